What follows belongs to an exercise in optimizing a design on an open flow for small area, a short achievable clock period and few clock cycles per item; a production flow would make more cautious choices. At most, simulation tests tie the RTL to the original design; equivalence was not proved. Runs are listed by start time; runs that overlapped did not see each other's results, and the first one shown may already differ from the original design. Not every run is shown, and edits may drop behaviour that the tests do not exercise. Only the layout flow was run in runs 2 to 5, 8 and 9; the RTL was not checked for function there. Power figures rest on the tool's default switching activity, not on a simulated workload.

==> design.v <==
package mjl_pkg;
    localparam int NUM_STATES_DEF = 4;
    localparam int QUEUE_DEPTH    = 4;
    localparam int NOISE_W        = 53;
    localparam int WORK_W         = 1 + 32 + 2 + 16 + 32 + NOISE_W;
    localparam logic MODE_START = 1'b0;
    localparam logic MODE_STEP  = 1'b1;
    localparam logic signed [34:0] TWO_PI_THIRD = 35'sd137258;
    localparam logic [2:0] REG_LEAVE_PROB = 3'd0;
    localparam logic [2:0] REG_CDF_S0     = 3'd1;
    localparam logic [2:0] REG_CDF_S1     = 3'd2;
    localparam logic [2:0] REG_CDF_S2     = 3'd3;
    localparam logic [2:0] REG_CDF_S3     = 3'd4;
    localparam logic [2:0] REG_REST_ANGLE = 3'd5;
    localparam logic [2:0] REG_HOLD_GAIN  = 3'd6;
    localparam logic [2:0] REG_NOISE_GAIN = 3'd7;
    localparam logic [16:0] HOLD_GAIN_RST = 17'd65536;
    typedef struct packed {
        logic               mode;
        logic signed [31:0] start_angle;
        logic [1:0]         start_state;
        logic [15:0]        uniform_event;
        logic [15:0]        uniform_choice;
        logic signed [15:0] gaussian_sample;
    } t_in;
    typedef struct packed {
        logic signed [31:0] angle_out;
        logic [1:0]         state_out;
        logic signed [31:0] target_angle_out;
        logic signed [15:0] rotations_out;
    } t_out;
    typedef struct packed {
        logic [63:0]      leave_prob;
        logic [3:0][47:0] choice_cdf;
        logic [63:0]      rest_angle;
        logic [16:0]      hold_gain;
        logic [31:0]      noise_gain;
    } t_cfg;
    typedef struct packed {
        logic               mode;
        logic signed [31:0] start_angle;
        logic [1:0]         state;
        logic signed [15:0] rotations;
        logic signed [15:0] gaussian;
    } t_cls;
    typedef struct packed {
        logic                      mode;
        logic signed [31:0]        start_angle;
        logic [1:0]                state;
        logic signed [15:0]        rotations;
        logic signed [31:0]        target;
        logic signed [NOISE_W-1:0] noise;
    } t_work;
    function automatic logic signed [31:0] sat32(input logic signed [39:0] v);
        logic signed [31:0] r;
        if (v > 40'sd2147483647) begin
            r = 32'sh7fffffff;
        end else if (v < -40'sd2147483648) begin
            r = 32'sh80000000;
        end else begin
            r = v[31:0];
        end
        sat32 = r;
    endfunction
endpackage
module mjl_queue (
    input  logic           i_clk,
    input  logic           i_rst_n,
    input  logic           i_push,
    input  mjl_pkg::t_work i_work,
    input  logic           i_pop,
    output mjl_pkg::t_work o_work,
    output logic           o_full,
    output logic           o_empty
);
    localparam int PW = $clog2(mjl_pkg::QUEUE_DEPTH);
    logic [mjl_pkg::WORK_W-1:0] r_mem [0:mjl_pkg::QUEUE_DEPTH-1];
    logic [PW-1:0]    r_wr, r_rd;
    logic [PW:0]      r_cnt;
    assign o_full  = (r_cnt == (PW+1)'(mjl_pkg::QUEUE_DEPTH));
    assign o_empty = (r_cnt == '0);
    assign o_work  = r_mem[r_rd];
    always_ff @(posedge i_clk) begin
        if (!i_rst_n) begin
            r_wr  <= '0;
            r_rd  <= '0;
            r_cnt <= '0;
        end else begin
            if (i_push) r_wr <= r_wr + 1'b1;
            if (i_pop)  r_rd <= r_rd + 1'b1;
            if (i_push && !i_pop) begin
                r_cnt <= r_cnt + 1'b1;
            end else if (i_pop && !i_push) begin
                r_cnt <= r_cnt - 1'b1;
            end
        end
    end
    always_ff @(posedge i_clk) begin
        if (i_push) begin
            r_mem[r_wr] <= i_work;
        end
    end
endmodule
module mjl_front #(
    parameter int NUM_STATES = mjl_pkg::NUM_STATES_DEF
) (
    input  logic           i_clk,
    input  logic           i_rst_n,
    input  logic           i_in_valid,
    output logic           o_in_ready,
    input  mjl_pkg::t_in   i_in_payload,
    input  mjl_pkg::t_cfg  i_cfg,
    input  logic           i_full,
    output logic           o_push,
    output mjl_pkg::t_work o_work
);
    localparam logic [1:0] LAST = 2'(NUM_STATES - 1);
    localparam logic [1:0] LAST_CHOICE = 2'(NUM_STATES - 2);
    logic               r_state, n_dummy;
    logic [1:0]         r_cur, n_cur;
    logic signed [15:0] r_rot, n_rot;
    mjl_pkg::t_cls               r_cls, n_cls;
    logic               r_cls_valid;
    logic               accept;
    logic [1:0]         idx;
    logic [1:0]         nxt;
    logic [47:0]        cdf;
    assign o_in_ready = !r_cls_valid || !i_full;
    assign accept     = i_in_valid && o_in_ready;
    assign o_push     = r_cls_valid && !i_full;
    assign n_dummy    = 1'b0;
    always_comb begin
        n_cur = r_cur;
        n_rot = r_rot;
        idx   = LAST_CHOICE;
        nxt   = r_cur;
        cdf   = i_cfg.choice_cdf[r_cur];
        if (i_in_payload.mode == mjl_pkg::MODE_START) begin
            n_cur = (i_in_payload.start_state > LAST) ? LAST : i_in_payload.start_state;
            n_rot = 16'sd0;
        end else if (i_in_payload.uniform_event < i_cfg.leave_prob[r_cur*16 +: 16]) begin
            for (int i = NUM_STATES - 2; i >= 0; i--) begin
                if (cdf[i*16 +: 16] > i_in_payload.uniform_choice) begin
                    idx = 2'(i);
                end
            end
            nxt   = (idx < r_cur) ? idx : idx + 2'd1;
            n_cur = nxt;
            if (r_cur == LAST && nxt == 2'd0) begin
                if (r_rot != 16'sh7fff) n_rot = r_rot + 16'sd1;
            end else if (r_cur == 2'd0 && nxt == LAST) begin
                if (r_rot != 16'sh8000) n_rot = r_rot - 16'sd1;
            end
        end
        n_cls.mode        = i_in_payload.mode;
        n_cls.start_angle = i_in_payload.start_angle;
        n_cls.state       = n_cur;
        n_cls.rotations   = n_rot;
        n_cls.gaussian    = i_in_payload.gaussian_sample;
    end
    always_ff @(posedge i_clk) begin
        if (!i_rst_n) begin
            r_cur       <= 2'd0;
            r_rot       <= 16'sd0;
            r_cls_valid <= 1'b0;
            r_state     <= 1'b0;
        end else begin
            r_state <= n_dummy;
            if (accept) begin
                r_cur       <= n_cur;
                r_rot       <= n_rot;
                r_cls_valid <= 1'b1;
            end else if (o_push) begin
                r_cls_valid <= 1'b0;
            end
        end
    end
    always_ff @(posedge i_clk) begin
        if (accept) begin
            r_cls <= n_cls;
        end
    end
    logic signed [34:0] turn;
    logic signed [39:0] target_sum;
    logic signed [48:0] nprod;
    always_comb begin
        turn       = 35'(r_cls.rotations) * mjl_pkg::TWO_PI_THIRD;
        target_sum = 40'($signed({1'b0, i_cfg.rest_angle[r_cls.state*16 +: 16], 3'b000}))
                   + 40'(turn);
        nprod      = $signed({1'b0, i_cfg.noise_gain}) * r_cls.gaussian;
        o_work.mode        = r_cls.mode;
        o_work.start_angle = r_cls.start_angle;
        o_work.state       = r_cls.state;
        o_work.rotations   = r_cls.rotations;
        o_work.target      = mjl_pkg::sat32(target_sum);
        o_work.noise       = {nprod, 4'b0000};
    end
endmodule
module mjl_back (
    input  logic           i_clk,
    input  logic           i_rst_n,
    input  mjl_pkg::t_work i_work,
    input  logic           i_empty,
    input  logic [16:0]    i_hold_gain,
    output logic           o_pop,
    output logic           o_out_valid,
    input  logic           i_out_ready,
    output mjl_pkg::t_out  o_out_payload
);
    logic signed [31:0] r_angle, n_angle;
    logic               r_valid;
    mjl_pkg::t_out               r_out;
    logic signed [32:0] dev;
    logic signed [50:0] prod;
    logic signed [53:0] sum;
    logic signed [39:0] relax;
    assign o_pop         = !i_empty && (!r_valid || i_out_ready);
    assign o_out_valid   = r_valid;
    assign o_out_payload = r_out;
    always_comb begin
        dev   = 33'(r_angle) - 33'(i_work.target);
        prod  = dev * $signed({1'b0, i_hold_gain});
        sum   = 54'(prod) + 54'(i_work.noise) + 54'sd32768;
        relax = 40'($signed(sum[53:16])) + 40'(i_work.target);
        if (i_work.mode == mjl_pkg::MODE_START) begin
            n_angle = i_work.start_angle;
        end else begin
            n_angle = mjl_pkg::sat32(relax);
        end
    end
    always_ff @(posedge i_clk) begin
        if (!i_rst_n) begin
            r_angle <= 32'sd0;
            r_valid <= 1'b0;
        end else begin
            if (o_pop) begin
                r_angle <= n_angle;
                r_valid <= 1'b1;
            end else if (i_out_ready) begin
                r_valid <= 1'b0;
            end
        end
    end
    always_ff @(posedge i_clk) begin
        if (o_pop) begin
            r_out.angle_out        <= n_angle;
            r_out.state_out        <= i_work.state;
            r_out.target_angle_out <= i_work.target;
            r_out.rotations_out    <= i_work.rotations;
        end
    end
endmodule
module markov_jump_langevin_angle_step_top #(
    parameter int NUM_STATES = mjl_pkg::NUM_STATES_DEF
) (
    input  logic        i_clk,
    input  logic        i_rst_n,
    input  logic        i_in_valid,
    output logic        o_in_ready,
    input  logic        i_mode,
    input  logic [31:0] i_start_angle,
    input  logic [1:0]  i_start_state,
    input  logic [15:0] i_uniform_event,
    input  logic [15:0] i_uniform_choice,
    input  logic [15:0] i_gaussian_sample,
    output logic        o_out_valid,
    input  logic        i_out_ready,
    output logic [31:0] o_angle,
    output logic [1:0]  o_state,
    output logic [31:0] o_target_angle,
    output logic [15:0] o_rotations,
    input  logic        i_cfg_we,
    input  logic [2:0]  i_cfg_idx,
    input  logic [63:0] i_cfg_data
);
    mjl_pkg::t_cfg  r_cfg;
    mjl_pkg::t_work front_work, head_work;
    logic  push, pop, full, empty;
    mjl_pkg::t_in   in_payload;
    mjl_pkg::t_out  out_payload;
    always_comb begin
        in_payload.mode            = i_mode;
        in_payload.start_angle     = i_start_angle;
        in_payload.start_state     = i_start_state;
        in_payload.uniform_event   = i_uniform_event;
        in_payload.uniform_choice  = i_uniform_choice;
        in_payload.gaussian_sample = i_gaussian_sample;
    end
    assign o_angle        = out_payload.angle_out;
    assign o_state        = out_payload.state_out;
    assign o_target_angle = out_payload.target_angle_out;
    assign o_rotations    = out_payload.rotations_out;
    always_ff @(posedge i_clk) begin
        if (!i_rst_n) begin
            r_cfg.leave_prob <= '0;
            r_cfg.choice_cdf <= '0;
            r_cfg.rest_angle <= '0;
            r_cfg.hold_gain  <= mjl_pkg::HOLD_GAIN_RST;
            r_cfg.noise_gain <= '0;
        end else if (i_cfg_we) begin
            case (i_cfg_idx)
                mjl_pkg::REG_LEAVE_PROB: r_cfg.leave_prob    <= i_cfg_data;
                mjl_pkg::REG_CDF_S0:     r_cfg.choice_cdf[0] <= i_cfg_data[47:0];
                mjl_pkg::REG_CDF_S1:     r_cfg.choice_cdf[1] <= i_cfg_data[47:0];
                mjl_pkg::REG_CDF_S2:     r_cfg.choice_cdf[2] <= i_cfg_data[47:0];
                mjl_pkg::REG_CDF_S3:     r_cfg.choice_cdf[3] <= i_cfg_data[47:0];
                mjl_pkg::REG_REST_ANGLE: r_cfg.rest_angle    <= i_cfg_data;
                mjl_pkg::REG_HOLD_GAIN:  r_cfg.hold_gain     <= i_cfg_data[16:0];
                mjl_pkg::REG_NOISE_GAIN: r_cfg.noise_gain    <= i_cfg_data[31:0];
                default: ;
            endcase
        end
    end
    mjl_front #(.NUM_STATES(NUM_STATES)) u_front (
        .i_clk   (i_clk),
        .i_rst_n (i_rst_n),
        .i_in_valid   (i_in_valid),
        .o_in_ready   (o_in_ready),
        .i_in_payload (in_payload),
        .i_cfg   (r_cfg),
        .i_full  (full),
        .o_push  (push),
        .o_work  (front_work)
    );
    mjl_queue u_queue (
        .i_clk   (i_clk),
        .i_rst_n (i_rst_n),
        .i_push  (push),
        .i_work  (front_work),
        .i_pop   (pop),
        .o_work  (head_work),
        .o_full  (full),
        .o_empty (empty)
    );
    mjl_back u_back (
        .i_clk       (i_clk),
        .i_rst_n     (i_rst_n),
        .i_work      (head_work),
        .i_empty     (empty),
        .i_hold_gain (r_cfg.hold_gain),
        .o_pop       (pop),
        .o_out_valid   (o_out_valid),
        .i_out_ready   (i_out_ready),
        .o_out_payload (out_payload)
    );
endmodule
==> run.sh <==
#!/bin/bash
# synth_recipe.tcl (not shown) runs the flow's synth.tcl, then flattens the netlist and writes it again
# the make line also repeats each setting of config.mk as NAME=value (left out here)
make -C /OpenROAD-flow-scripts/flow DESIGN_CONFIG=/design/flow/config.mk WORK_HOME=/design/flow/orfs CLKGATE_MAP_FILE= SYNTH_SCRIPT=/design/flow/synth_recipe.tcl finish
==> config.mk <==
export PLATFORM = sky130hd
export DESIGN_NAME = markov_jump_langevin_angle_step_top
export DESIGN_NICKNAME = markov_jump_langevin_angle_step_top
export VERILOG_FILES = /design/flow/design.v
export SDC_FILE = /design/flow/constraint.sdc
export NUM_CORES = 4
export LEC_CHECK = 0
export CAP_MARGIN = 20
export CORE_MARGIN = 2
export CORE_UTILIZATION = 40
export SLEW_MARGIN = 20
==> constraint.sdc <==
create_clock -name core_clock -period 14.0 [get_ports {i_clk}]
set_input_delay 2.8000 -clock core_clock [delete_from_list [all_inputs] [get_ports {i_clk}]]
set_output_delay 2.8000 -clock core_clock [all_outputs]
set_load 0.01 [all_outputs]
==> results.toml, run 1 <==
[logic_synthesis]
synth_edf_count = 677
yosysWarnings = 4
ys_async_sr_fraction_pct = 0
synth_cells = 8402
yosys-top-cells-area = "fa_1 24%, edfxtp_1 23%, ha_1 8.8%"
synth_top_area_share_pct = 24.17
synthTopCellsByCount = "1332 x nand2_1, 1300 x inv_1, 1060 x fa_1"
synth.most_common_cell = "nand2_1"
yosys_most_used_dff = "edfxtp_1"
synth_seq_cells = 1043
synth_nets = 10235
synth_area_sq_um = 87810
synth_area_leader_cell = "fa_1"
ys_seq_area_share_pct = 31.50
postSynthAreaPerCell_sq_um = 10.45
synth.distinct_cells = 104

[clock_tree]
clockRootBuffer = "clkbuf_16"
cts_tree = "built"
clock_path_buffers = 3
clkSinkCount = 1043
clk_pin_slew_ns = 0.06
numCtsBuffers = 110
cts_htree_levels = 3
cts_hold_buf = 0
clk_latency_ns = 0.79

[route]
post_drt_wl_per_cell_um = 21.57
drc = 0
drt_iter0_markers = 4335
drt_pre_antenna_iters = 6
vias = 61254
wirelength_um = 247800
postRouteAntennaNets = 0
post_drt_via_cell_ratio = 5.332

[setup_path]
cp-end-kind = "flop"
crit_arrival_ns = 14.12
critPathTopFamily = "compound AO/OA/AOI/OAI gates"
worst-path-buf-inv = 6
critPathMaxStageDelay_ns = 0.62
critPathMaxFanout = 20
path_class = "flop to flop"
worstPathRequired_ns = 14.69
critPathMostFrequentCell = "fa_1"
crit_path_start_kind = "flop"
crit_path_top_delay_cell = "mux4_2"

[global_route]
grt_pass1_vias = 64204
grtUsageMet1_pct = 31.04
met2_usage_pct = 36.56
met3_usage_pct = 3.353
grt_pass1_wl_um = 383900
top_usage_layer = "met2"
grt_use_total_pct = 22.36
grt_antenna_before_repair = 7
grt_max_degree = 226
grt_overflow_total = 0

[timing]
max-slew-margin-rel_pct = 27.21
finClkSkew_ns = 0.07754
drv_slew = 0
setup_viol = 0
fin_crit_sh_pct = 95.92
fin_crit_ns = 13.43
hold_viol = 0
worst_slew_pin_slew_ns = 1.084
max_freq_mhz = 74.47
worst_slack_ns = 0.5713

[placement]
place_ws_ns = -0.1813
dpl.hpwl_um = 186700
io_buffers = 238
gp_congestion = 0.9187

[floorplanning]
core-area_sq_um = 217600
dieArea_sq_um = 223300
pin_count = 239
start_util_pct = 40.36
die-height_um = 472.5
die_w_um = 472.5
fp-row-count = 171

[outcome]
status = "finished clean"

[cells_and_area]
drive_gt1_share_pct = 8.246
diodes = 0
postLayoutCoreUtil_pct = 44.96
syn2layout_area_growth_pct = 11.40
fin_nets = 10379

[job]
maxCapViolations = 0

[min_path]
hp-class = "flop to flop"
==> worst paths after layout <==
| path | startpoint | endpoint | slack [ns] | cells after the start |
|---|---|---|---|---|
| max | flop | u_back.r_angle[21]$_SDFFE_PN0P_ | 0.57 | 49 |
| min | r_cfg[92]$_SDFFE_PN0P_ | r_cfg[92]$_SDFFE_PN0P_ | 0.45 | 2 |
| max reg2reg | flop | u_back.r_angle[21]$_SDFFE_PN0P_ | 0.57 | 49 |
| min reg2reg | r_cfg[92]$_SDFFE_PN0P_ | r_cfg[92]$_SDFFE_PN0P_ | 0.45 | 2 |
==> cell usage in the layout (no fill, tap or decap), types with 25 or more instances in the layout <==
cell type / instances
o21ai_0: 101
xnor2_1: 106
nor3_1: 55
nand3_1: 72
clkbuf_16: 112
xor2_1: 79
nor2_1: 218
dfxtp_1: 356
nand2b_1: 79
mux4_2: 196
o31ai_1: 49
nand4_1: 42
edfxtp_1: 677
a21o_1: 86
clkdlybuf4s50_1: 238
o21a_1: 36
a211oi_1: 25
a21oi_1: 512
nor2b_1: 55
fa_1: 1060
buf_4: 191
o21ai_2: 28
ha_1: 617
and2_1: 491
nand2_1: 1331
inv_1: 1299
==> registers in the layout (all words and copies together) (netlist names), 3 cells and up, named ones only <==
register and flops:
u_queue.r_mem 528, r_cfg 305, u_back.r_out 82, u_front.r_cls 67, u_back.r_angle 32, u_front.r_rot 16
u_queue.r_cnt 3
==> metrics by stage <==
step                hold slack, ns  instance area (sq um)  cells  setup TNS, ns
floorplan                   0.4331                  87810   8402              0
global placement            0.4382                  93770  11278         -10.32
detailed placement          0.4436                  93780  11278         -6.436
CTS                         0.4518                  97530  11479              0
global route                0.4679                  97820  11489        -0.1708
finish                      0.4508                  97820  11489              0
==> layer usage <==
metal	wire length (um)	vias up
li1	-	27745
met1	108500	31238
met2	116700	1922
met3	15980	345
met4	6612	4
met5	30	-
==> layout make-up <==
| type | count | area, sq um |
|---|---|---|
| Clock buffer | 137 | 2955 |
| Clock inverter | 64 | 752.0 |
| Fill cell | 20179 | 119800 |
| Inverter | 1303 | 4901 |
| Multi-Input combinational cell | 5651 | 54020 |
| Sequential cell | 1043 | 27680 |
| Tap cell | 2854 | 3571 |
| Timing Repair Buffer | 437 | 3946 |
==> kinds of logic after synthesis <==
| kind of cell | after synthesis | synth area share [%] |
|---|---|---|
| xor gates and xnor gates | 194 | 1.935 |
| adders and majority gates | 1678 | 32.97 |
| and+or+nand+nor | 2491 | 13.28 |
| muxes | 206 | 5.148 |
| DFF | 1043 | 31.50 |
| buffers and inverters | 1708 | 7.387 |
| AOI/OAI and AO/OA | 1082 | 7.781 |
==> worst reg2reg max path, delay by kind of cell, from the launching register on <==
| family | cells | cell delay, ns |
|---|---|---|
| buf+inv | 6 | 0.58 |
| compound gates | 22 | 4.88 |
| flops | 1 | 0.44 |
| fa+ha+maj | 10 | 4.50 |
| xor+xnor | 2 | 0.36 |
| simple gates | 8 | 1.98 |
| mux | 1 | 0.62 |
==> repair_timing <==
action	CTS	global route
setup endpoints to repair	58	64
resized for setup	7	48
cloned	0	1
pin swaps	0	5
endpoints found under the hold margin	0	0
setup buffers	0	9
Testbench counts, summed over its fixed seeds: cycles 16,024, items 16,000.
Power of run 1 is not shown: default switching activity piles up to over one toggle a cycle in this logic, so the estimate is an artifact.
## Run 2: large edit since run 1, in outline
design.v: 346 -> 2018 lines; modules unchanged: 0
  mjl_queue: edited, 38 -> 35 lines
  mjl_front: edited, 95 -> 29 lines
  mjl_loop_tree: new, 886 lines, shown in part
  mjl_noise_tree: new, 822 lines, not shown
  markov_jump_langevin_angle_step_top: edited, 94 -> 232 lines
  removed: mjl_back
  code outside the modules changed too, not shown
==> module mjl_queue as of run 2 <==
module mjl_queue (
    input  logic                       i_clk,
    input  logic                       i_rst_n,
    input  logic                       i_accept,
    input  logic [mjl_pkg::WORD_W-1:0] i_word,
    input  logic                       i_adv,
    output logic                       o_ready,
    output logic                       o_valid,
    output logic [mjl_pkg::WORD_W-1:0] o_word
);
    logic                       r_sk_v;
    logic [mjl_pkg::WORD_W-1:0] r_sk_w;
    assign o_ready = !r_sk_v;
    always_ff @(posedge i_clk) begin
        if (!i_rst_n) begin
            o_valid <= 1'b0;
            r_sk_v  <= 1'b0;
        end else if (i_adv) begin
            o_valid <= r_sk_v || i_accept;
            r_sk_v  <= 1'b0;
        end else if (i_accept) begin
            if (!o_valid) o_valid <= 1'b1;
            else          r_sk_v  <= 1'b1;
        end
    end
    always_ff @(posedge i_clk) begin
        if (i_adv) begin
            if (r_sk_v) o_word <= r_sk_w;
            else if (i_accept) o_word <= i_word;
        end else if (i_accept && !o_valid) begin
            o_word <= i_word;
        end
        if (!i_adv && i_accept && o_valid) r_sk_w <= i_word;
    end
endmodule
==> module mjl_front as of run 2 <==
module mjl_front (
    input  logic        i_mode,
    input  logic [31:0] i_start_angle,
    input  logic [1:0]  i_start_state,
    input  logic [15:0] i_uniform_event,
    input  logic [15:0] i_uniform_choice,
    input  logic [15:0] i_gaussian_sample,
    input  logic [63:0] i_leave,
    input  logic [63:0] i_cdf0,
    input  logic [63:0] i_cdf1,
    output logic [mjl_pkg::WORD_W-1:0] o_word
);
    logic [7:0] nxt;
    always_comb begin
        for (int s = 0; s < 4; s++) begin
            logic [1:0] p;
            logic [1:0] to;
            if (i_cdf0[16*s +: 16] > i_uniform_choice)      p = 2'd0;
            else if (i_cdf1[16*s +: 16] > i_uniform_choice) p = 2'd1;
            else                                            p = 2'd2;
            to = (p < 2'(s)) ? p : p + 2'd1;
            nxt[2*s +: 2] = (i_uniform_event < i_leave[16*s +: 16]) ? to : 2'(s);
        end
        if (i_mode == mjl_pkg::MODE_START)
            o_word = {i_mode, i_start_state, i_start_angle};
        else
            o_word = {i_mode, 10'd0, i_gaussian_sample, nxt};
    end
endmodule
==> module mjl_loop_tree as of run 2, first 31 of 886 lines <==
module mjl_loop_tree (
    input  logic [32:0] i_e,
    input  logic [7:0]  i_kn,
    input  logic [8:0]  i_k1,
    input  logic [8:0]  i_k2,
    input  logic [52:0] i_dp,
    output logic [52:0] o_s,
    output logic [52:0] o_c
);
    wire p1 = ((i_k1[0] & i_e[0]) ^ i_kn[0]);
    wire p2 = (((i_k1[0] & i_e[1]) | (i_k2[0] & i_e[0])) ^ i_kn[0]);
    wire p3 = (((i_k1[0] & i_e[2]) | (i_k2[0] & i_e[1])) ^ i_kn[0]);
    wire p4 = (((i_k1[0] & i_e[3]) | (i_k2[0] & i_e[2])) ^ i_kn[0]);
    wire p5 = (((i_k1[0] & i_e[4]) | (i_k2[0] & i_e[3])) ^ i_kn[0]);
    wire p6 = (((i_k1[0] & i_e[5]) | (i_k2[0] & i_e[4])) ^ i_kn[0]);
    wire p7 = (((i_k1[0] & i_e[6]) | (i_k2[0] & i_e[5])) ^ i_kn[0]);
    wire p8 = (((i_k1[0] & i_e[7]) | (i_k2[0] & i_e[6])) ^ i_kn[0]);
    wire p9 = (((i_k1[0] & i_e[8]) | (i_k2[0] & i_e[7])) ^ i_kn[0]);
    wire p10 = (((i_k1[0] & i_e[9]) | (i_k2[0] & i_e[8])) ^ i_kn[0]);
    wire p11 = (((i_k1[0] & i_e[10]) | (i_k2[0] & i_e[9])) ^ i_kn[0]);
    wire p12 = (((i_k1[0] & i_e[11]) | (i_k2[0] & i_e[10])) ^ i_kn[0]);
    wire p13 = (((i_k1[0] & i_e[12]) | (i_k2[0] & i_e[11])) ^ i_kn[0]);
    wire p14 = (((i_k1[0] & i_e[13]) | (i_k2[0] & i_e[12])) ^ i_kn[0]);
    wire p15 = (((i_k1[0] & i_e[14]) | (i_k2[0] & i_e[13])) ^ i_kn[0]);
    wire p16 = (((i_k1[0] & i_e[15]) | (i_k2[0] & i_e[14])) ^ i_kn[0]);
    wire p17 = (((i_k1[0] & i_e[16]) | (i_k2[0] & i_e[15])) ^ i_kn[0]);
    wire p18 = (((i_k1[0] & i_e[17]) | (i_k2[0] & i_e[16])) ^ i_kn[0]);
    wire p19 = (((i_k1[0] & i_e[18]) | (i_k2[0] & i_e[17])) ^ i_kn[0]);
    wire p20 = (((i_k1[0] & i_e[19]) | (i_k2[0] & i_e[18])) ^ i_kn[0]);
    wire p21 = (((i_k1[0] & i_e[20]) | (i_k2[0] & i_e[19])) ^ i_kn[0]);
    wire p22 = (((i_k1[0] & i_e[21]) | (i_k2[0] & i_e[20])) ^ i_kn[0]);
==> module markov_jump_langevin_angle_step_top as of run 2 <==
module markov_jump_langevin_angle_step_top (
    input  logic        i_clk,
    input  logic        i_rst_n,
    input  logic        i_in_valid,
    output logic        o_in_ready,
    input  logic        i_mode,
    input  logic [31:0] i_start_angle,
    input  logic [1:0]  i_start_state,
    input  logic [15:0] i_uniform_event,
    input  logic [15:0] i_uniform_choice,
    input  logic [15:0] i_gaussian_sample,
    output logic        o_out_valid,
    input  logic        i_out_ready,
    output logic [31:0] o_angle,
    output logic [1:0]  o_state,
    output logic [31:0] o_target_angle,
    output logic [15:0] o_rotations,
    input  logic        i_cfg_we,
    input  logic [2:0]  i_cfg_idx,
    input  logic [63:0] i_cfg_data
);
    logic [63:0] r_leave;
    logic [63:0] r_cdf0, r_cdf1;    
    logic [63:0] r_rest;
    logic [7:0]  r_kn;              
    logic [8:0]  r_k1, r_k2;
    logic [31:0] r_gain;
    logic [7:0] kn_w;
    logic [8:0] k1_w, k2_w;
    always_comb begin
        logic [18:0] k;
        k = {1'b0, i_cfg_data[16:0], 1'b0};
        for (int i = 0; i < 9; i++) begin
            logic b2, b1, b0;
            b2 = k[2*i+2]; b1 = k[2*i+1]; b0 = k[2*i];
            if (i < 8) kn_w[i] = b2 & ~(b1 & b0);
            k1_w[i] = b1 ^ b0;
            k2_w[i] = (b2 & ~b1 & ~b0) | (~b2 & b1 & b0);
        end
    end
    always_ff @(posedge i_clk) begin
        if (!i_rst_n) begin
            r_leave <= '0;
            r_cdf0  <= '0;
            r_cdf1  <= '0;
            r_rest  <= '0;
            r_kn    <= '0;
            r_k1    <= 9'h100;    
            r_k2    <= '0;
            r_gain  <= '0;
        end else if (i_cfg_we) begin
            case (i_cfg_idx)
                mjl_pkg::REG_LEAVE_PROB: r_leave <= i_cfg_data;
                mjl_pkg::REG_CDF_S0: begin r_cdf0[15:0]  <= i_cfg_data[15:0]; r_cdf1[15:0]  <= i_cfg_data[31:16]; end
                mjl_pkg::REG_CDF_S1: begin r_cdf0[31:16] <= i_cfg_data[15:0]; r_cdf1[31:16] <= i_cfg_data[31:16]; end
                mjl_pkg::REG_CDF_S2: begin r_cdf0[47:32] <= i_cfg_data[15:0]; r_cdf1[47:32] <= i_cfg_data[31:16]; end
                mjl_pkg::REG_CDF_S3: begin r_cdf0[63:48] <= i_cfg_data[15:0]; r_cdf1[63:48] <= i_cfg_data[31:16]; end
                mjl_pkg::REG_REST_ANGLE: r_rest <= i_cfg_data;
                mjl_pkg::REG_HOLD_GAIN: begin r_kn <= kn_w; r_k1 <= k1_w; r_k2 <= k2_w; end
                mjl_pkg::REG_NOISE_GAIN: r_gain <= i_cfg_data[31:0];
                default: ;
            endcase
        end
    end
    logic                       adv;       
    logic                       accept;
    logic [mjl_pkg::WORD_W-1:0] new_word, i_word;
    logic                       i_v;
    assign adv    = !o_out_valid || i_out_ready;
    assign accept = i_in_valid && o_in_ready;
    mjl_front u_front (
        .i_mode            (i_mode),
        .i_start_angle     (i_start_angle),
        .i_start_state     (i_start_state),
        .i_uniform_event   (i_uniform_event),
        .i_uniform_choice  (i_uniform_choice),
        .i_gaussian_sample (i_gaussian_sample),
        .i_leave           (r_leave),
        .i_cdf0            (r_cdf0),
        .i_cdf1            (r_cdf1),
        .o_word            (new_word)
    );
    mjl_queue u_queue (
        .i_clk    (i_clk),
        .i_rst_n  (i_rst_n),
        .i_accept (accept),
        .i_word   (new_word),
        .i_adv    (adv),
        .o_ready  (o_in_ready),
        .o_valid  (i_v),
        .o_word   (i_word)
    );
    logic               r1_v, r1_mode;
    logic [31:0]        r1_x;       
    logic [1:0]         r_s;        
    logic signed [15:0] r_r;        
    logic signed [33:0] r_tr;       
    logic signed [31:0] r1_t;       
    logic               w_mode;
    logic [1:0]         s_new;
    logic               up, dn;
    logic signed [15:0] r_new;
    logic signed [33:0] tr_new;
    logic signed [34:0] t_sum;
    logic signed [31:0] t_new;
    always_comb begin
        w_mode = i_word[34];
        if (w_mode == mjl_pkg::MODE_START) s_new = i_word[33:32];
        else                               s_new = i_word[2*r_s +: 2];
        up = w_mode && r_s == 2'd3 && s_new == 2'd0 && r_r != 16'sh7fff;
        dn = w_mode && r_s == 2'd0 && s_new == 2'd3 && r_r != 16'sh8000;
        if (w_mode == mjl_pkg::MODE_START) begin
            r_new  = 16'sd0;
            tr_new = 34'sd0;
        end else begin
            r_new  = r_r + $signed({{15{dn}}, up | dn});
            tr_new = r_tr + (up ? mjl_pkg::TWO_PI_THIRD : dn ? -mjl_pkg::TWO_PI_THIRD : 34'sd0);
        end
        t_sum = $signed({16'd0, r_rest[16*s_new +: 16], 3'b000}) + 35'(tr_new);
        if (t_sum > 35'sd2147483647)       t_new = 32'sh7fffffff;
        else if (t_sum < -35'sd2147483648) t_new = 32'sh80000000;
        else                               t_new = t_sum[31:0];
    end
    always_ff @(posedge i_clk) begin
        if (!i_rst_n) begin
            r1_v <= 1'b0;
            r_s  <= 2'd0;
            r_r  <= 16'sd0;
            r_tr <= 34'sd0;
        end else if (adv) begin
            r1_v <= i_v;
            if (i_v) begin
                r_s  <= s_new;
                r_r  <= r_new;
                r_tr <= tr_new;
            end
        end
    end
    always_ff @(posedge i_clk) begin
        if (adv && i_v) begin
            r1_mode <= w_mode;
            r1_x    <= i_word[31:0];
            r1_t    <= t_new;
        end
    end
    logic               r2_v, r2_mode;
    logic [48:0]        r2_x;       
    logic [1:0]         r2_s;
    logic signed [15:0] r2_r;
    logic signed [31:0] r2_t;
    logic [52:0] n_s, n_c, dp;
    mjl_noise_tree u_noise (
        .i_gn (r_gain),
        .i_g  (r1_x[23:8]),
        .i_t  (r1_t),
        .o_s  (n_s),
        .o_c  (n_c)
    );
    assign dp = n_s + n_c;
    always_ff @(posedge i_clk) begin
        if (!i_rst_n) r2_v <= 1'b0;
        else if (adv) r2_v <= r1_v;
    end
    always_ff @(posedge i_clk) begin
        if (adv && r1_v) begin
            r2_mode <= r1_mode;
            r2_x    <= (r1_mode == mjl_pkg::MODE_START) ? {17'd0, r1_x} : dp[52:4];
            r2_s    <= r_s;
            r2_r    <= r_r;
            r2_t    <= r1_t;
        end
    end
    logic signed [32:0] r_e;        
    logic signed [32:0] tnext;      
    logic [52:0]        l_s, l_c, x1, x2;
    logic [52:16]       s2, c2;
    logic [36:0]        w_neg;
    logic               ovf;
    logic signed [31:0] a_step, a_new;
    logic signed [32:0] e_step, e_new, y, cmax, cmin;
    mjl_loop_tree u_loop (
        .i_e  (r_e),
        .i_kn (r_kn),
        .i_k1 (r_k1),
        .i_k2 (r_k2),
        .i_dp ({r2_x, 4'b0000}),
        .o_s  (l_s),
        .o_c  (l_c)
    );
    always_comb begin
        tnext = r1_v ? 33'(r1_t) : 33'sd0;
        x1    = l_s + l_c;
        w_neg = ~{{4{tnext[32]}}, tnext};
        for (int k = 16; k < 53; k++) begin
            s2[k] = l_s[k] ^ l_c[k] ^ w_neg[k-16];
            if (k < 52)
                c2[k+1] = (l_s[k] & l_c[k]) | (l_s[k] & w_neg[k-16]) | (l_c[k] & w_neg[k-16]);
        end
        c2[16] = 1'b1;
        x2   = {s2, l_s[15:0]} + {c2, l_c[15:0]};
        ovf  = !(&x1[52:47] || !(|x1[52:47]));
        cmax = 33'sd2147483647 - tnext;
        cmin = -33'sd2147483648 - tnext;
        if (ovf) begin
            a_step = x1[52] ? 32'sh80000000 : 32'sh7fffffff;
            e_step = x1[52] ? cmin : cmax;
        end else begin
            a_step = x1[47:16];
            e_step = x2[48:16];
        end
        y     = (r2_v ? 33'($signed(r2_x[31:0])) : r_e) - tnext;
        a_new = (r2_mode == mjl_pkg::MODE_STEP) ? a_step : r2_x[31:0];
        e_new = (r2_v && r2_mode == mjl_pkg::MODE_STEP) ? e_step : y;
    end
    always_ff @(posedge i_clk) begin
        if (!i_rst_n) begin
            r_e         <= 33'sd0;
            o_out_valid <= 1'b0;
        end else if (adv) begin
            r_e         <= e_new;
            o_out_valid <= r2_v;
        end
    end
    always_ff @(posedge i_clk) begin
        if (adv && r2_v) begin
            o_angle        <= a_new;
            o_state        <= r2_s;
            o_target_angle <= r2_t;
            o_rotations    <= r2_r;
        end
    end
endmodule
==> results.toml, run 2 <==
[timing]
drv_slew = 0
fin_crit_ns = 9.283
fin_crit_sh_pct = 66.31
max_freq_mhz = 107.7
finClkSkew_ns = 0.04476
setup_viol = 0
worst_slew_pin_slew_ns = 1.158
fin_tns_setup_ns = 0
max-slew-margin-rel_pct = 22.59
grt_setup_unrepaired = "false"
hold_viol = 0

[setup_path]
critPathMostFrequentCell = "fa_1"
critPathMaxStageDelay_ns = 0.66
cp-end-kind = "flop"
crit_path_start_kind = "flop"
worstPathRequired_ns = 14.55
crit_arrival_ns = 9.84
critPathMaxFanout = 34
crit_path_cell_trace = "inv_2 > xnor2_1 > fa_1 > inv_1 > fa_1 > fa_1 > fa_1 > ha_1 > a21oi_1 > nand2_1 > a2111oi_0 > a31oi_1 > nor4b_1 > nor4_1 > o21ai_0 > or4b_2 > nor4_1 > o2bb2ai_4 > buf_4 > nor3_1 > a2111oi_0 > nor3_1"
crit_path_top_delay_cell = "dfxtp_1"
path_class = "flop to flop"
crit_path_start = "r_kn[4]$_SDFFE_PN0P_"
r2r_start = "r_kn[4]$_SDFFE_PN0P_"

[cells_and_area]
mostFrequentLayoutCells = "889 x nand2_1, 887 x inv_1, 637 x a21oi_1, 507 x fa_1, 503 x a22oi_1"
multi_input_area_sq_um = 44370
regArea_sq_um = 17620
fill_cells = 16183
syn2layout_area_growth_pct = 10.73
drive_gt1_share_pct = 6.409
fin_nets = 8701
layout_commonest_cell = "nand2_1"

[clock_tree]
clk_latency_ns = 0.75
cts_setup_buffers = 0
clkSinkCount = 721
cts_tree = "built"
cts_hold_buf = 0
clockRootBuffer = "clkbuf_16"
numCtsBuffers = 85
cts-resized-gates = 0
clk_pin_slew_ns = 0.06
clock_path_buffers = 3
cts_htree_levels = 3

[logic_synthesis]
synth_area_leader_cell = "fa_1"
ys_seq_area_share_pct = 26.16
yosys_most_used_dff = "dfxtp_1"
ys_async_sr_fraction_pct = 0
synth_cells = 7657
yosysWarnings = 3
postSynthAreaPerCell_sq_um = 8.791
synthTopCellsByCount = "892 x nand2_1, 888 x inv_1, 638 x a21oi_1"
synth.distinct_cells = 95
synth_seq_cells = 721
synth_top_area_share_pct = 15.08
synth_edf_count = 317
synth_nets = 8785
synth_area_sq_um = 67310
synth.most_common_cell = "nand2_1"
yosys-top-cells-area = "fa_1 15%, edfxtp_1 14%, dfxtp_1 12%"

[power]
p_leak_nw = 29.82
p_per_area_nw_per_um2 = 217.9
total_power_mw = 16.24
ir_drop_mv = 0.3102

[global_route]
grt_antenna_before_repair = 9
grt_use_total_pct = 27.91
grt_pass1_wl_um = 363500
grt_max_degree = 146
grt_overflow_total = 0
grt_pass1_vias = 56488

[placement]
io_buffers = 238
dpl.hpwl_um = 178300
gp_congestion = 1.011

[route]
post_drt_wl_per_cell_um = 24.80
drt_pre_antenna_iters = 8
wirelength_um = 244400
drt_iter0_markers = 5365
vias = 56830
post_drt_via_cell_ratio = 5.767
drc = 0
postRouteAntennaNets = 0

[floorplanning]
dieArea_sq_um = 171600
core-area_sq_um = 167200
start_util_pct = 40.25
die_w_um = 414.2
die-height_um = 414.2
pin_count = 239
fp-row-count = 150

[min_path]
hold_start = "r2_r[9]$_DFFE_PP_"
hp-class = "flop to flop"

[job]
maxCapViolations = 0

[outcome]
status = "finished clean"
==> run 2: changes by cell type after synthesis, sizes merged, moves of 122 or more <==
cell | previous run | this run
a21oi | 519 | 641
a22oi | 19 | 503
and2 | 495 | 17
edfxtp | 677 | 317
fa | 1060 | 507
ha | 618 | 466
inv | 1301 | 895
mux4 | 196 | 1
nand2 | 1333 | 892
xnor2 | 112 | 502
xor2 | 82 | 249
==> run 2: path summary, 6_finish.rpt <==
check	endpoint	slack, ns	depth (start not counted)
setup / recovery	r_e[8]$_SDFFE_PN0N_	4.72	22
hold / removal	o_rotations[9]$_DFFE_PP_	0.41	0
setup reg to reg	r_e[8]$_SDFFE_PN0N_	4.72	22
hold reg to reg	o_rotations[9]$_DFFE_PP_	0.41	0
==> run 2: area by class of cell <==
type,instances,area share [%]
diodes,5,0.01679
well taps,2204,3.700
clock buffers,116,3.186
clock inverters,43,0.7336
flip-flops and latches,721,23.63
inverters,899,4.544
multi-input cells,5482,59.53
repair buffers,384,4.653
==> run 2: cell families after synthesis <==
logic type      count (synthesis)  synth area share [%]
simple gates                 1742                 11.56
compound gates               1863                 18.06
fa+ha+maj                     974                 23.76
mux                           152                 2.511
xor+xnor                      751                 9.772
flops                         721                 26.16
buf+inv                      1454                 8.175
==> run 2: routing by layer <==
layer,global-route usage (%),share of wire [%],vias to the layer above
met3,4.270,7.8,492
met2,43.91,45,2445
met1,36.81,41,28082
met4,15.30,5.9,2
li1,-,-,25809
met5,0,0.0065,-
==> run 2: power by group <==
part           switching [mW]  internal [mW]  total (mW)
clock                    1.00           1.34        2.34
combinational            6.83           4.39        11.2
sequential              0.252           2.43        2.69
total                    8.09           8.16        16.2
==> run 2: metrics by stage <==
step / cell area (sq um) / hold WS, ns / utilization (%) / cells / setup WS (ns)
after global routing: 74530 / 0.4135 / 44.57 / 9851 / 4.243
after CTS: 74520 / 0.4011 / 44.56 / 9849 / 4.885
final: 74540 / 0.4069 / 44.57 / 9854 / 4.717
after floorplan: 67310 / 0.4003 / - / 7657 / 6.398
after global placement: 71600 / 0.4012 / 42.82 / 9690 / 5.042
after detailed placement: 71600 / 0.4045 / 42.82 / 9690 / 4.906
==> run 2: worst max-delay path, delay by kind of cell (launching register included) <==
kind,cells,cell delay [ns]
adder cells (fa/ha/maj),5,2.48
flip-flops,1,0.66
buffers and inverters,3,1.14
AND/OR/NAND/NOR,7,2.07
AO/OA/AOI/OAI,6,2.44
XOR/XNOR,1,0.31
==> run 3, diff against run 2 <==
--- a/design.v
+++ b/design.v
@@ -10,7 +10,7 @@
     localparam logic [2:0] REG_REST_ANGLE = 3'd5;
     localparam logic [2:0] REG_HOLD_GAIN  = 3'd6;
     localparam logic [2:0] REG_NOISE_GAIN = 3'd7;
-    localparam int WORD_W = 35;
+    localparam int WORD_W = 49;
 endpackage
 module mjl_queue (
     input  logic                       i_clk,
@@ -48,32 +48,44 @@
     end
 endmodule
 module mjl_front (
-    input  logic        i_mode,
-    input  logic [31:0] i_start_angle,
-    input  logic [1:0]  i_start_state,
-    input  logic [15:0] i_uniform_event,
-    input  logic [15:0] i_uniform_choice,
-    input  logic [15:0] i_gaussian_sample,
-    input  logic [63:0] i_leave,
-    input  logic [63:0] i_cdf0,
-    input  logic [63:0] i_cdf1,
-    output logic [mjl_pkg::WORD_W-1:0] o_word
+    input  logic [mjl_pkg::WORD_W-1:0] i_word,
+    input  logic [1:0]                 i_s,
+    input  logic signed [15:0]         i_r,
+    input  logic signed [33:0]         i_tr,
+    input  logic [63:0]                i_leave,
+    input  logic [63:0]                i_cdf0,
+    input  logic [63:0]                i_cdf1,
+    output logic [1:0]                 o_s,
+    output logic signed [15:0]         o_r,
+    output logic signed [33:0]         o_tr
 );
-    logic [7:0] nxt;
+    logic        mode;
+    logic [15:0] ue, uc, lv, c0, c1;
+    logic [1:0]  p, to;
+    logic        up, dn;
     always_comb begin
-        for (int s = 0; s < 4; s++) begin
-            logic [1:0] p;
-            logic [1:0] to;
-            if (i_cdf0[16*s +: 16] > i_uniform_choice)      p = 2'd0;
-            else if (i_cdf1[16*s +: 16] > i_uniform_choice) p = 2'd1;
-            else                                            p = 2'd2;
-            to = (p < 2'(s)) ? p : p + 2'd1;
-            nxt[2*s +: 2] = (i_uniform_event < i_leave[16*s +: 16]) ? to : 2'(s);
+        mode = i_word[48];
+        ue   = i_word[47:32];
+        uc   = i_word[31:16];
+        lv   = i_leave[16*i_s +: 16];
+        c0   = i_cdf0[16*i_s +: 16];
+        c1   = i_cdf1[16*i_s +: 16];
+        if (c0 > uc)      p = 2'd0;
+        else if (c1 > uc) p = 2'd1;
+        else              p = 2'd2;
+        to = (p < i_s) ? p : p + 2'd1;
+        if (mode == mjl_pkg::MODE_START) o_s = i_word[33:32];
+        else if (ue < lv)                o_s = to;
+        else                             o_s = i_s;
+        up = mode && i_s == 2'd3 && o_s == 2'd0 && i_r != 16'sh7fff;
+        dn = mode && i_s == 2'd0 && o_s == 2'd3 && i_r != 16'sh8000;
+        if (mode == mjl_pkg::MODE_START) begin
+            o_r  = 16'sd0;
+            o_tr = 34'sd0;
+        end else begin
+            o_r  = i_r + $signed({{15{dn}}, up | dn});
+            o_tr = i_tr + (up ? mjl_pkg::TWO_PI_THIRD : dn ? -mjl_pkg::TWO_PI_THIRD : 34'sd0);
         end
-        if (i_mode == mjl_pkg::MODE_START)
-            o_word = {i_mode, i_start_state, i_start_angle};
-        else
-            o_word = {i_mode, 10'd0, i_gaussian_sample, nxt};
     end
 endmodule
 module mjl_loop_tree (
@@ -1267,522 +1279,526 @@
     wire p270 = (((g1[7] & gx[31]) | (g2[7] & gx[30])) ^ gn[7]);
     wire p271 = (((g1[7] & gx[32]) | (g2[7] & gx[31])) ^ gn[7]);
     wire p272 = (((g1[7] & gx[32]) | (g2[7] & gx[32])) ^ gn[7]);
-    wire s273 = p15 ^ p47;
-    wire c274 = p15 & p47;
-    wire s275 = p16 ^ p48;
-    wire c276 = p16 & p48;
-    wire s277 = p17 ^ p49;
-    wire c278 = p17 & p49;
-    wire s279 = p18 ^ p50;
-    wire c280 = p18 & p50;
-    wire s281 = p19 ^ p51;
-    wire c282 = p19 & p51;
-    wire s283 = p20 ^ p52;
-    wire c284 = p20 & p52;
-    wire s285 = p21 ^ p53;
-    wire c286 = p21 & p53;
-    wire s287 = p22 ^ p54;
-    wire c288 = p22 & p54;
-    wire s289 = p23 ^ p55;
-    wire c290 = p23 & p55;
-    wire s291 = p24 ^ p56;
-    wire c292 = p24 & p56;
-    wire s293 = p25 ^ p57;
-    wire c294 = p25 & p57;
-    wire s295 = p26 ^ p58;
-    wire c296 = p26 & p58;
-    wire s297 = p27 ^ p59;
-    wire c298 = p27 & p59;
-    wire s299 = p28 ^ p60;
-    wire c300 = p28 & p60;
-    wire s301 = p29 ^ p61;
-    wire c302 = p29 & p61;
-    wire s303 = p30 ^ p62 ^ p94;
-    wire c304 = (p30 & p62) | (p30 & p94) | (p62 & p94);
-    wire s305 = p31 ^ p63 ^ p95;
-    wire c306 = (p31 & p63) | (p31 & p95) | (p63 & p95);
-    wire s307 = p32 ^ p64;
-    wire c308 = p32 & p64;
-    wire s309 = p33 ^ p65 ^ p97;
-    wire c310 = (p33 & p65) | (p33 & p97) | (p65 & p97);
-    wire s311 = ~p34 ^ p66 ^ p98;
-    wire c312 = (~p34 & p66) | (~p34 & p98) | (p66 & p98);
-    wire s313 = p11 ^ p43;
-    wire c314 = p11 & p43;
-    wire s315 = p12 ^ p44 ^ p76;
-    wire c316 = (p12 & p44) | (p12 & p76) | (p44 & p76);
-    wire s317 = p13 ^ p45 ^ p77;
-    wire c318 = (p13 & p45) | (p13 & p77) | (p45 & p77);
-    wire s319 = p109 ^ p141 ^ p173;
-    wire c320 = (p109 & p141) | (p109 & p173) | (p141 & p173);
-    wire s321 = p14 ^ p46 ^ p78;
-    wire c322 = (p14 & p46) | (p14 & p78) | (p46 & p78);
-    wire s323 = p110 ^ p142 ^ p174;
-    wire c324 = (p110 & p142) | (p110 & p174) | (p142 & p174);
-    wire s325 = p79 ^ p111 ^ p143;
-    wire c326 = (p79 & p111) | (p79 & p143) | (p111 & p143);
-    wire s327 = p175 ^ p207 ^ p239;
-    wire c328 = (p175 & p207) | (p175 & p239) | (p207 & p239);
-    wire s329 = gn[7] ^ i_t[2];
-    wire c330 = gn[7] & i_t[2];
-    wire s331 = p80 ^ p112 ^ p144;
-    wire c332 = (p80 & p112) | (p80 & p144) | (p112 & p144);
-    wire s333 = p176 ^ p208 ^ p240;
-    wire c334 = (p176 & p208) | (p176 & p240) | (p208 & p240);
-    wire s335 = i_t[3] ^ c274 ^ s275;
-    wire c336 = (i_t[3] & c274) | (i_t[3] & s275) | (c274 & s275);
-    wire s337 = p81 ^ p113 ^ p145;
-    wire c338 = (p81 & p113) | (p81 & p145) | (p113 & p145);
-    wire s339 = p177 ^ p209 ^ p241;
-    wire c340 = (p177 & p209) | (p177 & p241) | (p209 & p241);
-    wire s341 = i_t[4] ^ c276 ^ s277;
-    wire c342 = (i_t[4] & c276) | (i_t[4] & s277) | (c276 & s277);
-    wire s343 = p82 ^ p114 ^ p146;
-    wire c344 = (p82 & p114) | (p82 & p146) | (p114 & p146);
-    wire s345 = p178 ^ p210 ^ p242;
-    wire c346 = (p178 & p210) | (p178 & p242) | (p210 & p242);
-    wire s347 = i_t[5] ^ c278 ^ s279;
-    wire c348 = (i_t[5] & c278) | (i_t[5] & s279) | (c278 & s279);
-    wire s349 = p83 ^ p115 ^ p147;
-    wire c350 = (p83 & p115) | (p83 & p147) | (p115 & p147);
-    wire s351 = p179 ^ p211 ^ p243;
-    wire c352 = (p179 & p211) | (p179 & p243) | (p211 & p243);
-    wire s353 = i_t[6] ^ c280 ^ s281;
-    wire c354 = (i_t[6] & c280) | (i_t[6] & s281) | (c280 & s281);
-    wire s355 = p84 ^ p116 ^ p148;
-    wire c356 = (p84 & p116) | (p84 & p148) | (p116 & p148);
-    wire s357 = p180 ^ p212 ^ p244;
-    wire c358 = (p180 & p212) | (p180 & p244) | (p212 & p244);
-    wire s359 = i_t[7] ^ c282 ^ s283;
-    wire c360 = (i_t[7] & c282) | (i_t[7] & s283) | (c282 & s283);
-    wire s361 = p85 ^ p117 ^ p149;
-    wire c362 = (p85 & p117) | (p85 & p149) | (p117 & p149);
-    wire s363 = p181 ^ p213 ^ p245;
-    wire c364 = (p181 & p213) | (p181 & p245) | (p213 & p245);
-    wire s365 = i_t[8] ^ c284 ^ s285;
-    wire c366 = (i_t[8] & c284) | (i_t[8] & s285) | (c284 & s285);
-    wire s367 = p86 ^ p118 ^ p150;
-    wire c368 = (p86 & p118) | (p86 & p150) | (p118 & p150);
-    wire s369 = p182 ^ p214 ^ p246;
-    wire c370 = (p182 & p214) | (p182 & p246) | (p214 & p246);
-    wire s371 = i_t[9] ^ c286 ^ s287;
-    wire c372 = (i_t[9] & c286) | (i_t[9] & s287) | (c286 & s287);
-    wire s373 = p87 ^ p119 ^ p151;
-    wire c374 = (p87 & p119) | (p87 & p151) | (p119 & p151);
-    wire s375 = p183 ^ p215 ^ p247;
-    wire c376 = (p183 & p215) | (p183 & p247) | (p215 & p247);
-    wire s377 = i_t[10] ^ c288 ^ s289;
-    wire c378 = (i_t[10] & c288) | (i_t[10] & s289) | (c288 & s289);
-    wire s379 = p88 ^ p120 ^ p152;
-    wire c380 = (p88 & p120) | (p88 & p152) | (p120 & p152);
-    wire s381 = p184 ^ p216 ^ p248;
-    wire c382 = (p184 & p216) | (p184 & p248) | (p216 & p248);
-    wire s383 = i_t[11] ^ c290 ^ s291;
-    wire c384 = (i_t[11] & c290) | (i_t[11] & s291) | (c290 & s291);
-    wire s385 = p89 ^ p121 ^ p153;
-    wire c386 = (p89 & p121) | (p89 & p153) | (p121 & p153);
-    wire s387 = p185 ^ p217 ^ p249;
-    wire c388 = (p185 & p217) | (p185 & p249) | (p217 & p249);
-    wire s389 = i_t[12] ^ c292 ^ s293;
-    wire c390 = (i_t[12] & c292) | (i_t[12] & s293) | (c292 & s293);
-    wire s391 = p90 ^ p122 ^ p154;
-    wire c392 = (p90 & p122) | (p90 & p154) | (p122 & p154);
-    wire s393 = p186 ^ p218 ^ p250;
-    wire c394 = (p186 & p218) | (p186 & p250) | (p218 & p250);
-    wire s395 = i_t[13] ^ c294 ^ s295;
-    wire c396 = (i_t[13] & c294) | (i_t[13] & s295) | (c294 & s295);
-    wire s397 = p91 ^ p123 ^ p155;
-    wire c398 = (p91 & p123) | (p91 & p155) | (p123 & p155);
-    wire s399 = p187 ^ p219 ^ p251;
-    wire c400 = (p187 & p219) | (p187 & p251) | (p219 & p251);
-    wire s401 = i_t[14] ^ c296 ^ s297;
-    wire c402 = (i_t[14] & c296) | (i_t[14] & s297) | (c296 & s297);
-    wire s403 = p92 ^ p124 ^ p156;
-    wire c404 = (p92 & p124) | (p92 & p156) | (p124 & p156);
-    wire s405 = p188 ^ p220 ^ p252;
-    wire c406 = (p188 & p220) | (p188 & p252) | (p220 & p252);
-    wire s407 = i_t[15] ^ c298 ^ s299;
-    wire c408 = (i_t[15] & c298) | (i_t[15] & s299) | (c298 & s299);
-    wire s409 = p93 ^ p125 ^ p157;
-    wire c410 = (p93 & p125) | (p93 & p157) | (p125 & p157);
-    wire s411 = p189 ^ p221 ^ p253;
-    wire c412 = (p189 & p221) | (p189 & p253) | (p221 & p253);
-    wire s413 = i_t[16] ^ c300 ^ s301;
-    wire c414 = (i_t[16] & c300) | (i_t[16] & s301) | (c300 & s301);
-    wire s415 = p126 ^ p158 ^ p190;
-    wire c416 = (p126 & p158) | (p126 & p190) | (p158 & p190);
-    wire s417 = p222 ^ p254 ^ i_t[17];
-    wire c418 = (p222 & p254) | (p222 & i_t[17]) | (p254 & i_t[17]);
-    wire s419 = 1'b1 ^ c302 ^ s303;
-    wire c420 = (1'b1 & c302) | (1'b1 & s303) | (c302 & s303);
-    wire s421 = p127 ^ p159 ^ p191;
-    wire c422 = (p127 & p159) | (p127 & p191) | (p159 & p191);
-    wire s423 = p223 ^ p255 ^ i_t[18];
-    wire c424 = (p223 & p255) | (p223 & i_t[18]) | (p255 & i_t[18]);
-    wire s425 = 1'b1 ^ c304 ^ s305;
-    wire c426 = (1'b1 & c304) | (1'b1 & s305) | (c304 & s305);
-    wire s427 = p96 ^ p128 ^ p160;
-    wire c428 = (p96 & p128) | (p96 & p160) | (p128 & p160);
-    wire s429 = p192 ^ p224 ^ p256;
-    wire c430 = (p192 & p224) | (p192 & p256) | (p224 & p256);
-    wire s431 = i_t[19] ^ c306 ^ s307;
-    wire c432 = (i_t[19] & c306) | (i_t[19] & s307) | (c306 & s307);
-    wire s433 = p129 ^ p161 ^ p193;
-    wire c434 = (p129 & p161) | (p129 & p193) | (p161 & p193);
-    wire s435 = p225 ^ p257 ^ i_t[20];
-    wire c436 = (p225 & p257) | (p225 & i_t[20]) | (p257 & i_t[20]);
-    wire s437 = 1'b1 ^ c308 ^ s309;
-    wire c438 = (1'b1 & c308) | (1'b1 & s309) | (c308 & s309);
-    wire s439 = p130 ^ p162 ^ p194;
-    wire c440 = (p130 & p162) | (p130 & p194) | (p162 & p194);
-    wire s441 = p226 ^ p258 ^ i_t[21];
-    wire c442 = (p226 & p258) | (p226 & i_t[21]) | (p258 & i_t[21]);
-    wire s443 = 1'b1 ^ c310 ^ s311;
-    wire c444 = (1'b1 & c310) | (1'b1 & s311) | (c310 & s311);
-    wire s445 = p67 ^ p99 ^ p131;
-    wire c446 = (p67 & p99) | (p67 & p131) | (p99 & p131);
-    wire s447 = p163 ^ p195 ^ p227;
-    wire c448 = (p163 & p195) | (p163 & p227) | (p195 & p227);
-    wire s449 = p259 ^ i_t[22] ^ c312;
-    wire c450 = (p259 & i_t[22]) | (p259 & c312) | (i_t[22] & c312);
-    wire s451 = ~p68 ^ p100 ^ p132;
-    wire c452 = (~p68 & p100) | (~p68 & p132) | (p100 & p132);
-    wire s453 = p164 ^ p196 ^ p228;
-    wire c454 = (p164 & p196) | (p164 & p228) | (p196 & p228);
-    wire s455 = p260 ^ i_t[23] ^ 1'b1;
-    wire c456 = (p260 & i_t[23]) | (p260 & 1'b1) | (i_t[23] & 1'b1);
-    wire s457 = p101 ^ p133 ^ p165;
-    wire c458 = (p101 & p133) | (p101 & p165) | (p133 & p165);
-    wire s459 = p197 ^ p229 ^ p261;
-    wire c460 = (p197 & p229) | (p197 & p261) | (p229 & p261);
-    wire s461 = ~p102 ^ p134 ^ p166;
-    wire c462 = (~p102 & p134) | (~p102 & p166) | (p134 & p166);
-    wire s463 = p198 ^ p230 ^ p262;
-    wire c464 = (p198 & p230) | (p198 & p262) | (p230 & p262);
-    wire s465 = p135 ^ p167 ^ p199;
-    wire c466 = (p135 & p167) | (p135 & p199) | (p167 & p199);
-    wire s467 = ~p136 ^ p168 ^ p200;
-    wire c468 = (~p136 & p168) | (~p136 & p200) | (p168 & p200);
-    wire s469 = p7 ^ p39;
-    wire c470 = p7 & p39;
-    wire s471 = p8 ^ p40;
-    wire c472 = p8 & p40;
-    wire s473 = p9 ^ p41 ^ p73;
-    wire c474 = (p9 & p41) | (p9 & p73) | (p41 & p73);
-    wire s475 = p105 ^ p137;
-    wire c476 = p105 & p137;
-    wire s477 = p10 ^ p42 ^ p74;
-    wire c478 = (p10 & p42) | (p10 & p74) | (p42 & p74);
-    wire s479 = p106 ^ p138;
-    wire c480 = p106 & p138;
-    wire s481 = p75 ^ p107 ^ p139;
-    wire c482 = (p75 & p107) | (p75 & p139) | (p107 & p139);
-    wire s483 = p171 ^ gn[5] ^ s313;
-    wire c484 = (p171 & gn[5]) | (p171 & s313) | (gn[5] & s313);
-    wire s485 = p108 ^ p140 ^ p172;
-    wire c486 = (p108 & p140) | (p108 & p172) | (p140 & p172);
-    wire s487 = 1'b1 ^ c314 ^ s315;
-    wire c488 = (1'b1 & c314) | (1'b1 & s315) | (c314 & s315);
-    wire s489 = p205 ^ gn[6] ^ i_t[0];
-    wire c490 = (p205 & gn[6]) | (p205 & i_t[0]) | (gn[6] & i_t[0]);
-    wire s491 = c316 ^ s317 ^ s319;
-    wire c492 = (c316 & s317) | (c316 & s319) | (s317 & s319);
-    wire s493 = p206 ^ i_t[1] ^ c318;
-    wire c494 = (p206 & i_t[1]) | (p206 & c318) | (i_t[1] & c318);
-    wire s495 = c320 ^ s321 ^ s323;
-    wire c496 = (c320 & s321) | (c320 & s323) | (s321 & s323);
-    wire s497 = s273 ^ c322 ^ c324;
-    wire c498 = (s273 & c322) | (s273 & c324) | (c322 & c324);
-    wire s499 = s325 ^ s327 ^ s329;
-    wire c500 = (s325 & s327) | (s325 & s329) | (s327 & s329);
-    wire s501 = c326 ^ c328 ^ c330;
-    wire c502 = (c326 & c328) | (c326 & c330) | (c328 & c330);
-    wire s503 = s331 ^ s333 ^ s335;
-    wire c504 = (s331 & s333) | (s331 & s335) | (s333 & s335);
-    wire s505 = c332 ^ c334 ^ c336;
-    wire c506 = (c332 & c334) | (c332 & c336) | (c334 & c336);
-    wire s507 = s337 ^ s339 ^ s341;
-    wire c508 = (s337 & s339) | (s337 & s341) | (s339 & s341);
-    wire s509 = c338 ^ c340 ^ c342;
-    wire c510 = (c338 & c340) | (c338 & c342) | (c340 & c342);
-    wire s511 = s343 ^ s345 ^ s347;
-    wire c512 = (s343 & s345) | (s343 & s347) | (s345 & s347);
-    wire s513 = c344 ^ c346 ^ c348;
-    wire c514 = (c344 & c346) | (c344 & c348) | (c346 & c348);
-    wire s515 = s349 ^ s351 ^ s353;
-    wire c516 = (s349 & s351) | (s349 & s353) | (s351 & s353);
-    wire s517 = c350 ^ c352 ^ c354;
-    wire c518 = (c350 & c352) | (c350 & c354) | (c352 & c354);
-    wire s519 = s355 ^ s357 ^ s359;
-    wire c520 = (s355 & s357) | (s355 & s359) | (s357 & s359);
-    wire s521 = c356 ^ c358 ^ c360;
-    wire c522 = (c356 & c358) | (c356 & c360) | (c358 & c360);
-    wire s523 = s361 ^ s363 ^ s365;
-    wire c524 = (s361 & s363) | (s361 & s365) | (s363 & s365);
-    wire s525 = c362 ^ c364 ^ c366;
-    wire c526 = (c362 & c364) | (c362 & c366) | (c364 & c366);
-    wire s527 = s367 ^ s369 ^ s371;
-    wire c528 = (s367 & s369) | (s367 & s371) | (s369 & s371);
-    wire s529 = c368 ^ c370 ^ c372;
-    wire c530 = (c368 & c370) | (c368 & c372) | (c370 & c372);
-    wire s531 = s373 ^ s375 ^ s377;
-    wire c532 = (s373 & s375) | (s373 & s377) | (s375 & s377);
-    wire s533 = c374 ^ c376 ^ c378;
-    wire c534 = (c374 & c376) | (c374 & c378) | (c376 & c378);
-    wire s535 = s379 ^ s381 ^ s383;
-    wire c536 = (s379 & s381) | (s379 & s383) | (s381 & s383);
-    wire s537 = c380 ^ c382 ^ c384;
-    wire c538 = (c380 & c382) | (c380 & c384) | (c382 & c384);
-    wire s539 = s385 ^ s387 ^ s389;
-    wire c540 = (s385 & s387) | (s385 & s389) | (s387 & s389);
-    wire s541 = c386 ^ c388 ^ c390;
-    wire c542 = (c386 & c388) | (c386 & c390) | (c388 & c390);
-    wire s543 = s391 ^ s393 ^ s395;
-    wire c544 = (s391 & s393) | (s391 & s395) | (s393 & s395);
-    wire s545 = c392 ^ c394 ^ c396;
-    wire c546 = (c392 & c394) | (c392 & c396) | (c394 & c396);
-    wire s547 = s397 ^ s399 ^ s401;
-    wire c548 = (s397 & s399) | (s397 & s401) | (s399 & s401);
-    wire s549 = c398 ^ c400 ^ c402;
-    wire c550 = (c398 & c400) | (c398 & c402) | (c400 & c402);
-    wire s551 = s403 ^ s405 ^ s407;
-    wire c552 = (s403 & s405) | (s403 & s407) | (s405 & s407);
-    wire s553 = c404 ^ c406 ^ c408;
-    wire c554 = (c404 & c406) | (c404 & c408) | (c406 & c408);
-    wire s555 = s409 ^ s411 ^ s413;
-    wire c556 = (s409 & s411) | (s409 & s413) | (s411 & s413);
-    wire s557 = c410 ^ c412 ^ c414;
-    wire c558 = (c410 & c412) | (c410 & c414) | (c412 & c414);
-    wire s559 = s415 ^ s417 ^ s419;
-    wire c560 = (s415 & s417) | (s415 & s419) | (s417 & s419);
-    wire s561 = c416 ^ c418 ^ c420;
-    wire c562 = (c416 & c418) | (c416 & c420) | (c418 & c420);
-    wire s563 = s421 ^ s423 ^ s425;
-    wire c564 = (s421 & s423) | (s421 & s425) | (s423 & s425);
-    wire s565 = c422 ^ c424 ^ c426;
-    wire c566 = (c422 & c424) | (c422 & c426) | (c424 & c426);
-    wire s567 = s427 ^ s429 ^ s431;
-    wire c568 = (s427 & s429) | (s427 & s431) | (s429 & s431);
-    wire s569 = c428 ^ c430 ^ c432;
-    wire c570 = (c428 & c430) | (c428 & c432) | (c430 & c432);
-    wire s571 = s433 ^ s435 ^ s437;
-    wire c572 = (s433 & s435) | (s433 & s437) | (s435 & s437);
-    wire s573 = c434 ^ c436 ^ c438;
-    wire c574 = (c434 & c436) | (c434 & c438) | (c436 & c438);
-    wire s575 = s439 ^ s441 ^ s443;
-    wire c576 = (s439 & s441) | (s439 & s443) | (s441 & s443);
-    wire s577 = c440 ^ c442 ^ c444;
-    wire c578 = (c440 & c442) | (c440 & c444) | (c442 & c444);
-    wire s579 = s445 ^ s447 ^ s449;
-    wire c580 = (s445 & s447) | (s445 & s449) | (s447 & s449);
-    wire s581 = c446 ^ c448 ^ c450;
-    wire c582 = (c446 & c448) | (c446 & c450) | (c448 & c450);
-    wire s583 = s451 ^ s453 ^ s455;
-    wire c584 = (s451 & s453) | (s451 & s455) | (s453 & s455);
-    wire s585 = i_t[24] ^ c452 ^ c454;
-    wire c586 = (i_t[24] & c452) | (i_t[24] & c454) | (c452 & c454);
-    wire s587 = c456 ^ s457 ^ s459;
-    wire c588 = (c456 & s457) | (c456 & s459) | (s457 & s459);
-    wire s589 = i_t[25] ^ 1'b1 ^ c458;
-    wire c590 = (i_t[25] & 1'b1) | (i_t[25] & c458) | (1'b1 & c458);
-    wire s591 = c460 ^ s461 ^ s463;
-    wire c592 = (c460 & s461) | (c460 & s463) | (s461 & s463);
-    wire s593 = p231 ^ p263 ^ i_t[26];
-    wire c594 = (p231 & p263) | (p231 & i_t[26]) | (p263 & i_t[26]);
-    wire s595 = c462 ^ c464 ^ s465;
-    wire c596 = (c462 & c464) | (c462 & s465) | (c464 & s465);
-    wire s597 = p232 ^ p264 ^ i_t[27];
-    wire c598 = (p232 & p264) | (p232 & i_t[27]) | (p264 & i_t[27]);
-    wire s599 = 1'b1 ^ c466 ^ s467;
-    wire c600 = (1'b1 & c466) | (1'b1 & s467) | (c466 & s467);
-    wire s601 = p169 ^ p201 ^ p233;
-    wire c602 = (p169 & p201) | (p169 & p233) | (p201 & p233);
-    wire s603 = p265 ^ i_t[28] ^ c468;
-    wire c604 = (p265 & i_t[28]) | (p265 & c468) | (i_t[28] & c468);
-    wire s605 = ~p170 ^ p202 ^ p234;
-    wire c606 = (~p170 & p202) | (~p170 & p234) | (p202 & p234);
-    wire s607 = p266 ^ i_t[29] ^ 1'b1;
-    wire c608 = (p266 & i_t[29]) | (p266 & 1'b1) | (i_t[29] & 1'b1);
-    wire s609 = p203 ^ p235 ^ p267;
-    wire c610 = (p203 & p235) | (p203 & p267) | (p235 & p267);
-    wire s611 = ~p204 ^ p236;
-    wire c612 = ~p204 & p236;
-    wire s613 = p5 ^ p37;
-    wire c614 = p5 & p37;
-    wire s615 = p6 ^ p38;
-    wire c616 = p6 & p38;
-    wire s617 = p71 ^ p103 ^ gn[3];
-    wire c618 = (p71 & p103) | (p71 & gn[3]) | (p103 & gn[3]);
-    wire s619 = p72 ^ p104 ^ c470;
-    wire c620 = (p72 & p104) | (p72 & c470) | (p104 & c470);
-    wire s621 = gn[4] ^ c472 ^ s473;
-    wire c622 = (gn[4] & c472) | (gn[4] & s473) | (c472 & s473);
-    wire s623 = c474 ^ c476 ^ s477;
-    wire c624 = (c474 & c476) | (c474 & s477) | (c476 & s477);
-    wire s625 = c478 ^ c480 ^ s481;
-    wire c626 = (c478 & c480) | (c478 & s481) | (c480 & s481);
-    wire s627 = c482 ^ c484 ^ s485;
-    wire c628 = (c482 & c484) | (c482 & s485) | (c484 & s485);
-    wire s629 = c486 ^ c488 ^ s489;
-    wire c630 = (c486 & c488) | (c486 & s489) | (c488 & s489);
-    wire s631 = c490 ^ c492 ^ s493;
-    wire c632 = (c490 & c492) | (c490 & s493) | (c492 & s493);
-    wire s633 = c494 ^ c496 ^ s497;
-    wire c634 = (c494 & c496) | (c494 & s497) | (c496 & s497);
-    wire s635 = c498 ^ c500 ^ s501;
-    wire c636 = (c498 & c500) | (c498 & s501) | (c500 & s501);
-    wire s637 = c502 ^ c504 ^ s505;
-    wire c638 = (c502 & c504) | (c502 & s505) | (c504 & s505);
-    wire s639 = c506 ^ c508 ^ s509;
-    wire c640 = (c506 & c508) | (c506 & s509) | (c508 & s509);
-    wire s641 = c510 ^ c512 ^ s513;
-    wire c642 = (c510 & c512) | (c510 & s513) | (c512 & s513);
-    wire s643 = c514 ^ c516 ^ s517;
-    wire c644 = (c514 & c516) | (c514 & s517) | (c516 & s517);
-    wire s645 = c518 ^ c520 ^ s521;
-    wire c646 = (c518 & c520) | (c518 & s521) | (c520 & s521);
-    wire s647 = c522 ^ c524 ^ s525;
-    wire c648 = (c522 & c524) | (c522 & s525) | (c524 & s525);
-    wire s649 = c526 ^ c528 ^ s529;
-    wire c650 = (c526 & c528) | (c526 & s529) | (c528 & s529);
-    wire s651 = c530 ^ c532 ^ s533;
-    wire c652 = (c530 & c532) | (c530 & s533) | (c532 & s533);
-    wire s653 = c534 ^ c536 ^ s537;
-    wire c654 = (c534 & c536) | (c534 & s537) | (c536 & s537);
-    wire s655 = c538 ^ c540 ^ s541;
-    wire c656 = (c538 & c540) | (c538 & s541) | (c540 & s541);
-    wire s657 = c542 ^ c544 ^ s545;
-    wire c658 = (c542 & c544) | (c542 & s545) | (c544 & s545);
-    wire s659 = c546 ^ c548 ^ s549;
-    wire c660 = (c546 & c548) | (c546 & s549) | (c548 & s549);
-    wire s661 = c550 ^ c552 ^ s553;
-    wire c662 = (c550 & c552) | (c550 & s553) | (c552 & s553);
-    wire s663 = c554 ^ c556 ^ s557;
-    wire c664 = (c554 & c556) | (c554 & s557) | (c556 & s557);
-    wire s665 = c558 ^ c560 ^ s561;
-    wire c666 = (c558 & c560) | (c558 & s561) | (c560 & s561);
-    wire s667 = c562 ^ c564 ^ s565;
-    wire c668 = (c562 & c564) | (c562 & s565) | (c564 & s565);
-    wire s669 = c566 ^ c568 ^ s569;
-    wire c670 = (c566 & c568) | (c566 & s569) | (c568 & s569);
-    wire s671 = c570 ^ c572 ^ s573;
-    wire c672 = (c570 & c572) | (c570 & s573) | (c572 & s573);
-    wire s673 = c574 ^ c576 ^ s577;
-    wire c674 = (c574 & c576) | (c574 & s577) | (c576 & s577);
-    wire s675 = c578 ^ c580 ^ s581;
-    wire c676 = (c578 & c580) | (c578 & s581) | (c580 & s581);
-    wire s677 = c582 ^ c584 ^ s585;
-    wire c678 = (c582 & c584) | (c582 & s585) | (c584 & s585);
-    wire s679 = c586 ^ c588 ^ s589;
-    wire c680 = (c586 & c588) | (c586 & s589) | (c588 & s589);
-    wire s681 = c590 ^ c592 ^ s593;
-    wire c682 = (c590 & c592) | (c590 & s593) | (c592 & s593);
-    wire s683 = c594 ^ c596 ^ s597;
-    wire c684 = (c594 & c596) | (c594 & s597) | (c596 & s597);
-    wire s685 = c598 ^ c600 ^ s601;
-    wire c686 = (c598 & c600) | (c598 & s601) | (c600 & s601);
-    wire s687 = c602 ^ c604 ^ s605;
-    wire c688 = (c602 & c604) | (c602 & s605) | (c604 & s605);
-    wire s689 = i_t[30] ^ c606 ^ c608;
-    wire c690 = (i_t[30] & c606) | (i_t[30] & c608) | (c606 & c608);
-    wire s691 = p268 ^ ~i_t[31] ^ c610;
-    wire c692 = (p268 & ~i_t[31]) | (p268 & c610) | (~i_t[31] & c610);
-    wire s693 = p237 ^ p269;
-    wire c694 = p237 & p269;
-    wire s695 = ~p238 ^ p270;
-    wire c696 = ~p238 & p270;
-    wire s697 = p3 ^ p35;
-    wire c698 = p3 & p35;
-    wire s699 = p4 ^ p36;
-    wire c700 = p4 & p36;
-    wire s701 = p69 ^ gn[2] ^ s613;
-    wire c702 = (p69 & gn[2]) | (p69 & s613) | (gn[2] & s613);
-    wire s703 = p70 ^ c614 ^ s615;
-    wire c704 = (p70 & c614) | (p70 & s615) | (c614 & s615);
-    wire s705 = s469 ^ c616 ^ s617;
-    wire c706 = (s469 & c616) | (s469 & s617) | (c616 & s617);
-    wire s707 = s471 ^ c618 ^ s619;
-    wire c708 = (s471 & c618) | (s471 & s619) | (c618 & s619);
-    wire s709 = s475 ^ c620 ^ s621;
-    wire c710 = (s475 & c620) | (s475 & s621) | (c620 & s621);
-    wire s711 = s479 ^ c622 ^ s623;
-    wire c712 = (s479 & c622) | (s479 & s623) | (c622 & s623);
-    wire s713 = s483 ^ c624 ^ s625;
-    wire c714 = (s483 & c624) | (s483 & s625) | (c624 & s625);
-    wire s715 = s487 ^ c626 ^ s627;
-    wire c716 = (s487 & c626) | (s487 & s627) | (c626 & s627);
-    wire s717 = s491 ^ c628 ^ s629;
-    wire c718 = (s491 & c628) | (s491 & s629) | (c628 & s629);
-    wire s719 = s495 ^ c630 ^ s631;
-    wire c720 = (s495 & c630) | (s495 & s631) | (c630 & s631);
-    wire s721 = s499 ^ c632 ^ s633;
-    wire c722 = (s499 & c632) | (s499 & s633) | (c632 & s633);
-    wire s723 = s503 ^ c634 ^ s635;
-    wire c724 = (s503 & c634) | (s503 & s635) | (c634 & s635);
-    wire s725 = s507 ^ c636 ^ s637;
-    wire c726 = (s507 & c636) | (s507 & s637) | (c636 & s637);
-    wire s727 = s511 ^ c638 ^ s639;
-    wire c728 = (s511 & c638) | (s511 & s639) | (c638 & s639);
-    wire s729 = s515 ^ c640 ^ s641;
-    wire c730 = (s515 & c640) | (s515 & s641) | (c640 & s641);
-    wire s731 = s519 ^ c642 ^ s643;
-    wire c732 = (s519 & c642) | (s519 & s643) | (c642 & s643);
-    wire s733 = s523 ^ c644 ^ s645;
-    wire c734 = (s523 & c644) | (s523 & s645) | (c644 & s645);
-    wire s735 = s527 ^ c646 ^ s647;
-    wire c736 = (s527 & c646) | (s527 & s647) | (c646 & s647);
-    wire s737 = s531 ^ c648 ^ s649;
-    wire c738 = (s531 & c648) | (s531 & s649) | (c648 & s649);
-    wire s739 = s535 ^ c650 ^ s651;
-    wire c740 = (s535 & c650) | (s535 & s651) | (c650 & s651);
-    wire s741 = s539 ^ c652 ^ s653;
-    wire c742 = (s539 & c652) | (s539 & s653) | (c652 & s653);
-    wire s743 = s543 ^ c654 ^ s655;
-    wire c744 = (s543 & c654) | (s543 & s655) | (c654 & s655);
-    wire s745 = s547 ^ c656 ^ s657;
-    wire c746 = (s547 & c656) | (s547 & s657) | (c656 & s657);
-    wire s747 = s551 ^ c658 ^ s659;
-    wire c748 = (s551 & c658) | (s551 & s659) | (c658 & s659);
-    wire s749 = s555 ^ c660 ^ s661;
-    wire c750 = (s555 & c660) | (s555 & s661) | (c660 & s661);
-    wire s751 = s559 ^ c662 ^ s663;
-    wire c752 = (s559 & c662) | (s559 & s663) | (c662 & s663);
-    wire s753 = s563 ^ c664 ^ s665;
-    wire c754 = (s563 & c664) | (s563 & s665) | (c664 & s665);
-    wire s755 = s567 ^ c666 ^ s667;
-    wire c756 = (s567 & c666) | (s567 & s667) | (c666 & s667);
-    wire s757 = s571 ^ c668 ^ s669;
-    wire c758 = (s571 & c668) | (s571 & s669) | (c668 & s669);
-    wire s759 = s575 ^ c670 ^ s671;
-    wire c760 = (s575 & c670) | (s575 & s671) | (c670 & s671);
-    wire s761 = s579 ^ c672 ^ s673;
-    wire c762 = (s579 & c672) | (s579 & s673) | (c672 & s673);
-    wire s763 = s583 ^ c674 ^ s675;
-    wire c764 = (s583 & c674) | (s583 & s675) | (c674 & s675);
-    wire s765 = s587 ^ c676 ^ s677;
-    wire c766 = (s587 & c676) | (s587 & s677) | (c676 & s677);
-    wire s767 = s591 ^ c678 ^ s679;
-    wire c768 = (s591 & c678) | (s591 & s679) | (c678 & s679);
-    wire s769 = s595 ^ c680 ^ s681;
-    wire c770 = (s595 & c680) | (s595 & s681) | (c680 & s681);
-    wire s771 = s599 ^ c682 ^ s683;
-    wire c772 = (s599 & c682) | (s599 & s683) | (c682 & s683);
-    wire s773 = s603 ^ c684 ^ s685;
-    wire c774 = (s603 & c684) | (s603 & s685) | (c684 & s685);
-    wire s775 = s607 ^ c686 ^ s687;
-    wire c776 = (s607 & c686) | (s607 & s687) | (c686 & s687);
-    wire s777 = s609 ^ c688 ^ s689;
-    wire c778 = (s609 & c688) | (s609 & s689) | (c688 & s689);
-    wire s779 = s611 ^ c690 ^ s691;
-    wire c780 = (s611 & c690) | (s611 & s691) | (c690 & s691);
-    wire s781 = c612 ^ c692 ^ s693;
-    wire c782 = (c612 & c692) | (c612 & s693) | (c692 & s693);
-    wire s783 = 1'b1 ^ c694 ^ s695;
-    wire c784 = (1'b1 & c694) | (1'b1 & s695) | (c694 & s695);
-    wire s785 = p271 ^ c696;
-    wire c786 = p271 & c696;
-    assign o_s = {1'b1, ~p272, c784, c782, c780, c778, c776, c774, c772, c770, c768, c766, c764, c762, c760, c758, c756, c754, c752, c750, c748, c746, c744, c742, c740, c738, c736, c734, c732, c730, c728, c726, c724, c722, c720, c718, c716, c714, c712, c710, c708, c706, c704, c702, c700, c698, gn[1], p2, p1, 1'b0, 1'b0, 1'b0, 1'b0};
-    assign o_c = {1'b0, c786, s785, s783, s781, s779, s777, s775, s773, s771, s769, s767, s765, s763, s761, s759, s757, s755, s753, s751, s749, s747, s745, s743, s741, s739, s737, s735, s733, s731, s729, s727, s725, s723, s721, s719, s717, s715, s713, s711, s709, s707, s705, s703, s701, s699, s697, 1'b0, gn[0], 1'b0, 1'b0, 1'b0, 1'b0};
+    wire s273 = p11 ^ p43;
+    wire c274 = p11 & p43;
+    wire s275 = p12 ^ p44 ^ p76;
+    wire c276 = (p12 & p44) | (p12 & p76) | (p44 & p76);
+    wire s277 = p13 ^ p45 ^ p77;
+    wire c278 = (p13 & p45) | (p13 & p77) | (p45 & p77);
+    wire s279 = p109 ^ p141;
+    wire c280 = p109 & p141;
+    wire s281 = p14 ^ p46 ^ p78;
+    wire c282 = (p14 & p46) | (p14 & p78) | (p46 & p78);
+    wire s283 = p110 ^ p142;
+    wire c284 = p110 & p142;
+    wire s285 = p15 ^ p47 ^ p79;
+    wire c286 = (p15 & p47) | (p15 & p79) | (p47 & p79);
+    wire s287 = p111 ^ p143 ^ p175;
+    wire c288 = (p111 & p143) | (p111 & p175) | (p143 & p175);
+    wire s289 = p207 ^ p239;
+    wire c290 = p207 & p239;
+    wire s291 = p16 ^ p48 ^ p80;
+    wire c292 = (p16 & p48) | (p16 & p80) | (p48 & p80);
+    wire s293 = p112 ^ p144 ^ p176;
+    wire c294 = (p112 & p144) | (p112 & p176) | (p144 & p176);
+    wire s295 = p208 ^ p240;
+    wire c296 = p208 & p240;
+    wire s297 = p17 ^ p49 ^ p81;
+    wire c298 = (p17 & p49) | (p17 & p81) | (p49 & p81);
+    wire s299 = p113 ^ p145 ^ p177;
+    wire c300 = (p113 & p145) | (p113 & p177) | (p145 & p177);
+    wire s301 = p209 ^ p241;
+    wire c302 = p209 & p241;
+    wire s303 = p18 ^ p50 ^ p82;
+    wire c304 = (p18 & p50) | (p18 & p82) | (p50 & p82);
+    wire s305 = p114 ^ p146 ^ p178;
+    wire c306 = (p114 & p146) | (p114 & p178) | (p146 & p178);
+    wire s307 = p210 ^ p242;
+    wire c308 = p210 & p242;
+    wire s309 = p19 ^ p51 ^ p83;
+    wire c310 = (p19 & p51) | (p19 & p83) | (p51 & p83);
+    wire s311 = p115 ^ p147 ^ p179;
+    wire c312 = (p115 & p147) | (p115 & p179) | (p147 & p179);
+    wire s313 = p211 ^ p243;
+    wire c314 = p211 & p243;
+    wire s315 = p20 ^ p52 ^ p84;
+    wire c316 = (p20 & p52) | (p20 & p84) | (p52 & p84);
+    wire s317 = p116 ^ p148 ^ p180;
+    wire c318 = (p116 & p148) | (p116 & p180) | (p148 & p180);
+    wire s319 = p212 ^ p244;
+    wire c320 = p212 & p244;
+    wire s321 = p21 ^ p53 ^ p85;
+    wire c322 = (p21 & p53) | (p21 & p85) | (p53 & p85);
+    wire s323 = p117 ^ p149 ^ p181;
+    wire c324 = (p117 & p149) | (p117 & p181) | (p149 & p181);
+    wire s325 = p213 ^ p245;
+    wire c326 = p213 & p245;
+    wire s327 = p22 ^ p54 ^ p86;
+    wire c328 = (p22 & p54) | (p22 & p86) | (p54 & p86);
+    wire s329 = p118 ^ p150 ^ p182;
+    wire c330 = (p118 & p150) | (p118 & p182) | (p150 & p182);
+    wire s331 = p214 ^ p246;
+    wire c332 = p214 & p246;
+    wire s333 = p23 ^ p55 ^ p87;
+    wire c334 = (p23 & p55) | (p23 & p87) | (p55 & p87);
+    wire s335 = p119 ^ p151 ^ p183;
+    wire c336 = (p119 & p151) | (p119 & p183) | (p151 & p183);
+    wire s337 = p215 ^ p247;
+    wire c338 = p215 & p247;
+    wire s339 = p24 ^ p56 ^ p88;
+    wire c340 = (p24 & p56) | (p24 & p88) | (p56 & p88);
+    wire s341 = p120 ^ p152 ^ p184;
+    wire c342 = (p120 & p152) | (p120 & p184) | (p152 & p184);
+    wire s343 = p216 ^ p248;
+    wire c344 = p216 & p248;
+    wire s345 = p25 ^ p57 ^ p89;
+    wire c346 = (p25 & p57) | (p25 & p89) | (p57 & p89);
+    wire s347 = p121 ^ p153 ^ p185;
+    wire c348 = (p121 & p153) | (p121 & p185) | (p153 & p185);
+    wire s349 = p217 ^ p249;
+    wire c350 = p217 & p249;
+    wire s351 = p26 ^ p58 ^ p90;
+    wire c352 = (p26 & p58) | (p26 & p90) | (p58 & p90);
+    wire s353 = p122 ^ p154 ^ p186;
+    wire c354 = (p122 & p154) | (p122 & p186) | (p154 & p186);
+    wire s355 = p218 ^ p250;
+    wire c356 = p218 & p250;
+    wire s357 = p27 ^ p59 ^ p91;
+    wire c358 = (p27 & p59) | (p27 & p91) | (p59 & p91);
+    wire s359 = p123 ^ p155 ^ p187;
+    wire c360 = (p123 & p155) | (p123 & p187) | (p155 & p187);
+    wire s361 = p219 ^ p251;
+    wire c362 = p219 & p251;
+    wire s363 = p28 ^ p60 ^ p92;
+    wire c364 = (p28 & p60) | (p28 & p92) | (p60 & p92);
+    wire s365 = p124 ^ p156 ^ p188;
+    wire c366 = (p124 & p156) | (p124 & p188) | (p156 & p188);
+    wire s367 = p220 ^ p252;
+    wire c368 = p220 & p252;
+    wire s369 = p29 ^ p61 ^ p93;
+    wire c370 = (p29 & p61) | (p29 & p93) | (p61 & p93);
+    wire s371 = p125 ^ p157 ^ p189;
+    wire c372 = (p125 & p157) | (p125 & p189) | (p157 & p189);
+    wire s373 = p221 ^ p253;
+    wire c374 = p221 & p253;
+    wire s375 = p30 ^ p62 ^ p94;
+    wire c376 = (p30 & p62) | (p30 & p94) | (p62 & p94);
+    wire s377 = p126 ^ p158 ^ p190;
+    wire c378 = (p126 & p158) | (p126 & p190) | (p158 & p190);
+    wire s379 = p222 ^ p254 ^ 1'b1;
+    wire c380 = (p222 & p254) | (p222 & 1'b1) | (p254 & 1'b1);
+    wire s381 = p31 ^ p63 ^ p95;
+    wire c382 = (p31 & p63) | (p31 & p95) | (p63 & p95);
+    wire s383 = p127 ^ p159 ^ p191;
+    wire c384 = (p127 & p159) | (p127 & p191) | (p159 & p191);
+    wire s385 = p223 ^ p255 ^ 1'b1;
+    wire c386 = (p223 & p255) | (p223 & 1'b1) | (p255 & 1'b1);
+    wire s387 = p32 ^ p64 ^ p96;
+    wire c388 = (p32 & p64) | (p32 & p96) | (p64 & p96);
+    wire s389 = p128 ^ p160 ^ p192;
+    wire c390 = (p128 & p160) | (p128 & p192) | (p160 & p192);
+    wire s391 = p224 ^ p256;
+    wire c392 = p224 & p256;
+    wire s393 = p33 ^ p65 ^ p97;
+    wire c394 = (p33 & p65) | (p33 & p97) | (p65 & p97);
+    wire s395 = p129 ^ p161 ^ p193;
+    wire c396 = (p129 & p161) | (p129 & p193) | (p161 & p193);
+    wire s397 = p225 ^ p257 ^ 1'b1;
+    wire c398 = (p225 & p257) | (p225 & 1'b1) | (p257 & 1'b1);
+    wire s399 = ~p34 ^ p66 ^ p98;
+    wire c400 = (~p34 & p66) | (~p34 & p98) | (p66 & p98);
+    wire s401 = p130 ^ p162 ^ p194;
+    wire c402 = (p130 & p162) | (p130 & p194) | (p162 & p194);
+    wire s403 = p226 ^ p258 ^ 1'b1;
+    wire c404 = (p226 & p258) | (p226 & 1'b1) | (p258 & 1'b1);
+    wire s405 = p67 ^ p99 ^ p131;
+    wire c406 = (p67 & p99) | (p67 & p131) | (p99 & p131);
+    wire s407 = p163 ^ p195 ^ p227;
+    wire c408 = (p163 & p195) | (p163 & p227) | (p195 & p227);
+    wire s409 = ~p68 ^ p100 ^ p132;
+    wire c410 = (~p68 & p100) | (~p68 & p132) | (p100 & p132);
+    wire s411 = p164 ^ p196 ^ p228;
+    wire c412 = (p164 & p196) | (p164 & p228) | (p196 & p228);
+    wire s413 = p101 ^ p133 ^ p165;
+    wire c414 = (p101 & p133) | (p101 & p165) | (p133 & p165);
+    wire s415 = ~p102 ^ p134 ^ p166;
+    wire c416 = (~p102 & p134) | (~p102 & p166) | (p134 & p166);
+    wire s417 = p7 ^ p39;
+    wire c418 = p7 & p39;
+    wire s419 = p8 ^ p40;
+    wire c420 = p8 & p40;
+    wire s421 = p9 ^ p41 ^ p73;
+    wire c422 = (p9 & p41) | (p9 & p73) | (p41 & p73);
+    wire s423 = p105 ^ p137;
+    wire c424 = p105 & p137;
+    wire s425 = p10 ^ p42 ^ p74;
+    wire c426 = (p10 & p42) | (p10 & p74) | (p42 & p74);
+    wire s427 = p106 ^ p138;
+    wire c428 = p106 & p138;
+    wire s429 = p75 ^ p107 ^ p139;
+    wire c430 = (p75 & p107) | (p75 & p139) | (p107 & p139);
+    wire s431 = p171 ^ gn[5] ^ s273;
+    wire c432 = (p171 & gn[5]) | (p171 & s273) | (gn[5] & s273);
+    wire s433 = p108 ^ p140 ^ p172;
+    wire c434 = (p108 & p140) | (p108 & p172) | (p140 & p172);
+    wire s435 = 1'b1 ^ c274 ^ s275;
+    wire c436 = (1'b1 & c274) | (1'b1 & s275) | (c274 & s275);
+    wire s437 = p173 ^ p205 ^ gn[6];
+    wire c438 = (p173 & p205) | (p173 & gn[6]) | (p205 & gn[6]);
+    wire s439 = c276 ^ s277 ^ s279;
+    wire c440 = (c276 & s277) | (c276 & s279) | (s277 & s279);
+    wire s441 = p174 ^ p206 ^ c278;
+    wire c442 = (p174 & p206) | (p174 & c278) | (p206 & c278);
+    wire s443 = c280 ^ s281 ^ s283;
+    wire c444 = (c280 & s281) | (c280 & s283) | (s281 & s283);
+    wire s445 = gn[7] ^ c282 ^ c284;
+    wire c446 = (gn[7] & c282) | (gn[7] & c284) | (c282 & c284);
+    wire s447 = s285 ^ s287 ^ s289;
+    wire c448 = (s285 & s287) | (s285 & s289) | (s287 & s289);
+    wire s449 = c286 ^ c288 ^ c290;
+    wire c450 = (c286 & c288) | (c286 & c290) | (c288 & c290);
+    wire s451 = s291 ^ s293 ^ s295;
+    wire c452 = (s291 & s293) | (s291 & s295) | (s293 & s295);
+    wire s453 = c292 ^ c294 ^ c296;
+    wire c454 = (c292 & c294) | (c292 & c296) | (c294 & c296);
+    wire s455 = s297 ^ s299 ^ s301;
+    wire c456 = (s297 & s299) | (s297 & s301) | (s299 & s301);
+    wire s457 = c298 ^ c300 ^ c302;
+    wire c458 = (c298 & c300) | (c298 & c302) | (c300 & c302);
+    wire s459 = s303 ^ s305 ^ s307;
+    wire c460 = (s303 & s305) | (s303 & s307) | (s305 & s307);
+    wire s461 = c304 ^ c306 ^ c308;
+    wire c462 = (c304 & c306) | (c304 & c308) | (c306 & c308);
+    wire s463 = s309 ^ s311 ^ s313;
+    wire c464 = (s309 & s311) | (s309 & s313) | (s311 & s313);
+    wire s465 = c310 ^ c312 ^ c314;
+    wire c466 = (c310 & c312) | (c310 & c314) | (c312 & c314);
+    wire s467 = s315 ^ s317 ^ s319;
+    wire c468 = (s315 & s317) | (s315 & s319) | (s317 & s319);
+    wire s469 = c316 ^ c318 ^ c320;
+    wire c470 = (c316 & c318) | (c316 & c320) | (c318 & c320);
+    wire s471 = s321 ^ s323 ^ s325;
+    wire c472 = (s321 & s323) | (s321 & s325) | (s323 & s325);
+    wire s473 = c322 ^ c324 ^ c326;
+    wire c474 = (c322 & c324) | (c322 & c326) | (c324 & c326);
+    wire s475 = s327 ^ s329 ^ s331;
+    wire c476 = (s327 & s329) | (s327 & s331) | (s329 & s331);
+    wire s477 = c328 ^ c330 ^ c332;
+    wire c478 = (c328 & c330) | (c328 & c332) | (c330 & c332);
+    wire s479 = s333 ^ s335 ^ s337;
+    wire c480 = (s333 & s335) | (s333 & s337) | (s335 & s337);
+    wire s481 = c334 ^ c336 ^ c338;
+    wire c482 = (c334 & c336) | (c334 & c338) | (c336 & c338);
+    wire s483 = s339 ^ s341 ^ s343;
+    wire c484 = (s339 & s341) | (s339 & s343) | (s341 & s343);
+    wire s485 = c340 ^ c342 ^ c344;
+    wire c486 = (c340 & c342) | (c340 & c344) | (c342 & c344);
+    wire s487 = s345 ^ s347 ^ s349;
+    wire c488 = (s345 & s347) | (s345 & s349) | (s347 & s349);
+    wire s489 = c346 ^ c348 ^ c350;
+    wire c490 = (c346 & c348) | (c346 & c350) | (c348 & c350);
+    wire s491 = s351 ^ s353 ^ s355;
+    wire c492 = (s351 & s353) | (s351 & s355) | (s353 & s355);
+    wire s493 = c352 ^ c354 ^ c356;
+    wire c494 = (c352 & c354) | (c352 & c356) | (c354 & c356);
+    wire s495 = s357 ^ s359 ^ s361;
+    wire c496 = (s357 & s359) | (s357 & s361) | (s359 & s361);
+    wire s497 = c358 ^ c360 ^ c362;
+    wire c498 = (c358 & c360) | (c358 & c362) | (c360 & c362);
+    wire s499 = s363 ^ s365 ^ s367;
+    wire c500 = (s363 & s365) | (s363 & s367) | (s365 & s367);
+    wire s501 = c364 ^ c366 ^ c368;
+    wire c502 = (c364 & c366) | (c364 & c368) | (c366 & c368);
+    wire s503 = s369 ^ s371 ^ s373;
+    wire c504 = (s369 & s371) | (s369 & s373) | (s371 & s373);
+    wire s505 = c370 ^ c372 ^ c374;
+    wire c506 = (c370 & c372) | (c370 & c374) | (c372 & c374);
+    wire s507 = s375 ^ s377 ^ s379;
+    wire c508 = (s375 & s377) | (s375 & s379) | (s377 & s379);
+    wire s509 = c376 ^ c378 ^ c380;
+    wire c510 = (c376 & c378) | (c376 & c380) | (c378 & c380);
+    wire s511 = s381 ^ s383 ^ s385;
+    wire c512 = (s381 & s383) | (s381 & s385) | (s383 & s385);
+    wire s513 = c382 ^ c384 ^ c386;
+    wire c514 = (c382 & c384) | (c382 & c386) | (c384 & c386);
+    wire s515 = s387 ^ s389 ^ s391;
+    wire c516 = (s387 & s389) | (s387 & s391) | (s389 & s391);
+    wire s517 = c388 ^ c390 ^ c392;
+    wire c518 = (c388 & c390) | (c388 & c392) | (c390 & c392);
+    wire s519 = s393 ^ s395 ^ s397;
+    wire c520 = (s393 & s395) | (s393 & s397) | (s395 & s397);
+    wire s521 = c394 ^ c396 ^ c398;
+    wire c522 = (c394 & c396) | (c394 & c398) | (c396 & c398);
+    wire s523 = s399 ^ s401 ^ s403;
+    wire c524 = (s399 & s401) | (s399 & s403) | (s401 & s403);
+    wire s525 = p259 ^ c400 ^ c402;
+    wire c526 = (p259 & c400) | (p259 & c402) | (c400 & c402);
+    wire s527 = c404 ^ s405 ^ s407;
+    wire c528 = (c404 & s405) | (c404 & s407) | (s405 & s407);
+    wire s529 = p260 ^ 1'b1 ^ c406;
+    wire c530 = (p260 & 1'b1) | (p260 & c406) | (1'b1 & c406);
+    wire s531 = c408 ^ s409 ^ s411;
+    wire c532 = (c408 & s409) | (c408 & s411) | (s409 & s411);
+    wire s533 = p197 ^ p229 ^ p261;
+    wire c534 = (p197 & p229) | (p197 & p261) | (p229 & p261);
+    wire s535 = c410 ^ c412 ^ s413;
+    wire c536 = (c410 & c412) | (c410 & s413) | (c412 & s413);
+    wire s537 = p198 ^ p230 ^ p262;
+    wire c538 = (p198 & p230) | (p198 & p262) | (p230 & p262);
+    wire s539 = 1'b1 ^ c414 ^ s415;
+    wire c540 = (1'b1 & c414) | (1'b1 & s415) | (c414 & s415);
+    wire s541 = p135 ^ p167 ^ p199;
+    wire c542 = (p135 & p167) | (p135 & p199) | (p167 & p199);
+    wire s543 = p231 ^ p263 ^ c416;
+    wire c544 = (p231 & p263) | (p231 & c416) | (p263 & c416);
+    wire s545 = ~p136 ^ p168 ^ p200;
+    wire c546 = (~p136 & p168) | (~p136 & p200) | (p168 & p200);
+    wire s547 = p232 ^ p264 ^ 1'b1;
+    wire c548 = (p232 & p264) | (p232 & 1'b1) | (p264 & 1'b1);
+    wire s549 = p169 ^ p201 ^ p233;
+    wire c550 = (p169 & p201) | (p169 & p233) | (p201 & p233);
+    wire s551 = ~p170 ^ p202 ^ p234;
+    wire c552 = (~p170 & p202) | (~p170 & p234) | (p202 & p234);
+    wire s553 = p5 ^ p37;
+    wire c554 = p5 & p37;
+    wire s555 = p6 ^ p38;
+    wire c556 = p6 & p38;
+    wire s557 = p71 ^ p103 ^ gn[3];
+    wire c558 = (p71 & p103) | (p71 & gn[3]) | (p103 & gn[3]);
+    wire s559 = p72 ^ p104 ^ c418;
+    wire c560 = (p72 & p104) | (p72 & c418) | (p104 & c418);
+    wire s561 = gn[4] ^ c420 ^ s421;
+    wire c562 = (gn[4] & c420) | (gn[4] & s421) | (c420 & s421);
+    wire s563 = c422 ^ c424 ^ s425;
+    wire c564 = (c422 & c424) | (c422 & s425) | (c424 & s425);
+    wire s565 = c426 ^ c428 ^ s429;
+    wire c566 = (c426 & c428) | (c426 & s429) | (c428 & s429);
+    wire s567 = c430 ^ c432 ^ s433;
+    wire c568 = (c430 & c432) | (c430 & s433) | (c432 & s433);
+    wire s569 = c434 ^ c436 ^ s437;
+    wire c570 = (c434 & c436) | (c434 & s437) | (c436 & s437);
+    wire s571 = c438 ^ c440 ^ s441;
+    wire c572 = (c438 & c440) | (c438 & s441) | (c440 & s441);
+    wire s573 = c442 ^ c444 ^ s445;
+    wire c574 = (c442 & c444) | (c442 & s445) | (c444 & s445);
+    wire s575 = c446 ^ c448 ^ s449;
+    wire c576 = (c446 & c448) | (c446 & s449) | (c448 & s449);
+    wire s577 = c450 ^ c452 ^ s453;
+    wire c578 = (c450 & c452) | (c450 & s453) | (c452 & s453);
+    wire s579 = c454 ^ c456 ^ s457;
+    wire c580 = (c454 & c456) | (c454 & s457) | (c456 & s457);
+    wire s581 = c458 ^ c460 ^ s461;
+    wire c582 = (c458 & c460) | (c458 & s461) | (c460 & s461);
+    wire s583 = c462 ^ c464 ^ s465;
+    wire c584 = (c462 & c464) | (c462 & s465) | (c464 & s465);
+    wire s585 = c466 ^ c468 ^ s469;
+    wire c586 = (c466 & c468) | (c466 & s469) | (c468 & s469);
+    wire s587 = c470 ^ c472 ^ s473;
+    wire c588 = (c470 & c472) | (c470 & s473) | (c472 & s473);
+    wire s589 = c474 ^ c476 ^ s477;
+    wire c590 = (c474 & c476) | (c474 & s477) | (c476 & s477);
+    wire s591 = c478 ^ c480 ^ s481;
+    wire c592 = (c478 & c480) | (c478 & s481) | (c480 & s481);
+    wire s593 = c482 ^ c484 ^ s485;
+    wire c594 = (c482 & c484) | (c482 & s485) | (c484 & s485);
+    wire s595 = c486 ^ c488 ^ s489;
+    wire c596 = (c486 & c488) | (c486 & s489) | (c488 & s489);
+    wire s597 = c490 ^ c492 ^ s493;
+    wire c598 = (c490 & c492) | (c490 & s493) | (c492 & s493);
+    wire s599 = c494 ^ c496 ^ s497;
+    wire c600 = (c494 & c496) | (c494 & s497) | (c496 & s497);
+    wire s601 = c498 ^ c500 ^ s501;
+    wire c602 = (c498 & c500) | (c498 & s501) | (c500 & s501);
+    wire s603 = c502 ^ c504 ^ s505;
+    wire c604 = (c502 & c504) | (c502 & s505) | (c504 & s505);
+    wire s605 = c506 ^ c508 ^ s509;
+    wire c606 = (c506 & c508) | (c506 & s509) | (c508 & s509);
+    wire s607 = c510 ^ c512 ^ s513;
+    wire c608 = (c510 & c512) | (c510 & s513) | (c512 & s513);
+    wire s609 = c514 ^ c516 ^ s517;
+    wire c610 = (c514 & c516) | (c514 & s517) | (c516 & s517);
+    wire s611 = c518 ^ c520 ^ s521;
+    wire c612 = (c518 & c520) | (c518 & s521) | (c520 & s521);
+    wire s613 = c522 ^ c524 ^ s525;
+    wire c614 = (c522 & c524) | (c522 & s525) | (c524 & s525);
+    wire s615 = c526 ^ c528 ^ s529;
+    wire c616 = (c526 & c528) | (c526 & s529) | (c528 & s529);
+    wire s617 = c530 ^ c532 ^ s533;
+    wire c618 = (c530 & c532) | (c530 & s533) | (c532 & s533);
+    wire s619 = c534 ^ c536 ^ s537;
+    wire c620 = (c534 & c536) | (c534 & s537) | (c536 & s537);
+    wire s621 = c538 ^ c540 ^ s541;
+    wire c622 = (c538 & c540) | (c538 & s541) | (c540 & s541);
+    wire s623 = c542 ^ c544 ^ s545;
+    wire c624 = (c542 & c544) | (c542 & s545) | (c544 & s545);
+    wire s625 = p265 ^ c546 ^ c548;
+    wire c626 = (p265 & c546) | (p265 & c548) | (c546 & c548);
+    wire s627 = p266 ^ 1'b1 ^ c550;
+    wire c628 = (p266 & 1'b1) | (p266 & c550) | (1'b1 & c550);
+    wire s629 = p203 ^ p235 ^ p267;
+    wire c630 = (p203 & p235) | (p203 & p267) | (p235 & p267);
+    wire s631 = ~p204 ^ p236;
+    wire c632 = ~p204 & p236;
+    wire s633 = p3 ^ p35;
+    wire c634 = p3 & p35;
+    wire s635 = p4 ^ p36;
+    wire c636 = p4 & p36;
+    wire s637 = p69 ^ gn[2] ^ s553;
+    wire c638 = (p69 & gn[2]) | (p69 & s553) | (gn[2] & s553);
+    wire s639 = p70 ^ c554 ^ s555;
+    wire c640 = (p70 & c554) | (p70 & s555) | (c554 & s555);
+    wire s641 = s417 ^ c556 ^ s557;
+    wire c642 = (s417 & c556) | (s417 & s557) | (c556 & s557);
+    wire s643 = s419 ^ c558 ^ s559;
+    wire c644 = (s419 & c558) | (s419 & s559) | (c558 & s559);
+    wire s645 = s423 ^ c560 ^ s561;
+    wire c646 = (s423 & c560) | (s423 & s561) | (c560 & s561);
+    wire s647 = s427 ^ c562 ^ s563;
+    wire c648 = (s427 & c562) | (s427 & s563) | (c562 & s563);
+    wire s649 = s431 ^ c564 ^ s565;
+    wire c650 = (s431 & c564) | (s431 & s565) | (c564 & s565);
+    wire s651 = s435 ^ c566 ^ s567;
+    wire c652 = (s435 & c566) | (s435 & s567) | (c566 & s567);
+    wire s653 = s439 ^ c568 ^ s569;
+    wire c654 = (s439 & c568) | (s439 & s569) | (c568 & s569);
+    wire s655 = s443 ^ c570 ^ s571;
+    wire c656 = (s443 & c570) | (s443 & s571) | (c570 & s571);
+    wire s657 = s447 ^ c572 ^ s573;
+    wire c658 = (s447 & c572) | (s447 & s573) | (c572 & s573);
+    wire s659 = s451 ^ c574 ^ s575;
+    wire c660 = (s451 & c574) | (s451 & s575) | (c574 & s575);
+    wire s661 = s455 ^ c576 ^ s577;
+    wire c662 = (s455 & c576) | (s455 & s577) | (c576 & s577);
+    wire s663 = s459 ^ c578 ^ s579;
+    wire c664 = (s459 & c578) | (s459 & s579) | (c578 & s579);
+    wire s665 = s463 ^ c580 ^ s581;
+    wire c666 = (s463 & c580) | (s463 & s581) | (c580 & s581);
+    wire s667 = s467 ^ c582 ^ s583;
+    wire c668 = (s467 & c582) | (s467 & s583) | (c582 & s583);
+    wire s669 = s471 ^ c584 ^ s585;
+    wire c670 = (s471 & c584) | (s471 & s585) | (c584 & s585);
+    wire s671 = s475 ^ c586 ^ s587;
+    wire c672 = (s475 & c586) | (s475 & s587) | (c586 & s587);
+    wire s673 = s479 ^ c588 ^ s589;
+    wire c674 = (s479 & c588) | (s479 & s589) | (c588 & s589);
+    wire s675 = s483 ^ c590 ^ s591;
+    wire c676 = (s483 & c590) | (s483 & s591) | (c590 & s591);
+    wire s677 = s487 ^ c592 ^ s593;
+    wire c678 = (s487 & c592) | (s487 & s593) | (c592 & s593);
+    wire s679 = s491 ^ c594 ^ s595;
+    wire c680 = (s491 & c594) | (s491 & s595) | (c594 & s595);
+    wire s681 = s495 ^ c596 ^ s597;
+    wire c682 = (s495 & c596) | (s495 & s597) | (c596 & s597);
+    wire s683 = s499 ^ c598 ^ s599;
+    wire c684 = (s499 & c598) | (s499 & s599) | (c598 & s599);
+    wire s685 = s503 ^ c600 ^ s601;
+    wire c686 = (s503 & c600) | (s503 & s601) | (c600 & s601);
+    wire s687 = s507 ^ c602 ^ s603;
+    wire c688 = (s507 & c602) | (s507 & s603) | (c602 & s603);
+    wire s689 = s511 ^ c604 ^ s605;
+    wire c690 = (s511 & c604) | (s511 & s605) | (c604 & s605);
+    wire s691 = s515 ^ c606 ^ s607;
+    wire c692 = (s515 & c606) | (s515 & s607) | (c606 & s607);
+    wire s693 = s519 ^ c608 ^ s609;
+    wire c694 = (s519 & c608) | (s519 & s609) | (c608 & s609);
+    wire s695 = s523 ^ c610 ^ s611;
+    wire c696 = (s523 & c610) | (s523 & s611) | (c610 & s611);
+    wire s697 = s527 ^ c612 ^ s613;
+    wire c698 = (s527 & c612) | (s527 & s613) | (c612 & s613);
+    wire s699 = s531 ^ c614 ^ s615;
+    wire c700 = (s531 & c614) | (s531 & s615) | (c614 & s615);
+    wire s701 = s535 ^ c616 ^ s617;
+    wire c702 = (s535 & c616) | (s535 & s617) | (c616 & s617);
+    wire s703 = s539 ^ c618 ^ s619;
+    wire c704 = (s539 & c618) | (s539 & s619) | (c618 & s619);
+    wire s705 = s543 ^ c620 ^ s621;
+    wire c706 = (s543 & c620) | (s543 & s621) | (c620 & s621);
+    wire s707 = s547 ^ c622 ^ s623;
+    wire c708 = (s547 & c622) | (s547 & s623) | (c622 & s623);
+    wire s709 = s549 ^ c624 ^ s625;
+    wire c710 = (s549 & c624) | (s549 & s625) | (c624 & s625);
+    wire s711 = s551 ^ c626 ^ s627;
+    wire c712 = (s551 & c626) | (s551 & s627) | (c626 & s627);
+    wire s713 = c552 ^ c628 ^ s629;
+    wire c714 = (c552 & c628) | (c552 & s629) | (c628 & s629);
+    wire s715 = p268 ^ c630 ^ s631;
+    wire c716 = (p268 & c630) | (p268 & s631) | (c630 & s631);
+    wire s717 = p237 ^ p269 ^ c632;
+    wire c718 = (p237 & p269) | (p237 & c632) | (p269 & c632);
+    wire s719 = ~p238 ^ p270 ^ 1'b1;
+    wire c720 = (~p238 & p270) | (~p238 & 1'b1) | (p270 & 1'b1);
+    wire s721 = c652 ^ s653;
+    wire c722 = c652 & s653;
+    wire s723 = c654 ^ s655 ^ i_t[1];
+    wire c724 = (c654 & s655) | (c654 & i_t[1]) | (s655 & i_t[1]);
+    wire s725 = c656 ^ s657 ^ i_t[2];
+    wire c726 = (c656 & s657) | (c656 & i_t[2]) | (s657 & i_t[2]);
+    wire s727 = c658 ^ s659 ^ i_t[3];
+    wire c728 = (c658 & s659) | (c658 & i_t[3]) | (s659 & i_t[3]);
+    wire s729 = c660 ^ s661 ^ i_t[4];
+    wire c730 = (c660 & s661) | (c660 & i_t[4]) | (s661 & i_t[4]);
+    wire s731 = c662 ^ s663 ^ i_t[5];
+    wire c732 = (c662 & s663) | (c662 & i_t[5]) | (s663 & i_t[5]);
+    wire s733 = c664 ^ s665 ^ i_t[6];
+    wire c734 = (c664 & s665) | (c664 & i_t[6]) | (s665 & i_t[6]);
+    wire s735 = c666 ^ s667 ^ i_t[7];
+    wire c736 = (c666 & s667) | (c666 & i_t[7]) | (s667 & i_t[7]);
+    wire s737 = c668 ^ s669 ^ i_t[8];
+    wire c738 = (c668 & s669) | (c668 & i_t[8]) | (s669 & i_t[8]);
+    wire s739 = c670 ^ s671 ^ i_t[9];
+    wire c740 = (c670 & s671) | (c670 & i_t[9]) | (s671 & i_t[9]);
+    wire s741 = c672 ^ s673 ^ i_t[10];
+    wire c742 = (c672 & s673) | (c672 & i_t[10]) | (s673 & i_t[10]);
+    wire s743 = c674 ^ s675 ^ i_t[11];
+    wire c744 = (c674 & s675) | (c674 & i_t[11]) | (s675 & i_t[11]);
+    wire s745 = c676 ^ s677 ^ i_t[12];
+    wire c746 = (c676 & s677) | (c676 & i_t[12]) | (s677 & i_t[12]);
+    wire s747 = c678 ^ s679 ^ i_t[13];
+    wire c748 = (c678 & s679) | (c678 & i_t[13]) | (s679 & i_t[13]);
+    wire s749 = c680 ^ s681 ^ i_t[14];
+    wire c750 = (c680 & s681) | (c680 & i_t[14]) | (s681 & i_t[14]);
+    wire s751 = c682 ^ s683 ^ i_t[15];
+    wire c752 = (c682 & s683) | (c682 & i_t[15]) | (s683 & i_t[15]);
+    wire s753 = c684 ^ s685 ^ i_t[16];
+    wire c754 = (c684 & s685) | (c684 & i_t[16]) | (s685 & i_t[16]);
+    wire s755 = c686 ^ s687 ^ i_t[17];
+    wire c756 = (c686 & s687) | (c686 & i_t[17]) | (s687 & i_t[17]);
+    wire s757 = c688 ^ s689 ^ i_t[18];
+    wire c758 = (c688 & s689) | (c688 & i_t[18]) | (s689 & i_t[18]);
+    wire s759 = c690 ^ s691 ^ i_t[19];
+    wire c760 = (c690 & s691) | (c690 & i_t[19]) | (s691 & i_t[19]);
+    wire s761 = c692 ^ s693 ^ i_t[20];
+    wire c762 = (c692 & s693) | (c692 & i_t[20]) | (s693 & i_t[20]);
+    wire s763 = c694 ^ s695 ^ i_t[21];
+    wire c764 = (c694 & s695) | (c694 & i_t[21]) | (s695 & i_t[21]);
+    wire s765 = c696 ^ s697 ^ i_t[22];
+    wire c766 = (c696 & s697) | (c696 & i_t[22]) | (s697 & i_t[22]);
+    wire s767 = c698 ^ s699 ^ i_t[23];
+    wire c768 = (c698 & s699) | (c698 & i_t[23]) | (s699 & i_t[23]);
+    wire s769 = c700 ^ s701 ^ i_t[24];
+    wire c770 = (c700 & s701) | (c700 & i_t[24]) | (s701 & i_t[24]);
+    wire s771 = c702 ^ s703 ^ i_t[25];
+    wire c772 = (c702 & s703) | (c702 & i_t[25]) | (s703 & i_t[25]);
+    wire s773 = c704 ^ s705 ^ i_t[26];
+    wire c774 = (c704 & s705) | (c704 & i_t[26]) | (s705 & i_t[26]);
+    wire s775 = c706 ^ s707 ^ i_t[27];
+    wire c776 = (c706 & s707) | (c706 & i_t[27]) | (s707 & i_t[27]);
+    wire s777 = c708 ^ s709 ^ i_t[28];
+    wire c778 = (c708 & s709) | (c708 & i_t[28]) | (s709 & i_t[28]);
+    wire s779 = c710 ^ s711 ^ i_t[29];
+    wire c780 = (c710 & s711) | (c710 & i_t[29]) | (s711 & i_t[29]);
+    wire s781 = c712 ^ s713 ^ i_t[30];
+    wire c782 = (c712 & s713) | (c712 & i_t[30]) | (s713 & i_t[30]);
+    wire s783 = c714 ^ s715 ^ ~i_t[31];
+    wire c784 = (c714 & s715) | (c714 & ~i_t[31]) | (s715 & ~i_t[31]);
+    wire s785 = c716 ^ s717;
+    wire c786 = c716 & s717;
+    wire s787 = c718 ^ s719;
+    wire c788 = c718 & s719;
+    wire s789 = p271 ^ c720;
+    wire c790 = p271 & c720;
+    assign o_s = {1'b1, ~p272, c788, c786, c784, c782, c780, c778, c776, c774, c772, c770, c768, c766, c764, c762, c760, c758, c756, c754, c752, c750, c748, c746, c744, c742, c740, c738, c736, c734, c732, c730, c728, c726, c724, c722, i_t[0], c650, c648, c646, c644, c642, c640, c638, c636, c634, gn[1], p2, p1, 1'b0, 1'b0, 1'b0, 1'b0};
+    assign o_c = {1'b0, c790, s789, s787, s785, s783, s781, s779, s777, s775, s773, s771, s769, s767, s765, s763, s761, s759, s757, s755, s753, s751, s749, s747, s745, s743, s741, s739, s737, s735, s733, s731, s729, s727, s725, s723, s721, s651, s649, s647, s645, s643, s641, s639, s637, s635, s633, 1'b0, gn[0], 1'b0, 1'b0, 1'b0, 1'b0};
 endmodule
 module markov_jump_langevin_angle_step_top (
     input  logic        i_clk,
@@ -1852,20 +1868,11 @@
     logic                       accept;
     logic [mjl_pkg::WORD_W-1:0] new_word, i_word;
     logic                       i_v;
-    assign adv    = !o_out_valid || i_out_ready;
-    assign accept = i_in_valid && o_in_ready;
-    mjl_front u_front (
-        .i_mode            (i_mode),
-        .i_start_angle     (i_start_angle),
-        .i_start_state     (i_start_state),
-        .i_uniform_event   (i_uniform_event),
-        .i_uniform_choice  (i_uniform_choice),
-        .i_gaussian_sample (i_gaussian_sample),
-        .i_leave           (r_leave),
-        .i_cdf0            (r_cdf0),
-        .i_cdf1            (r_cdf1),
-        .o_word            (new_word)
-    );
+    assign adv      = !o_out_valid || i_out_ready;
+    assign accept   = i_in_valid && o_in_ready;
+    assign new_word = (i_mode == mjl_pkg::MODE_START)
+                    ? {i_mode, 14'd0, i_start_state, i_start_angle}
+                    : {i_mode, i_uniform_event, i_uniform_choice, i_gaussian_sample};
     mjl_queue u_queue (
         .i_clk    (i_clk),
         .i_rst_n  (i_rst_n),
@@ -1881,32 +1888,21 @@
     logic [1:0]         r_s;        
     logic signed [15:0] r_r;        
     logic signed [33:0] r_tr;       
-    logic signed [31:0] r1_t;       
-    logic               w_mode;
     logic [1:0]         s_new;
-    logic               up, dn;
     logic signed [15:0] r_new;
     logic signed [33:0] tr_new;
-    logic signed [34:0] t_sum;
-    logic signed [31:0] t_new;
-    always_comb begin
-        w_mode = i_word[34];
-        if (w_mode == mjl_pkg::MODE_START) s_new = i_word[33:32];
-        else                               s_new = i_word[2*r_s +: 2];
-        up = w_mode && r_s == 2'd3 && s_new == 2'd0 && r_r != 16'sh7fff;
-        dn = w_mode && r_s == 2'd0 && s_new == 2'd3 && r_r != 16'sh8000;
-        if (w_mode == mjl_pkg::MODE_START) begin
-            r_new  = 16'sd0;
-            tr_new = 34'sd0;
-        end else begin
-            r_new  = r_r + $signed({{15{dn}}, up | dn});
-            tr_new = r_tr + (up ? mjl_pkg::TWO_PI_THIRD : dn ? -mjl_pkg::TWO_PI_THIRD : 34'sd0);
-        end
-        t_sum = $signed({16'd0, r_rest[16*s_new +: 16], 3'b000}) + 35'(tr_new);
-        if (t_sum > 35'sd2147483647)       t_new = 32'sh7fffffff;
-        else if (t_sum < -35'sd2147483648) t_new = 32'sh80000000;
-        else                               t_new = t_sum[31:0];
-    end
+    mjl_front u_front (
+        .i_word  (i_word),
+        .i_s     (r_s),
+        .i_r     (r_r),
+        .i_tr    (r_tr),
+        .i_leave (r_leave),
+        .i_cdf0  (r_cdf0),
+        .i_cdf1  (r_cdf1),
+        .o_s     (s_new),
+        .o_r     (r_new),
+        .o_tr    (tr_new)
+    );
     always_ff @(posedge i_clk) begin
         if (!i_rst_n) begin
             r1_v <= 1'b0;
@@ -1924,21 +1920,28 @@
     end
     always_ff @(posedge i_clk) begin
         if (adv && i_v) begin
-            r1_mode <= w_mode;
+            r1_mode <= i_word[48];
             r1_x    <= i_word[31:0];
-            r1_t    <= t_new;
         end
     end
-    logic               r2_v, r2_mode;
+    logic               r2_v;
     logic [48:0]        r2_x;       
     logic [1:0]         r2_s;
     logic signed [15:0] r2_r;
     logic signed [31:0] r2_t;
-    logic [52:0] n_s, n_c, dp;
+    logic signed [34:0] t_sum;
+    logic signed [31:0] t1;         
+    logic [52:0]        n_s, n_c, dp;
+    always_comb begin
+        t_sum = $signed({16'd0, r_rest[16*r_s +: 16], 3'b000}) + 35'(r_tr);
+        if (t_sum > 35'sd2147483647)       t1 = 32'sh7fffffff;
+        else if (t_sum < -35'sd2147483648) t1 = 32'sh80000000;
+        else                               t1 = t_sum[31:0];
+    end
     mjl_noise_tree u_noise (
         .i_gn (r_gain),
-        .i_g  (r1_x[23:8]),
-        .i_t  (r1_t),
+        .i_g  ((r1_mode == mjl_pkg::MODE_STEP) ? r1_x[15:0] : 16'd0),
+        .i_t  ((r1_mode == mjl_pkg::MODE_STEP) ? t1 : r1_x),
         .o_s  (n_s),
         .o_c  (n_c)
     );
@@ -1949,11 +1952,10 @@
     end
     always_ff @(posedge i_clk) begin
         if (adv && r1_v) begin
-            r2_mode <= r1_mode;
-            r2_x    <= (r1_mode == mjl_pkg::MODE_START) ? {17'd0, r1_x} : dp[52:4];
-            r2_s    <= r_s;
-            r2_r    <= r_r;
-            r2_t    <= r1_t;
+            r2_x <= dp[52:4];
+            r2_s <= r_s;
+            r2_r <= r_r;
+            r2_t <= t1;
         end
     end
     logic signed [32:0] r_e;        
@@ -1962,7 +1964,7 @@
     logic [52:16]       s2, c2;
     logic [36:0]        w_neg;
     logic               ovf;
-    logic signed [31:0] a_step, a_new;
+    logic signed [31:0] a_step;
     logic signed [32:0] e_step, e_new, y, cmax, cmin;
     mjl_loop_tree u_loop (
         .i_e  (r_e),
@@ -1974,7 +1976,7 @@
         .o_c  (l_c)
     );
     always_comb begin
-        tnext = r1_v ? 33'(r1_t) : 33'sd0;
+        tnext = r1_v ? 33'(t1) : 33'sd0;
         x1    = l_s + l_c;
         w_neg = ~{{4{tnext[32]}}, tnext};
         for (int k = 16; k < 53; k++) begin
@@ -1994,9 +1996,10 @@
             a_step = x1[47:16];
             e_step = x2[48:16];
         end
-        y     = (r2_v ? 33'($signed(r2_x[31:0])) : r_e) - tnext;
-        a_new = (r2_mode == mjl_pkg::MODE_STEP) ? a_step : r2_x[31:0];
-        e_new = (r2_v && r2_mode == mjl_pkg::MODE_STEP) ? e_step : y;
+        y = r_e - tnext;
+        if (r1_v && r1_mode == mjl_pkg::MODE_START) e_new = 33'sd0;
+        else if (r2_v)                              e_new = e_step;
+        else                                        e_new = y;
     end
     always_ff @(posedge i_clk) begin
         if (!i_rst_n) begin
@@ -2009,7 +2012,7 @@
     end
     always_ff @(posedge i_clk) begin
         if (adv && r2_v) begin
-            o_angle        <= a_new;
+            o_angle        <= a_step;
             o_state        <= r2_s;
             o_target_angle <= r2_t;
             o_rotations    <= r2_r;
--- a/config.mk
+++ b/config.mk
@@ -8,4 +8,5 @@
 export CAP_MARGIN = 20
 export CORE_MARGIN = 2
 export CORE_UTILIZATION = 40
+export SETUP_SLACK_MARGIN = 5
 export SLEW_MARGIN = 20
==> results.toml, run 3 <==
[outcome]
status = "finished clean"

[route]
post_drt_via_cell_ratio = 5.723
vias = 53351
drc = 0
postRouteAntennaNets = 0
drt_pre_antenna_iters = 8
wirelength_um = 224000
drt_iter0_markers = 5252
post_drt_wl_per_cell_um = 24.02

[cells_and_area]
fin_nets = 8083
postLayoutCoreUtil_pct = 44.87
mostFrequentLayoutCells = "886 x nand2_1, 799 x inv_1, 552 x a22oi_1, 508 x fa_1, 437 x xnor2_1"
drive_gt1_share_pct = 8.118
regArea_sq_um = 17460
multi_input_area_sq_um = 43230
fill_cells = 15634
layout_commonest_cell = "nand2_1"
syn2layout_area_growth_pct = 11.49
fin_cells = 9322

[power]
p_per_area_nw_per_um2 = 212.9
clock_power_share_pct = 14.8
p_switching_mw = 7.631
p_comb_share_pct = 68.4
ir_drop_mv = 0.3136
sequentialPowerShare_pct = 16.7
p_leak_nw = 28.99
switching_share_pct = 49.07
intPower_mw = 7.919

[logic_synthesis]
postSynthAreaPerCell_sq_um = 9.207
synth_area_sq_um = 65510
yosysWarnings = 3
yosys_most_used_dff = "dfxtp_1"
ys_seq_area_share_pct = 26.62
synth_top_area_share_pct = 15.52
synth_edf_count = 312
synth_nets = 8127
yosys-top-cells-area = "fa_1 16%, edfxtp_1 14%, dfxtp_1 12%"
synth_seq_cells = 715
synth.distinct_cells = 101
synth_cells = 7115
synthTopCellsByCount = "893 x nand2_1, 801 x inv_1, 553 x a22oi_1"
synth.most_common_cell = "nand2_1"
synth_area_leader_cell = "fa_1"
ys_async_sr_fraction_pct = 0

[clock_tree]
clock_path_buffers = 3
cts_tree = "built"
clk_pin_slew_ns = 0.07
cts_hold_buf = 0
clockRootBuffer = "clkbuf_16"
clk_latency_ns = 0.73
cts_htree_levels = 3
clkSinkCount = 715
numCtsBuffers = 86

[setup_path]
critPathMaxFanout = 28
cp-end-kind = "flop"
crit_path_top_delay_cell = "fa_1"
critPathMostFrequentCell = "fa_1"
crit_arrival_ns = 9.19
path_class = "flop to flop"
critPathMaxStageDelay_ns = 0.54
worstPathRequired_ns = 14.45
crit_path_start_kind = "flop"

[timing]
hold_viol = 0
fin_crit_ns = 8.740
max-slew-margin-rel_pct = 22.79
setup_viol = 0
worst_slew_pin_slew_ns = 1.155
fin_crit_sh_pct = 62.43
fin_tns_setup_ns = 0
drv_slew = 0
grt_setup_unrepaired = "true"
max_freq_mhz = 114.4
worst_slack_ns = 5.260
finClkSkew_ns = 0.06025

[min_path]
hp-class = "flop to flop"

[placement]
place_ws_ns = 4.271
io_buffers = 238
gp_congestion = 0.9505
dpl.hpwl_um = 165400
dp.cells = 9144

[floorplanning]
core-area_sq_um = 162800
dieArea_sq_um = 167000
start_util_pct = 40.25
die-height_um = 408.7
die_w_um = 408.7
pin_count = 239
fp-row-count = 148

[global_route]
grt_use_total_pct = 26.24
grt_max_degree = 117
grt_overflow_total = 0
grt_pass1_vias = 52486
grt_pass1_wl_um = 335400
grt_antenna_before_repair = 6

[job]
maxCapViolations = 0
run 3: changes by cell type after synthesis, sizes merged, moves of 56 or more:
cell,change
xor2,+56
mux4,+63
o21ai,+66
inv,-89
a21oi,-434
xnor2,-64
nor2,-152
ha,-117
a21boi,+324
run 3: worst max-delay path: cells and delay by family, from the launching register on:
family	cells	cell delay, ns
xor gates and xnor gates	2	0.35
AOI/OAI and AO/OA	11	2.21
adders and majority gates	7	3.23
and+or+nand+nor	2	0.83
DFF	1	0.32
buffers and inverters	7	1.52
run 3: final timing paths:
check	start	endpoint	slack [ns]	cells past startpoint
worst max-delay path	r1_x[1]$_DFFE_PP_	r2_x[46]$_DFFE_PP_	5.26	29
worst max register to register	r1_x[1]$_DFFE_PP_	r2_x[46]$_DFFE_PP_	5.26	29
worst min register to register	r2_t[16]$_DFFE_PP_	o_target_angle[16]$_DFFE_PP_	0.42	0
worst min-delay path	r2_t[16]$_DFFE_PP_	o_target_angle[16]$_DFFE_PP_	0.42	0
run 3: routing by layer:
| layer | global-route usage [%] | up-vias | part of all wire (%) |
|---|---|---|---|
| li1 | - | 24093 | - |
| met1 | 34.49 | 26377 | 41 |
| met2 | 41.25 | 2395 | 45 |
| met3 | 4.938 | 484 | 8.1 |
| met4 | 13.19 | 2 | 5.6 |
| met5 | 0 | - | 0.0054 |
run 3: metrics by stage:
stage | hold slack, ns | total power [mW] | instance area, sq um
4_1_cts | 0.3959 | 15.41 | 72850
5_1_grt | 0.4152 | 16.75 | 73040
2_1_floorplan | 0.4003 | 10.12 | 65510
3_3_place_gp | 0.4031 | 12.97 | 69830
6_report | 0.4156 | 15.55 | 73040
3_5_place_dp | 0.4045 | 13.04 | 69840
run 3: what timing repair did:
item | in CTS | in global routing
setup endpoints to repair | 42 | 35
setup buffers | 2 | 12
pin swaps | 0 | 3
resized for setup | 16 | 22
run 3: cell families after synthesis:
group / Yosys count / synth area share [%]
compound gates: 1741 / 18.65
simple gates: 1531 / 10.57
buf+inv: 1340 / 7.771
fa+ha+maj: 857 / 22.19
xor+xnor: 743 / 9.934
flops: 715 / 26.62
mux: 188 / 4.269
run 3: area by class of cell:
cell class,instances,area share [%]
Clock inverter,51,0.7281
Sequential cell,715,23.91
Timing Repair Buffer,399,5.014
Tap cell,2175,3.726
Antenna cell,2,0.006852
Clock buffer,111,3.262
Multi-Input combinational cell,5060,59.19
Inverter,809,4.170
run 3: power groups by stage:
| stage | combinational (mW) | clock, mW | sequential [mW] |
|---|---|---|---|
| 2_1_floorplan | 7.54 | 0 | 2.58 |
| 3_3_place_gp | 10.3 | 0 | 2.65 |
| 3_5_place_dp | 10.4 | 0 | 2.65 |
| 4_1_cts | 10.5 | 2.34 | 2.60 |
| 5_1_grt | 11.7 | 2.43 | 2.61 |
| 6_report | 10.6 | 2.30 | 2.60 |
==> run 4, diff against run 3 <==
==> flow/run.sh (new file) <==
#!/bin/bash
# Standard layout, with repair_timing aiming at a setup slack margin of
# SETUP_MARGIN ns instead of 0.
set -euo pipefail
bash standard.sh SETUP_SLACK_MARGIN=${SETUP_MARGIN:-9} finish > standard.log 2>&1
==> standard.sh (new file) <==
#!/bin/bash
# synth_recipe.tcl (not shown) runs the flow's synth.tcl, then flattens the netlist and writes it again
# the make line also repeats each setting of config.mk as NAME=value (left out here)
make -C /OpenROAD-flow-scripts/flow DESIGN_CONFIG=/design/flow/config.mk WORK_HOME=/design/flow/orfs CLKGATE_MAP_FILE= SYNTH_SCRIPT=/design/flow/synth_recipe.tcl "${@:-finish}"
--- a/config.mk
+++ b/config.mk
@@ -8,5 +8,4 @@
 export CAP_MARGIN = 20
 export CORE_MARGIN = 2
 export CORE_UTILIZATION = 40
-export SETUP_SLACK_MARGIN = 5
 export SLEW_MARGIN = 20
removed: run.sh
==> results.toml, run 4 <==
[global_route]
grt_max_degree = 279
grt_antenna_before_repair = 14
grt_pass1_wl_um = 369100
grt_use_total_pct = 29.34
grt_overflow_total = 0
grt_pass1_vias = 55670

[clock_tree]
cts_htree_levels = 3
clock_path_buffers = 3
clockRootBuffer = "clkbuf_16"
clk_pin_slew_ns = 0.06
clk_latency_ns = 0.76
clkSinkCount = 715
cts_hold_buf = 0
cts_tree = "built"
numCtsBuffers = 86

[route]
wirelength_um = 253700
vias = 56962
drc = 0
postRouteAntennaNets = 0
drt_pre_antenna_iters = 9
post_drt_wl_per_cell_um = 25.95
post_drt_via_cell_ratio = 5.827
drt_iter0_markers = 5977

[logic_synthesis]
synth_nets = 8127
synth_area_leader_cell = "fa_1"
yosys_most_used_dff = "dfxtp_1"
yosysWarnings = 3
yosys-top-cells-area = "fa_1 16%, edfxtp_1 14%, dfxtp_1 12%"
synth_area_sq_um = 65510
synthTopCellsByCount = "893 x nand2_1, 801 x inv_1, 553 x a22oi_1"
postSynthAreaPerCell_sq_um = 9.207
synth_top_area_share_pct = 15.52
synth.most_common_cell = "nand2_1"
ys_seq_area_share_pct = 26.62
synth_cells = 7115
synth_edf_count = 312
synth.distinct_cells = 101
synth_seq_cells = 715
ys_async_sr_fraction_pct = 0

[setup_path]
worstPathRequired_ns = 14.68
cp-end-kind = "flop"
worst-path-buf-inv = 4
critPathMaxFanout = 4
crit_path_start_kind = "flop"
path_class = "flop to flop"
crit_arrival_ns = 8.06
critPathMaxStageDelay_ns = 0.52
critPathTopFamily = "compound AO/OA/AOI/OAI gates"
crit_path_top_delay_cell = "mux4_2"

[timing]
hold_viol = 0
fin_tns_setup_ns = 0
max_freq_mhz = 135.6
setup_viol = 0
grt_setup_unrepaired = "true"
max-slew-margin-rel_pct = 15.76
drv_slew = 0
fin_crit_sh_pct = 52.67
finClkSkew_ns = 0.06878
worst_slew_pin_slew_ns = 1.260
fin_crit_ns = 7.374

[cells_and_area]
layout_commonest_cell = "nand2_1"
mostFrequentLayoutCells = "857 x nand2_1, 764 x inv_1, 489 x a22oi_1, 452 x fa_1, 380 x xnor2_1"
postLayoutCoreUtil_pct = 51.10
fill_cells = 14615
syn2layout_area_growth_pct = 26.95
fin_nets = 8530
drive_gt1_share_pct = 22.09

[power]
ir_drop_mv = 0.4652
p_leak_nw = 32.80
p_per_area_nw_per_um2 = 248.3

[min_path]
hp-class = "flop to flop"

[placement]
io_buffers = 238
gp_congestion = 0.9419
dpl.hpwl_um = 169600

[job]
maxCapViolations = 0

[floorplanning]
die_w_um = 408.7
dieArea_sq_um = 167000
start_util_pct = 40.25
fp-row-count = 148
die-height_um = 408.7
pin_count = 239
core-area_sq_um = 162800

[outcome]
status = "finished clean"
[run 4: cell counts after synthesis]
Identical to the previous run, type by type.
[run 4: cell families (layout without fill, tap and decap cells)]
family          count (synthesis)  in the layout  synth area share, %
compound gates               1741           1743                18.65
simple gates                 1531           1540                10.57
buf+inv                      1340           1806                7.771
fa+ha+maj                     857            857                22.19
xor+xnor                      743            743                9.934
flops                         715            715                26.62
mux                           188            188                4.269
other cells                     0              9                    0
[run 4: worst paths after layout]
path                               startpoint                    end  slack, ns  depth (start not counted)
setup / recovery          r_s[0]$_SDFFE_PN0P_  r_tr[33]$_SDFFE_PN0P_       6.63                         34
hold / removal    u_queue.o_word[6]$_DFFE_PP_      r1_x[6]$_DFFE_PP_       0.40                          0
setup reg to reg          r_s[0]$_SDFFE_PN0P_  r_tr[33]$_SDFFE_PN0P_       6.63                         34
hold reg to reg   u_queue.o_word[6]$_DFFE_PP_      r1_x[6]$_DFFE_PP_       0.40                          0
[run 4: through the flow]
step           hold WS [ns]  worst slack [ns]  total power, mW  area [sq um]  cells
3_5_place_dp         0.4045             4.421            13.96         71080   9125
2_1_floorplan        0.4003             7.055            10.95         68010   7115
5_1_grt              0.4128             6.463            21.83         83160   9771
6_report             0.4001             6.626            20.65         83170   9776
3_3_place_gp         0.4047             4.513            13.92         71080   9125
4_1_cts              0.4104             6.692            19.00         80920   9650
[run 4: metal layers]
| metal | vias up | track usage, % | share of wire (%) |
|---|---|---|---|
| li1 | 25005 | - | - |
| met3 | 810 | 6.131 | 8.8 |
| met4 | 4 | 16.36 | 6.6 |
| met5 | - | 0 | 0.0095 |
| met1 | 28270 | 37.22 | 39 |
| met2 | 2873 | 46.53 | 46 |
[run 4: where the power goes]
group | switching [mW] | total, mW | internal (mW)
combinational | 8.68 | 15.6 | 6.89
sequential | 0.147 | 2.63 | 2.48
clock | 1.02 | 2.44 | 1.42
[run 4: what timing repair did]
action,4_1_cts,5_1_grt
endpoints found under the setup margin,225,176
setup buffers,323,114
gates cloned,40,3
pin swaps,279,226
resized for setup,710,270
[run 4: worst register-to-register path, delay by kind of cell (launching register included)]
family | cells | cell delay (ns)
AOI/OAI and AO/OA | 19 | 3.60
xor gates and xnor gates | 1 | 0.22
adders and majority gates | 4 | 0.96
buffers and inverters | 4 | 0.50
DFF | 1 | 0.37
muxes | 2 | 0.84
and+or+nand+nor | 4 | 0.84
[run 4: final cells by class]
cell class	count	area (sq um)	share of cell area [%]
antenna	9	22.52	0.02708
clock buffer	118	2541	3.055
clock inverter	44	554.3	0.6665
inverter	809	3113	3.743
multi-input combinational	5071	47600	57.23
sequential	715	17530	21.07
tap	2175	2721	3.272
timing repair buffer	834	9084	10.92
timing repair inverter	1	8.758	0.01053
==> run 5, diff against run 4 <==
--- a/design.v
+++ b/design.v
@@ -22,29 +22,13 @@
     output logic                       o_valid,
     output logic [mjl_pkg::WORD_W-1:0] o_word
 );
-    logic                       r_sk_v;
-    logic [mjl_pkg::WORD_W-1:0] r_sk_w;
-    assign o_ready = !r_sk_v;
+    assign o_ready = !o_valid || i_adv;
     always_ff @(posedge i_clk) begin
-        if (!i_rst_n) begin
-            o_valid <= 1'b0;
-            r_sk_v  <= 1'b0;
-        end else if (i_adv) begin
-            o_valid <= r_sk_v || i_accept;
-            r_sk_v  <= 1'b0;
-        end else if (i_accept) begin
-            if (!o_valid) o_valid <= 1'b1;
-            else          r_sk_v  <= 1'b1;
-        end
+        if (!i_rst_n)     o_valid <= 1'b0;
+        else if (o_ready) o_valid <= i_accept;
     end
     always_ff @(posedge i_clk) begin
-        if (i_adv) begin
-            if (r_sk_v) o_word <= r_sk_w;
-            else if (i_accept) o_word <= i_word;
-        end else if (i_accept && !o_valid) begin
-            o_word <= i_word;
-        end
-        if (!i_adv && i_accept && o_valid) r_sk_w <= i_word;
+        if (i_accept) o_word <= i_word;
     end
 endmodule
 module mjl_front (
@@ -60,25 +44,25 @@
     output logic signed [33:0]         o_tr
 );
     logic        mode;
-    logic [15:0] ue, uc, lv, c0, c1;
-    logic [1:0]  p, to;
+    logic [15:0] ue, uc;
+    logic [7:0]  nxt;               
     logic        up, dn;
     always_comb begin
         mode = i_word[48];
         ue   = i_word[47:32];
         uc   = i_word[31:16];
-        lv   = i_leave[16*i_s +: 16];
-        c0   = i_cdf0[16*i_s +: 16];
-        c1   = i_cdf1[16*i_s +: 16];
-        if (c0 > uc)      p = 2'd0;
-        else if (c1 > uc) p = 2'd1;
-        else              p = 2'd2;
-        to = (p < i_s) ? p : p + 2'd1;
+        for (int s = 0; s < 4; s++) begin
+            logic [1:0] p, to;
+            if (i_cdf0[16*s +: 16] > uc)      p = 2'd0;
+            else if (i_cdf1[16*s +: 16] > uc) p = 2'd1;
+            else                              p = 2'd2;
+            to = (p < 2'(s)) ? p : p + 2'd1;
+            nxt[2*s +: 2] = (ue < i_leave[16*s +: 16]) ? to : 2'(s);
+        end
         if (mode == mjl_pkg::MODE_START) o_s = i_word[33:32];
-        else if (ue < lv)                o_s = to;
-        else                             o_s = i_s;
-        up = mode && i_s == 2'd3 && o_s == 2'd0 && i_r != 16'sh7fff;
-        dn = mode && i_s == 2'd0 && o_s == 2'd3 && i_r != 16'sh8000;
+        else                             o_s = nxt[2*i_s +: 2];
+        up = mode && i_s == 2'd3 && nxt[7:6] == 2'd0 && i_r != 16'sh7fff;
+        dn = mode && i_s == 2'd0 && nxt[1:0] == 2'd3 && i_r != 16'sh8000;
         if (mode == mjl_pkg::MODE_START) begin
             o_r  = 16'sd0;
             o_tr = 34'sd0;
@@ -1868,7 +1852,7 @@
     logic                       accept;
     logic [mjl_pkg::WORD_W-1:0] new_word, i_word;
     logic                       i_v;
-    assign adv      = !o_out_valid || i_out_ready;
+    assign adv      = (!o_out_valid || i_out_ready) && !r_ovf;
     assign accept   = i_in_valid && o_in_ready;
     assign new_word = (i_mode == mjl_pkg::MODE_START)
                     ? {i_mode, 14'd0, i_start_state, i_start_angle}
@@ -1886,6 +1870,7 @@
     logic               r1_v, r1_mode;
     logic [31:0]        r1_x;       
     logic [1:0]         r_s;        
+    logic [15:0]        r1_rest;    
     logic signed [15:0] r_r;        
     logic signed [33:0] r_tr;       
     logic [1:0]         s_new;
@@ -1922,9 +1907,10 @@
         if (adv && i_v) begin
             r1_mode <= i_word[48];
             r1_x    <= i_word[31:0];
+            r1_rest <= r_rest[16*s_new +: 16];
         end
     end
-    logic               r2_v;
+    logic               r2_v, r2_mode;
     logic [48:0]        r2_x;       
     logic [1:0]         r2_s;
     logic signed [15:0] r2_r;
@@ -1933,7 +1919,7 @@
     logic signed [31:0] t1;         
     logic [52:0]        n_s, n_c, dp;
     always_comb begin
-        t_sum = $signed({16'd0, r_rest[16*r_s +: 16], 3'b000}) + 35'(r_tr);
+        t_sum = $signed({16'd0, r1_rest, 3'b000}) + 35'(r_tr);
         if (t_sum > 35'sd2147483647)       t1 = 32'sh7fffffff;
         else if (t_sum < -35'sd2147483648) t1 = 32'sh80000000;
         else                               t1 = t_sum[31:0];
@@ -1953,19 +1939,21 @@
     always_ff @(posedge i_clk) begin
         if (adv && r1_v) begin
             r2_x <= dp[52:4];
+            r2_mode <= r1_mode;
             r2_s <= r_s;
             r2_r <= r_r;
             r2_t <= t1;
         end
     end
     logic signed [32:0] r_e;        
+    logic               r_ovf, r_ovf_neg, r_out_v;
     logic signed [32:0] tnext;      
     logic [52:0]        l_s, l_c, x1, x2;
     logic [52:16]       s2, c2;
     logic [36:0]        w_neg;
     logic               ovf;
-    logic signed [31:0] a_step;
-    logic signed [32:0] e_step, e_new, y, cmax, cmin;
+    logic signed [31:0] a_clamp;
+    logic signed [32:0] e_new, y, e_fix;
     mjl_loop_tree u_loop (
         .i_e  (r_e),
         .i_kn (r_kn),
@@ -1987,35 +1975,39 @@
         c2[16] = 1'b1;
         x2   = {s2, l_s[15:0]} + {c2, l_c[15:0]};
         ovf  = !(&x1[52:47] || !(|x1[52:47]));
-        cmax = 33'sd2147483647 - tnext;
-        cmin = -33'sd2147483648 - tnext;
-        if (ovf) begin
-            a_step = x1[52] ? 32'sh80000000 : 32'sh7fffffff;
-            e_step = x1[52] ? cmin : cmax;
-        end else begin
-            a_step = x1[47:16];
-            e_step = x2[48:16];
-        end
         y = r_e - tnext;
-        if (r1_v && r1_mode == mjl_pkg::MODE_START) e_new = 33'sd0;
-        else if (r2_v)                              e_new = e_step;
+        a_clamp = r_ovf_neg ? 32'sh80000000 : 32'sh7fffffff;
+        e_fix   = 33'(a_clamp) - ((r2_v && r2_mode == mjl_pkg::MODE_STEP) ? 33'(r2_t) : 33'sd0);
+        if (r_ovf)                                  e_new = (r2_v && r2_mode == mjl_pkg::MODE_START) ? r_e : e_fix;
+        else if (r1_v && r1_mode == mjl_pkg::MODE_START) e_new = 33'sd0;
+        else if (r2_v)                              e_new = x2[48:16];
         else                                        e_new = y;
     end
+    assign o_out_valid = r_out_v && !r_ovf;
     always_ff @(posedge i_clk) begin
         if (!i_rst_n) begin
-            r_e         <= 33'sd0;
-            o_out_valid <= 1'b0;
-        end else if (adv) begin
-            r_e         <= e_new;
-            o_out_valid <= r2_v;
+            r_e     <= 33'sd0;
+            r_out_v <= 1'b0;
+            r_ovf   <= 1'b0;
+        end else begin
+            if (adv || r_ovf) r_e <= e_new;
+            if (adv) begin
+                r_out_v <= r2_v;
+                r_ovf   <= r2_v && ovf;
+            end else begin
+                r_ovf   <= 1'b0;
+            end
         end
     end
     always_ff @(posedge i_clk) begin
         if (adv && r2_v) begin
-            o_angle        <= a_step;
+            o_angle        <= x1[47:16];
+            r_ovf_neg      <= x1[52];
             o_state        <= r2_s;
             o_target_angle <= r2_t;
             o_rotations    <= r2_r;
+        end else if (r_ovf) begin
+            o_angle        <= a_clamp;
         end
     end
 endmodule
==> run.sh (new file) <==
#!/bin/bash
# synth_recipe.tcl (not shown) runs the flow's synth.tcl, then flattens the netlist and writes it again
# the make line also repeats each setting of config.mk as NAME=value (left out here)
make -C /OpenROAD-flow-scripts/flow DESIGN_CONFIG=/design/flow/config.mk WORK_HOME=/design/flow/orfs CLKGATE_MAP_FILE= SYNTH_SCRIPT=/design/flow/synth_recipe.tcl finish
--- a/config.mk
+++ b/config.mk
@@ -8,4 +8,5 @@
 export CAP_MARGIN = 20
 export CORE_MARGIN = 2
 export CORE_UTILIZATION = 40
+export SETUP_SLACK_MARGIN = 5
 export SLEW_MARGIN = 20
removed: flow/run.sh
removed: standard.sh
==> results.toml, run 5 <==
[clock_tree]
cts_hold_buf = 0
cts-resized-gates = 0
clockRootBuffer = "clkbuf_16"
cts_htree_levels = 3
cts_setup_buffers = 0
cts_tree = "built"
clk_pin_slew_ns = 0.06
numCtsBuffers = 80
clk_latency_ns = 0.73
clkSinkCount = 684
clock_path_buffers = 3

[global_route]
grt_use_total_pct = 26.05
grt_pass1_vias = 53644
grt_antenna_before_repair = 12
grt_overflow_total = 0
grt_max_degree = 135
met2_usage_pct = 40.85
grt_pass1_wl_um = 336600
grtUsageMet1_pct = 34.34
met3_usage_pct = 5.981
top_usage_layer = "met2"

[route]
post_drt_via_cell_ratio = 5.628
drt_iter0_markers = 4867
vias = 54291
drc = 0
wirelength_um = 224700
postRouteAntennaNets = 0
post_drt_wl_per_cell_um = 23.29
drt_pre_antenna_iters = 6

[logic_synthesis]
ys_async_sr_fraction_pct = 0
synth_top_area_share_pct = 15.31
synth_edf_count = 281
synth.most_common_cell = "nand2_1"
synth_seq_cells = 684
yosys-top-cells-area = "fa_1 15%, edfxtp_1 13%, dfxtp_1 12%"
synthTopCellsByCount = "903 x nand2_1, 888 x inv_1, 532 x a22oi_1"
postSynthAreaPerCell_sq_um = 8.967
synth_nets = 8607
synth_area_leader_cell = "fa_1"
synth.distinct_cells = 100
synth_cells = 7423
yosysWarnings = 3
yosys_most_used_dff = "dfxtp_1"
synth_area_sq_um = 66560
ys_seq_area_share_pct = 24.80

[placement]
io_buffers = 238
gp_congestion = 0.9759
dp.cells = 9489
place_ws_ns = 5.626
dpl.hpwl_um = 160200

[timing]
worst_hold_slack_ns = 0.4123
drv_slew = 0
max-slew-margin-rel_pct = 22.38
worst_slack_ns = 5.502
fin_crit_ns = 8.498
fin_crit_sh_pct = 60.70
max_freq_mhz = 117.7
worst_slew_pin_slew_ns = 1.164
hold_viol = 0
setup_viol = 0
finClkSkew_ns = 0.06481
fin_tns_setup_ns = 0
grt_setup_unrepaired = "false"

[floorplanning]
die_w_um = 411.9
dieArea_sq_um = 169700
fp-row-count = 149
start_util_pct = 40.30
core-area_sq_um = 165200
pin_count = 239
die-height_um = 411.9

[setup_path]
path_class = "flop to flop"
crit_path_start_kind = "flop"
r2r_start = "r1_mode$_DFFE_PP_"
critPathMaxFanout = 32
cp-end-kind = "flop"
crit_arrival_ns = 8.96
worstPathRequired_ns = 14.46
crit_path_start = "r1_mode$_DFFE_PP_"

[cells_and_area]
layout_commonest_cell = "nand2_1"
postLayoutCoreUtil_pct = 44.74
fill_cells = 16159
mostFrequentLayoutCells = "900 x nand2_1, 886 x inv_1, 532 x a22oi_1, 520 x ha_1, 509 x fa_1"
fin_nets = 8567
syn2layout_area_growth_pct = 11.03
drive_gt1_share_pct = 5.878
fin_cells = 9647

[min_path]
hp-class = "flop to flop"
hold_start = "r2_r[2]$_DFFE_PP_"

[power]
p_per_area_nw_per_um2 = 247.2
p_leak_nw = 30.05
ir_drop_mv = 0.3199

[outcome]
status = "finished clean"

[job]
maxCapViolations = 0
==> run 5: final cells by class <==
type	count	area [sq um]	share of cell area, %
diodes	7	17.52	0.02370
repair buffers	385	3498	4.734
well taps	2189	2739	3.706
multi-input cells	5336	44860	60.71
clock inverters	48	680.7	0.9211
clock buffers	102	2220	3.004
inverters	896	3363	4.551
flip-flops and latches	684	16520	22.35
==> run 5: stage by stage <==
stage / total power [mW] / instance area [sq um]
floorplan: 12.42 / 66560
global placement: 15.64 / 70950
detailed placement: 15.74 / 70950
CTS: 18.14 / 73850
global route: 19.81 / 73890
finish: 18.26 / 73900
==> run 5: critical path: stages, from the launching register on <==
cell	delay, ns
edfxtp_1	0.32
buf_4	0.33
clkinv_1	0.77
a21oi_4	0.34
buf_4	0.45
a22oi_1	0.15
xnor2_1	0.20
fa_1	0.53
inv_1	0.05
fa_1	0.43
fa_1	0.51
fa_1	0.52
inv_1	0.06
fa_1	0.51
inv_1	0.05
ha_1	0.37
a21o_1	0.18
a21o_1	0.16
a21oi_1	0.24
nor2_1	0.07
o21ai_0	0.28
o2111ai_2	0.22
a31oi_2	0.34
o22ai_1	0.19
or4_1	0.46
a31o_1	0.23
a21oi_1	0.16
xor2_1	0.09
==> run 5: routing by layer <==
metal | up-vias | routed length (um)
met2 | 2296 | 100800
met3 | 429 | 19500
met1 | 26468 | 94320
li1 | 25092 | -
met5 | - | 32
met4 | 6 | 10020
==> run 5: logic make-up (layout without fill, tap and decap cells) <==
group | after synthesis | after routing | synth area share (%)
compound gates | 1850 | 1850 | 19.52
simple gates | 1581 | 1581 | 10.72
buf+inv | 1403 | 1431 | 8.036
fa+ha+maj | 1029 | 1029 | 25.08
xor+xnor | 751 | 751 | 9.893
flops | 684 | 684 | 24.80
mux | 125 | 125 | 1.953
other cells | 0 | 7 | 0
==> run 5: where the power goes <==
| part | leakage, nW | switching (mW) | total [mW] | internal, mW |
|---|---|---|---|---|
| Combinational | 22.7 | 7.94 | 13.3 | 5.32 |
| Sequential | 5.92 | 0.146 | 2.70 | 2.55 |
| Clock | 1.40 | 0.962 | 2.31 | 1.35 |
| Total | 30.1 | 9.04 | 18.3 | 9.22 |
==> run 5: path summary, 6_finish.rpt <==
kind	slack (ns)	endpoint	cells after the start
min reg2reg	0.41	o_rotations[2]$_DFFE_PP_	0
max reg2reg	5.50	r2_x[47]$_DFFE_PP_	27
min	0.41	o_rotations[2]$_DFFE_PP_	0
max	5.50	r2_x[47]$_DFFE_PP_	27
==> run 6, diff against run 5 <==
--- a/design.v
+++ b/design.v
@@ -47,17 +47,23 @@
     logic [15:0] ue, uc;
     logic [7:0]  nxt;               
     logic        up, dn;
+    logic [3:0]  jump, c0_gt, c1_gt;
+    for (genvar s = 0; s < 4; s++) begin : g_cmp
+        mjl_lt16 u_jump (.i_a(i_word[47:32]), .i_b(i_leave[16*s +: 16]), .o_lt(jump[s]));
+        mjl_lt16 u_c0   (.i_a(i_word[31:16]), .i_b(i_cdf0[16*s +: 16]),  .o_lt(c0_gt[s]));
+        mjl_lt16 u_c1   (.i_a(i_word[31:16]), .i_b(i_cdf1[16*s +: 16]),  .o_lt(c1_gt[s]));
+    end
     always_comb begin
         mode = i_word[48];
         ue   = i_word[47:32];
         uc   = i_word[31:16];
         for (int s = 0; s < 4; s++) begin
             logic [1:0] p, to;
-            if (i_cdf0[16*s +: 16] > uc)      p = 2'd0;
-            else if (i_cdf1[16*s +: 16] > uc) p = 2'd1;
-            else                              p = 2'd2;
+            if (c0_gt[s])      p = 2'd0;
+            else if (c1_gt[s]) p = 2'd1;
+            else               p = 2'd2;
             to = (p < 2'(s)) ? p : p + 2'd1;
-            nxt[2*s +: 2] = (ue < i_leave[16*s +: 16]) ? to : 2'(s);
+            nxt[2*s +: 2] = jump[s] ? to : 2'(s);
         end
         if (mode == mjl_pkg::MODE_START) o_s = i_word[33:32];
         else                             o_s = nxt[2*i_s +: 2];
@@ -72,6 +78,33 @@
         end
     end
 endmodule
+module mjl_lt16 (
+    input  logic [15:0] i_a,
+    input  logic [15:0] i_b,
+    output logic        o_lt
+);
+    logic [15:0] lt0, le0;
+    logic [7:0]  lt1, le1;
+    logic [3:0]  lt2, le2;
+    logic [1:0]  lt3, le3;
+    always_comb begin
+        lt0 = ~i_a & i_b;
+        le0 = ~i_a | i_b;
+        for (int i = 0; i < 8; i++) begin
+            lt1[i] = lt0[2*i+1] | (le0[2*i+1] & lt0[2*i]);
+            le1[i] = lt0[2*i+1] | (le0[2*i+1] & le0[2*i]);
+        end
+        for (int i = 0; i < 4; i++) begin
+            lt2[i] = lt1[2*i+1] | (le1[2*i+1] & lt1[2*i]);
+            le2[i] = lt1[2*i+1] | (le1[2*i+1] & le1[2*i]);
+        end
+        for (int i = 0; i < 2; i++) begin
+            lt3[i] = lt2[2*i+1] | (le2[2*i+1] & lt2[2*i]);
+            le3[i] = lt2[2*i+1] | (le2[2*i+1] & le2[2*i]);
+        end
+        o_lt = lt3[1] | (le3[1] & lt3[0]);
+    end
+endmodule
 module mjl_loop_tree (
     input  logic [32:0] i_e,
     input  logic [7:0]  i_kn,
@@ -960,37 +993,14 @@
 endmodule
 module mjl_noise_tree (
     input  logic [31:0] i_gn,
-    input  logic [15:0] i_g,
+    input  logic [7:0]  gn,
+    input  logic [7:0]  g1,
+    input  logic [7:0]  g2,
     input  logic [31:0] i_t,
     output logic [52:0] o_s,
     output logic [52:0] o_c
 );
-    logic [7:0] gn, g1, g2;
     wire [32:0] gx = {1'b0, i_gn};
-    assign gn[0] = i_g[1] & ~(i_g[0] & 1'b0);
-    assign g1[0] = i_g[0] ^ 1'b0;
-    assign g2[0] = (i_g[1] & ~i_g[0] & ~1'b0) | (~i_g[1] & i_g[0] & 1'b0);
-    assign gn[1] = i_g[3] & ~(i_g[2] & i_g[1]);
-    assign g1[1] = i_g[2] ^ i_g[1];
-    assign g2[1] = (i_g[3] & ~i_g[2] & ~i_g[1]) | (~i_g[3] & i_g[2] & i_g[1]);
-    assign gn[2] = i_g[5] & ~(i_g[4] & i_g[3]);
-    assign g1[2] = i_g[4] ^ i_g[3];
-    assign g2[2] = (i_g[5] & ~i_g[4] & ~i_g[3]) | (~i_g[5] & i_g[4] & i_g[3]);
-    assign gn[3] = i_g[7] & ~(i_g[6] & i_g[5]);
-    assign g1[3] = i_g[6] ^ i_g[5];
-    assign g2[3] = (i_g[7] & ~i_g[6] & ~i_g[5]) | (~i_g[7] & i_g[6] & i_g[5]);
-    assign gn[4] = i_g[9] & ~(i_g[8] & i_g[7]);
-    assign g1[4] = i_g[8] ^ i_g[7];
-    assign g2[4] = (i_g[9] & ~i_g[8] & ~i_g[7]) | (~i_g[9] & i_g[8] & i_g[7]);
-    assign gn[5] = i_g[11] & ~(i_g[10] & i_g[9]);
-    assign g1[5] = i_g[10] ^ i_g[9];
-    assign g2[5] = (i_g[11] & ~i_g[10] & ~i_g[9]) | (~i_g[11] & i_g[10] & i_g[9]);
-    assign gn[6] = i_g[13] & ~(i_g[12] & i_g[11]);
-    assign g1[6] = i_g[12] ^ i_g[11];
-    assign g2[6] = (i_g[13] & ~i_g[12] & ~i_g[11]) | (~i_g[13] & i_g[12] & i_g[11]);
-    assign gn[7] = i_g[15] & ~(i_g[14] & i_g[13]);
-    assign g1[7] = i_g[14] ^ i_g[13];
-    assign g2[7] = (i_g[15] & ~i_g[14] & ~i_g[13]) | (~i_g[15] & i_g[14] & i_g[13]);
     wire p1 = ((g1[0] & gx[0]) ^ gn[0]);
     wire p2 = (((g1[0] & gx[1]) | (g2[0] & gx[0])) ^ gn[0]);
     wire p3 = (((g1[0] & gx[2]) | (g2[0] & gx[1])) ^ gn[0]);
@@ -1869,6 +1879,7 @@
     );
     logic               r1_v, r1_mode;
     logic [31:0]        r1_x;       
+    logic [23:0]        g_enc;
     logic [1:0]         r_s;        
     logic [15:0]        r1_rest;    
     logic signed [15:0] r_r;        
@@ -1903,10 +1914,19 @@
             end
         end
     end
+    always_comb begin
+        logic [16:0] g;
+        g = {i_word[15:0], 1'b0};
+        for (int i = 0; i < 8; i++) begin
+            g_enc[16+i] = g[2*i+2] & ~(g[2*i+1] & g[2*i]);
+            g_enc[8+i]  = g[2*i+1] ^ g[2*i];
+            g_enc[i]    = (g[2*i+2] & ~g[2*i+1] & ~g[2*i]) | (~g[2*i+2] & g[2*i+1] & g[2*i]);
+        end
+    end
     always_ff @(posedge i_clk) begin
         if (adv && i_v) begin
             r1_mode <= i_word[48];
-            r1_x    <= i_word[31:0];
+            r1_x    <= (i_word[48] == mjl_pkg::MODE_STEP) ? {8'd0, g_enc} : i_word[31:0];
             r1_rest <= r_rest[16*s_new +: 16];
         end
     end
@@ -1926,7 +1946,9 @@
     end
     mjl_noise_tree u_noise (
         .i_gn (r_gain),
-        .i_g  ((r1_mode == mjl_pkg::MODE_STEP) ? r1_x[15:0] : 16'd0),
+        .gn   ((r1_mode == mjl_pkg::MODE_STEP) ? r1_x[23:16] : 8'd0),
+        .g1   ((r1_mode == mjl_pkg::MODE_STEP) ? r1_x[15:8] : 8'd0),
+        .g2   ((r1_mode == mjl_pkg::MODE_STEP) ? r1_x[7:0] : 8'd0),
         .i_t  ((r1_mode == mjl_pkg::MODE_STEP) ? t1 : r1_x),
         .o_s  (n_s),
         .o_c  (n_c)
==> flow/run.sh (new file) <==
#!/bin/bash
# Standard layout, with repair_timing aiming at a setup slack margin of
# SETUP_MARGIN ns instead of 0.
set -euo pipefail
bash standard.sh SETUP_SLACK_MARGIN=${SETUP_MARGIN:-7.5} finish > standard.log 2>&1
==> standard.sh (new file) <==
#!/bin/bash
# synth_recipe.tcl (not shown) runs the flow's synth.tcl, then flattens the netlist and writes it again
# the make line also repeats each setting of config.mk as NAME=value (left out here)
make -C /OpenROAD-flow-scripts/flow DESIGN_CONFIG=/design/flow/config.mk WORK_HOME=/design/flow/orfs CLKGATE_MAP_FILE= SYNTH_SCRIPT=/design/flow/synth_recipe.tcl "${@:-finish}"
--- a/config.mk
+++ b/config.mk
@@ -8,5 +8,4 @@
 export CAP_MARGIN = 20
 export CORE_MARGIN = 2
 export CORE_UTILIZATION = 40
-export SETUP_SLACK_MARGIN = 5
 export SLEW_MARGIN = 20
removed: run.sh
==> results.toml, run 6 <==
[route]
drt_iter0_markers = 5763
post_drt_wl_per_cell_um = 23.97
vias = 57412
wirelength_um = 237700
drt_pre_antenna_iters = 6
drc = 0
postRouteAntennaNets = 0
post_drt_via_cell_ratio = 5.790

[setup_path]
crit_path_top_delay_cell = "edfxtp_1"
rr_worst_depth = 31
critPathMostFrequentCell = "a21o_1"
crit_arrival_ns = 7.44
critPathMaxStageDelay_ns = 0.42
worstPathRequired_ns = 14.61
critPathMaxFanout = 8
crit_path_start_kind = "flop"
path_class = "flop to flop"
cp-end-kind = "flop"

[clock_tree]
numCtsBuffers = 81
cts_hold_buf = 0
cts_htree_levels = 3
clkSinkCount = 684
clock_path_buffers = 3
cts_tree = "built"
clk_pin_slew_ns = 0.07
clockRootBuffer = "clkbuf_16"
clk_latency_ns = 0.72

[cells_and_area]
drive_gt1_share_pct = 14.51
fill_cells = 15331
layout_commonest_cell = "nand2_1"
postLayoutCoreUtil_pct = 48.24
fin_nets = 8665
mostFrequentLayoutCells = "869 x nand2_1, 720 x inv_1, 547 x a21oi_1, 527 x a22oi_1, 474 x fa_1"
syn2layout_area_growth_pct = 20.16

[power]
ir_drop_mv = 0.3482
p_leak_nw = 30.22
p_per_area_nw_per_um2 = 247.9

[logic_synthesis]
postSynthAreaPerCell_sq_um = 8.737
synth.most_common_cell = "nand2_1"
synth_area_sq_um = 65120
synth_seq_cells = 684
synth_area_leader_cell = "fa_1"
yosysWarnings = 4
synth.distinct_cells = 96
ys_async_sr_fraction_pct = 0
synthTopCellsByCount = "899 x nand2_1, 761 x inv_1, 588 x a21oi_1"
synth_edf_count = 281
synth_nets = 8449
ys_seq_area_share_pct = 25.35
yosys_most_used_dff = "dfxtp_1"
synth_top_area_share_pct = 15.65
synth_cells = 7454
yosys-top-cells-area = "fa_1 16%, edfxtp_1 13%, dfxtp_1 12%"

[timing]
max-slew-margin-rel_pct = 17.23
fin_crit_sh_pct = 48.78
fin_crit_ns = 6.829
hold_viol = 0
grt_setup_unrepaired = "true"
fin_tns_setup_ns = 0
finClkSkew_ns = 0.05592
worst_slew_pin_slew_ns = 1.225
setup_viol = 0
max_freq_mhz = 146.4
drv_slew = 0

[floorplanning]
pin_count = 239
dieArea_sq_um = 166100
fp-row-count = 148
start_util_pct = 40.15
core-area_sq_um = 162200
die-height_um = 407.5
die_w_um = 407.5

[placement]
gp_congestion = 0.9656
dpl.hpwl_um = 165300
io_buffers = 238

[global_route]
grt_max_degree = 211
grt_overflow_total = 0
grt_pass1_wl_um = 350700
grt_pass1_vias = 56189
grt_use_total_pct = 27.49
grt_antenna_before_repair = 2

[min_path]
holdPathStages = 0
hp-class = "flop to flop"

[job]
maxCapViolations = 0

[outcome]
status = "finished clean"
run 6: worst max-delay path, delay by kind of cell (launching register included):
| kind | cells | cell delay, ns |
|---|---|---|
| DFF | 1 | 0.42 |
| and+or+nand+nor | 3 | 0.54 |
| buffers and inverters | 5 | 0.74 |
| AOI/OAI and AO/OA | 19 | 3.84 |
| adders and majority gates | 4 | 1.15 |
run 6: power by group:
part | internal, mW | leakage [nW] | switching (mW) | total [mW]
Combinational | 6.57 | 23.0 | 8.13 | 14.7
Sequential | 2.38 | 5.88 | 0.130 | 2.51
Clock | 1.25 | 1.32 | 0.942 | 2.19
run 6: final timing paths:
| kind | start | end | slack [ns] |
|---|---|---|---|
| worst max-delay path | r1_rest[0]$_DFFE_PP_ | r_e[29]$_SDFFE_PN0P_ | 7.17 |
| worst min-delay path | r2_s[1]$_DFFE_PP_ | o_state[1]$_DFFE_PP_ | 0.42 |
| worst max register to register | r1_rest[0]$_DFFE_PP_ | r_e[29]$_SDFFE_PN0P_ | 7.17 |
| worst min register to register | r2_s[1]$_DFFE_PP_ | o_state[1]$_DFFE_PP_ | 0.42 |
run 6: metrics by stage:
stage	hold WS (ns)	cells	setup WS, ns	power (mW)	cell area (sq um)
2_1_floorplan	0.4003	7454	7.491	10.27	65310
3_3_place_gp	0.4035	9476	5.242	13.22	69450
3_5_place_dp	0.4045	9482	5.377	13.27	69500
4_1_cts	0.4172	9820	7.289	17.23	76130
5_1_grt	0.4284	9915	6.970	20.63	78250
6_report	0.4158	9916	7.171	19.40	78250
run 6: area by class of cell:
type	count	area [sq um]	area share, %
inverters	778	2990	3.821
repair buffers	673	6964	8.900
multi-input cells	5452	46260	59.11
clock buffers	115	2277	2.910
clock inverters	37	467.9	0.5980
well taps	2175	2721	3.478
flip-flops and latches	684	16570	21.18
diodes	2	5.005	0.006396
run 6: cell families after synthesis:
kind of cell / Yosys count / share of synthesized area, %
flops: 684 / 25.35
simple gates: 1718 / 12.04
mux: 130 / 2.088
compound gates: 1964 / 20.01
xor+xnor: 750 / 10.09
buf+inv: 1320 / 7.677
fa+ha+maj: 888 / 22.75
run 6: per-layer routing:
metal / vias up / GRT usage [%] / routed length, um
met1: 28190 / 34.54 / 93870
met2: 2632 / 44.58 / 109900
met4: 2 / 14.56 / 14100
li1: 25956 / - / -
met3: 632 / 5.419 / 19780
met5: - / 0 / 12
run 6: repair_timing:
item / 4_1_cts / 5_1_grt
setup buffers: 167 / 90
pin swaps: 200 / 229
resized for setup: 489 / 307
cloned: 19 / 4
hold endpoints to repair: 0 / 0
setup endpoints to repair: 93 / 74
Testbench counts for the RTL of run 6, summed over its fixed seeds: cycles 16,032, items 16,000.
==> run 7, diff against run 6 <==
==> flow/run.sh (replaced) <==
#!/bin/bash
# Standard layout, with repair_timing aiming at a setup slack margin of
# SETUP_MARGIN ns instead of 0.
set -euo pipefail
bash standard.sh SETUP_SLACK_MARGIN=${SETUP_MARGIN:-8.5} finish > standard.log 2>&1
--- a/config.mk
+++ b/config.mk
@@ -7,5 +7,5 @@
 export LEC_CHECK = 0
 export CAP_MARGIN = 20
 export CORE_MARGIN = 2
-export CORE_UTILIZATION = 40
+export CORE_UTILIZATION = 50
 export SLEW_MARGIN = 20
==> results.toml, run 7 <==
[setup_path]
crit_arrival_ns = 7.26
worst-path-buf-inv = 10
crit_path_top_delay_cell = "fa_1"
path_class = "flop to flop"
critPathMaxStageDelay_ns = 0.58
cp-end-kind = "flop"
worstPathRequired_ns = 14.55
reg2reg_slack_ns = 7.29
cp_num_cells = 28
r2r_start = "r_e[17]$_SDFFE_PN0P_"
rr_worst_depth = 28
crit_path_start_kind = "flop"
critPathMaxFanout = 20
critPathTopFamily = "adder cells"
r2r-end = "r_e[18]$_SDFFE_PN0P_"

[timing]
max-slew-margin-rel_pct = 21.74
grt_setup_unrepaired = "true"
setup_viol = 0
hold_viol = 0
max_freq_mhz = 149.0
fin_tns_setup_ns = 0
fin_crit_sh_pct = 47.95
worst_hold_slack_ns = 0.4175
fin_crit_ns = 6.714
worst_slew_pin_slew_ns = 1.170
drv_slew = 0
finClkSkew_ns = 0.04403

[clock_tree]
cts_htree_levels = 3
numCtsBuffers = 81
clock_path_buffers = 3
clockRootBuffer = "clkbuf_16"
clk_pin_slew_ns = 0.06
clk_latency_ns = 0.73
cts_hold_buf = 0
clkSinkCount = 684
cts_tree = "built"

[logic_synthesis]
synth_area_sq_um = 65120
ys_seq_area_share_pct = 25.35
synthTopCellsByCount = "899 x nand2_1, 761 x inv_1, 588 x a21oi_1"
synth_nets = 8449
postSynthAreaPerCell_sq_um = 8.737
synth_top_area_share_pct = 15.65
synth_edf_count = 281
yosys-top-cells-area = "fa_1 16%, edfxtp_1 13%, dfxtp_1 12%"
yosysWarnings = 4
synth.distinct_cells = 96
synth_cells = 7454
synth_area_leader_cell = "fa_1"
synth.most_common_cell = "nand2_1"
synth_seq_cells = 684
ys_async_sr_fraction_pct = 0
yosys_most_used_dff = "dfxtp_1"

[min_path]
holdPathStages = 0
hold_start = "r2_r[13]$_DFFE_PP_"
hp-class = "flop to flop"
hold_end = "o_rotations[13]$_DFFE_PP_"

[global_route]
grt_max_degree = 180
grt_pass1_vias = 56482
grt_pass1_wl_um = 359000
grt_overflow_total = 0
grt_antenna_before_repair = 9
grt_use_total_pct = 35.70

[route]
drc = 0
drt_pre_antenna_iters = 7
post_drt_via_cell_ratio = 6.054
postRouteAntennaNets = 0
drt_iter0_markers = 5989
vias = 57922
post_drt_wl_per_cell_um = 25.49
wirelength_um = 243800

[floorplanning]
start_util_pct = 50.36
dieArea_sq_um = 133200
core-area_sq_um = 129300
die_w_um = 364.9
pin_count = 239
fp-row-count = 132
die-height_um = 364.9

[power]
p_per_area_nw_per_um2 = 267.1
ir_drop_mv = 0.3773
p_leak_nw = 30.95

[cells_and_area]
layout_commonest_cell = "nand2_1"
fin_nets = 8748
fill_cells = 11239
syn2layout_area_growth_pct = 22.58
drive_gt1_share_pct = 16.98
mostFrequentLayoutCells = "862 x nand2_1, 721 x inv_1, 525 x a21oi_1, 506 x a22oi_1, 455 x fa_1"
final_area_sq_um = 79830

[placement]
dpl.hpwl_um = 164900
gp_congestion = 0.9542
place_area_sq_um = 69700
io_buffers = 238

[job]
maxCapViolations = 0

[outcome]
status = "finished clean"
run 7: worst max-delay path by stage:
stage / end / slack [ns] / from
global placement: r2_x[47]$_DFFE_PP_ / 5.63 / r1_rest[0]$_DFFE_PP_
finish: r_e[18]$_SDFFE_PN0P_ / 7.29 / r_e[17]$_SDFFE_PN0P_
global route: r2_x[45]$_DFFE_PP_ / 7.09 / r1_mode$_DFFE_PP_
CTS: r2_x[45]$_DFFE_PP_ / 7.37 / r1_mode$_DFFE_PP_
detailed placement: r2_x[47]$_DFFE_PP_ / 5.90 / r1_mode$_DFFE_PP_
floorplan: r2_x[47]$_DFFE_PP_ / 7.76 / r1_mode$_DFFE_PP_
run 7: logic make-up (layout without fill, tap and decap cells):
| kind of cell | count (synthesis) | after routing | synth area share, % |
|---|---|---|---|
| AO/OA/AOI/OAI | 1964 | 1965 | 20.01 |
| AND/OR/NAND/NOR | 1718 | 1721 | 12.04 |
| buffers and inverters | 1320 | 1684 | 7.677 |
| adder cells (fa/ha/maj) | 888 | 888 | 22.75 |
| XOR/XNOR | 750 | 750 | 10.09 |
| flip-flops | 684 | 684 | 25.35 |
| multiplexers | 130 | 130 | 2.088 |
| other | 0 | 4 | 0 |
run 7: where the power goes:
part	leakage, nW	internal (mW)	total (mW)	switching [mW]
Combinational	23.7	7.66	16.6	8.91
Sequential	5.88	2.38	2.53	0.144
Clock	1.35	1.29	2.23	0.946
run 7: worst register-to-register path: cells and delay by family, from the launching register on:
kind	cells	cell delay, ns
compound gates	9	1.34
xor+xnor	1	0.19
fa+ha+maj	7	3.20
buf+inv	10	1.18
flops	1	0.38
simple gates	1	0.30
run 7: metrics by stage:
stage	cells	util [%]	setup slack, ns	power [mW]
after floorplan	7454	-	7.758	11.02
after global placement	9043	53.88	5.632	14.06
after detailed placement	9046	53.90	5.904	14.14
after CTS	9478	60.40	7.372	19.55
after global routing	9564	61.72	7.095	22.53
final	9568	61.73	7.286	21.32
run 7: layout make-up:
class                   instances  area [sq um]  area share [%]
multi-input cells            5454         47280           59.23
flip-flops and latches        684         16560           20.74
repair buffers                754          8010           10.03
inverters                     778          2987           3.741
clock buffers                 122          2345           2.937
well taps                    1742          2180           2.730
clock inverters                30         456.7          0.5721
diodes                          4         10.01         0.01254
run 7: repair_timing:
action | 4_1_cts | 5_1_grt
setup buffers | 253 | 80
setup endpoints to repair | 147 | 108
resized for setup | 643 | 209
gates cloned | 27 | 5
pin swaps | 279 | 175
run 7: routing by layer:
metal  GRT usage (%)  vias to the layer above  part of all wire, %
met4           16.16                       10                  5.3
met5               0                        -                0.025
li1                -                    26117                    -
met3           7.566                      608                  9.4
met2           56.00                     2887                   45
met1           47.26                    28300                   41
==> run 8, diff against run 7 <==
--- a/design.v
+++ b/design.v
@@ -12,6 +12,39 @@
     localparam logic [2:0] REG_NOISE_GAIN = 3'd7;
     localparam int WORD_W = 49;
 endpackage
+module mjl_add #(
+    parameter int W = 8
+) (
+    input  logic [W-1:0] i_a,
+    input  logic [W-1:0] i_b,
+    input  logic         i_ci,
+    output logic [W-1:0] o_s
+);
+    localparam int L = $clog2(W);
+    logic [L:0][W-1:0] g, p;
+    logic [W:0]        c;
+    always_comb begin
+        g[0] = i_a & i_b;
+        p[0] = i_a ^ i_b;
+        g[0][0] = g[0][0] | (p[0][0] & i_ci);
+        for (int l = 0; l < L; l++) begin
+            for (int i = 0; i < W; i++) begin
+                if ((i >> l) & 1) begin
+                    int j;
+                    j = ((i >> l) << l) - 1;
+                    g[l+1][i] = g[l][i] | (p[l][i] & g[l][j]);
+                    p[l+1][i] = p[l][i] & p[l][j];
+                end else begin
+                    g[l+1][i] = g[l][i];
+                    p[l+1][i] = p[l][i];
+                end
+            end
+        end
+        c[0] = i_ci;
+        for (int i = 0; i < W; i++) c[i+1] = g[L][i];
+        o_s = p[0] ^ c[W-1:0];
+    end
+endmodule
 module mjl_queue (
     input  logic                       i_clk,
     input  logic                       i_rst_n,
@@ -41,13 +74,19 @@
     input  logic [63:0]                i_cdf1,
     output logic [1:0]                 o_s,
     output logic signed [15:0]         o_r,
-    output logic signed [33:0]         o_tr
+    input  logic [63:0]                i_rest,
+    output logic signed [33:0]         o_tr,
+    output logic signed [34:0]         o_u      
 );
     logic        mode;
     logic [15:0] ue, uc;
     logic [7:0]  nxt;               
     logic        up, dn;
     logic [3:0]  jump, c0_gt, c1_gt;
+    logic signed [33:0] delta, trx;
+    logic [34:0] ua, ub, uc3, us, uc2;
+    mjl_add #(.W(34)) u_add_tr (.i_a(trx), .i_b(delta), .i_ci(1'b0), .o_s(o_tr));
+    mjl_add #(.W(35)) u_add_u  (.i_a(us), .i_b(uc2), .i_ci(1'b0), .o_s(o_u));
     for (genvar s = 0; s < 4; s++) begin : g_cmp
         mjl_lt16 u_jump (.i_a(i_word[47:32]), .i_b(i_leave[16*s +: 16]), .o_lt(jump[s]));
         mjl_lt16 u_c0   (.i_a(i_word[31:16]), .i_b(i_cdf0[16*s +: 16]),  .o_lt(c0_gt[s]));
@@ -69,13 +108,15 @@
         else                             o_s = nxt[2*i_s +: 2];
         up = mode && i_s == 2'd3 && nxt[7:6] == 2'd0 && i_r != 16'sh7fff;
         dn = mode && i_s == 2'd0 && nxt[1:0] == 2'd3 && i_r != 16'sh8000;
-        if (mode == mjl_pkg::MODE_START) begin
-            o_r  = 16'sd0;
-            o_tr = 34'sd0;
-        end else begin
-            o_r  = i_r + $signed({{15{dn}}, up | dn});
-            o_tr = i_tr + (up ? mjl_pkg::TWO_PI_THIRD : dn ? -mjl_pkg::TWO_PI_THIRD : 34'sd0);
-        end
+        if (mode == mjl_pkg::MODE_START) o_r = 16'sd0;
+        else                             o_r = i_r + $signed({{15{dn}}, up | dn});
+        trx   = (mode == mjl_pkg::MODE_START) ? 34'sd0 : i_tr;
+        delta = up ? mjl_pkg::TWO_PI_THIRD : dn ? -mjl_pkg::TWO_PI_THIRD : 34'sd0;
+        ua  = {16'd0, i_rest[16*o_s +: 16], 3'b000};
+        ub  = 35'(trx);
+        uc3 = 35'(delta);
+        us  = ua ^ ub ^ uc3;
+        uc2 = {((ua[33:0] & ub[33:0]) | (ua[33:0] & uc3[33:0]) | (ub[33:0] & uc3[33:0])), 1'b0};
     end
 endmodule
 module mjl_lt16 (
@@ -1881,7 +1922,8 @@
     logic [31:0]        r1_x;       
     logic [23:0]        g_enc;
     logic [1:0]         r_s;        
-    logic [15:0]        r1_rest;    
+    logic signed [34:0] r1_u;       
+    logic signed [34:0] u_new;
     logic signed [15:0] r_r;        
     logic signed [33:0] r_tr;       
     logic [1:0]         s_new;
@@ -1897,7 +1939,9 @@
         .i_cdf1  (r_cdf1),
         .o_s     (s_new),
         .o_r     (r_new),
-        .o_tr    (tr_new)
+        .i_rest  (r_rest),
+        .o_tr    (tr_new),
+        .o_u     (u_new)
     );
     always_ff @(posedge i_clk) begin
         if (!i_rst_n) begin
@@ -1927,7 +1971,7 @@
         if (adv && i_v) begin
             r1_mode <= i_word[48];
             r1_x    <= (i_word[48] == mjl_pkg::MODE_STEP) ? {8'd0, g_enc} : i_word[31:0];
-            r1_rest <= r_rest[16*s_new +: 16];
+            r1_u    <= u_new;
         end
     end
     logic               r2_v, r2_mode;
@@ -1939,7 +1983,7 @@
     logic signed [31:0] t1;         
     logic [52:0]        n_s, n_c, dp;
     always_comb begin
-        t_sum = $signed({16'd0, r1_rest, 3'b000}) + 35'(r_tr);
+        t_sum = r1_u;
         if (t_sum > 35'sd2147483647)       t1 = 32'sh7fffffff;
         else if (t_sum < -35'sd2147483648) t1 = 32'sh80000000;
         else                               t1 = t_sum[31:0];
@@ -1953,7 +1997,7 @@
         .o_s  (n_s),
         .o_c  (n_c)
     );
-    assign dp = n_s + n_c;
+    mjl_add #(.W(53)) u_add_dp (.i_a(n_s), .i_b(n_c), .i_ci(1'b0), .o_s(dp));
     always_ff @(posedge i_clk) begin
         if (!i_rst_n) r2_v <= 1'b0;
         else if (adv) r2_v <= r1_v;
@@ -1985,9 +2029,10 @@
         .o_s  (l_s),
         .o_c  (l_c)
     );
+    mjl_add #(.W(53)) u_add_x1 (.i_a(l_s), .i_b(l_c), .i_ci(1'b0), .o_s(x1));
+    mjl_add #(.W(53)) u_add_x2 (.i_a({s2, l_s[15:0]}), .i_b({c2, l_c[15:0]}), .i_ci(1'b0), .o_s(x2));
     always_comb begin
         tnext = r1_v ? 33'(t1) : 33'sd0;
-        x1    = l_s + l_c;
         w_neg = ~{{4{tnext[32]}}, tnext};
         for (int k = 16; k < 53; k++) begin
             s2[k] = l_s[k] ^ l_c[k] ^ w_neg[k-16];
@@ -1995,7 +2040,6 @@
                 c2[k+1] = (l_s[k] & l_c[k]) | (l_s[k] & w_neg[k-16]) | (l_c[k] & w_neg[k-16]);
         end
         c2[16] = 1'b1;
-        x2   = {s2, l_s[15:0]} + {c2, l_c[15:0]};
         ovf  = !(&x1[52:47] || !(|x1[52:47]));
         y = r_e - tnext;
         a_clamp = r_ovf_neg ? 32'sh80000000 : 32'sh7fffffff;
==> flow/run.sh (replaced) <==
#!/bin/bash
# Standard synthesis; then flow/pol.py removes inverters around the full
# adders of the synthesized netlist (same function, same registers); then the
# standard layout, with repair_timing aiming at a setup slack margin of
# SETUP_MARGIN ns instead of 0.
set -euo pipefail
R=$PWD/orfs/results/sky130hd/markov_jump_langevin_angle_step_top/base
bash standard.sh $R/1_2_yosys.v > synth.log 2>&1
cp $R/1_2_yosys.v yosys_before_pol.v
python3 flow/pol.py yosys_before_pol.v $R/1_2_yosys.v > pol.log 2>&1
touch $R/1_2_yosys.v
bash standard.sh SETUP_SLACK_MARGIN=${SETUP_MARGIN:-7.5} finish > standard.log 2>&1
==> flow/pol.py (new file) <==
#!/usr/bin/env python3
"""Inverter clean-up around full adders in a mapped sky130 netlist.

A full adder is self-dual: FA(~a, ~b, ~c) = (~sum, ~cout). Synthesis leaves
many inverters between full adders; this picks, for each full adder, whether
it computes on inverted signals, so that as few signals as possible need an
inverter, then rebuilds the inverters: at most one per signal, shared by all
pins that need that signal inverted. The function of every port and register
input is unchanged.

usage: pol.py IN.v OUT.v
"""
import random
import re
import sys

OUTPINS = {"X", "Y", "Q", "Q_N", "SUM", "COUT", "HI", "LO"}


def parse(path):
    lines = open(path).read().split("\n")
    head, cells, tail = [], [], []
    i = 0
    cell_start = re.compile(r"^\s+(sky130_fd_sc_hd__\w+)\s+(\S+)\s*\($")
    pin_re = re.compile(r"^\s*\.(\w+)\((.*)\),?$")
    state = 0
    while i < len(lines):
        ln = lines[i]
        m = cell_start.match(ln)
        if m:
            state = 1
            typ, name = m.group(1), m.group(2)
            pins = []
            i += 1
            while not lines[i].strip().startswith(");"):
                pm = pin_re.match(lines[i])
                assert pm, lines[i]
                pins.append([pm.group(1), pm.group(2).strip()])
                i += 1
            cells.append([typ, name, pins])
            i += 1
            continue
        if state == 0:
            head.append(ln)
        else:
            tail.append(ln)
        i += 1
    return head, cells, tail


def main():
    src, dst = sys.argv[1], sys.argv[2]
    head, cells, tail = parse(src)
    assert all(not t.strip().startswith("assign") for t in tail + head), "assign found"
    ports = set()
    for ln in head:
        m = re.match(r"^\s*(input|output)\s+(\[[^\]]*\]\s*)?(\S+);", ln)
        if m:
            ports.add(m.group(3))

    def is_port(net):
        n = net.lstrip("\\").split("[")[0].strip()
        return n in ports

    def is_net(net):
        return not re.match(r"^\d+'", net) and not net.startswith("{")

    driver = {}
    for ci, (typ, name, pins) in enumerate(cells):
        for p, n in pins:
            if p in OUTPINS:
                driver[n] = (ci, p)
    inv_cells = set()
    for ci, (typ, name, pins) in enumerate(cells):
        if typ.startswith("sky130_fd_sc_hd__inv_"):
            pm = dict(pins)
            if is_net(pm["A"]) and not is_port(pm["Y"]):
                inv_cells.add(ci)

    def base(net):
        par = 0
        while net in driver and driver[net][0] in inv_cells:
            ci = driver[net][0]
            net = dict(cells[ci][2])["A"]
            par ^= 1
        return net, par

    fa = [ci for ci, c in enumerate(cells) if c[0].startswith("sky130_fd_sc_hd__fa_")]
    fa_set = set(fa)
    x = {}
    for ci in fa:
        pm = dict(cells[ci][2])
        if all(is_net(pm[p]) for p in ("A", "B", "CIN")):
            x[ci] = 0
    # sinks: (cell, pin index, base net, parity)
    sinks = []
    for ci, (typ, name, pins) in enumerate(cells):
        if ci in inv_cells:
            continue
        for pi, (p, n) in enumerate(pins):
            if p in OUTPINS or not is_net(n):
                continue
            b, q = base(n)
            sinks.append((ci, pi, b, q))
    by_base = {}
    for s in sinks:
        by_base.setdefault(s[2], []).append(s)
    base_fa = {}   # base net -> FA cell driving it (its polarity follows x)
    for b in by_base:
        if b in driver and driver[b][0] in x:
            base_fa[b] = driver[b][0]
    fa_bases = {ci: [] for ci in x}
    for ci in x:
        for p, n in cells[ci][2]:
            if p in ("SUM", "COUT") and n in by_base:
                fa_bases[ci].append(n)
    fa_in_bases = {ci: set() for ci in x}
    for s in sinks:
        if s[0] in x:
            fa_in_bases[s[0]].add(s[2])

    def pi_of(b):
        return x[base_fa[b]] if b in base_fa else 0

    def need(b):
        pb = pi_of(b)
        for ci, _, _, q in by_base[b]:
            r = q ^ (x[ci] if ci in x else 0)
            if r ^ pb:
                return 1
        return 0

    def touched(ci):
        return set(fa_bases[ci]) | fa_in_bases[ci]

    cost0 = sum(need(b) for b in by_base)
    best = dict(x)
    best_cost = cost0
    rng = random.Random(1)
    order = list(x)
    for rnd in range(6):
        improved = True
        while improved:
            improved = False
            rng.shuffle(order)
            for ci in order:
                t = touched(ci)
                before = sum(need(b) for b in t)
                x[ci] ^= 1
                after = sum(need(b) for b in t)
                if after < before or (after == before and rng.random() < 0.1):
                    if after < before:
                        improved = True
                else:
                    x[ci] ^= 1
        cost = sum(need(b) for b in by_base)
        if cost < best_cost:
            best_cost, best = cost, dict(x)
        # perturb
        x = dict(best)
        for ci in rng.sample(order, len(order) // 20):
            x[ci] ^= 1
    x = best
    # rebuild
    comp = {}
    new_cells = []
    new_wires = []
    k = 0
    for b in by_base:
        if need(b):
            cn = f"_pol{k}_"
            k += 1
            comp[b] = cn
            new_wires.append(f"  wire {cn};")
            new_cells.append(["sky130_fd_sc_hd__inv_1", f"_polinv{k}_", [["A", b], ["Y", cn]]])
    for ci, pi, b, q in sinks:
        r = q ^ (x[ci] if ci in x else 0)
        phys = r ^ pi_of(b)
        cells[ci][2][pi][1] = comp[b] if phys else b
    out_cells = [c for ci, c in enumerate(cells) if ci not in inv_cells] + new_cells
    with open(dst, "w") as f:
        f.write("\n".join(head + new_wires) + "\n")
        for typ, name, pins in out_cells:
            f.write(f"  {typ} {name} (\n")
            f.write(",\n".join(f"    .{p}({n} )" if n.startswith("\\") else f"    .{p}({n})"
                                for p, n in pins))
            f.write("\n  );\n")
        f.write("\n".join(tail))
    print(f"pol: {len(inv_cells)} inverters before, {k} after; "
          f"{sum(x.values())} of {len(x)} full adders inverted; cost {cost0} -> {best_cost}")


if __name__ == "__main__":
    main()
--- a/config.mk
+++ b/config.mk
@@ -7,5 +7,5 @@
 export LEC_CHECK = 0
 export CAP_MARGIN = 20
 export CORE_MARGIN = 2
-export CORE_UTILIZATION = 50
+export CORE_UTILIZATION = 40
 export SLEW_MARGIN = 20
==> results.toml, run 8 <==
[job]
maxCapViolations = 0

[route]
wl_met3_um = 19690
drc = 0
drt_iter0_markers = 5428
routed.top_layer = "met5"
drt_pre_antenna_iters = 6
drt-met1-wl_um = 90110
vias = 54081
post_drt_wl_per_cell_um = 25.74
postRouteAntennaNets = 0
met2_wirelength_um = 109100
wirelength_um = 236200
post_drt_via_cell_ratio = 5.895

[setup_path]
crit_path_start_kind = "flop"
crit_path_top_delay_cell = "fa_1"
critPathMostFrequentCell = "maj3_2"
worst-path-buf-inv = 5
cp-end-kind = "flop"
critPathMaxStageDelay_ns = 0.49
path_class = "flop to flop"
crit_arrival_ns = 7.88
worstPathRequired_ns = 14.48
critPathTopFamily = "adder cells"
critPathMaxFanout = 5

[timing]
max-slew-margin-rel_pct = 13.65
worst_slew_pin_slew_ns = 1.295
max_freq_mhz = 135.1
hold_viol = 0
fin_crit_ns = 7.400
grt_setup_unrepaired = "true"
fin_crit_sh_pct = 52.86
setup_viol = 0
drv_slew = 0
finClkSkew_ns = 0.04452
fin_tns_setup_ns = 0

[global_route]
grt_antenna_before_repair = 8
grt_max_degree = 140
grt_use_total_pct = 28.01
grt_overflow_total = 0
grt_pass1_vias = 53373
grt_pass1_wl_um = 344000

[clock_tree]
clk_latency_ns = 0.73
numCtsBuffers = 85
cts_hold_buf = 0
cts_tree = "built"
clock_path_buffers = 3
clockRootBuffer = "clkbuf_16"
clkSinkCount = 704
clk_pin_slew_ns = 0.06
cts_htree_levels = 3

[floorplanning]
die-height_um = 404.6
core-area_sq_um = 160000
start_util_pct = 40.12
pin_count = 239
die_w_um = 404.6
dieArea_sq_um = 163700
fp-row-count = 147

[power]
total_power_mw = 17.79
intPower_mw = 9.648
p_leak_nw = 29.31
p_per_area_nw_per_um2 = 231.0
ir_drop_mv = 0.4578
clock_power_share_pct = 13.2
p_comb_share_pct = 72.3
switching_share_pct = 45.75
sequentialPowerShare_pct = 14.5
p_switching_mw = 8.137

[outcome]
status = "finished clean"

[logic_synthesis]
synth_area_sq_um = 64200
synth_cells = 6875
postSynthAreaPerCell_sq_um = 9.339
yosysWarnings = 7
synth_nets = 7925

[placement]
io_buffers = 238
dpl.hpwl_um = 160300
gp_congestion = 0.9343

[cells_and_area]
drive_gt1_share_pct = 15.25
fin_nets = 8065
syn2layout_area_growth_pct = 19.90
layout_commonest_cell = "nand2_1"
mostFrequentLayoutCells = "895 x nand2_1, 469 x a22oi_1, 450 x fa_1, 442 x xnor2_1, 408 x inv_1"

[min_path]
hp-class = "flop to flop"
## run 8: metrics by stage
step | instances | instance area, sq um | setup WS [ns] | utilization (%) | hold slack [ns]
6_report | 9174 | 76980 | 6.600 | 48.11 | 0.4176
2_1_floorplan | 6875 | 64480 | 6.986 | - | 0.4003
3_3_place_gp | 8789 | 68360 | 5.921 | 42.72 | 0.4036
5_1_grt | 9173 | 76980 | 6.344 | 48.11 | 0.4249
3_5_place_dp | 8789 | 68370 | 5.868 | 42.73 | 0.4045
4_1_cts | 9097 | 74820 | 6.730 | 46.76 | 0.4194
## run 8: final cells by class
| cell class | instances | area [sq um] |
|---|---|---|
| inverters | 436 | 1673 |
| multi-input cells | 5203 | 45970 |
| flip-flops and latches | 704 | 17160 |
| clock buffers | 111 | 2380 |
| well taps | 2086 | 2610 |
| diodes | 1 | 2.502 |
| fillers | 14738 | 83040 |
| clock inverters | 48 | 591.8 |
| repair buffers | 585 | 6598 |
## run 8: final timing paths
check | endpoint | startpoint | slack [ns] | cells past startpoint
min | o_state[0]$_DFFE_PP_ | r2_s[0]$_DFFE_PP_ | 0.42 | 0
max | r1_u[32]$_DFFE_PP_ | u_queue.o_word[17]$_DFFE_PP_ | 6.60 | 31
min reg2reg | o_state[0]$_DFFE_PP_ | r2_s[0]$_DFFE_PP_ | 0.42 | 0
max reg2reg | r1_u[32]$_DFFE_PP_ | u_queue.o_word[17]$_DFFE_PP_ | 6.60 | 31
## run 8: timing repair
action	in CTS	in global routing
pin swaps	131	203
setup buffers	116	71
setup endpoints to repair	136	99
hold endpoints to repair	0	0
gates resized for setup	407	345
gates cloned	33	5
## run 8: power by group through the flow
| stage | Clock, mW | Combinational [mW] | Sequential (mW) |
|---|---|---|---|
| 6_report | 2.35 | 12.9 | 2.58 |
| 3_3_place_gp | 0 | 9.25 | 2.60 |
| 4_1_cts | 2.39 | 10.8 | 2.58 |
| 2_1_floorplan | 0 | 6.81 | 2.55 |
| 5_1_grt | 2.46 | 13.7 | 2.59 |
| 3_5_place_dp | 0 | 9.38 | 2.60 |
## run 8: worst register-to-register path, delay by kind of cell (launching register included)
kind / cells / cell delay [ns]
fa+ha+maj: 9 / 3.08
compound gates: 9 / 2.03
simple gates: 6 / 0.66
buf+inv: 5 / 0.55
flops: 1 / 0.46
mux: 2 / 0.33
## run 8: routing by layer
metal | vias to the layer above | track usage [%]
met5 | - | 0
met4 | 4 | 17.26
met3 | 744 | 5.767
met2 | 2653 | 45.64
met1 | 26689 | 33.93
li1 | 23991 | -
==> run 9, diff against run 8 <==
==> flow/run.sh (replaced) <==
#!/bin/bash
# Standard layout, with repair_timing aiming at a setup slack margin of
# SETUP_MARGIN ns instead of 0.
set -euo pipefail
bash standard.sh SETUP_SLACK_MARGIN=${SETUP_MARGIN:-7.5} finish > standard.log 2>&1
removed: flow/pol.py
==> results.toml, run 9 <==
[floorplanning]
die-height_um = 410.2
die_w_um = 410.2
pin_count = 239
fp-row-count = 149
core-area_sq_um = 164400
start_util_pct = 40.15
dieArea_sq_um = 168300

[setup_path]
worstPathRequired_ns = 14.49
path_class = "flop to flop"
cp_num_cells = 30
crit_arrival_ns = 8.04
r2r-end = "r1_u[32]$_DFFE_PP_"
crit_end = "r1_u[32]$_DFFE_PP_"
crit_path_top_delay_cell = "fa_1"
r2r_start = "u_queue.o_word[16]$_DFFE_PP_"
critPathMostFrequentCell = "maj3_2"
rr_worst_depth = 30
reg2reg_slack_ns = 6.45
crit_path_start_kind = "flop"
critPathMaxFanout = 6
cp-end-kind = "flop"
critPathTopFamily = "adder cells"
crit_path_start = "u_queue.o_word[16]$_DFFE_PP_"
worst-path-buf-inv = 2
critPathMaxStageDelay_ns = 0.53

[logic_synthesis]
yosys_most_used_dff = "dfxtp_1"
ys_seq_area_share_pct = 25.90
synthTopCellsByCount = "910 x nand2_1, 900 x inv_1, 546 x fa_1"
synth_seq_cells = 704
ys_async_sr_fraction_pct = 0
synth.most_common_cell = "nand2_1"
synth_area_sq_um = 66010
yosys-top-cells-area = "fa_1 17%, edfxtp_1 14%, dfxtp_1 12%"
yosysWarnings = 7
postSynthAreaPerCell_sq_um = 8.973
synth_edf_count = 300
synth_area_leader_cell = "fa_1"
synth_top_area_share_pct = 16.56
synth.distinct_cells = 88
synth_nets = 8407
synth_cells = 7357

[route]
post_drt_wl_per_cell_um = 24.74
drt_iter0_markers = 5328
drt_pre_antenna_iters = 7
postRouteAntennaNets = 0
post_drt_via_cell_ratio = 5.707
drc = 0
vias = 55998
wirelength_um = 242700

[job]
maxCapViolations = 0

[cells_and_area]
postLayoutCoreUtil_pct = 48.43
syn2layout_area_growth_pct = 20.63
layout_commonest_cell = "nand2_1"
drive_gt1_share_pct = 15.21
mostFrequentLayoutCells = "893 x nand2_1, 861 x inv_1, 481 x fa_1, 458 x a22oi_1, 440 x xnor2_1"
fin_nets = 8597

[timing]
hold_viol = 0
grt_setup_unrepaired = "true"
worst_slew_pin_slew_ns = 1.125
drv_slew = 0
finClkSkew_ns = 0.05854
fin_crit_sh_pct = 53.94
fin_tns_setup_ns = 0
setup_viol = 0
max_freq_mhz = 132.4
max-slew-margin-rel_pct = 24.88
worst_hold_slack_ns = 0.4181
fin_crit_ns = 7.551

[placement]
gp_congestion = 0.9390
dpl.hpwl_um = 163100
io_buffers = 238

[power]
ir_drop_mv = 0.4237
p_per_area_nw_per_um2 = 226.6
total_power_mw = 18.04
p_leak_nw = 31.76

[clock_tree]
cts_tree = "built"
clkSinkCount = 704
cts_htree_levels = 3
clk_latency_ns = 0.73
clockRootBuffer = "clkbuf_16"
clk_pin_slew_ns = 0.06
clock_path_buffers = 3
numCtsBuffers = 84

[min_path]
hp-class = "flop to flop"

[global_route]
grt_pass1_wl_um = 351000
grt_use_total_pct = 27.69
grt_max_degree = 247
grt_pass1_vias = 54669
grt_antenna_before_repair = 10
grt_overflow_total = 0

[outcome]
status = "finished clean"
-- run 9: logic make-up after synthesis --
logic type | share of synthesized area (%)
flip-flops | 25.90
buffers and inverters | 8.349
XOR/XNOR | 9.739
adder cells (fa/ha/maj) | 23.99
AO/OA/AOI/OAI | 18.92
AND/OR/NAND/NOR | 10.92
multiplexers | 2.184
-- run 9: through the flow --
| step | setup WS [ns] | cell area [sq um] | std cells |
|---|---|---|---|
| after global placement | 6.017 | 70270 | 9379 |
| after detailed placement | 5.983 | 70270 | 9379 |
| after CTS | 6.528 | 76850 | 9686 |
| after global routing | 6.198 | 79620 | 9808 |
| final | 6.449 | 79630 | 9812 |
| after floorplan | 7.072 | 66240 | 7357 |
-- run 9: layout make-up --
cell class | count | area, sq um
Clock buffer | 102 | 2283
Sequential cell | 704 | 17180
Antenna cell | 5 | 12.51
Multi-Input combinational cell | 5201 | 45960
Tap cell | 2189 | 2739
Fill cell | 15284 | 84800
Inverter | 918 | 3482
Timing Repair Buffer | 638 | 7295
Clock inverter | 55 | 681.9
-- run 9: what timing repair did --
item                                    in CTS  in global routing
gates cloned                                34                 11
gates resized for setup                    420                386
setup buffers                              116                110
hold buffers                                 0                  0
pin swaps                                  141                247
endpoints found under the setup margin     130                111
-- run 9: report_power, final --
part | switching [mW] | internal (mW) | total (mW)
sequential | 0.136 | 2.45 | 2.58
clock | 0.995 | 1.37 | 2.36
combinational | 7.27 | 5.82 | 13.1
-- run 9: worst min-delay path by stage --
| stage | slack [ns] | to | from | depth (start not counted) |
|---|---|---|---|---|
| global route | 0.43 | o_rotations[7]$_DFFE_PP_ | r2_r[7]$_DFFE_PP_ | 0 |
| floorplan | 0.40 | o_rotations[0]$_DFFE_PP_ | r2_r[0]$_DFFE_PP_ | 0 |
| detailed placement | 0.40 | o_rotations[5]$_DFFE_PP_ | r2_r[5]$_DFFE_PP_ | 0 |
| global placement | 0.40 | o_rotations[5]$_DFFE_PP_ | r2_r[5]$_DFFE_PP_ | 0 |
| finish | 0.42 | o_rotations[5]$_DFFE_PP_ | r2_r[5]$_DFFE_PP_ | 0 |
| CTS | 0.42 | o_rotations[5]$_DFFE_PP_ | r2_r[5]$_DFFE_PP_ | 0 |
-- run 9: layer usage --
metal,vias to the layer above,GRT usage (%),part of all wire [%]
met5,-,0,0.0082
met4,2,15.82,6.9
met3,744,5.467,8.4
met2,2590,45.23,46
met1,27601,34.04,38
li1,25061,-,-
==> run 10, diff against run 9 <==
==> design.v: back to that of run 6 <==
==> flow/run.sh (replaced) <==
#!/bin/bash
# Standard synthesis; then flow/pol.py removes inverters around the full
# adders of the synthesized netlist (same function, same registers); then the
# standard layout, with repair_timing aiming at a setup slack margin of
# SETUP_MARGIN ns instead of 0.
set -euo pipefail
R=$PWD/orfs/results/sky130hd/markov_jump_langevin_angle_step_top/base
bash standard.sh $R/1_2_yosys.v > synth.log 2>&1
cp $R/1_2_yosys.v yosys_before_pol.v
python3 flow/pol.py yosys_before_pol.v $R/1_2_yosys.v > pol.log 2>&1
touch $R/1_2_yosys.v
bash standard.sh SETUP_SLACK_MARGIN=${SETUP_MARGIN:-8.2} finish > standard.log 2>&1
==> flow/pol.py: back to that of run 8 <==
==> results.toml, run 10 <==
[floorplanning]
dieArea_sq_um = 162700
start_util_pct = 40.28
die_w_um = 403.3
die-height_um = 403.3
fp-row-count = 146
pin_count = 239
core-area_sq_um = 158400

[job]
maxCapViolations = 0

[clock_tree]
clk_latency_ns = 0.73
clockRootBuffer = "clkbuf_16"
clk_pin_slew_ns = 0.06
numCtsBuffers = 82
cts_htree_levels = 3
cts_tree = "built"
clkSinkCount = 684
clock_path_buffers = 3

[setup_path]
crit_arrival_ns = 7.34
path_class = "flop to flop"
worstPathRequired_ns = 14.59
r2r_start = "r1_rest[0]$_DFFE_PP_"
crit_end = "r_e[29]$_SDFFE_PN0P_"
critPathMostFrequentCell = "a21o_1"
rr_worst_depth = 29
crit_path_top_delay_cell = "fa_1"
critPathMaxStageDelay_ns = 0.52
r2r-end = "r_e[29]$_SDFFE_PN0P_"
reg2reg_slack_ns = 7.25
critPathMaxFanout = 8
crit_path_start = "r1_rest[0]$_DFFE_PP_"
crit_path_start_kind = "flop"
cp-end-kind = "flop"

[logic_synthesis]
synth_cells = 7099
synth_area_sq_um = 63790
yosysWarnings = 4
postSynthAreaPerCell_sq_um = 8.986
synth_nets = 8094

[global_route]
grt_max_degree = 203
grt_antenna_before_repair = 5
grt_overflow_total = 0
grt_use_total_pct = 28.51
grt_pass1_vias = 54702
grt_pass1_wl_um = 352100

[timing]
fin_crit_sh_pct = 48.22
fin_crit_ns = 6.751
drv_slew = 0
max-slew-margin-rel_pct = 18.71
finClkSkew_ns = 0.06557
worst_slew_pin_slew_ns = 1.216
setup_viol = 0
max_freq_mhz = 148.1
hold_viol = 0
grt_setup_unrepaired = "true"
fin_tns_setup_ns = 0

[min_path]
hp-class = "flop to flop"
holdPathStages = 0

[placement]
place_area_sq_um = 68630
gp_congestion = 0.9688
dpl.hpwl_um = 165800
io_buffers = 238
dp.cells = 9010

[route]
drt_iter0_markers = 5744
vias = 56412
post_drt_via_cell_ratio = 5.939
post_drt_wl_per_cell_um = 25.30
postRouteAntennaNets = 0
drc = 0
wirelength_um = 240300
drt_pre_antenna_iters = 6

[power]
ir_drop_mv = 0.3325
p_leak_nw = 29.25
total_power_mw = 20.49
p_per_area_nw_per_um2 = 263.1

[cells_and_area]
layout_commonest_cell = "nand2_1"
final_area_sq_um = 77870
drive_gt1_share_pct = 16.80
syn2layout_area_growth_pct = 22.08
mostFrequentLayoutCells = "868 x nand2_1, 537 x a21oi_1, 512 x a22oi_1, 452 x xnor2_1, 421 x fa_1"
fin_cells = 9498
postLayoutCoreUtil_pct = 49.17
fin_nets = 8349
fill_cells = 14550

[outcome]
status = "finished clean"
==> run 10: repair_timing <==
action,CTS,global route
hold buffers,0,0
pin swaps,223,155
cloned,25,6
resized for setup,541,211
setup endpoints to repair,116,98
setup buffers,207,94
==> run 10: worst max-delay path, delay by kind of cell, from the launching register on <==
| kind | cells | cell delay, ns |
|---|---|---|
| adders and majority gates | 4 | 1.34 |
| AOI/OAI and AO/OA | 19 | 3.64 |
| buffers and inverters | 3 | 0.63 |
| and+or+nand+nor | 3 | 0.55 |
| DFF | 1 | 0.42 |
==> run 10: area by class of cell <==
class,instances,area [sq um],share of cell area [%]
tap,2072,2592,3.329
antenna,4,10.01,0.01285
multi-input combinational,5453,46640,59.89
sequential,684,16570,21.28
inverter,423,1677,2.153
clock buffer,108,2251,2.890
clock inverter,44,640.6,0.8226
timing repair buffer,710,7491,9.619
==> run 10: how the worst min path moves through the flow <==
stage / from / end / slack [ns]
global route: r2_r[1]$_DFFE_PP_ / o_rotations[1]$_DFFE_PP_ / 0.42
detailed placement: r2_r[3]$_DFFE_PP_ / o_rotations[3]$_DFFE_PP_ / 0.40
CTS: r2_r[3]$_DFFE_PP_ / o_rotations[3]$_DFFE_PP_ / 0.42
floorplan: r2_r[0]$_DFFE_PP_ / o_rotations[0]$_DFFE_PP_ / 0.40
global placement: r2_r[13]$_DFFE_PP_ / o_rotations[13]$_DFFE_PP_ / 0.40
finish: r2_r[4]$_DFFE_PP_ / o_rotations[4]$_DFFE_PP_ / 0.42
==> run 10: power by group <==
part	total, mW	internal, mW	leakage (nW)	switching [mW]
Combinational	15.7	7.20	22.0	8.48
Sequential	2.52	2.38	5.88	0.138
Clock	2.29	1.34	1.40	0.949
Total	20.5	10.9	29.3	9.57
==> run 10: layer usage <==
| metal | vias to the layer above | global-route usage, % | share of wire [%] |
|---|---|---|---|
| li1 | 25315 | - | - |
| met1 | 27740 | 36.25 | 39 |
| met2 | 2707 | 46.24 | 46 |
| met3 | 648 | 5.135 | 8.4 |
| met4 | 2 | 14.90 | 6.2 |
| met5 | - | 0 | 0.0079 |
==> run 10: per-stage QoR <==
step / hold WS, ns / setup slack (ns)
6_report: 0.4175 / 7.249
5_1_grt: 0.4232 / 7.084
4_1_cts: 0.4172 / 7.326
3_5_place_dp: 0.4045 / 6.327
3_3_place_gp: 0.4019 / 6.327
2_1_floorplan: 0.4003 / 7.790
Testbench counts for the RTL of run 10, summed over its fixed seeds: cycles 16,032, items 16,000.
==> run 11, diff against run 10 <==
--- a/flow/run.sh
+++ b/flow/run.sh
@@ -9,4 +9,4 @@
 cp $R/1_2_yosys.v yosys_before_pol.v
 python3 flow/pol.py yosys_before_pol.v $R/1_2_yosys.v > pol.log 2>&1
 touch $R/1_2_yosys.v
-bash standard.sh SETUP_SLACK_MARGIN=${SETUP_MARGIN:-8.2} finish > standard.log 2>&1
+bash standard.sh SETUP_SLACK_MARGIN=${SETUP_MARGIN:-7.5} finish > standard.log 2>&1
==> results.toml, run 11 <==
[outcome]
status = "finished clean"

[logic_synthesis]
postSynthAreaPerCell_sq_um = 8.986
synth_nets = 8094
synth_area_sq_um = 63790
yosysWarnings = 4
synth_cells = 7099

[timing]
fin_crit_sh_pct = 48.80
drv_slew = 0
setup_viol = 0
finClkSkew_ns = 0.07454
worst_slew_pin_slew_ns = 1.203
max-slew-margin-rel_pct = 19.53
fin_tns_setup_ns = 0
max_freq_mhz = 146.4
grt_setup_unrepaired = "true"
fin_crit_ns = 6.831
hold_viol = 0

[route]
wirelength_um = 234700
drt_pre_antenna_iters = 9
vias = 55154
drc = 0
post_drt_via_cell_ratio = 5.904
postRouteAntennaNets = 0
post_drt_wl_per_cell_um = 25.13
drt_iter0_markers = 5604

[setup_path]
crit_arrival_ns = 7.44
worstPathRequired_ns = 14.61
critPathMostFrequentCell = "a21o_1"
cp-end-kind = "flop"
critPathMaxStageDelay_ns = 0.58
crit_path_top_delay_cell = "fa_2"
path_class = "flop to flop"
critPathMaxFanout = 7
crit_path_start_kind = "flop"

[placement]
io_buffers = 238
dpl.hpwl_um = 166000
gp_congestion = 0.9678
dp.cells = 9013

[job]
maxCapViolations = 0

[cells_and_area]
layout_commonest_cell = "nand2_1"
fill_cells = 15038
drive_gt1_share_pct = 10.97
syn2layout_area_growth_pct = 16.33
fin_nets = 8192
fin_cells = 9342
mostFrequentLayoutCells = "881 x nand2_1, 562 x a21oi_1, 558 x a22oi_1, 484 x fa_1, 471 x xnor2_1"

[floorplanning]
start_util_pct = 40.28
die_w_um = 403.3
core-area_sq_um = 158400
dieArea_sq_um = 162700
fp-row-count = 146
die-height_um = 403.3
pin_count = 239

[power]
p_per_area_nw_per_um2 = 235.7
ir_drop_mv = 0.3002
p_leak_nw = 28.04

[clock_tree]
cts_hold_buf = 0
numCtsBuffers = 81
clk_pin_slew_ns = 0.06
cts_tree = "built"
clockRootBuffer = "clkbuf_16"
clock_path_buffers = 3
clk_latency_ns = 0.74
clkSinkCount = 684
cts_htree_levels = 3

[global_route]
grt_use_total_pct = 28.08
grt_max_degree = 207
grt_pass1_vias = 54238
grt_antenna_before_repair = 7
grt_pass1_wl_um = 347000
grt_overflow_total = 0

[min_path]
hp-class = "flop to flop"
run 11: critical path: cells and delay by family, from the launching register on:
kind,cells,cell delay (ns)
compound gates,19,3.90
fa+ha+maj,4,1.36
simple gates,3,0.63
buf+inv,3,0.43
flops,1,0.38
run 11: metal layers:
layer	up-vias	global-route usage, %	part of all wire, %
li1	25006	-	-
met1	27037	36.03	40
met2	2547	46.33	47
met3	558	4.649	7.7
met4	6	12.73	5.3
met5	-	0	0.062
run 11: area by class of cell:
type                            count  area (sq um)  area share, %
Sequential cell                   684         16540          22.29
Inverter                          423          1644          2.216
Antenna cell                        5         12.51        0.01686
Clock inverter                     36         430.4         0.5800
Multi-Input combinational cell   5451         45050          60.70
Tap cell                         2072          2592          3.494
Timing Repair Buffer              556          5665          7.635
Clock buffer                      115          2277          3.069
run 11: worst paths after layout:
path                         from                        end  slack (ns)  depth (start not counted)
min reg2reg    r2_r[12]$_DFFE_PP_  o_rotations[12]$_DFFE_PP_        0.42                          0
max reg2reg  r1_rest[0]$_DFFE_PP_       r_e[29]$_SDFFE_PN0P_        7.17                         29
min            r2_r[12]$_DFFE_PP_  o_rotations[12]$_DFFE_PP_        0.42                          0
max          r1_rest[0]$_DFFE_PP_       r_e[29]$_SDFFE_PN0P_        7.17                         29
run 11: power breakdown:
part           internal (mW)  total, mW  switching [mW]
combinational           5.52       12.8            7.29
sequential              2.38       2.51           0.133
clock                   1.23       2.17           0.939
total                   9.12       17.5            8.37
run 11: what timing repair did:
action                     CTS  global route
setup endpoints to repair   81            74
setup buffers               99            60
resized for setup          279           208
gates cloned                13             1
pin swaps                   87           115
run 11: through the flow:
step	utilization, %	power, mW	instance area (sq um)	hold WS [ns]	worst slack [ns]
after global routing	46.85	18.63	74200	0.4195	7.010
after detailed placement	42.87	13.23	67900	0.4071	5.885
after floorplan	-	10.11	63870	0.4003	7.470
after CTS	45.98	16.35	72820	0.4155	7.272
after global placement	42.87	13.21	67890	0.4032	5.872
final	46.85	17.49	74210	0.4166	7.169
==> run 12, diff against run 11 <==
--- a/design.v
+++ b/design.v
@@ -12,6 +12,39 @@
     localparam logic [2:0] REG_NOISE_GAIN = 3'd7;
     localparam int WORD_W = 49;
 endpackage
+module mjl_add #(
+    parameter int W = 8
+) (
+    input  logic [W-1:0] i_a,
+    input  logic [W-1:0] i_b,
+    input  logic         i_ci,
+    output logic [W-1:0] o_s
+);
+    localparam int L = $clog2(W);
+    logic [L:0][W-1:0] g, p;
+    logic [W:0]        c;
+    always_comb begin
+        g[0] = i_a & i_b;
+        p[0] = i_a ^ i_b;
+        g[0][0] = g[0][0] | (p[0][0] & i_ci);
+        for (int l = 0; l < L; l++) begin
+            for (int i = 0; i < W; i++) begin
+                if ((i >> l) & 1) begin
+                    int j;
+                    j = ((i >> l) << l) - 1;
+                    g[l+1][i] = g[l][i] | (p[l][i] & g[l][j]);
+                    p[l+1][i] = p[l][i] & p[l][j];
+                end else begin
+                    g[l+1][i] = g[l][i];
+                    p[l+1][i] = p[l][i];
+                end
+            end
+        end
+        c[0] = i_ci;
+        for (int i = 0; i < W; i++) c[i+1] = g[L][i];
+        o_s = p[0] ^ c[W-1:0];
+    end
+endmodule
 module mjl_queue (
     input  logic                       i_clk,
     input  logic                       i_rst_n,
@@ -1935,11 +1968,12 @@
     logic [1:0]         r2_s;
     logic signed [15:0] r2_r;
     logic signed [31:0] r2_t;
-    logic signed [34:0] t_sum;
+    logic signed [34:0] t_sum, t_add;
+    mjl_add #(.W(35)) u_add_t (.i_a({16'd0, r1_rest, 3'b000}), .i_b(35'(r_tr)), .i_ci(1'b0), .o_s(t_add));
     logic signed [31:0] t1;         
     logic [52:0]        n_s, n_c, dp;
     always_comb begin
-        t_sum = $signed({16'd0, r1_rest, 3'b000}) + 35'(r_tr);
+        t_sum = t_add;
         if (t_sum > 35'sd2147483647)       t1 = 32'sh7fffffff;
         else if (t_sum < -35'sd2147483648) t1 = 32'sh80000000;
         else                               t1 = t_sum[31:0];
@@ -1953,7 +1987,7 @@
         .o_s  (n_s),
         .o_c  (n_c)
     );
-    assign dp = n_s + n_c;
+    mjl_add #(.W(53)) u_add_dp (.i_a(n_s), .i_b(n_c), .i_ci(1'b0), .o_s(dp));
     always_ff @(posedge i_clk) begin
         if (!i_rst_n) r2_v <= 1'b0;
         else if (adv) r2_v <= r1_v;
@@ -1985,9 +2019,10 @@
         .o_s  (l_s),
         .o_c  (l_c)
     );
+    mjl_add #(.W(53)) u_add_x1 (.i_a(l_s), .i_b(l_c), .i_ci(1'b0), .o_s(x1));
+    mjl_add #(.W(53)) u_add_x2 (.i_a({s2, l_s[15:0]}), .i_b({c2, l_c[15:0]}), .i_ci(1'b0), .o_s(x2));
     always_comb begin
         tnext = r1_v ? 33'(t1) : 33'sd0;
-        x1    = l_s + l_c;
         w_neg = ~{{4{tnext[32]}}, tnext};
         for (int k = 16; k < 53; k++) begin
             s2[k] = l_s[k] ^ l_c[k] ^ w_neg[k-16];
@@ -1995,7 +2030,6 @@
                 c2[k+1] = (l_s[k] & l_c[k]) | (l_s[k] & w_neg[k-16]) | (l_c[k] & w_neg[k-16]);
         end
         c2[16] = 1'b1;
-        x2   = {s2, l_s[15:0]} + {c2, l_c[15:0]};
         ovf  = !(&x1[52:47] || !(|x1[52:47]));
         y = r_e - tnext;
         a_clamp = r_ovf_neg ? 32'sh80000000 : 32'sh7fffffff;
--- a/flow/run.sh
+++ b/flow/run.sh
@@ -9,4 +9,4 @@
 cp $R/1_2_yosys.v yosys_before_pol.v
 python3 flow/pol.py yosys_before_pol.v $R/1_2_yosys.v > pol.log 2>&1
 touch $R/1_2_yosys.v
-bash standard.sh SETUP_SLACK_MARGIN=${SETUP_MARGIN:-7.5} finish > standard.log 2>&1
+bash standard.sh SETUP_SLACK_MARGIN=${SETUP_MARGIN:-6.8} finish > standard.log 2>&1
==> results.toml, run 12 <==
[timing]
worst_hold_slack_ns = 0.4162
max-slew-margin-rel_pct = 23.88
hold_viol = 0
max_freq_mhz = 141.3
fin_tns_setup_ns = 0
finClkSkew_ns = 0.04983
worst_slew_pin_slew_ns = 1.141
fin_crit_ns = 7.075
setup_viol = 0
fin_crit_sh_pct = 50.54
drv_slew = 0
grt_setup_unrepaired = "true"

[global_route]
grt_use_total_pct = 26.71
met3_usage_pct = 4.369
grt_pass1_wl_um = 321900
grt_overflow_total = 0
grtUsageMet1_pct = 35.43
met2_usage_pct = 43.73
grt_antenna_before_repair = 7
top_usage_layer = "met2"
grt_max_degree = 175
grt_pass1_vias = 49970

[setup_path]
critPathTopFamily = "buffers and inverters"
worst-path-buf-inv = 2
path_class = "input port to primary output"
crit_path_start = "i_out_ready"
critPathMostFrequentCell = "clkdlybuf4s50_1"
crit_path_cell_trace = "clkdlybuf4s50_1 > nand2b_2 > nand2b_4 > nand2_1 > clkdlybuf4s50_1"
critPathMaxFanout = 6
cp-end-kind = "primary output"
crit_path_start_kind = "input port"
worstPathRequired_ns = 11.20
r2r_start = "r_k1[0]$_SDFFE_PN0P_"
critPathMaxStageDelay_ns = 0.55
crit_path_top_delay_cell = "clkdlybuf4s50_1"
crit_arrival_ns = 4.28

[clock_tree]
clock_path_buffers = 3
clk_pin_slew_ns = 0.06
cts_tree = "built"
clockRootBuffer = "clkbuf_16"
numCtsBuffers = 81
cts_htree_levels = 3
clk_latency_ns = 0.72
clkSinkCount = 684

[placement]
io_buffers = 238
dpl.hpwl_um = 156500
gp_congestion = 0.9786
dp.cells = 8658

[floorplanning]
die_w_um = 398.1
fp-row-count = 144
pin_count = 239
dieArea_sq_um = 158500
core-area_sq_um = 154200
start_util_pct = 40.28
die-height_um = 398.1

[cells_and_area]
layout_commonest_cell = "nand2_1"
syn2layout_area_growth_pct = 12.89
drive_gt1_share_pct = 7.818
fin_nets = 7744
fin_cells = 8853
mostFrequentLayoutCells = "851 x nand2_1, 572 x a22oi_1, 518 x fa_1, 426 x xnor2_1, 423 x inv_1"
fill_cells = 14862

[logic_synthesis]
synth_cells = 6760
synth_nets = 7767
synth_area_sq_um = 62120
postSynthAreaPerCell_sq_um = 9.189
yosysWarnings = 6

[route]
drt_pre_antenna_iters = 8
drt_iter0_markers = 5280
postRouteAntennaNets = 0
drc = 0
post_drt_wl_per_cell_um = 24.51
wirelength_um = 217000
vias = 51417
post_drt_via_cell_ratio = 5.808

[job]
maxCapViolations = 0

[min_path]
hp-class = "flop to flop"
hold_start = "r2_s[0]$_DFFE_PP_"

[power]
ir_drop_mv = 0.2637
p_leak_nw = 25.79
p_per_area_nw_per_um2 = 210.2

[outcome]
status = "finished clean"
[run 12: cell count changes in the layout (fill, tap and decap cells not counted), moves of 27 or more]
cell,delta
a21oi_1,-183
a21boi_0,+151
buf_4,-74
mux2i_1,-60
xnor2_1,-45
xor2_1,+41
o211ai_1,-39
fa_1,+34
inv_1,+31
nand2_1,-30
nor2b_1,-27
[run 12: worst paths after layout]
| check | end | slack [ns] | cells after the start |
|---|---|---|---|
| setup / recovery | o_in_ready | 6.92 | 5 |
| hold reg to reg | o_state[0]$_DFFE_PP_ | 0.42 | 0 |
| setup reg to reg | o_angle[29]$_DFFE_PP_ | 6.93 | 22 |
| hold / removal | o_state[0]$_DFFE_PP_ | 0.42 | 0 |
[run 12: cell type report]
type                            count  area, sq um  share of cell area (%)
Clock inverter                     43        523.0                  0.7458
Clock buffer                      108         2260                   3.222
Timing Repair Buffer              417         3986                   5.685
Antenna cell                        4        10.01                 0.01427
Sequential cell                   684        16520                   23.56
Tap cell                         2044         2557                   3.647
Multi-Input combinational cell   5114        42590                   60.73
Inverter                          439         1674                   2.387
[run 12: per-layer routing]
metal / vias up / part of all wire, %
li1: 23357 / -
met1: 25310 / 41
met2: 2310 / 47
met3: 438 / 8.1
met4: 2 / 4.0
met5: - / 0.0060
[run 12: where the power goes]
part	switching, mW	internal, mW
combinational	5.96	4.09
sequential	0.115	2.37
clock	0.948	1.27
[run 12: repair_timing]
| action | CTS | global route |
|---|---|---|
| resized for setup | 86 | 80 |
| cloned | 1 | 3 |
| endpoints found under the setup margin | 60 | 57 |
| hold buffers | 0 | 0 |
| pin swaps | 11 | 13 |
| setup buffers | 20 | 16 |
[run 12: stage by stage]
step           power, mW  instance area, sq um  util, %  worst slack, ns
5_1_grt            15.78                 70110    45.46            6.719
4_1_cts            14.45                 69510    45.07            6.780
2_1_floorplan      9.286                 62120        -            6.963
3_5_place_dp       11.99                 66200    42.93            5.546
6_report           14.74                 70120    45.47            6.925
3_3_place_gp       11.93                 66200    42.93            5.598
Testbench counts for the RTL of run 12, summed over its fixed seeds: cycles 16,032, items 16,000.
==> run 13, diff against run 12 <==
--- a/flow/run.sh
+++ b/flow/run.sh
@@ -9,4 +9,4 @@
 cp $R/1_2_yosys.v yosys_before_pol.v
 python3 flow/pol.py yosys_before_pol.v $R/1_2_yosys.v > pol.log 2>&1
 touch $R/1_2_yosys.v
-bash standard.sh SETUP_SLACK_MARGIN=${SETUP_MARGIN:-6.8} finish > standard.log 2>&1
+bash standard.sh SETUP_SLACK_MARGIN=${SETUP_MARGIN:-7.5} finish > standard.log 2>&1
==> results.toml, run 13 <==
[power]
p_per_area_nw_per_um2 = 227.5
total_power_mw = 16.59
ir_drop_mv = 0.3420
p_leak_nw = 26.82

[timing]
drv_slew = 0
setup_viol = 0
fin_crit_ns = 6.680
max-slew-margin-rel_pct = 22.49
worst_slew_pin_slew_ns = 1.159
worst_slack_ns = 7.320
worst_hold_slack_ns = 0.4175
fin_crit_sh_pct = 47.71
finClkSkew_ns = 0.06000
hold_viol = 0
max_freq_mhz = 149.7
fin_tns_setup_ns = 0
grt_setup_unrepaired = "true"

[job]
maxCapViolations = 0

[setup_path]
critPathTopFamily = "adder cells"
critPathMaxFanout = 16
reg2reg_slack_ns = 7.32
path_class = "flop to flop"
critPathMaxStageDelay_ns = 0.55
crit_path_top_delay_cell = "fa_1"
crit_path_start_kind = "flop"
cp-end-kind = "flop"
critPathMostFrequentCell = "a21o_1"
r2r-end = "r2_x[46]$_DFFE_PP_"
crit_arrival_ns = 7.15
rr_worst_depth = 27
worstPathRequired_ns = 14.47
worst-path-buf-inv = 8
r2r_start = "r1_mode$_DFFE_PP_"

[route]
drc = 0
drt_iter0_markers = 4875
wirelength_um = 221000
vias = 52420
postRouteAntennaNets = 0
post_drt_wl_per_cell_um = 24.65
post_drt_via_cell_ratio = 5.848
drt_pre_antenna_iters = 6

[global_route]
grt_antenna_before_repair = 3
grt_use_total_pct = 26.97
met2_usage_pct = 43.67
top_usage_layer = "met2"
grt_max_degree = 92
grt_overflow_total = 0
grt_pass1_wl_um = 325000
grtUsageMet1_pct = 35.04
met3_usage_pct = 5.196
grt_pass1_vias = 51320

[placement]
place_ws_ns = 6.120
gp_congestion = 0.9496
place_area_sq_um = 66300
dp.cells = 8656
io_buffers = 238
dpl.hpwl_um = 154200

[logic_synthesis]
synth_cells = 6760
synth_area_sq_um = 62120
postSynthAreaPerCell_sq_um = 9.189
yosysWarnings = 6
synth_nets = 7767

[cells_and_area]
final_area_sq_um = 72910
fin_cells = 8963
syn2layout_area_growth_pct = 17.39
drive_gt1_share_pct = 11.98
postLayoutCoreUtil_pct = 47.28
mostFrequentLayoutCells = "834 x nand2_1, 565 x a22oi_1, 505 x fa_1, 423 x xnor2_1, 414 x inv_1"
layout_commonest_cell = "nand2_1"
fin_nets = 7856

[clock_tree]
clockRootBuffer = "clkbuf_16"
cts_tree = "built"
cts_htree_levels = 3
clkSinkCount = 684
clk_latency_ns = 0.74
numCtsBuffers = 80
clk_pin_slew_ns = 0.07
cts_hold_buf = 0
clock_path_buffers = 3

[floorplanning]
die_w_um = 398.1
start_util_pct = 40.28
pin_count = 239
dieArea_sq_um = 158500
core-area_sq_um = 154200
die-height_um = 398.1
fp-row-count = 144

[min_path]
hold_start = "r2_r[1]$_DFFE_PP_"
holdPathStages = 0
hold_end = "o_rotations[1]$_DFFE_PP_"
hp-class = "flop to flop"

[outcome]
status = "finished clean"
## run 13: worst register-to-register path, cell delays in order (launching register included)
cell and delay [ns]:
edfxtp_1 0.40, buf_4 0.19, clkbuf_16 0.20, nand2_2 0.19, buf_12 0.23, clkinv_4 0.16
xnor2_1 0.18, fa_1 0.52, inv_1 0.06, fa_1 0.42, fa_1 0.44, fa_1 0.53
inv_1 0.06, fa_1 0.55, ha_4 0.22, a21o_1 0.17, a21o_1 0.20, a21o_1 0.18
a21o_1 0.18, a21o_1 0.19, a21o_1 0.19, a21oi_1 0.14, inv_1 0.05, a41o_1 0.23
buf_6 0.13, a21oi_4 0.17, o21bai_1 0.10, xor2_1 0.15
## run 13: power by group
part / switching, mW / leakage (nW) / total (mW) / internal [mW]
registers: 0.131 / 5.87 / 2.50 / 2.37
logic: 6.70 / 19.6 / 11.9 / 5.18
clock network: 0.945 / 1.32 / 2.21 / 1.26
## run 13: layout make-up
cell class,count,area [sq um]
Fill cell,14556,81310
Antenna cell,2,5.005
Clock inverter,42,540.5
Clock buffer,108,2220
Tap cell,2044,2557
Sequential cell,684,16540
Inverter,439,1688
Multi-Input combinational cell,5117,43780
Timing Repair Buffer,527,5583
## run 13: layer usage
| metal | vias up | share of wire, % |
|---|---|---|
| met4 | 0 | 4.7 |
| li1 | 23549 | - |
| met1 | 25793 | 40 |
| met3 | 546 | 8.6 |
| met5 | - | 0 |
| met2 | 2532 | 47 |
## run 13: repair_timing
| item | 4_1_cts | 5_1_grt |
|---|---|---|
| setup endpoints to repair | 103 | 71 |
| pin swaps | 56 | 121 |
| resized for setup | 279 | 264 |
| hold endpoints to repair | 0 | 0 |
| cloned | 8 | 9 |
| setup buffers | 59 | 79 |
## run 13: how the worst max path moves through the flow
stage	cells past startpoint	slack [ns]	startpoint	to
after floorplan	26	7.50	r1_mode$_DFFE_PP_	r2_x[47]$_DFFE_PP_
after CTS	22	7.33	r1_mode$_DFFE_PP_	r2_x[48]$_DFFE_PP_
after global routing	30	7.07	r1_rest[6]$_DFFE_PP_	r2_x[47]$_DFFE_PP_
after detailed placement	30	6.12	r1_rest[1]$_DFFE_PP_	r_e[29]$_SDFFE_PN0P_
final	27	7.32	r1_mode$_DFFE_PP_	r2_x[46]$_DFFE_PP_
after global placement	30	5.77	r1_rest[1]$_DFFE_PP_	r2_x[47]$_DFFE_PP_
==> run 14, diff against run 13 <==
--- a/config.mk
+++ b/config.mk
@@ -7,5 +7,5 @@
 export LEC_CHECK = 0
 export CAP_MARGIN = 20
 export CORE_MARGIN = 2
-export CORE_UTILIZATION = 40
+export CORE_UTILIZATION = 55
 export SLEW_MARGIN = 20
==> results.toml, run 14 <==
[outcome]
status = "finished clean"

[logic_synthesis]
yosysWarnings = 6
postSynthAreaPerCell_sq_um = 9.189
synth_area_sq_um = 62120
synth_cells = 6760
synth_nets = 7767

[cells_and_area]
multi_input_area_sq_um = 43970
syn2layout_area_growth_pct = 17.43
fill_cells = 9328
mostFrequentLayoutCells = "836 x nand2_1, 554 x a22oi_1, 491 x fa_1, 421 x xnor2_1, 414 x inv_1"
drive_gt1_share_pct = 13.32
fin_cells = 8478
postLayoutCoreUtil_pct = 65.02
layout_commonest_cell = "nand2_1"
regArea_sq_um = 16550
final_area_sq_um = 72940
fin_nets = 7913

[floorplanning]
fp-row-count = 123
core-area_sq_um = 112200
die-height_um = 340.1
pin_count = 239
die_w_um = 340.1
dieArea_sq_um = 115600
start_util_pct = 55.37

[clock_tree]
cts_hold_buf = 0
clkSinkCount = 684
clk_pin_slew_ns = 0.07
clk_latency_ns = 0.68
cts_htree_levels = 3
clockRootBuffer = "clkbuf_16"
cts_tree = "built"
numCtsBuffers = 79
clock_path_buffers = 3

[power]
switching_share_pct = 46.92
sequentialPowerShare_pct = 15.3
p_per_area_nw_per_um2 = 224.9
total_power_mw = 16.41
p_comb_share_pct = 71.0
ir_drop_mv = 0.3723
clock_power_share_pct = 13.7
intPower_mw = 8.709
p_leak_nw = 27.16
p_switching_mw = 7.699

[placement]
dp.cells = 8127
place_ws_ns = 5.844
place_area_sq_um = 65720
gp_congestion = 0.9596
io_buffers = 238
dpl.hpwl_um = 155400

[route]
postRouteAntennaNets = 0
post_drt_via_cell_ratio = 6.300
drt_pre_antenna_iters = 9
drc = 0
vias = 53410
drt_iter0_markers = 5753
post_drt_wl_per_cell_um = 26.69
wirelength_um = 226300

[timing]
worst_slack_ns = 7.296
max-slew-margin-rel_pct = 23.07
fin_tns_setup_ns = 0
grt_setup_unrepaired = "true"
worst_hold_slack_ns = 0.4181
max_freq_mhz = 149.2
drv_slew = 0
hold_viol = 0
worst_slew_pin_slew_ns = 1.153
fin_crit_ns = 6.704
setup_viol = 0
finClkSkew_ns = 0.02803
fin_crit_sh_pct = 47.88

[global_route]
grt_overflow_total = 0
grt_pass1_vias = 51167
grt_use_total_pct = 37.59
grt_pass1_wl_um = 329600
grt_antenna_before_repair = 7
grt_max_degree = 112

[job]
maxCapViolations = 0

[setup_path]
crit_arrival_ns = 7.10
crit_path_start_kind = "flop"
critPathMaxFanout = 17
cp-end-kind = "flop"
path_class = "flop to flop"
worstPathRequired_ns = 14.40

[min_path]
hp-class = "flop to flop"
[run 14: cell types whose count changed in the layout (fill, tap and decap cells not counted), moves of 8 or more]
cell,previous run,this run
a22oi_1,565,554
a22oi_2,7,18
and2_4,8,17
buf_4,187,239
buf_6,35,47
buf_8,18,10
clkbuf_1,19,11
fa_1,505,491
fa_2,13,27
ha_4,23,31
nor2_4,11,19
[run 14: worst paths after layout]
check	end	depth (start not counted)	slack, ns	startpoint
setup / recovery	r2_x[47]$_DFFE_PP_	26	7.30	r1_mode$_DFFE_PP_
hold / removal	o_rotations[13]$_DFFE_PP_	0	0.42	r2_r[13]$_DFFE_PP_
setup reg to reg	r2_x[47]$_DFFE_PP_	26	7.30	r1_mode$_DFFE_PP_
hold reg to reg	o_rotations[13]$_DFFE_PP_	0	0.42	r2_r[13]$_DFFE_PP_
[run 14: layer usage]
| metal | global-route usage [%] | vias to the layer above | share of wire, % |
|---|---|---|---|
| li1 | - | 23694 | - |
| met1 | 50.72 | 26252 | 40 |
| met2 | 57.59 | 2882 | 44 |
| met3 | 8.629 | 580 | 11 |
| met4 | 17.16 | 2 | 5.4 |
| met5 | 0 | - | 0.0057 |
[run 14: power by group through the flow]
| stage | clock network, mW | registers (mW) | logic (mW) |
|---|---|---|---|
| 2_1_floorplan | 0 | 2.47 | 6.87 |
| 3_3_place_gp | 0 | 2.54 | 9.37 |
| 3_5_place_dp | 0 | 2.54 | 9.44 |
| 4_1_cts | 2.26 | 2.50 | 10.3 |
| 5_1_grt | 2.34 | 2.52 | 12.5 |
| 6_report | 2.24 | 2.51 | 11.7 |
[run 14: worst max-delay path, stage by stage, from the launching register on]
cell       delay (ns)
edfxtp_1         0.52
buf_6            0.18
buf_4            0.13
buf_4            0.13
and2_4           0.16
buf_6            0.17
a22oi_2          0.19
xnor2_2          0.17
fa_2             0.47
fa_2             0.36
fa_1             0.43
fa_1             0.56
inv_1            0.08
fa_1             0.55
ha_4             0.23
a21o_1           0.18
a21o_1           0.18
a21o_1           0.17
a21o_1           0.18
a21o_1           0.18
a21o_1           0.19
a21oi_1          0.12
inv_1            0.05
a41o_1           0.24
and4_4           0.17
a2111oi_4        0.32
xor2_1           0.10
[run 14: area by class of cell]
class / count / share of cell area, %
antenna: 5 / 0.01715
inverter: 439 / 2.319
clock buffer: 101 / 3.036
clock inverter: 47 / 0.8165
tap: 1500 / 2.573
sequential: 684 / 22.68
multi-input combinational: 5115 / 60.28
timing repair buffer: 587 / 8.273
[run 14: repair_timing]
action	in CTS	in global routing
endpoints found under the setup margin	103	75
hold endpoints to repair	0	0
cloned	7	12
gates resized for setup	271	316
setup buffers	67	112
pin swaps	77	137

-- separate check: timing with driven ports --
The flow's constraints put no driver on any port. The routed layouts listed below were extracted and timed again, unchanged, in two steps.
Step 1, drivers: a clkbuf_16 drives i_clk and a buf_2 each remaining input, both assumed.
Step 2 times the ports against the registers' clock, not the clock port: input delays grow and output delays shrink by t, the midpoint of the rising clock arrivals with the driver on.
Three values: ideal, step 1, step 2; two values: the first two.
run | t, ns | setup WS [ns] | clock arrival spread, ns | cell pins on the clock port's net
run 1 | 0.833 | 0.571 / 0.571 / 0.571 | 0.078 / 0.079 | 1
run 2 | 0.808 | 4.717 / 4.717 / 4.717 | 0.047 / 0.046 | 1
run 3 | 0.781 | 5.260 / 5.260 / 5.260 | 0.060 / 0.060 | 1
run 4 | 0.801 | 6.626 / 6.626 / 6.626 | 0.069 / 0.069 | 1
run 5 | 0.776 | 5.502 / 5.502 / 5.502 | 0.070 / 0.070 | 1
run 6 | 0.788 | 7.171 / 7.171 / 7.171 | 0.067 / 0.066 | 1
run 7 | 0.789 | 7.286 / 7.286 / 7.286 | 0.047 / 0.048 | 1
run 8 | 0.794 | 6.600 / 6.600 / 6.600 | 0.047 / 0.047 | 1
run 9 | 0.777 | 6.449 / 6.449 / 6.449 | 0.062 / 0.062 | 1
run 10 | 0.776 | 7.249 / 7.249 / 7.249 | 0.071 / 0.071 | 1
run 11 | 0.790 | 7.169 / 7.169 / 7.169 | 0.076 / 0.076 | 1
run 12 | 0.780 | 6.925 / 6.876 / 6.876 | 0.050 / 0.051 | 1
run 13 | 0.792 | 7.320 / 7.320 / 7.320 | 0.061 / 0.061 | 1
run 14 | 0.737 | 7.296 / 7.296 / 7.296 | 0.030 / 0.030 | 1
After both steps every run listed still meets setup and hold. For run 12, which loses most, drivers alone change the setup slack by -0.049 ns; drivers and shift together by -0.049 ns.
